Context: an optimization exercise on an open-source flow, tuned for small area, a short achievable clock period and few clock cycles. The choices shown serve that exercise and are no tape-out recipe.
At most, simulation tests tie the RTL to the original design; equivalence was not proved.
The runs stand in the order in which they began. Some may have run side by side, so a run need not build on the results above it, and the first need not be the original design.
Not every run is shown, and edits may drop behaviour that the tests do not exercise.
Only the layout flow was run in runs 6 to 12 and 14; the RTL was not checked for function there.
No driver is modelled on the clock port, so clocking that relies on it looks cheaper here than on a real chip.

==> flow/run.sh <==
#!/bin/bash
# synth_recipe.tcl (not shown) runs the flow's synth.tcl, then flattens the netlist and writes it again
# the make line also repeats each setting of config.mk as NAME=value (left out here)
make -C /OpenROAD-flow-scripts/flow DESIGN_CONFIG=/design/flow/config.mk WORK_HOME=/design/flow/orfs CLKGATE_MAP_FILE= SYNTH_SCRIPT=/design/flow/synth_recipe.tcl finish
==> flow/config.mk <==
export PLATFORM = sky130hd
export DESIGN_NAME = linebuf_pad_top
export DESIGN_NICKNAME = linebuf_pad_top
export VERILOG_FILES = /design/flow/design.v
export SDC_FILE = /design/flow/constraint.sdc
export NUM_CORES = 4
export LEC_CHECK = 0
export CAP_MARGIN = 20
export CORE_MARGIN = 2
export CORE_UTILIZATION = 40
export SLEW_MARGIN = 20
==> flow/constraint.sdc <==
create_clock -name core_clock -period 6.0 [get_ports {clk}]
set_input_delay 1.2000 -clock core_clock [delete_from_list [all_inputs] [get_ports {clk}]]
set_output_delay 1.2000 -clock core_clock [all_outputs]
set_load 0.01 [all_outputs]
==> flow/design.v <==
module pipe_delay #(
  parameter int WIDTH = 1,
  parameter int DEPTH = 1
) (
  input  logic             clk,
  input  logic             xrst,
  input  logic [WIDTH-1:0] din,
  output logic [WIDTH-1:0] dout
);
  logic [WIDTH-1:0] stage [DEPTH];
  always_ff @(posedge clk) begin
    if (!xrst) begin
      for (int i = 0; i < DEPTH; i++) begin
        stage[i] <= '0;
      end
    end else begin
      stage[0] <= din;
      for (int i = 1; i < DEPTH; i++) begin
        stage[i] <= stage[i-1];
      end
    end
  end
  assign dout = stage[DEPTH-1];
endmodule
module line_mem (
  input  logic          clk,
  input  logic          xrst,
  input  logic          we,
  input  logic [4:0]    addr,      
  input  logic [2:0]    wsel,
  input  logic [2:0]    rsel,      
  input  logic [2:0]    row_en_in,
  input  logic [15:0]   pixel,
  output logic [47:0]   col,       
  output logic [2:0]    row_en
);
  localparam int MAX_FIL    = 3;
  localparam int MAX_IMG    = 32;
  localparam int BUF_LINE   = MAX_FIL + 1;
  localparam int CTRL_DELAY = 1;    
  logic [15:0] bank [BUF_LINE*MAX_IMG];    
  function automatic logic [1:0] bank_of(input logic [2:0] sel, input integer k);
    integer s;
    s = sel;
    s = (s - 1 + k) % BUF_LINE;
    if (s < 0)
      s = s + BUF_LINE;
    bank_of = s[1:0];
  endfunction
  always_ff @(posedge clk) begin
    if (we && wsel != '0) begin
      bank[{bank_of(wsel, 0), addr}] <= pixel;
    end
  end
  always_ff @(posedge clk) begin
    for (int k = 0; k < MAX_FIL; k++) begin
      col[k*16 +: 16] <= bank[{bank_of(rsel, k), addr}];
    end
  end
  pipe_delay #(
    .WIDTH (MAX_FIL),
    .DEPTH (CTRL_DELAY)
  ) row_dly (
    .clk  (clk),
    .xrst (xrst),
    .din  (row_en_in),
    .dout (row_en)
  );
endmodule
module window_shift (
  input  logic          clk,
  input  logic          xrst,
  input  logic [47:0]   col,        
  input  logic [2:0]    row_en,
  input  logic [2:0]    mark_in,    
  output logic [143:0]  win,        
  output logic [2:0]    mark
);
  localparam int MAX_FIL = 3;
  logic [47:0] col_m;
  always_comb begin
    for (int k = 0; k < MAX_FIL; k++) begin
      col_m[k*16 +: 16] = row_en[k] ? col[k*16 +: 16] : 16'd0;
    end
  end
  always_ff @(posedge clk) begin
    for (int k = 0; k < MAX_FIL; k++) begin
      for (int m = 0; m < MAX_FIL - 1; m++) begin
        win[(k*MAX_FIL+m)*16 +: 16] <= win[(k*MAX_FIL+m+1)*16 +: 16];    
      end
      win[(k*MAX_FIL+MAX_FIL-1)*16 +: 16] <= col_m[k*16 +: 16];
    end
  end
  always_ff @(posedge clk) begin
    if (!xrst) begin
      mark <= '0;
    end else begin
      mark <= mark_in;    
    end
  end
endmodule
module linebuf_ctrl (
  input  logic        clk,
  input  logic        xrst,
  input  logic [5:0]  img_size,
  input  logic [5:0]  fil_size,
  input  logic [5:0]  pad_size,
  input  logic        req,
  output logic        ack,
  output logic        ready,
  output logic        mem_we,
  output logic [4:0]  mem_addr,
  output logic [2:0]  mem_wsel,
  output logic [2:0]  mem_rsel,
  output logic [2:0]  mem_row_en,
  output logic [2:0]  mark         
);
  localparam int MAX_FIL  = 3;
  localparam int BUF_LINE = MAX_FIL + 1;
  localparam int LINE_W   = 3;
  localparam logic [1:0] S_WAIT   = 2'd0;
  localparam logic [1:0] S_CHARGE = 2'd1;
  localparam logic [1:0] S_ACTIVE = 2'd2;
  logic [1:0]        state;
  logic [5:0]        cfg_img;
  logic [5:0]        cfg_fil;
  logic [5:0]        cfg_pad;
  logic [2:0]        ack_sr;
  logic              take;
  logic [5:0]        col_cnt;
  logic [5:0]        row_cnt;
  logic [LINE_W-1:0] bank_cnt;    
  logic [5:0]        offs;
  logic [5:0]        lag;
  logic [5:0]        width;
  logic              col_last;
  logic              charge_end;
  logic              active_end;
  logic              done;
  logic              real_col;
  logic [2:0]        row_mask;
  logic [5:0]        addr_next;
  function automatic logic [LINE_W-1:0] read_sel(input logic [LINE_W-1:0] bank,
                                                 input logic [5:0] back);
    integer s;
    integer b;
    s = bank;
    b = back;
    s = (s - b) % BUF_LINE;
    if (s < 0)
      s = s + BUF_LINE;
    s = s + 1;
    read_sel = s[LINE_W-1:0];
  endfunction
  function automatic logic [5:0] centre_offs(input logic [5:0] fil);
    integer o;
    o = fil;
    o = (MAX_FIL - o) / 2;
    centre_offs = o[5:0];
  endfunction
  assign offs  = centre_offs(cfg_fil);
  assign lag   = 6'd2 - offs;    
  assign width = cfg_img + (cfg_pad << 1) + 6'd3 - cfg_fil - offs;
  assign col_last   = col_cnt == width - 1'b1;
  assign charge_end = state == S_CHARGE && row_cnt == cfg_fil - cfg_pad - 1'b1 && col_last;
  assign active_end = state == S_ACTIVE && row_cnt == cfg_img + cfg_pad && col_last;
  assign take = state == S_WAIT && req && ack;
  assign ack  = state == S_WAIT && ack_sr[2];
  always_ff @(posedge clk) begin
    if (!xrst) begin
      state <= S_WAIT;
    end else begin
      case (state)
        S_WAIT:   if (take) state <= S_CHARGE;
        S_CHARGE: if (charge_end) state <= S_ACTIVE;
        S_ACTIVE: if (active_end) state <= S_WAIT;
        default:  state <= S_WAIT;
      endcase
    end
  end
  always_ff @(posedge clk) begin
    if (!xrst) begin
      cfg_img <= '0;
      cfg_fil <= '0;
      cfg_pad <= '0;
    end else if (take) begin
      cfg_img <= img_size;
      cfg_fil <= fil_size;
      cfg_pad <= pad_size;
    end
  end
  always_ff @(posedge clk) begin
    if (!xrst) begin
      ack_sr <= '0;
    end else begin
      ack_sr <= {ack_sr[1:0], state == S_WAIT};    
    end
  end
  always_ff @(posedge clk) begin
    if (!xrst) begin
      col_cnt  <= '0;
      row_cnt  <= '0;
      bank_cnt <= '0;
    end else if (state == S_WAIT || active_end) begin
      col_cnt  <= '0;
      row_cnt  <= '0;
      bank_cnt <= '0;
    end else if (col_last) begin
      col_cnt  <= '0;
      row_cnt  <= row_cnt + 1'b1;
      bank_cnt <= (bank_cnt == 3'd3) ? '0 : bank_cnt + 1'b1;
    end else begin
      col_cnt <= col_cnt + 1'b1;
    end
  end
  assign addr_next = col_cnt - cfg_pad;
  assign real_col = col_cnt >= cfg_pad && col_cnt < cfg_img + cfg_pad;
  assign ready    = state != S_WAIT && row_cnt < cfg_img && real_col;
  always_comb begin
    for (int k = 0; k < MAX_FIL; k++) begin
      row_mask[k] = real_col
                 && k[5:0] >= offs
                 && k[5:0] < offs + cfg_fil
                 && row_cnt + k[5:0] >= cfg_fil + offs
                 && row_cnt + k[5:0] < cfg_img + cfg_fil + offs;
    end
  end
  always_ff @(posedge clk) begin
    if (!xrst) begin
      mem_we     <= '0;
      mem_addr   <= '0;
      mem_wsel   <= '0;
      mem_rsel   <= '0;
      mem_row_en <= '0;
    end else if (state == S_WAIT) begin
      mem_we     <= '0;
      mem_addr   <= '0;
      mem_wsel   <= '0;
      mem_rsel   <= '0;
      mem_row_en <= '0;
    end else begin
      mem_we     <= ready;    
      mem_addr   <= addr_next[4:0];
      mem_wsel   <= bank_cnt + 1'b1;
      mem_rsel   <= read_sel(bank_cnt, cfg_fil + offs);
      mem_row_en <= row_mask;
    end
  end
  always_ff @(posedge clk) begin
    if (!xrst) begin
      done <= 1'b0;
      mark <= '0;
    end else begin
      done    <= active_end;
      mark[2] <= state == S_ACTIVE && row_cnt == cfg_fil - cfg_pad && col_cnt == lag;
      mark[1] <= state == S_ACTIVE && col_cnt >= lag;
      mark[0] <= done;    
    end
  end
endmodule
module linebuf_pad_top (
  input  logic          clk,
  input  logic          xrst,
  input  logic [5:0]    img_size,
  input  logic [5:0]    fil_size,
  input  logic [5:0]    pad_size,
  input  logic          req,
  input  logic [15:0]   pixel,
  output logic          ack,
  output logic          ready,
  output logic [143:0]  win,      
  output logic          start,
  output logic          valid,
  output logic          stop
);
  localparam int MAX_FIL    = 3;
  localparam int CTRL_DELAY = 1;    
  logic        mem_we;
  logic [4:0]  mem_addr;
  logic [2:0]  mem_wsel;
  logic [2:0]  mem_rsel;
  logic [2:0]  mem_row_en;
  logic [2:0]  ctrl_mark;    
  logic [2:0]  line_mark;    
  logic [2:0]  win_mark;
  logic [47:0] col;
  logic [2:0]  row_en;
  linebuf_ctrl ctrl_unit (
    .clk        (clk),
    .xrst       (xrst),
    .img_size   (img_size),
    .fil_size   (fil_size),
    .pad_size   (pad_size),
    .req        (req),
    .ack        (ack),
    .ready      (ready),
    .mem_we     (mem_we),
    .mem_addr   (mem_addr),
    .mem_wsel   (mem_wsel),
    .mem_rsel   (mem_rsel),
    .mem_row_en (mem_row_en),
    .mark       (ctrl_mark)
  );
  pipe_delay #(
    .WIDTH (3),
    .DEPTH (CTRL_DELAY)
  ) mark_dly (
    .clk  (clk),
    .xrst (xrst),
    .din  (ctrl_mark),
    .dout (line_mark)
  );
  line_mem line_buf (
    .clk       (clk),
    .xrst      (xrst),
    .we        (mem_we),
    .addr      (mem_addr),
    .wsel      (mem_wsel),
    .rsel      (mem_rsel),
    .row_en_in (mem_row_en),
    .pixel     (pixel),
    .col       (col),
    .row_en    (row_en)
  );
  window_shift win_shift (
    .clk     (clk),
    .xrst    (xrst),
    .col     (col),
    .row_en  (row_en),
    .mark_in (line_mark),
    .win     (win),
    .mark    (win_mark)
  );
  assign start = win_mark[2];
  assign valid = win_mark[1];
  assign stop  = win_mark[0];
endmodule
==> impl_results.md, run 1 <==
- Clock latency on the worst-skew pair: 0.88 ns
- Post-synth EDFFs: 2048
- CP Launch Type: flop
- Initial antenna violation count: 15
- CTS root buf: clkbuf_16
- Vias: 54.0k
- PortBufs: 185
- Final cycle utilization of the critical path: 95.6%
- Syn Nets: 5590
- Synthesized flop and latch total: 2305
- # setup viols final: 0
- Htree depth: 4
- Avg WL per Cell: 31.9 µm
- Area Growth Syn to Fin: 15.6%
- Skew final: 0.0753 ns
- Relative slew margins: 24.1%
- Worst Setup Path Type: reg2out
- GR Overflow Total: 0
- Via density: 6.00
- Setup Buffers After CTS: 0
- Routability cong.: 0.922
- Unique masters post-synth: 87
- Synth Area per Inst: 16.6 µm²
- Slew @ Worst Pin: 1.13 ns
- Cells after synthesis: 5440
- Detail Route Antenna Nets: 0
- Endpoint class of the critical path: output pin
- Total CTS buffers: 223
- CP Data Arrival Time: 4.54 ns
- Fin crit period: 5.74 ns
- Drt first pass iters: 8
- Layout cell share with drive strength beyond 1: 16.4%
- Fin. Hold Viols: 0
- Slew Viols, Final: 0
- Initial DRC Count: 6859
- Hpwl dp: 172000 µm
- First-pass GRT wire length: 404000 µm
- CTS tree: done
- Async S/R FF share, synth: 0%
- DIE HEIGHT: 478 µm
- Min-Delay Path Class: reg2reg
- Reg clk slew, reported paths: 0.06 ns
- Clock Path Buffers: 3
- WL final: 287000 µm
- Yosys Warn Count: 5
- DIE WIDTH: 478 µm
- F_max: 174 MHz
- Final nets: 5958
- RSZ-0062 raised after global routing: no
- Max Cap Viol: 0
- Synthesized area: 0.0901 mm²
- Row cnt: 174
- Drc violations: 0
- Status: no timing/DRC/antenna violations
- CP Data Required Time: 4.80 ns
- Number of global-route vias before repair: 52.2k
- CTS resizes: 2
- Setup tns final: 0 ns
- Starting Density: 40.2%
- Worst Path Max Fanout: 5
- Sink Count: 2305
- Ys flop type: edfxtp_1
- Hold buffers post-CTS: 0
- Largest net degree at the start of global routing: 103
- Gr usage total: 24.6%
- Die area: 0.229 mm²
- Sequential cell area fraction in the yosys report: 74.0%
- I/O Pins: 186
- Core footprint: 0.224 mm²
==> stage by stage <==
| step | instance area (µm²) | cells | hold slack (ns) | util (%) | setup WS, ns |
|---|---|---|---|---|---|
| floorplan | 90100 | 5440 | 0.382 | - | 0.733 |
| global placement | 96600 | 8571 | 0.335 | 43.1 | 0.369 |
| detailed placement | 96600 | 8572 | 0.338 | 43.1 | 0.392 |
| CTS | 104000 | 8990 | 0.351 | 46.4 | 0.181 |
| global route | 104000 | 8994 | 0.358 | 46.4 | 0.0236 |
| finish | 104000 | 9001 | 0.349 | 46.4 | 0.263 |
==> critical path: stages, from the launching register on <==
cell             delay, ns
dfxtp_1               0.37
ha_1                  0.26
fa_1                  0.52
inv_1                 0.05
ha_1                  0.26
a21o_1                0.16
a21o_1                0.17
a21o_1                0.17
a21o_1                0.17
a221o_1               0.42
a2111oi_2             0.50
clkdlybuf4s50_1       0.63
==> cell type report <==
class	count	area, µm²
diodes	8	20.0
clock buffers	276	5990
clock inverters	142	1390
fillers	19200	120000
inverters	63	250
multi-input cells	2729	21700
flip-flops and latches	2305	66700
well taps	2992	3740
repair buffers	486	4380
==> cell families after synthesis <==
logic type               after synthesis  share of synthesized area (%)
AO/OA/AOI/OAI                       1148                           9.07
XOR/XNOR                              78                          0.774
adder cells (fa/ha/maj)              113                           1.69
buffers and inverters                406                           2.10
flip-flops                          2305                           74.0
multiplexers                         547                           8.26
AND/OR/NAND/NOR                      843                           4.10
==> routing by layer <==
layer / global-route usage, % / vias to the layer above / wire, µm
met5: 0 / - / 69
met4: 7.99 / 12 / 9790
met3: 5.32 / 498 / 29400
met2: 39.2 / 3146 / 134000
met1: 33.5 / 28000 / 113000
li1: - / 22400 / -
==> state kept, by name (all words and copies together) (netlist names), 5 cells and up <==
register	count
ctrl_unit.row_cnt	6
ctrl_unit.mem_addr	5
win_shift.win	144
ctrl_unit.cfg_img	6
ctrl_unit.cfg_pad	6
line_buf.col	48
ctrl_unit.cfg_fil	6
line_buf.bank	2048
ctrl_unit.col_cnt	6
==> synthesized netlist by cell type, drive strengths merged (8+ instances only) <==
cell type     n  area share [%]
mux2i       272             3.0
nand3        35            0.19
a221oi      266             2.6
nand2b       15            0.10
buf         206             1.3
and2         71            0.49
a2111oi       8           0.085
a21oi       233             1.3
nor2        392             1.6
a311oi        8           0.078
a21o         22            0.18
a21boi        8           0.067
a221o        27            0.30
o221a         8            0.10
o221ai       57            0.55
a211o         8           0.078
xor2         26            0.25
o2bb2ai      22            0.21
inv          62            0.26
mux4        144             3.6
dfxtp       257             5.7
fa           15            0.33
edfxtp     2048              68
o31a         11            0.11
ha           98             1.4
o21bai        9           0.075
clkbuf      137            0.57
nor3         28            0.16
o211ai       12            0.10
a22o         31            0.30
a31oi        26            0.18
and3         12           0.083
xnor2        51            0.50
nand2       237             1.0
o31ai        13            0.11
o22ai        34            0.24
o21ai       191             1.1
a22oi        86            0.72
a211oi       23            0.19
mux2        131             1.6
nor2b        19            0.13
==> cell usage in the layout, fill, tap and decap left out, drive strengths merged, types with 9 or more instances in the layout <==
cell           instances
a211oi                23
a21o                  22
a21oi                233
a221o                 27
a221oi               266
a22o                  31
a22oi                 86
a31oi                 26
and2                  71
and3                  12
buf                  317
bufinv                19
clkbuf               276
clkdlybuf4s50        169
clkinv               112
dfxtp                257
edfxtp              2048
fa                    15
ha                    98
inv                   66
mux2                 131
mux2i                272
mux4                 144
nand2                237
nand2b                15
nand3                 35
nor2                 392
nor2b                 19
nor3                  28
o211ai                12
o21ai                191
o21bai                 9
o221ai                57
o22ai                 34
o2bb2ai               22
o31a                  11
o31ai                 13
xnor2                 51
xor2                  26
==> final timing paths <==
kind                            cells past startpoint                  to  slack (ns)                 start
worst max register to register                     22  ctrl_unit.state[1]        0.37  ctrl_unit.cfg_fil[3]
worst min register to register                      0   win_shift.win[12]        0.35     win_shift.win[28]
worst min-delay path                                0   win_shift.win[12]        0.35     win_shift.win[28]
worst max-delay path                               11               ready        0.26  ctrl_unit.cfg_pad[0]
Testbench counts, summed over its fixed seeds: cycles 25,353.
Power of run 1 is not shown: the default activity estimate is doubtful for this run.
==> run 2: changes to the inputs <==
==> flow/design.v (replaced) <==
module pipe_delay #(
  parameter int WIDTH = 1,
  parameter int DEPTH = 1
) (
  input  logic             clk,
  input  logic             xrst,
  input  logic [WIDTH-1:0] din,
  output logic [WIDTH-1:0] dout
);
  logic [WIDTH-1:0] stage [DEPTH];
  always_ff @(posedge clk) begin
    if (!xrst) begin
      for (int i = 0; i < DEPTH; i++) begin
        stage[i] <= '0;
      end
    end else begin
      stage[0] <= din;
      for (int i = 1; i < DEPTH; i++) begin
        stage[i] <= stage[i-1];
      end
    end
  end
  assign dout = stage[DEPTH-1];
endmodule
module line_mem (
  input  logic        clk,
  input  logic [4:0]  sel,
  input  logic [15:0] din,
  output logic [15:0] dout
);
  logic [15:0] s1;
  logic [15:0] s2  [2];
  logic [15:0] s4  [4];
  logic [15:0] s8  [8];
  logic [15:0] s16 [16];
  logic [15:0] x1, x2, x4, x8;
  always_ff @(posedge clk) begin
    s1 <= din;
    s2[0] <= x1;
    for (int i = 1; i < 2; i++) s2[i] <= s2[i-1];
    s4[0] <= x2;
    for (int i = 1; i < 4; i++) s4[i] <= s4[i-1];
    s8[0] <= x4;
    for (int i = 1; i < 8; i++) s8[i] <= s8[i-1];
    s16[0] <= x8;
    for (int i = 1; i < 16; i++) s16[i] <= s16[i-1];
  end
  assign x1   = sel[0] ? s1      : din;
  assign x2   = sel[1] ? s2[1]   : x1;
  assign x4   = sel[2] ? s4[3]   : x2;
  assign x8   = sel[3] ? s8[7]   : x4;
  assign dout = sel[4] ? s16[15] : x8;
endmodule
module window_shift (
  input  logic          clk,
  input  logic [15:0]   pixel,
  input  logic [4:0]    line_sel,
  input  logic [8:0]    tap_en,     
  output logic [143:0]  win         
);
  logic [15:0] w [9];
  logic [15:0] y1, y0;
  line_mem line1 (.clk(clk), .sel(line_sel), .din(w[8]), .dout(y1));
  line_mem line0 (.clk(clk), .sel(line_sel), .din(w[5]), .dout(y0));
  always_ff @(posedge clk) begin
    w[8] <= pixel;
    w[7] <= w[8];
    w[6] <= w[7];
    w[5] <= y1;
    w[4] <= w[5];
    w[3] <= w[4];
    w[2] <= y0;
    w[1] <= w[2];
    w[0] <= w[1];
  end
  always_comb begin
    for (int t = 0; t < 9; t++)
      win[t*16 +: 16] = tap_en[t] ? w[t] : 16'd0;
  end
endmodule
module linebuf_ctrl (
  input  logic        clk,
  input  logic        xrst,
  input  logic [5:0]  img_size,
  input  logic [5:0]  fil_size,
  input  logic [5:0]  pad_size,
  input  logic        req,
  output logic        ack,
  output logic        ready,
  output logic [4:0]  line_sel,
  output logic [8:0]  tap_en,
  output logic        start,
  output logic        valid,
  output logic        stop
);
  logic       pend_v;
  logic [5:0] pend_n;
  logic       pend_f1, pend_f2, pend_p1;
  logic       in_busy;
  logic [4:0] in_n1;         
  logic [5:0] in_n;
  logic       in_f1, in_f2, in_p1;
  logic [4:0] icol, irow;
  logic       in_last;
  logic [5:0] hold;          
  logic [5:0] in_r;          
  logic [6:0] timer;         
  logic       s1, s2;
  logic       take, go, fire, gap_ok, small_d0;
  logic [6:0] d0p2;
  logic       o_act;
  logic [4:0] wr, wc;
  logic [4:0] o_n1, o_nn1, o_nn2;    
  logic       o_p1;
  logic       wr0, wrl, wc0, wcl;
  logic       wr0_n, wrl_n, wc0_n, wcl_n;
  logic       p1_n;
  assign take     = req && ack;
  assign in_last  = icol == in_n1 && irow == in_n1;
  assign small_d0 = pend_f1 || (pend_p1 && pend_n == 6'd1);
  assign gap_ok   = (in_busy && in_last) ? (in_r <= (small_d0 ? 6'd2 : 6'd3))
                                         : (hold <= (small_d0 ? 6'd3 : 6'd4));
  assign go       = pend_v && (!in_busy || in_last) && timer[6:1] == '0 && gap_ok;
  assign fire     = timer == 7'd1;
  assign d0p2     = pend_f1 ? 7'd4 : pend_p1 ? {1'b0, pend_n} + 7'd3
                                             : {pend_n, 1'b0} + 7'd4;
  always_ff @(posedge clk) begin
    if (!xrst) begin
      pend_v  <= 1'b0;
      ack     <= 1'b1;
      in_busy <= 1'b0;
      hold    <= '0;
      timer   <= '0;
      s1      <= 1'b0;
      s2      <= 1'b0;
    end else begin
      if (take) begin
        pend_v <= 1'b1;
        ack    <= 1'b0;
      end else if (go) begin
        pend_v <= 1'b0;
        ack    <= 1'b1;
      end
      if (go)
        in_busy <= 1'b1;
      else if (in_last)
        in_busy <= 1'b0;
      if (in_busy && in_last)
        hold <= in_r;
      else if (hold != '0)
        hold <= hold - 1'b1;
      if (go)
        timer <= d0p2;
      else if (timer != '0)
        timer <= timer - 1'b1;
      s1 <= go;
      s2 <= s1;
    end
  end
  assign ready = in_busy;
  always_ff @(posedge clk) begin
    if (take) begin
      pend_n  <= img_size;
      pend_f1 <= fil_size[1:0] == 2'd1;
      pend_f2 <= fil_size[1:0] == 2'd2;
      pend_p1 <= pad_size[0];
    end
  end
  always_ff @(posedge clk) begin
    if (go) begin
      in_n  <= pend_n;
      in_n1 <= 5'(pend_n - 1'b1);
      in_f1 <= pend_f1;
      in_f2 <= pend_f2;
      in_p1 <= pend_p1;
      in_r  <= pend_f1 ? 6'd3 : (pend_p1 || pend_f2) ? pend_n + 6'd2 : 6'd1;
      icol  <= '0;
      irow  <= '0;
    end else if (in_busy) begin
      if (icol == in_n1) begin
        icol <= '0;
        irow <= irow + 1'b1;
      end else begin
        icol <= icol + 1'b1;
      end
    end
    if (s2)
      line_sel <= in_f1 ? 5'd0 : in_n1;
  end
  always_comb begin
    wr0_n = wr0;
    wrl_n = wrl;
    wc0_n = wc0;
    wcl_n = wcl;
    p1_n  = o_p1;
    if (fire) begin
      wr0_n = 1'b1;
      wrl_n = in_n == 6'd1;
      wc0_n = 1'b1;
      wcl_n = in_n == 6'd1;
      p1_n  = in_p1;
    end else if (wcl) begin
      wr0_n = 1'b0;
      wrl_n = wr == o_nn2;
      wc0_n = 1'b1;
      wcl_n = o_nn1 == '0;
    end else begin
      wc0_n = 1'b0;
      wcl_n = wc == o_nn2;
    end
  end
  always_ff @(posedge clk) begin
    if (!xrst) begin
      o_act <= 1'b0;
      start <= 1'b0;
      valid <= 1'b0;
      stop  <= 1'b0;
    end else if (fire) begin
      o_act <= 1'b1;
      start <= 1'b1;
      valid <= 1'b1;
      stop  <= 1'b0;
    end else if (o_act) begin
      start <= 1'b0;
      if (wr == o_n1 && wc == o_n1) begin
        o_act <= 1'b0;
        valid <= 1'b0;
        stop  <= 1'b1;
      end else begin
        valid <= wcl || (valid && wc != o_n1);
      end
    end else begin
      start <= 1'b0;
      valid <= 1'b0;
      stop  <= 1'b0;
    end
  end
  always_ff @(posedge clk) begin
    if (fire) begin
      wr    <= '0;
      wc    <= '0;
      o_nn1 <= in_n1;
      o_nn2 <= 5'(in_n - 6'd2);
      o_n1  <= (in_f1 || in_p1) ? in_n1 : in_f2 ? 5'(in_n - 6'd2) : 5'(in_n - 6'd3);
    end else if (wcl) begin
      wc <= '0;
      wr <= wr + 1'b1;
    end else begin
      wc <= wc + 1'b1;
    end
    wr0  <= wr0_n;
    wrl  <= wrl_n;
    wc0  <= wc0_n;
    wcl  <= wcl_n;
    o_p1 <= p1_n;
    for (int r = 0; r < 3; r++)
      for (int c = 0; c < 3; c++)
        tap_en[r*3+c] <= !(p1_n && ((r == 0 && wr0_n) || (r == 2 && wrl_n) ||
                                    (c == 0 && wc0_n) || (c == 2 && wcl_n)));
  end
endmodule
module linebuf_pad_top (
  input  logic          clk,
  input  logic          xrst,
  input  logic [5:0]    img_size,
  input  logic [5:0]    fil_size,
  input  logic [5:0]    pad_size,
  input  logic          req,
  input  logic [15:0]   pixel,
  output logic          ack,
  output logic          ready,
  output logic [143:0]  win,      
  output logic          start,
  output logic          valid,
  output logic          stop
);
  logic [4:0] line_sel;
  logic [8:0] tap_en;
  linebuf_ctrl ctrl_unit (
    .clk      (clk),
    .xrst     (xrst),
    .img_size (img_size),
    .fil_size (fil_size),
    .pad_size (pad_size),
    .req      (req),
    .ack      (ack),
    .ready    (ready),
    .line_sel (line_sel),
    .tap_en   (tap_en),
    .start    (start),
    .valid    (valid),
    .stop     (stop)
  );
  window_shift win_shift (
    .clk      (clk),
    .pixel    (pixel),
    .line_sel (line_sel),
    .tap_en   (tap_en),
    .win      (win)
  );
endmodule
==> impl_results.md, run 2 <==
- Status: no timing/DRC/antenna violations
- Row cnt: 100
- GR Overflow Total: 0
- I/O Pins: 186
- Area taken by multi-input logic gates: 0.00507 mm²
- Via density: 4.19
- Max Cap Viol: 0
- Gr usage total: 12.2%
- Synth Area per Inst: 16.0 µm²
- Clock latency on the worst-skew pair: 0.66 ns
- WL final: 46200 µm
- Area Growth Syn to Fin: 22.4%
- Unique masters post-synth: 53
- Hold buffers post-CTS: 0
- Post-synth EDFFs: 49
- CP Data Arrival Time: 2.46 ns
- Pre-CTS WS: 2.66 ns
- Synthesized area: 0.0301 mm²
- Synthesized flop and latch total: 1207
- Relative slew margins: 35.5%
- Reg clk slew, reported paths: 0.06 ns
- First-pass GRT wire length: 74700 µm
- Detail Route Antenna Nets: 0
- PnR worst setup slack: 2.34 ns
- Sink Count: 1207
- Ys flop type: dfxtp_1
- Initial DRC Count: 505
- CTS tree: done
- Worst Setup Path Type: reg2out
- Layout cell share with drive strength beyond 1: 16.3%
- Drt first pass iters: 4
- Top post-synthesis cells by count: 1158 x dfxtp_1, 134 x and2_1, 97 x mux2_4
- Regs by FF count: win_shift.line0.s16 (256), win_shift.line1.s16 (256), win_shift.w (144)
- CTS resizes: 0
- Hpwl dp: 29200 µm
- Avg WL per Cell: 14.5 µm
- PortBufs: 176
- Fillers: 6174
- RSZ-0062 raised after global routing: no
- Register Area: 0.0247 mm²
- Async S/R FF share, synth: 0%
- Initial antenna violation count: 3
- Setup Buffers After CTS: 0
- Final nets: 2190
- Cells after synthesis: 1880
- Slew @ Worst Pin: 0.965 ns
- CP Data Required Time: 4.80 ns
- F_max: 273 MHz
- Vias: 13.4k
- Core footprint: 0.0744 mm²
- Starting Density: 40.4%
- Number of global-route vias before repair: 14.0k
- Dominant cell by count in the synthesized netlist: dfxtp_1
- Area share of the largest cell type after synthesis: 77.1%
- Final cycle utilization of the critical path: 60.9%
- DIE HEIGHT: 278 µm
- Most area-consuming cells after synthesis: dfxtp_1 77%, edfxtp_1 4.9%, mux2_4 4.8%, and2_1 2.8%, mux2_2 2.4%
- Fin. Hold Viols: 0
- Most frequent cells in the layout: 1158 x dfxtp_1, 176 x clkdlybuf4s50_1, 134 x and2_1
- CTS root buf: clkbuf_16
- Drc violations: 0
- Fin Hold WS: 0.297 ns
- Sequential cell area fraction in the yosys report: 82.0%
- Syn Nets: 1938
- Commonest non-fill, non-tap cell in the layout: dfxtp_1
- CP Launch Type: flop
- Yosys Warn Count: 9
- Largest net degree at the start of global routing: 33
- Routability cong.: 0.808
- Total CTS buffers: 112
- Slew Viols, Final: 0
- Clock Path Buffers: 3
- Setup tns final: 0 ns
- Endpoint class of the critical path: output pin
- DIE WIDTH: 278 µm
- Worst Path Max Fanout: 16
- Yosys top cell by area: dfxtp_1
- Min-Delay Path Class: reg2reg
- Die area: 0.0773 mm²
- Htree depth: 3
- # setup viols final: 0
- Fin crit period: 3.66 ns
- Skew final: 0.0339 ns
==> run 2: cell count changes in the layout (fill, tap and decap cells not counted), sizes merged, moves of 221 or more <==
cell | previous run | this run
edfxtp | 2048 | 49
dfxtp | 257 | 1158
nor2 | 392 | 41
buf | 317 | 5
a221oi | 266 | 1
mux2i | 272 | 12
a21oi | 233 | 12
==> run 2: logic make-up (layout without fill, tap and decap cells) <==
kind of cell / after synthesis / in the layout / synth area share, %
XOR/XNOR: 62 / 62 / 1.81
multiplexers: 172 / 172 / 7.61
AO/OA/AOI/OAI: 61 / 61 / 1.32
adder cells (fa/ha/maj): 21 / 21 / 0.874
other: 0 / 2 / 0
flip-flops: 1207 / 1207 / 82.0
buffers and inverters: 70 / 417 / 1.08
AND/OR/NAND/NOR: 287 / 287 / 5.27
==> run 2: cell type report <==
class / count / share of cell area (%)
flip-flops and latches: 1207 / 67.0
multi-input cells: 603 / 13.8
clock buffers: 159 / 9.01
repair buffers: 181 / 4.89
well taps: 969 / 3.30
clock inverters: 50 / 1.68
inverters: 27 / 0.276
diodes: 2 / 0.0136
==> run 2: layer usage <==
layer  vias up  GRT usage [%]  routed length, µm
met1      6371           16.6              22500
met5         -              0                  0
met4         0           5.36               1530
met2       291           18.4              19600
met3       111           3.11               2550
li1       6628              -                  -
==> run 2: worst paths after layout <==
path	start	to	slack (ns)	depth (start not counted)
worst max-delay path	ctrl_unit.tap_en[5]	win[87]	2.34	2
worst min-delay path	win_shift.line1.s8[4][0]	win_shift.line1.s8[5][0]	0.30	0
worst max register to register	ctrl_unit.pend_p1	ctrl_unit.timer[4]	2.66	11
worst min register to register	win_shift.line1.s8[4][0]	win_shift.line1.s8[5][0]	0.30	0
==> run 2: worst max-delay path, stage by stage (launching register included) <==
cell             delay (ns)
dfxtp_1                0.85
and2_1                 0.35
clkdlybuf4s50_1        0.59
==> run 2: metrics by stage <==
stage               util (%)  cells  instance area, µm²
finish                  49.4   3198               36800
global route            49.4   3196               36800
CTS                     49.4   3196               36800
detailed placement      44.1   2987               32800
global placement        44.1   2987               32800
floorplan                  -   1880               30100
Testbench counts for the RTL of run 2, summed over its fixed seeds: cycles 22,722.
Power of run 2 is not shown: the default activity estimate is doubtful for this run.
==> run 3: changes to the inputs <==
--- a/flow/config.mk
+++ b/flow/config.mk
@@ -8,4 +8,5 @@
 export CAP_MARGIN = 20
 export CORE_MARGIN = 2
 export CORE_UTILIZATION = 40
+export SETUP_SLACK_MARGIN = 3.3
 export SLEW_MARGIN = 20
==> impl_results.md, run 3 <==
- Clock latency on the worst-skew pair: 0.66 ns
- Setup tns final: 0 ns
- Ys flop type: dfxtp_1
- CP Data Required Time: 4.80 ns
- Regs by FF count: win_shift.line0.s16 (256), win_shift.line1.s16 (256), win_shift.w (144)
- Unique masters post-synth: 53
- Synthesized flop and latch total: 1207
- Yosys Warn Count: 9
- WL final: 48200 µm
- Die area: 0.0773 mm²
- Avg WL per Cell: 14.9 µm
- Number of global-route vias before repair: 14.1k
- Drt first pass iters: 4
- Synth Area per Inst: 16.0 µm²
- Slack of the worst reg-to-reg path: 3.40 ns
- Yosys top cell by area: dfxtp_1
- Fin crit period: 2.76 ns
- CTS tree: done
- Initial DRC Count: 546
- Via density: 4.22
- Worst Setup SP: ctrl_unit.tap_en[5]
- Max Cap Viol: 0
- Commonest non-fill, non-tap cell in the layout: dfxtp_1
- DIE HEIGHT: 278 µm
- Fin. Hold Viols: 0
- Hpwl dp: 29200 µm
- Core footprint: 0.0744 mm²
- Final cycle utilization of the critical path: 46.0%
- Worst Path Max Fanout: 7
- Area Growth Syn to Fin: 24.4%
- Starting Density: 40.4%
- Routability cong.: 0.808
- CTS root buf: clkbuf_16
- CP Launch Type: flop
- Total CTS buffers: 112
- Area share of the largest cell type after synthesis: 77.1%
- Gr usage total: 12.6%
- PortBufs: 176
- F_max: 362 MHz
- Async S/R FF share, synth: 0%
- Drc violations: 0
- Sink Count: 1207
- Reg clk slew, reported paths: 0.06 ns
- Clock Path Buffers: 3
- Most frequent cells in the layout: 1143 x dfxtp_1, 114 x clkbuf_16, 97 x mux2_4
- First-pass GRT wire length: 76700 µm
- Initial antenna violation count: 1
- Worst setup path end: win[88]
- Sequential cell area fraction in the yosys report: 82.0%
- Reg-to-Reg Start: ctrl_unit.pend_n[1]
- GR Overflow Total: 0
- Cells on worst reg2reg path: 12
- Post-synth EDFFs: 49
- Slew Viols, Final: 0
- Slew @ Worst Pin: 0.974 ns
- Dominant cell by count in the synthesized netlist: dfxtp_1
- Synthesized area: 0.0301 mm²
- Vias: 13.7k
- Endpoint class of the critical path: output pin
- Top post-synthesis cells by count: 1158 x dfxtp_1, 134 x and2_1, 97 x mux2_4
- CP Data Arrival Time: 1.56 ns
- Relative slew margins: 34.9%
- Skew final: 0.0329 ns
- Status: no timing/DRC/antenna violations
- Largest net degree at the start of global routing: 33
- # setup viols final: 0
- RSZ-0062 raised after global routing: yes
- Layout cell share with drive strength beyond 1: 27.5%
- Reg2reg end: ctrl_unit.timer[4]
- Htree depth: 3
- Detail Route Antenna Nets: 0
- Cells after synthesis: 1880
- Final nets: 2232
- Min-delay src: win_shift.line1.s8[4][0]
- I/O Pins: 186
- DIE WIDTH: 278 µm
- Min-Delay Path Class: reg2reg
- Row cnt: 100
- Most area-consuming cells after synthesis: dfxtp_1 77%, edfxtp_1 4.9%, mux2_4 4.8%, and2_1 2.8%, mux2_2 2.4%
- Syn Nets: 1938
- Worst Setup Path Type: reg2out
[run 3: timing repair]
item                       in CTS  in global routing
hold buffers                    0                  0
setup buffers                  35                  6
setup endpoints to repair     191                118
cloned                          0                  1
pin swaps                       5                  3
gates resized for setup       651                 59
[run 3: area by class of cell]
cell class                      count  area (µm²)
Inverter                           27         118
Clock buffer                      159        3310
Timing Repair Buffer              222        2150
Multi-Input combinational cell    603        5270
Sequential cell                  1207       24700
Antenna cell                        1        2.50
Timing Repair inverter              1        5.00
Clock inverter                     50         618
Fill cell                        6181       37100
Tap cell                          969        1210
[run 3: logic make-up after synthesis]
family,synth area share (%)
AO/OA/AOI/OAI,1.32
XOR/XNOR,1.81
adder cells (fa/ha/maj),0.874
buffers and inverters,1.08
flip-flops,82.0
multiplexers,7.61
AND/OR/NAND/NOR,5.27
[run 3: how the worst min path moves through the flow]
stage	to	slack, ns	cells after the start
after global placement	win_shift.line1.s4[1][5]	0.31	0
after floorplan	win_shift.line0.s16[10][0]	0.31	0
after CTS	win_shift.line1.s8[5][0]	0.29	0
after detailed placement	win_shift.line1.s16[1][7]	0.31	0
final	win_shift.line1.s8[5][0]	0.30	0
after global routing	win_shift.line1.s8[5][0]	0.31	0
[run 3: worst max-delay path, cell delays in order (launching register included)]
cell	delay (ns)
dfxtp_4	0.38
buf_6	0.14
buf_6	0.11
and2_4	0.15
buf_6	0.12
[run 3: metal layers]
layer  GRT usage (%)  share of wire, %  vias up
li1                -                 -     6722
met1            17.1                49     6544
met2            19.5                44      301
met3            3.02               4.9      104
met4            4.98               2.7        0
met5               0                 0        -
[run 3: stage by stage]
step	hold slack (ns)	instances	worst slack [ns]	instance area, µm²	util (%)
after floorplan	0.310	1880	3.39	30100	-
after global placement	0.310	2987	2.71	32800	44.1
after detailed placement	0.312	2987	2.66	32800	44.1
after CTS	0.287	3231	3.13	37100	49.8
after global routing	0.312	3238	3.17	37400	50.2
final	0.298	3239	3.24	37400	50.2
Power of run 3 is not shown: the default activity estimate is doubtful for this run.
==> run 4: changes to the inputs <==
--- a/flow/config.mk
+++ b/flow/config.mk
@@ -8,5 +8,8 @@
 export CAP_MARGIN = 20
 export CORE_MARGIN = 2
 export CORE_UTILIZATION = 40
+export CTS_BUF_LIST = sky130_fd_sc_hd__clkbuf_8 sky130_fd_sc_hd__clkbuf_16
+export CTS_CLUSTER_DIAMETER = 60
+export CTS_CLUSTER_SIZE = 20
 export SETUP_SLACK_MARGIN = 3.3
 export SLEW_MARGIN = 20
==> impl_results.md, run 4 <==
- Status: no timing/DRC/antenna violations
- Clock latency on the worst-skew pair: 0.63 ns
- Core footprint: 0.0744 mm²
- Drt first pass iters: 5
- Slew @ Worst Pin: 0.982 ns
- Sequential cell area fraction in the yosys report: 82.0%
- F_max: 364 MHz
- Setup tns final: 0 ns
- Metal3 WL: 2680 µm
- Post-synth EDFFs: 49
- Most area-consuming cells after synthesis: dfxtp_1 77%, edfxtp_1 4.9%, mux2_4 4.8%, and2_1 2.8%, mux2_2 2.4%
- Fin. Hold Viols: 0
- Hold buffers post-CTS: 0
- Total CTS buffers: 80
- Sink Count: 1207
- RSZ-0062 raised after global routing: yes
- Synth Area per Inst: 16.0 µm²
- Initial DRC Count: 628
- Row cnt: 100
- CTS tree: done
- Ys flop type: dfxtp_1
- Initial antenna violation count: 1
- Cells after synthesis: 1880
- PortBufs: 176
- Most frequent cells in the layout: 1140 x dfxtp_1, 97 x mux2_4, 83 x clkbuf_16
- Async S/R FF share, synth: 0%
- Final cycle utilization of the critical path: 45.7%
- Highest metal used: met4
- GR Overflow Total: 0
- Min-Delay Path Class: reg2reg
- Layout cell share with drive strength beyond 1: 24.5%
- PnR worst setup slack: 3.26 ns
- Relative slew margins: 34.4%
- Top post-synthesis cells by count: 1158 x dfxtp_1, 134 x and2_1, 97 x mux2_4
- # setup viols final: 0
- Starting Density: 40.4%
- Met2 WL: 21100 µm
- Largest net degree at the start of global routing: 33
- CP Data Required Time: 4.80 ns
- Vias: 13.3k
- Final nets: 2197
- CTS root buf: clkbuf_16
- Reg clk slew, reported paths: 0.07 ns
- Avg WL per Cell: 15.4 µm
- Skew final: 0.0259 ns
- Gr usage total: 12.4%
- Dominant cell by count in the synthesized netlist: dfxtp_1
- Clock Path Buffers: 3
- Die area: 0.0773 mm²
- DIE WIDTH: 278 µm
- Regs by FF count: win_shift.line0.s16 (256), win_shift.line1.s16 (256), win_shift.w (144)
- Min-delay src: win_shift.line0.s8[4][3]
- Slew Viols, Final: 0
- Htree depth: 3
- Yosys Warn Count: 9
- Fin Hold WS: 0.312 ns
- Fin crit period: 2.74 ns
- Number of global-route vias before repair: 13.6k
- Worst Setup SP: ctrl_unit.tap_en[1]
- Routability cong.: 0.808
- Wl on met1: 23600 µm
- DIE HEIGHT: 278 µm
- WL final: 48400 µm
- Worst Path Max Fanout: 7
- Yosys top cell by area: dfxtp_1
- Pre-CTS WS: 2.66 ns
- Reg-to-Reg Start: ctrl_unit.pend_n[1]
- Synthesized area: 0.0301 mm²
- Commonest non-fill, non-tap cell in the layout: dfxtp_1
- Area share of the largest cell type after synthesis: 77.1%
- Syn Nets: 1938
- First-pass GRT wire length: 75200 µm
- Hpwl dp: 29200 µm
- CP Data Arrival Time: 1.54 ns
- Endpoint class of the critical path: output pin
- CP Launch Type: flop
- Area Growth Syn to Fin: 19.5%
- Worst Setup Path Type: reg2out
- Detail Route Antenna Nets: 0
- Drc violations: 0
- Fillers: 6279
- Via density: 4.23
- I/O Pins: 186
- Max Cap Viol: 0
- Unique masters post-synth: 53
- Synthesized flop and latch total: 1207
==> run 4: cell counts after synthesis <==
No cell type changed its count.
==> run 4: worst max-delay path, stage by stage, from the launching register on <==
cell and delay (ns):
dfxtp_4 0.36, buf_12 0.14, clkbuf_16 0.15, and2_1 0.13
buf_2 0.13
==> run 4: area by class of cell <==
cell class	instances	area (µm²)	share of cell area, %
Sequential cell	1207	24700	68.8
Multi-Input combinational cell	603	5240	14.6
Clock buffer	85	2090	5.83
Timing Repair Buffer	218	2030	5.64
Tap cell	969	1210	3.38
Clock inverter	36	519	1.45
Inverter	27	118	0.327
Timing Repair inverter	2	13.8	0.0383
Antenna cell	3	7.51	0.0209
==> run 4: cell families after synthesis <==
group                      Yosys count  share of synthesized area [%]
DFF                               1207                           82.0
and+or+nand+nor                    287                           5.27
muxes                              172                           7.61
buffers and inverters               70                           1.08
xor gates and xnor gates            62                           1.81
AOI/OAI and AO/OA                   61                           1.32
adders and majority gates           21                          0.874
==> run 4: metal layers <==
| metal | track usage, % | vias to the layer above |
|---|---|---|
| li1 | - | 6582 |
| met4 | 4.34 | 0 |
| met3 | 3.17 | 78 |
| met5 | 0 | - |
| met1 | 17.2 | 6384 |
| met2 | 18.9 | 278 |
==> run 4: through the flow <==
| stage | cell area, µm² | std cells | util [%] |
|---|---|---|---|
| 2_1_floorplan | 30100 | 1880 | - |
| 6_report | 35900 | 3150 | 48.3 |
| 3_5_place_dp | 32800 | 2987 | 44.1 |
| 5_1_grt | 35900 | 3147 | 48.2 |
| 3_3_place_gp | 32800 | 2987 | 44.1 |
| 4_1_cts | 35500 | 3140 | 47.7 |
==> run 4: path summary, 6_finish.rpt <==
path,to,slack (ns),cells past startpoint
min,win_shift.line0.s8[5][3],0.31,0
min reg2reg,win_shift.line0.s8[5][3],0.31,0
max,win[23],3.26,4
max reg2reg,ctrl_unit.timer[4],3.39,12
==> run 4: repair_timing <==
action / 4_1_cts / 5_1_grt
endpoints found under the setup margin: 190 / 97
setup buffers: 30 / 4
endpoints found under the hold margin: 0 / 0
gates resized for setup: 586 / 112
pin swaps: 1 / 2
cloned: 2 / 3
Power of run 4 is not shown: the default activity estimate is doubtful for this run.
==> run 5: changes to the inputs <==
--- a/flow/config.mk
+++ b/flow/config.mk
@@ -8,8 +8,8 @@
 export CAP_MARGIN = 20
 export CORE_MARGIN = 2
 export CORE_UTILIZATION = 40
-export CTS_BUF_LIST = sky130_fd_sc_hd__clkbuf_8 sky130_fd_sc_hd__clkbuf_16
-export CTS_CLUSTER_DIAMETER = 60
-export CTS_CLUSTER_SIZE = 20
+export CTS_BUF_LIST = sky130_fd_sc_hd__clkbuf_16
+export CTS_CLUSTER_DIAMETER = 80
+export CTS_CLUSTER_SIZE = 30
 export SETUP_SLACK_MARGIN = 3.3
 export SLEW_MARGIN = 20
==> impl_results.md, run 5 <==
- Status: no timing/DRC/antenna violations
- Met3 GRT Util: 2.48%
- Routability cong.: 0.808
- Hpwl dp: 29200 µm
- Slew @ Worst Pin: 0.949 ns
- Syn Nets: 1938
- Relative slew margins: 36.5%
- Met1 usage: 17.2%
- PnR worst setup slack: 3.26 ns
- GR Overflow Total: 0
- Dominant cell by count in the synthesized netlist: dfxtp_1
- Avg WL per Cell: 15.3 µm
- Post-synth EDFFs: 49
- Setup tns final: 0 ns
- Slowest Stage Delay on Critical Path: 0.39 ns
- Layer with the highest usage: met2
- Area Growth Syn to Fin: 15.9%
- Largest net degree at the start of global routing: 33
- Sink Count: 1207
- Core footprint: 0.0744 mm²
- WL final: 47300 µm
- Max Cap Viol: 0
- Critical Path, Cell by Cell: buf_12 -> buf_16 -> and2_4 -> buf_6
- Most area-consuming cells after synthesis: dfxtp_1 77%, edfxtp_1 4.9%, mux2_4 4.8%, and2_1 2.8%, mux2_2 2.4%
- Cells after synthesis: 1880
- Row cnt: 100
- Ys flop type: dfxtp_1
- Initial DRC Count: 596
- Synthesized flop and latch total: 1207
- Async S/R FF share, synth: 0%
- Final nets: 2166
- Drt first pass iters: 4
- Endpoint class of the critical path: output pin
- Initial antenna violation count: 1
- Top post-synthesis cells by count: 1158 x dfxtp_1, 134 x and2_1, 97 x mux2_4
- Synthesized area: 0.0301 mm²
- Detail Route Antenna Nets: 0
- Slew Viols, Final: 0
- Final cycle utilization of the critical path: 45.7%
- CTS tree: done
- Met2 Track Usage GR: 18.9%
- Gr usage total: 12.2%
- Vias: 13.1k
- Skew final: 0.0169 ns
- Area share of the largest cell type after synthesis: 77.1%
- Synth Area per Inst: 16.0 µm²
- Slowest CP cell: dfxtp_4
- DIE HEIGHT: 278 µm
- CP Launch Type: flop
- Total CTS buffers: 49
- Pre-CTS WS: 2.66 ns
- Sequential cell area fraction in the yosys report: 82.0%
- Regs by FF count: win_shift.line0.s16 (256), win_shift.line1.s16 (256), win_shift.w (144)
- Via density: 4.23
- Clock latency on the worst-skew pair: 0.62 ns
- Crit-path leading delay family: flip-flops
- First-pass GRT wire length: 74200 µm
- Fin crit period: 2.74 ns
- CTS root buf: clkbuf_16
- # setup viols final: 0
- Starting Density: 40.4%
- Yosys Warn Count: 9
- Reg clk slew, reported paths: 0.11 ns
- Unique masters post-synth: 53
- Fillers: 6367
- Buf/Inv on CP: 3
- Commonest non-fill, non-tap cell in the layout: dfxtp_1
- Min-Delay Path Class: reg2reg
- Hold buffers post-CTS: 0
- Drc violations: 0
- Area taken by multi-input logic gates: 0.00526 mm²
- Die area: 0.0773 mm²
- Yosys top cell by area: dfxtp_1
- Worst Setup Path Type: reg2out
- CP Data Arrival Time: 1.54 ns
- F_max: 365 MHz
- Worst Path Max Fanout: 6
- Clock Path Buffers: 3
- Htree depth: 2
- Number of global-route vias before repair: 13.4k
- Most frequent cells in the layout: 1133 x dfxtp_1, 97 x mux2_4, 68 x and2_1
- I/O Pins: 186
- Register Area: 0.0247 mm²
- DIE WIDTH: 278 µm
- CP Data Required Time: 4.80 ns
- PortBufs: 176
- Layout cell share with drive strength beyond 1: 23.5%
- RSZ-0062 raised after global routing: yes
- Fin. Hold Viols: 0
## run 5: routing by layer
layer / part of all wire (%) / vias up
met3: 5.0 / 91
met1: 49 / 6288
met4: 2.7 / 0
li1: - / 6487
met2: 43 / 243
met5: 0 / -
## run 5: layout make-up
class | instances | share of cell area [%]
Sequential cell | 1207 | 71.0
Multi-Input combinational cell | 603 | 15.1
Timing Repair Buffer | 218 | 5.98
Clock buffer | 50 | 3.59
Tap cell | 969 | 3.48
Clock inverter | 18 | 0.496
Inverter | 27 | 0.323
Timing Repair inverter | 2 | 0.0395
Antenna cell | 2 | 0.0144
## run 5: kinds of logic after synthesis
logic type | after synthesis | synth area share (%)
DFF | 1207 | 82.0
and+or+nand+nor | 287 | 5.27
muxes | 172 | 7.61
buffers and inverters | 70 | 1.08
xor gates and xnor gates | 62 | 1.81
AOI/OAI and AO/OA | 61 | 1.32
adders and majority gates | 21 | 0.874
## run 5: metrics by stage
stage	instances	hold slack, ns	cell area [µm²]	util, %
final	3096	0.329	34800	46.8
after CTS	3089	0.330	34300	46.1
after floorplan	1880	0.310	30100	-
after global placement	2987	0.310	32800	44.1
after detailed placement	2987	0.312	32800	44.1
after global routing	3094	0.331	34800	46.8
## run 5: final timing paths
kind              depth (start not counted)                      start                         to  slack, ns
hold reg to reg                           0  win_shift.line1.s16[5][9]  win_shift.line1.s16[6][9]       0.33
setup / recovery                          4        ctrl_unit.tap_en[7]                   win[124]       3.26
setup reg to reg                         12        ctrl_unit.pend_n[1]         ctrl_unit.timer[4]       3.46
hold / removal                            0  win_shift.line1.s16[5][9]  win_shift.line1.s16[6][9]       0.33
## run 5: what timing repair did
item,4_1_cts,5_1_grt
gates resized for setup,593,132
pin swaps,0,2
gates cloned,3,1
setup buffers,31,4
endpoints found under the setup margin,191,110
Power of run 5 is not shown: the default activity estimate is doubtful for this run.
==> run 6: changes to the inputs <==
==> flow/design.v (replaced) <==
module pipe_delay #(
  parameter int WIDTH = 1,
  parameter int DEPTH = 1
) (
  input  logic             clk,
  input  logic             xrst,
  input  logic [WIDTH-1:0] din,
  output logic [WIDTH-1:0] dout
);
  logic [WIDTH-1:0] stage [DEPTH];
  always_ff @(posedge clk) begin
    if (!xrst) begin
      for (int i = 0; i < DEPTH; i++) begin
        stage[i] <= '0;
      end
    end else begin
      stage[0] <= din;
      for (int i = 1; i < DEPTH; i++) begin
        stage[i] <= stage[i-1];
      end
    end
  end
  assign dout = stage[DEPTH-1];
endmodule
module line_mem (
  input  logic        clk,
  input  logic [4:0]  sel,
  input  logic [15:0] din,
  output logic [15:0] dout
);
  logic [15:0] s1;
  logic [15:0] s2  [2];
  logic [15:0] s4  [4];
  logic [15:0] s8  [8];
  logic [15:0] s14 [14];
  logic [15:0] x1, x2, x4, x8;
  always_ff @(posedge clk) begin
    s1 <= din;
    s2[0] <= x1;
    for (int i = 1; i < 2; i++) s2[i] <= s2[i-1];
    s4[0] <= x2;
    for (int i = 1; i < 4; i++) s4[i] <= s4[i-1];
    s8[0] <= x4;
    for (int i = 1; i < 8; i++) s8[i] <= s8[i-1];
    s14[0] <= x8;
    for (int i = 1; i < 14; i++) s14[i] <= s14[i-1];
  end
  assign x1   = sel[0] ? s1      : din;
  assign x2   = sel[1] ? s2[1]   : x1;
  assign x4   = sel[2] ? s4[3]   : x2;
  assign x8   = sel[3] ? s8[7]   : x4;
  assign dout = sel[4] ? s14[13] : x8;
endmodule
module window_shift (
  input  logic          clk,
  input  logic [15:0]   pixel,
  input  logic [4:0]    line_sel,
  input  logic [8:0]    tap_en,     
  output logic [143:0]  win         
);
  logic [15:0] w [9];               
  logic [15:0] u2, u1, u0;          
  logic [15:0] a1, a2, b1, b2;      
  logic [15:0] y1, y0;
  line_mem line1 (.clk(clk), .sel(line_sel), .din(a2), .dout(y1));
  line_mem line0 (.clk(clk), .sel(line_sel), .din(b2), .dout(y0));
  always_ff @(posedge clk) begin
    u2 <= pixel;
    a1 <= u2;
    a2 <= a1;
    u1 <= y1;
    b1 <= u1;
    b2 <= b1;
    u0 <= y0;
    w[8] <= tap_en[8] ? pixel : 16'd0;
    w[7] <= tap_en[7] ? u2    : 16'd0;
    w[6] <= tap_en[6] ? w[7]  : 16'd0;
    w[5] <= tap_en[5] ? y1    : 16'd0;
    w[4] <= tap_en[4] ? u1    : 16'd0;
    w[3] <= tap_en[3] ? w[4]  : 16'd0;
    w[2] <= tap_en[2] ? y0    : 16'd0;
    w[1] <= tap_en[1] ? u0    : 16'd0;
    w[0] <= tap_en[0] ? w[1]  : 16'd0;
  end
  always_comb begin
    for (int t = 0; t < 9; t++)
      win[t*16 +: 16] = w[t];
  end
endmodule
module linebuf_ctrl (
  input  logic        clk,
  input  logic        xrst,
  input  logic [5:0]  img_size,
  input  logic [5:0]  fil_size,
  input  logic [5:0]  pad_size,
  input  logic        req,
  output logic        ack,
  output logic        ready,
  output logic [4:0]  line_sel,
  output logic [8:0]  tap_en,       
  output logic        start,
  output logic        valid,
  output logic        stop
);
  logic       pend_v;
  logic [5:0] pend_n;
  logic       pend_f1, pend_f2, pend_p1, pend_small;
  logic       in_busy;
  logic [5:0] in_n;
  logic [4:0] in_n1, in_n2;        
  logic [4:0] in_per1, in_per2;    
  logic       in_f1, in_f2, in_p1;
  logic       in_r4, in_r5;        
  logic [4:0] icol, irow;
  logic       coll, rowl, in_last;
  logic [5:0] hold;                
  logic [5:0] in_r;
  logic [6:0] timer;               
  logic [3:0] sdly;
  logic       take, go, fire, gap_ok;
  logic [6:0] d0p2;
  logic [5:0] lin_d;
  logic       o_act;
  logic [4:0] wr, wc;
  logic [4:0] o_n1, o_nn1, o_nn2, o_per1, o_per2;
  logic       o_p1, o_last;
  logic       wcl, r0m, r2m, c0m, c2m;
  logic       wcl_n, r0m_n, r2m_n, c0m_n, c2m_n, p1_n, mask_on;
  assign take    = req && ack;
  assign in_last = coll && rowl;
  assign gap_ok  = (in_busy && in_last) ? (pend_small ? in_r4 : in_r5)
                                        : (hold <= (pend_small ? 6'd5 : 6'd6));
  assign go      = pend_v && (!in_busy || in_last) && timer[6:1] == '0 && gap_ok;
  assign fire    = timer == 7'd1;
  assign d0p2    = pend_f1 ? 7'd6 :
                   pend_p1 ? ((pend_n <= 6'd3) ? 7'd6 : {1'b0, pend_n} + 7'd3) :
                             ((pend_n <= 6'd3) ? 7'd10 : {pend_n, 1'b0} + 7'd4);
  assign in_r    = pend_f1 ? 6'd5 : (pend_p1 || pend_f2) ? pend_n + 6'd2 : 6'd1;
  always_ff @(posedge clk) begin
    if (!xrst) begin
      pend_v  <= 1'b0;
      ack     <= 1'b1;
      in_busy <= 1'b0;
      ready   <= 1'b0;
      hold    <= '0;
      timer   <= '0;
      sdly    <= '0;
    end else begin
      if (take) begin
        pend_v <= 1'b1;
        ack    <= 1'b0;
      end else if (go) begin
        pend_v <= 1'b0;
        ack    <= 1'b1;
      end
      if (go) begin
        in_busy <= 1'b1;
        ready   <= 1'b1;
      end else if (in_busy && in_last) begin
        in_busy <= 1'b0;
        ready   <= 1'b0;
      end else if (in_busy) begin
        ready   <= coll || (ready && icol != in_n1);
      end
      if (in_busy && in_last)
        hold <= in_r4 ? 6'd4 : in_r5 ? 6'd5 : {1'b0, in_n1} + 6'd3;
      else if (hold != '0)
        hold <= hold - 1'b1;
      if (go)
        timer <= d0p2;
      else if (timer != '0)
        timer <= timer - 1'b1;
      sdly <= {sdly[2:0], go};
    end
  end
  always_ff @(posedge clk) begin
    if (take) begin
      pend_n     <= img_size;
      pend_f1    <= fil_size[1:0] == 2'd1;
      pend_f2    <= fil_size[1:0] == 2'd2;
      pend_p1    <= pad_size[0];
      pend_small <= fil_size[1:0] == 2'd1 || (pad_size[0] && img_size <= 6'd3);
    end
  end
  always_ff @(posedge clk) begin
    if (go) begin
      in_n    <= pend_n;
      in_n1   <= 5'(pend_n - 6'd1);
      in_n2   <= 5'(pend_n - 6'd2);
      in_per1 <= (pend_f1 || pend_n >= 6'd3) ? 5'(pend_n - 6'd1) : 5'd2;
      in_per2 <= (pend_f1 || pend_n >= 6'd3) ? 5'(pend_n - 6'd2) : 5'd1;
      in_f1   <= pend_f1;
      in_f2   <= pend_f2;
      in_p1   <= pend_p1;
      in_r4   <= in_r <= 6'd4;
      in_r5   <= in_r <= 6'd5;
      icol    <= '0;
      irow    <= '0;
      coll    <= pend_f1 && pend_n == 6'd1;
      rowl    <= pend_n == 6'd1;
    end else if (in_busy) begin
      if (coll) begin
        icol <= '0;
        irow <= irow + 1'b1;
        coll <= in_per1 == '0;
        rowl <= irow == in_n2;
      end else begin
        icol <= icol + 1'b1;
        coll <= icol == in_per2;
      end
    end
  end
  assign lin_d = (in_f1 || in_n <= 6'd3) ? 6'd0 : in_n - 6'd3;
  always_ff @(posedge clk) begin
    if (sdly[3])
      line_sel <= (lin_d >= 6'd14) ? {1'b1, 4'(lin_d - 6'd14)} : {1'b0, lin_d[3:0]};
  end
  assign o_last = wr == o_n1 && wc == o_n1;
  always_comb begin
    wcl_n   = wcl;
    r0m_n   = r0m;
    r2m_n   = r2m;
    c0m_n   = c0m;
    c2m_n   = c2m;
    p1_n    = o_p1;
    mask_on = o_act && !o_last;
    if (fire) begin
      wcl_n   = in_per1 == '0;
      r0m_n   = 1'b1;
      r2m_n   = in_n1 == '0;
      c0m_n   = 1'b1;
      c2m_n   = in_n1 == '0;
      p1_n    = in_p1;
      mask_on = 1'b1;
    end else if (wcl) begin
      wcl_n = o_per1 == '0;
      r0m_n = 1'b0;
      r2m_n = wr == o_nn2;
      c0m_n = 1'b1;
      c2m_n = o_nn1 == '0;
    end else begin
      wcl_n = wc == o_per2;
      c0m_n = 1'b0;
      c2m_n = wc == o_nn2;
    end
    for (int r = 0; r < 3; r++)
      for (int c = 0; c < 3; c++)
        tap_en[r*3+c] = !(mask_on && p1_n && ((r == 0 && r0m_n) || (r == 2 && r2m_n) ||
                                              (c == 0 && c0m_n) || (c == 2 && c2m_n)));
  end
  always_ff @(posedge clk) begin
    if (!xrst) begin
      o_act <= 1'b0;
      start <= 1'b0;
      valid <= 1'b0;
      stop  <= 1'b0;
    end else if (fire) begin
      o_act <= 1'b1;
      start <= 1'b1;
      valid <= 1'b1;
      stop  <= 1'b0;
    end else if (o_act) begin
      start <= 1'b0;
      if (o_last) begin
        o_act <= 1'b0;
        valid <= 1'b0;
        stop  <= 1'b1;
      end else begin
        valid <= wcl || (valid && wc != o_n1);
      end
    end else begin
      start <= 1'b0;
      valid <= 1'b0;
      stop  <= 1'b0;
    end
  end
  always_ff @(posedge clk) begin
    if (fire) begin
      wr     <= '0;
      wc     <= '0;
      o_nn1  <= in_n1;
      o_nn2  <= in_n2;
      o_per1 <= in_per1;
      o_per2 <= in_per2;
      o_n1   <= (in_f1 || in_p1) ? in_n1 : in_f2 ? in_n2 : 5'(in_n2 - 1'b1);
    end else if (wcl) begin
      wc <= '0;
      wr <= wr + 1'b1;
    end else begin
      wc <= wc + 1'b1;
    end
    wcl  <= wcl_n;
    r0m  <= r0m_n;
    r2m  <= r2m_n;
    c0m  <= c0m_n;
    c2m  <= c2m_n;
    o_p1 <= p1_n;
  end
endmodule
module linebuf_pad_top (
  input  logic          clk,
  input  logic          xrst,
  input  logic [5:0]    img_size,
  input  logic [5:0]    fil_size,
  input  logic [5:0]    pad_size,
  input  logic          req,
  input  logic [15:0]   pixel,
  output logic          ack,
  output logic          ready,
  output logic [143:0]  win,      
  output logic          start,
  output logic          valid,
  output logic          stop
);
  logic [4:0] line_sel;
  logic [8:0] tap_en;
  linebuf_ctrl ctrl_unit (
    .clk      (clk),
    .xrst     (xrst),
    .img_size (img_size),
    .fil_size (fil_size),
    .pad_size (pad_size),
    .req      (req),
    .ack      (ack),
    .ready    (ready),
    .line_sel (line_sel),
    .tap_en   (tap_en),
    .start    (start),
    .valid    (valid),
    .stop     (stop)
  );
  window_shift win_shift (
    .clk      (clk),
    .pixel    (pixel),
    .line_sel (line_sel),
    .tap_en   (tap_en),
    .win      (win)
  );
endmodule
--- a/flow/config.mk
+++ b/flow/config.mk
@@ -11,5 +11,5 @@
 export CTS_BUF_LIST = sky130_fd_sc_hd__clkbuf_16
 export CTS_CLUSTER_DIAMETER = 80
 export CTS_CLUSTER_SIZE = 30
-export SETUP_SLACK_MARGIN = 3.3
+export SETUP_SLACK_MARGIN = 3.5
 export SLEW_MARGIN = 20
==> impl_results.md, run 6 <==
- Synth Area per Inst: 15.7 µm²
- I/O Pins: 186
- F_max: 400 MHz
- Post-synth EDFFs: 72
- Gr usage total: 12.8%
- Detail Route Antenna Nets: 0
- Slowest Stage Delay on Critical Path: 0.43 ns
- Synthesized area: 0.0322 mm²
- Vias: 14.5k
- Total CTS buffers: 52
- Area share of the largest cell type after synthesis: 75.6%
- Most used cell along the critical path: mux2_4
- Clock latency on the worst-skew pair: 0.63 ns
- Reg clk slew, reported paths: 0.10 ns
- CTS root buf: clkbuf_16
- CP Launch Type: flop
- Max Cap Viol: 0
- Endpoint class of the critical path: flop
- Clock Path Buffers: 3
- Relative slew margins: 36.0%
- Drt first pass iters: 5
- Row cnt: 104
- PortBufs: 176
- Htree depth: 2
- Hpwl dp: 34500 µm
- Yosys top cell by area: dfxtp_1
- Initial antenna violation count: 1
- # setup viols final: 0
- Fin. Hold Viols: 0
- DIE HEIGHT: 288 µm
- Most frequent cells in the layout: 1181 x dfxtp_1, 82 x mux2_2, 80 x mux2_4
- Top post-synthesis cells by count: 1217 x dfxtp_1, 132 x mux2_2, 72 x edfxtp_1
- Reg2reg end: win_shift.w[2][6]
- Buf/Inv on CP: 2
- WL final: 53300 µm
- Starting Density: 40.2%
- Routability cong.: 0.802
- Ys flop type: dfxtp_1
- DIE WIDTH: 288 µm
- Crit-path leading delay family: multiplexers
- Worst setup path end: win_shift.w[2][6]
- Die area: 0.0829 mm²
- Final cycle utilization of the critical path: 41.7%
- Worst Path Max Fanout: 8
- Slew @ Worst Pin: 0.959 ns
- Final nets: 2320
- Critical Path, Cell by Cell: buf_12 -> buf_12 -> mux2_4 -> mux2_4 -> mux2_4 -> mux2_4 -> mux2_4 -> a21boi_1
- CTS tree: done
- Core footprint: 0.0802 mm²
- Fin crit period: 2.50 ns
- Slew Viols, Final: 0
- Sequential cell area fraction in the yosys report: 82.3%
- Cells on worst reg2reg path: 8
- Most area-consuming cells after synthesis: dfxtp_1 76%, edfxtp_1 6.7%, mux2_2 4.6%, mux2_4 1.4%, xor2_1 1.1%
- First-pass GRT wire length: 83200 µm
- Via density: 4.33
- CP Data Arrival Time: 2.99 ns
- Regs by FF count: win_shift.line0.s14 (224), win_shift.line1.s14 (224), win_shift.w (144)
- Slowest CP cell: edfxtp_1
- Initial DRC Count: 792
- Synthesized flop and latch total: 1289
- Drc violations: 0
- CP Data Required Time: 6.49 ns
- Skew final: 0.0256 ns
- Area Growth Syn to Fin: 15.9%
- Worst Setup Path Type: reg2reg
- Avg WL per Cell: 16.0 µm
- Crit. path cell count: 8
- GR Overflow Total: 0
- Yosys Warn Count: 8
- Dominant cell by count in the synthesized netlist: dfxtp_1
- Slack of the worst reg-to-reg path: 3.50 ns
- Layout cell share with drive strength beyond 1: 16.3%
- Syn Nets: 2105
- Sink Count: 1289
- Status: no timing/DRC/antenna violations
- Number of global-route vias before repair: 14.8k
- Commonest non-fill, non-tap cell in the layout: dfxtp_1
- Worst Setup SP: ctrl_unit.line_sel[0]
- RSZ-0062 raised after global routing: yes
- Reg-to-Reg Start: ctrl_unit.line_sel[0]
- Async S/R FF share, synth: 0%
- Fillers: 6964
- Unique masters post-synth: 59
- Cells after synthesis: 2047
- Largest net degree at the start of global routing: 49
- Setup tns final: 0 ns
- Min-Delay Path Class: reg2reg
==> run 6: layer usage <==
metal,GRT usage [%],wire length [µm],up-vias
met5,0,0,-
met4,3.26,1010,0
met3,2.42,2300,66
met2,21.7,25100,245
met1,16.9,24900,7003
li1,-,-,7136
==> run 6: how the worst min path moves through the flow <==
stage                                     startpoint                    endpoint  slack (ns)  cells after the start
after floorplan                      win_shift.a1[0]             win_shift.a2[0]        0.31                      0
after global placement    win_shift.line0.s14[5][11]  win_shift.line0.s14[6][11]        0.31                      0
after detailed placement    win_shift.line0.s4[2][3]    win_shift.line0.s4[3][3]        0.31                      0
after CTS                 win_shift.line0.s14[12][6]  win_shift.line0.s14[13][6]        0.32                      0
after global routing       win_shift.line1.s8[4][12]   win_shift.line1.s8[5][12]        0.33                      0
final                     win_shift.line0.s14[12][6]  win_shift.line0.s14[13][6]        0.32                      0
==> run 6: final cells by class <==
cell class	instances	area (µm²)	share of cell area, %
clock inverter	12	159	0.426
tap	1060	1330	3.55
inverter	24	116	0.312
timing repair buffer	220	2080	5.58
sequential	1289	26600	71.3
antenna	1	2.50	0.00670
multi-input combinational	675	5670	15.2
clock buffer	55	1380	3.69
==> run 6: worst reg2reg max path, delay by kind of cell, from the launching register on <==
family                 cells  cell delay (ns)
multiplexers               5             1.48
flip-flops                 1             0.43
AO/OA/AOI/OAI              1             0.14
buffers and inverters      2             0.33
==> run 6: kinds of logic (layout without fill, tap and decap cells) <==
kind of cell | after synthesis | after routing | share of synthesized area, %
buffers and inverters | 83 | 311 | 1.13
adders and majority gates | 21 | 21 | 0.815
AOI/OAI and AO/OA | 119 | 119 | 2.52
other | 0 | 1 | 0
and+or+nand+nor | 292 | 292 | 5.01
DFF | 1289 | 1289 | 82.3
xor gates and xnor gates | 78 | 78 | 2.12
muxes | 165 | 165 | 6.10
==> run 6: per-stage QoR <==
stage	worst slack (ns)	std cells	cell area [µm²]	hold WS (ns)	util [%]
after detailed placement	2.11	3234	35100	0.312	43.8
after global routing	3.45	3335	37300	0.326	46.6
after global placement	2.28	3233	35100	0.310	43.8
after floorplan	3.53	2047	32200	0.310	-
final	3.50	3336	37300	0.315	46.6
after CTS	3.46	3321	37200	0.323	46.4
==> run 6: what timing repair did <==
| action | in CTS | in global routing |
|---|---|---|
| pin swaps | 3 | 2 |
| hold buffers | 0 | 0 |
| gates resized for setup | 355 | 55 |
| gates cloned | 4 | 1 |
| setup buffers | 16 | 13 |
| setup endpoints to repair | 343 | 140 |
Power of run 6 is not shown: the default activity estimate is doubtful for this run.
==> run 7: changes to the inputs <==
--- a/flow/config.mk
+++ b/flow/config.mk
@@ -11,5 +11,5 @@
 export CTS_BUF_LIST = sky130_fd_sc_hd__clkbuf_16
 export CTS_CLUSTER_DIAMETER = 80
 export CTS_CLUSTER_SIZE = 30
-export SETUP_SLACK_MARGIN = 3.5
+export SETUP_SLACK_MARGIN = 3.8
 export SLEW_MARGIN = 20
==> impl_results.md, run 7 <==
- WL final: 56200 µm
- Initial antenna violation count: 2
- Min-Delay Endpoint: win_shift.w[4][7]
- Post-synth EDFFs: 72
- Core footprint: 0.0802 mm²
- Area share of the largest cell type after synthesis: 75.6%
- I/O Pins: 186
- Most used cell along the critical path: mux2_4
- Initial DRC Count: 823
- Sequential cell area fraction in the yosys report: 82.3%
- Avg WL per Cell: 16.6 µm
- Ys flop type: dfxtp_1
- Slew Viols, Final: 0
- Endpoint class of the critical path: flop
- Total CTS buffers: 52
- Most area-consuming cells after synthesis: dfxtp_1 76%, edfxtp_1 6.7%, mux2_2 4.6%, mux2_4 1.4%, xor2_1 1.1%
- Synthesized flop and latch total: 1289
- Layout cell share with drive strength beyond 1: 26.7%
- CTS root buf: clkbuf_16
- PortBufs: 176
- Dominant cell by count in the synthesized netlist: dfxtp_1
- Relative slew margins: 43.7%
- Synth Area per Inst: 15.7 µm²
- Reg-to-Reg Start: ctrl_unit.line_sel[0]
- Critical Path, Cell by Cell: buf_6 -> clkbuf_16 -> mux2_4 -> mux2_4 -> mux2_4 -> mux2_4 -> mux2_4 -> o21a_1
- Worst Path Max Fanout: 8
- Slowest CP cell: edfxtp_1
- Min-Delay Path Class: reg2reg
- Area Growth Syn to Fin: 18.4%
- Async S/R FF share, synth: 0%
- RSZ-0062 raised after global routing: yes
- Row cnt: 104
- Detail Route Antenna Nets: 0
- Reg2reg end: win_shift.w[5][8]
- Cells on worst reg2reg path: 8
- Top post-synthesis cells by count: 1217 x dfxtp_1, 132 x mux2_2, 72 x edfxtp_1
- Fin. Hold Viols: 0
- Placed cell count: 3234
- DIE HEIGHT: 288 µm
- DIE WIDTH: 288 µm
- Gr usage total: 13.5%
- Final cycle utilization of the critical path: 41.5%
- Reg clk slew, reported paths: 0.11 ns
- CP Data Arrival Time: 3.03 ns
- GR Overflow Total: 0
- Yosys top cell by area: dfxtp_1
- Fin crit period: 2.49 ns
- Fillers: 6882
- Hpwl dp: 34500 µm
- Vias: 14.7k
- Routability cong.: 0.796
- Setup tns final: 0 ns
- Clock latency on the worst-skew pair: 0.64 ns
- Clock Path Buffers: 3
- Largest net degree at the start of global routing: 33
- CP Data Required Time: 6.54 ns
- Htree depth: 2
- Commonest non-fill, non-tap cell in the layout: dfxtp_1
- Slowest Stage Delay on Critical Path: 0.46 ns
- Slew @ Worst Pin: 0.843 ns
- Regs by FF count: win_shift.line0.s14 (224), win_shift.line1.s14 (224), win_shift.w (144)
- First-pass GRT wire length: 87300 µm
- Drc violations: 0
- CTS tree: done
- Die area: 0.0829 mm²
- Hold buffers post-CTS: 0
- Hold depth: 0
- Status: no timing/DRC/antenna violations
- Synthesized area: 0.0322 mm²
- Syn Nets: 2105
- Min-delay src: win_shift.u1[7]
- Final Non-Filler Cells: 3380
- Slack of the worst reg-to-reg path: 3.51 ns
- # setup viols final: 0
- Skew final: 0.0347 ns
- Number of global-route vias before repair: 15.2k
- Cells after synthesis: 2047
- Drt first pass iters: 5
- Unique masters post-synth: 59
- Via density: 4.33
- Most frequent cells in the layout: 1100 x dfxtp_1, 121 x buf_6, 98 x dfxtp_2
- Final nets: 2363
- F_max: 402 MHz
- Sink Count: 1289
- Max Cap Viol: 0
- Yosys Warn Count: 8
- Starting Density: 40.2%
- Worst Setup Path Type: reg2reg
- CP Launch Type: flop
## run 7: cell counts after synthesis
No cell type changed its count.
## run 7: cell type report
cell class                 count  area (µm²)  area share [%]
tap                         1060        1330            3.48
clock buffer                  53        1330            3.48
multi-input combinational    676        5760            15.1
inverter                      24         106           0.279
timing repair buffer         260        2710            7.11
clock inverter                15         186           0.489
sequential                  1289       26700            70.0
antenna                        1        2.50         0.00656
timing repair inverter         2        17.5          0.0459
## run 7: worst max path at each step
stage	start	end	slack, ns	cells after the start
2_1_floorplan	ctrl_unit.line_sel[0]	win_shift.w[2][10]	3.78	8
3_3_place_gp	ctrl_unit.timer[2]	win_shift.w[6][1]	1.90	8
3_5_place_dp	ctrl_unit.timer[2]	win_shift.w[1][7]	1.79	8
4_1_cts	ctrl_unit.line_sel[0]	win_shift.w[2][5]	3.48	8
5_1_grt	ctrl_unit.line_sel[0]	win_shift.w[5][14]	3.47	8
6_report	ctrl_unit.line_sel[0]	win_shift.w[5][8]	3.51	8
## run 7: per-layer routing
metal	part of all wire, %	GRT usage (%)	vias to the layer above
met5	0	0	-
met3	4.6	2.49	83
met4	2.3	3.83	0
met2	46	22.2	268
li1	-	-	7224
met1	47	18.3	7077
## run 7: what timing repair did
action	in CTS	in global routing
pin swaps	16	9
setup buffers	50	11
setup endpoints to repair	391	345
gates cloned	14	2
endpoints found under the hold margin	0	0
resized for setup	883	102
## run 7: stage by stage
step | util, % | setup slack, ns | hold WS (ns) | instance area, µm²
after floorplan | - | 3.78 | 0.310 | 32200
after global placement | 43.8 | 1.90 | 0.310 | 35100
after detailed placement | 43.8 | 1.79 | 0.312 | 35100
after CTS | 46.9 | 3.48 | 0.313 | 37600
after global routing | 47.6 | 3.47 | 0.312 | 38200
final | 47.6 | 3.51 | 0.311 | 38200
## run 7: kinds of logic after synthesis
| group | after synthesis | share of synthesized area (%) |
|---|---|---|
| buf+inv | 83 | 1.13 |
| compound gates | 119 | 2.52 |
| xor+xnor | 78 | 2.12 |
| mux | 165 | 6.10 |
| flops | 1289 | 82.3 |
| simple gates | 292 | 5.01 |
| fa+ha+maj | 21 | 0.815 |
## run 7: critical path: cells and delay by family (launching register included)
family          cells  cell delay, ns
flops               1            0.46
compound gates      1            0.11
mux                 5            1.46
buf+inv             2            0.34
Power of run 7 is not shown: the default activity estimate is doubtful for this run.
==> run 8: changes to the inputs <==
==> flow/design.v (replaced) <==
module pipe_delay #(
  parameter int WIDTH = 1,
  parameter int DEPTH = 1
) (
  input  logic             clk,
  input  logic             xrst,
  input  logic [WIDTH-1:0] din,
  output logic [WIDTH-1:0] dout
);
  logic [WIDTH-1:0] stage [DEPTH];
  always_ff @(posedge clk) begin
    if (!xrst) begin
      for (int i = 0; i < DEPTH; i++) begin
        stage[i] <= '0;
      end
    end else begin
      stage[0] <= din;
      for (int i = 1; i < DEPTH; i++) begin
        stage[i] <= stage[i-1];
      end
    end
  end
  assign dout = stage[DEPTH-1];
endmodule
module line_mem (
  input  logic        clk,
  input  logic [4:0]  sel,
  input  logic [15:0] din,
  output logic [15:0] dout
);
  logic [15:0] s1;
  logic [15:0] s2  [2];
  logic [15:0] s4  [4];
  logic [15:0] s8  [8];
  logic [15:0] s12 [12];
  logic [15:0] m1, m2, m4, m8, r1, r2;
  always_ff @(posedge clk) begin
    s1 <= din;
    s2[0] <= m1;
    for (int i = 1; i < 2; i++) s2[i] <= s2[i-1];
    r1 <= m2;
    s4[0] <= r1;
    for (int i = 1; i < 4; i++) s4[i] <= s4[i-1];
    s8[0] <= m4;
    for (int i = 1; i < 8; i++) s8[i] <= s8[i-1];
    r2 <= m8;
    s12[0] <= r2;
    for (int i = 1; i < 12; i++) s12[i] <= s12[i-1];
  end
  assign m1   = sel[0] ? s1      : din;
  assign m2   = sel[1] ? s2[1]   : m1;
  assign m4   = sel[2] ? s4[3]   : r1;
  assign m8   = sel[3] ? s8[7]   : m4;
  assign dout = sel[4] ? s12[11] : r2;
endmodule
module window_shift (
  input  logic          clk,
  input  logic [15:0]   pixel,
  input  logic [4:0]    sel1,       
  input  logic [4:0]    sel0,
  input  logic [8:0]    tap_en,     
  output logic [143:0]  win         
);
  logic [15:0] w [9];               
  logic [15:0] u2, u1, u0;          
  logic [15:0] a1, a2, b1, b2;      
  logic [15:0] y1, y0;
  line_mem line1 (.clk(clk), .sel(sel1), .din(a2), .dout(y1));
  line_mem line0 (.clk(clk), .sel(sel0), .din(b2), .dout(y0));
  always_ff @(posedge clk) begin
    u2 <= pixel;
    a1 <= u2;
    a2 <= a1;
    u1 <= y1;
    b1 <= u1;
    b2 <= b1;
    u0 <= y0;
    w[8] <= tap_en[8] ? pixel : 16'd0;
    w[7] <= tap_en[7] ? u2    : 16'd0;
    w[6] <= tap_en[6] ? w[7]  : 16'd0;
    w[5] <= tap_en[5] ? y1    : 16'd0;
    w[4] <= tap_en[4] ? u1    : 16'd0;
    w[3] <= tap_en[3] ? w[4]  : 16'd0;
    w[2] <= tap_en[2] ? y0    : 16'd0;
    w[1] <= tap_en[1] ? u0    : 16'd0;
    w[0] <= tap_en[0] ? w[1]  : 16'd0;
  end
  always_comb begin
    for (int t = 0; t < 9; t++)
      win[t*16 +: 16] = w[t];
  end
endmodule
module linebuf_ctrl (
  input  logic        clk,
  input  logic        xrst,
  input  logic [5:0]  img_size,
  input  logic [5:0]  fil_size,
  input  logic [5:0]  pad_size,
  input  logic        req,
  output logic        ack,
  output logic        ready,
  output logic [4:0]  sel1,
  output logic [4:0]  sel0,
  output logic [8:0]  tap_en,       
  output logic        start,
  output logic        valid,
  output logic        stop
);
  logic       pend_v;
  logic [5:0] pend_n;
  logic       pend_f1, pend_f2, pend_p1;
  logic       in_busy;
  logic [5:0] in_n;
  logic [4:0] in_n1, in_n2;        
  logic [4:0] in_per1, in_per2;    
  logic       in_f1, in_f2, in_p1;
  logic [5:0] in_r;                
  logic       in_r5;               
  logic [4:0] icol, irow;
  logic       coll, rowl, in_last;
  logic [5:0] hold;                
  logic [6:0] timer;               
  logic [4:0] sdly;
  logic       take, go, fire;
  logic [6:0] d0p1;
  logic       pend_wide;           
  logic [5:0] lin_d;
  logic [4:0] lsel;
  logic       o_act;
  logic [4:0] wr, wc;
  logic [4:0] o_n1, o_nn2, o_per1, o_per2;
  logic       o_p1, o_last, o_n1is0;
  logic       wcl, r0m, r2m, c0m, c2m;
  logic       e_start, e_valid, e_stop;
  assign take      = req && ack;
  assign in_last   = coll && rowl;
  assign go        = pend_v && (!in_busy || in_last) && timer[6:1] == '0 &&
                     ((in_busy && in_last) ? in_r5 : hold <= 6'd6);
  assign fire      = timer == 7'd1;
  assign pend_wide = !pend_f1 && pend_n >= 6'd5;
  assign d0p1      = !pend_wide ? (pend_p1 || pend_f1 ? 7'd7 : 7'd13) :
                     pend_p1    ? {1'b0, pend_n} + 7'd2 : {pend_n, 1'b0} + 7'd3;
  always_ff @(posedge clk) begin
    if (!xrst) begin
      pend_v  <= 1'b0;
      ack     <= 1'b1;
      in_busy <= 1'b0;
      ready   <= 1'b0;
      hold    <= '0;
      timer   <= '0;
      sdly    <= '0;
    end else begin
      if (take) begin
        pend_v <= 1'b1;
        ack    <= 1'b0;
      end else if (go) begin
        pend_v <= 1'b0;
        ack    <= 1'b1;
      end
      if (go) begin
        in_busy <= 1'b1;
        ready   <= 1'b1;
      end else if (in_busy && in_last) begin
        in_busy <= 1'b0;
        ready   <= 1'b0;
      end else if (in_busy) begin
        ready   <= coll || (ready && icol != in_n1);
      end
      if (in_busy && in_last)
        hold <= in_r;
      else if (hold != '0)
        hold <= hold - 1'b1;
      if (go)
        timer <= d0p1;
      else if (timer != '0)
        timer <= timer - 1'b1;
      sdly <= {sdly[3:0], go};
    end
  end
  always_ff @(posedge clk) begin
    if (take) begin
      pend_n  <= img_size;
      pend_f1 <= fil_size[1:0] == 2'd1;
      pend_f2 <= fil_size[1:0] == 2'd2;
      pend_p1 <= pad_size[0];
    end
  end
  always_ff @(posedge clk) begin
    if (go) begin
      in_n    <= pend_n;
      in_n1   <= 5'(pend_n - 6'd1);
      in_n2   <= 5'(pend_n - 6'd2);
      in_per1 <= (pend_f1 || pend_n >= 6'd5) ? 5'(pend_n - 6'd1) : 5'd4;
      in_per2 <= (pend_f1 || pend_n >= 6'd5) ? 5'(pend_n - 6'd2) : 5'd3;
      in_f1   <= pend_f1;
      in_f2   <= pend_f2;
      in_p1   <= pend_p1;
      in_r    <= pend_f1 ? 6'd7 : (pend_p1 || pend_f2) ? pend_n + 6'd2 : 6'd1;
      in_r5   <= !pend_f1 && ((!pend_p1 && !pend_f2) || pend_n <= 6'd3);
      icol    <= '0;
      irow    <= '0;
      coll    <= pend_f1 && pend_n == 6'd1;
      rowl    <= pend_n == 6'd1;
    end else if (in_busy) begin
      if (coll) begin
        icol <= '0;
        irow <= irow + 1'b1;
        coll <= in_per1 == '0;
        rowl <= irow == in_n2;
      end else begin
        icol <= icol + 1'b1;
        coll <= icol == in_per2;
      end
    end
  end
  assign lin_d = (in_f1 || in_n <= 6'd5) ? 6'd0 : in_n - 6'd5;
  assign lsel  = (lin_d >= 6'd12) ? {1'b1, 4'(lin_d - 6'd12)} : {1'b0, lin_d[3:0]};
  always_ff @(posedge clk) begin
    if (sdly[3])
      sel1 <= lsel;
    if (sdly[4])
      sel0 <= lsel;
  end
  assign o_last = wr == o_n1 && wc == o_n1;
  always_ff @(posedge clk) begin
    if (!xrst) begin
      o_act   <= 1'b0;
      e_start <= 1'b0;
      e_valid <= 1'b0;
      e_stop  <= 1'b0;
      start   <= 1'b0;
      valid   <= 1'b0;
      stop    <= 1'b0;
    end else begin
      if (fire) begin
        o_act   <= 1'b1;
        e_start <= 1'b1;
        e_valid <= 1'b1;
        e_stop  <= 1'b0;
      end else if (o_act) begin
        e_start <= 1'b0;
        if (o_last) begin
          o_act   <= 1'b0;
          e_valid <= 1'b0;
          e_stop  <= 1'b1;
        end else begin
          e_valid <= wcl || (e_valid && wc != o_n1);
        end
      end else begin
        e_start <= 1'b0;
        e_valid <= 1'b0;
        e_stop  <= 1'b0;
      end
      start <= e_start;
      valid <= e_valid;
      stop  <= e_stop;
    end
  end
  always_ff @(posedge clk) begin
    if (fire) begin
      wr      <= '0;
      wc      <= '0;
      o_nn2   <= in_n2;
      o_n1is0 <= in_n1 == '0;
      o_per1  <= in_per1;
      o_per2  <= in_per2;
      o_n1    <= (in_f1 || in_p1) ? in_n1 : in_f2 ? in_n2 : 5'(in_n2 - 1'b1);
      wcl     <= in_per1 == '0;
      r0m     <= 1'b1;
      r2m     <= in_n1 == '0;
      c0m     <= 1'b1;
      c2m     <= in_n1 == '0;
      o_p1    <= in_p1;
    end else if (wcl) begin
      wc  <= '0;
      wr  <= wr + 1'b1;
      wcl <= o_per1 == '0;
      r0m <= 1'b0;
      r2m <= wr == o_nn2;
      c0m <= 1'b1;
      c2m <= o_n1is0;
    end else begin
      wc  <= wc + 1'b1;
      wcl <= wc == o_per2;
      c0m <= 1'b0;
      c2m <= wc == o_nn2;
    end
  end
  always_comb begin
    for (int r = 0; r < 3; r++)
      for (int c = 0; c < 3; c++)
        tap_en[r*3+c] = !(o_act && o_p1 &&
                          ((r == 0 && r0m) || (r == 2 && r2m) ||
                           (c == 0 && c0m) || (c == 2 && c2m)));
  end
endmodule
module linebuf_pad_top (
  input  logic          clk,
  input  logic          xrst,
  input  logic [5:0]    img_size,
  input  logic [5:0]    fil_size,
  input  logic [5:0]    pad_size,
  input  logic          req,
  input  logic [15:0]   pixel,
  output logic          ack,
  output logic          ready,
  output logic [143:0]  win,      
  output logic          start,
  output logic          valid,
  output logic          stop
);
  logic [4:0] sel1, sel0;
  logic [8:0] tap_en;
  linebuf_ctrl ctrl_unit (
    .clk      (clk),
    .xrst     (xrst),
    .img_size (img_size),
    .fil_size (fil_size),
    .pad_size (pad_size),
    .req      (req),
    .ack      (ack),
    .ready    (ready),
    .sel1     (sel1),
    .sel0     (sel0),
    .tap_en   (tap_en),
    .start    (start),
    .valid    (valid),
    .stop     (stop)
  );
  window_shift win_shift (
    .clk      (clk),
    .pixel    (pixel),
    .sel1     (sel1),
    .sel0     (sel0),
    .tap_en   (tap_en),
    .win      (win)
  );
endmodule
--- a/flow/config.mk
+++ b/flow/config.mk
@@ -11,5 +11,5 @@
 export CTS_BUF_LIST = sky130_fd_sc_hd__clkbuf_16
 export CTS_CLUSTER_DIAMETER = 80
 export CTS_CLUSTER_SIZE = 30
-export SETUP_SLACK_MARGIN = 3.8
+export SETUP_SLACK_MARGIN = 4.0
 export SLEW_MARGIN = 20
==> impl_results.md, run 8 <==
- Status: no timing/DRC/antenna violations
- Final nets: 2329
- Crit-path leading delay family: flip-flops
- Routability cong.: 0.784
- PortBufs: 176
- Synth Area per Inst: 15.8 µm²
- Area share of the largest cell type after synthesis: 76.1%
- Slowest CP cell: dfxtp_4
- CTS tree: done
- Yosys Warn Count: 8
- Cells on worst reg2reg path: 8
- Ant diodes: 0
- Via density: 4.32
- Regs by FF count: win_shift.line0.s12 (192), win_shift.line1.s12 (192), win_shift.w (144)
- Critical Path, Cell by Cell: buf_6
- Setup tns final: 0 ns
- Row cnt: 103
- Cells after synthesis: 2028
- Slack of the worst reg-to-reg path: 3.77 ns
- Worst Setup Path Type: reg2out
- WL final: 49100 µm
- Reg-to-Reg Start: ctrl_unit.timer[3]
- Slew Viols, Final: 0
- Synthesized flop and latch total: 1300
- Sequential cell area fraction in the yosys report: 83.5%
- GR Overflow Total: 0
- Initial antenna violation count: 1
- Most frequent cells in the layout: 1118 x dfxtp_1, 160 x mux2_2, 107 x buf_6
- Initial DRC Count: 673
- Total CTS buffers: 52
- F_max: 427 MHz
- Avg WL per Cell: 14.7 µm
- Min-Delay Path Class: reg2reg
- Most area-consuming cells after synthesis: dfxtp_1 76%, edfxtp_1 7.4%, mux2_2 5.6%, and2_1 1.5%, and3_1 1.3%
- Ys flop type: dfxtp_1
- Sink Count: 1300
- Die area: 0.0825 mm²
- Number of global-route vias before repair: 14.7k
- Hold buffers post-CTS: 0
- Htree depth: 2
- Final cycle utilization of the critical path: 39.1%
- Gr usage total: 11.8%
- CP Data Arrival Time: 1.14 ns
- Async S/R FF share, synth: 0%
- Slowest Stage Delay on Critical Path: 0.41 ns
- Slew @ Worst Pin: 0.977 ns
- Detail Route Antenna Nets: 0
- Min-Delay Endpoint: win_shift.line1.s4[2][8]
- Relative slew margins: 34.9%
- CP Data Required Time: 4.80 ns
- Pre-CTS WS: 3.03 ns
- Clock latency on the worst-skew pair: 0.63 ns
- Hold depth: 0
- CTS root buf: clkbuf_16
- Fin crit period: 2.34 ns
- DIE HEIGHT: 287 µm
- # setup viols final: 0
- Reg clk slew, reported paths: 0.10 ns
- Largest net degree at the start of global routing: 49
- Layout cell share with drive strength beyond 1: 26.8%
- RSZ-0062 raised after global routing: yes
- Unique masters post-synth: 57
- Worst Path Max Fanout: 3
- Vias: 14.4k
- Buf/Inv on CP: 1
- First-pass GRT wire length: 77800 µm
- Area Growth Syn to Fin: 17.2%
- Syn Nets: 2083
- Drt first pass iters: 5
- Endpoint class of the critical path: output pin
- CP Launch Type: flop
- Min-delay src: win_shift.line1.s4[1][8]
- Starting Density: 40.5%
- Commonest non-fill, non-tap cell in the layout: dfxtp_1
- I/O Pins: 186
- PnR worst setup slack: 3.66 ns
- Top post-synthesis cells by count: 1221 x dfxtp_1, 161 x mux2_2, 79 x edfxtp_1
- Dominant cell by count in the synthesized netlist: dfxtp_1
- Hpwl dp: 30300 µm
- Fin. Hold Viols: 0
- Skew final: 0.0159 ns
- Clock Path Buffers: 3
- Core footprint: 0.0793 mm²
- DIE WIDTH: 287 µm
- Post-synth EDFFs: 79
- Reg2reg end: ctrl_unit.timer[5]
- Max Cap Viol: 0
- Drc violations: 0
- Yosys top cell by area: dfxtp_1
- Fin Hold WS: 0.321 ns
- Synthesized area: 0.0321 mm²
[run 8: cell type report]
cell class	count	area (µm²)
flip-flops and latches	1300	27000
inverters	28	138
multi-input cells	638	5270
repair inverters	7	136
clock buffers	54	1350
repair buffers	247	2260
fillers	6723	41600
well taps	1050	1310
clock inverters	13	203
[run 8: metrics by stage]
step                cells  area, µm²  utilization, %
floorplan            2028      32200               -
global placement     3196      35000            44.2
detailed placement   3196      35000            44.2
CTS                  3329      37300            47.1
global route         3337      37600            47.5
finish               3337      37600            47.5
[run 8: timing repair]
action                     4_1_cts  5_1_grt
resized for setup              830       67
setup endpoints to repair      259      221
pin swaps                       19        6
gates cloned                     7        0
setup buffers                   59        8
[run 8: how the worst max path moves through the flow]
stage                             startpoint                end  cells past startpoint  slack [ns]
after global routing      win_shift.w[4][13]            win[77]                      1        3.60
after CTS                 win_shift.w[4][13]            win[77]                      1        3.61
after global placement                  xrst  ctrl_unit.hold[2]                      3        3.10
after floorplan           ctrl_unit.timer[2]     ctrl_unit.coll                      7        3.76
final                     win_shift.w[4][11]            win[75]                      1        3.66
after detailed placement                xrst  ctrl_unit.hold[4]                      3        3.03
[run 8: cells by family (layout without fill, tap and decap cells)]
| logic type | count (synthesis) | after routing | share of synthesized area [%] |
|---|---|---|---|
| fa+ha+maj | 18 | 18 | 0.701 |
| xor+xnor | 80 | 80 | 2.18 |
| flops | 1300 | 1300 | 83.5 |
| mux | 162 | 162 | 5.68 |
| simple gates | 307 | 307 | 5.27 |
| buf+inv | 90 | 349 | 1.15 |
| compound gates | 71 | 71 | 1.49 |
[run 8: metal layers]
| metal | track usage, % | up-vias | part of all wire (%) | routed length, µm |
|---|---|---|---|---|
| met5 | 0 | - | 0 | 0 |
| met4 | 3.58 | 0 | 2.2 | 1060 |
| met1 | 15.5 | 6962 | 47 | 22900 |
| li1 | - | 7087 | - | - |
| met3 | 2.16 | 72 | 4.5 | 2190 |
| met2 | 19.8 | 285 | 47 | 22900 |
Power of run 8 is not shown: the default activity estimate is doubtful for this run.
==> run 9: changes to the inputs <==
--- a/flow/config.mk
+++ b/flow/config.mk
@@ -11,5 +11,5 @@
 export CTS_BUF_LIST = sky130_fd_sc_hd__clkbuf_16
 export CTS_CLUSTER_DIAMETER = 80
 export CTS_CLUSTER_SIZE = 30
-export SETUP_SLACK_MARGIN = 4.0
+export SETUP_SLACK_MARGIN = 3.7
 export SLEW_MARGIN = 20
==> impl_results.md, run 9 <==
- Async S/R FF share, synth: 0%
- Fin crit period: 2.39 ns
- Max Cap Viol: 0
- Drt first pass iters: 5
- Sink Count: 1300
- Fillers: 6897
- Synthesized area: 0.0321 mm²
- F_max: 419 MHz
- CP Launch Type: flop
- Hpwl dp: 29700 µm
- Starting Density: 40.5%
- I/O Pins: 186
- Commonest non-fill, non-tap cell in the layout: dfxtp_1
- Endpoint class of the critical path: output pin
- Layout cell share with drive strength beyond 1: 23.7%
- Min-Delay Path Class: reg2reg
- Initial antenna violation count: 0
- CP Data Arrival Time: 1.19 ns
- Area share of the largest cell type after synthesis: 76.1%
- Routability cong.: 0.768
- Slew Viols, Final: 0
- Area taken by multi-input logic gates: 0.00501 mm²
- Final cycle utilization of the critical path: 39.8%
- Slowest CP cell: dfxtp_4
- Synth Area per Inst: 15.8 µm²
- Most area-consuming cells after synthesis: dfxtp_1 76%, edfxtp_1 7.4%, mux2_2 5.6%, and2_1 1.5%, and3_1 1.3%
- WL final: 47600 µm
- Total CTS buffers: 53
- DIE HEIGHT: 287 µm
- Synthesized flop and latch total: 1300
- Unique masters post-synth: 57
- Yosys Warn Count: 8
- CP Data Required Time: 4.80 ns
- Layer with the highest usage: met2
- RSZ-0062 raised after global routing: yes
- Clock latency on the worst-skew pair: 0.66 ns
- Met1 usage: 15.5%
- Post-synth EDFFs: 79
- Slowest Stage Delay on Critical Path: 0.42 ns
- Gr usage total: 11.5%
- Number of global-route vias before repair: 14.5k
- Clock Path Buffers: 3
- Final nets: 2289
- Register Area: 0.0269 mm²
- Syn Nets: 2083
- Met2 Track Usage GR: 18.8%
- Crit-path leading delay family: flip-flops
- CTS root buf: clkbuf_16
- Dominant cell by count in the synthesized netlist: dfxtp_1
- Area Growth Syn to Fin: 14.8%
- Top post-synthesis cells by count: 1221 x dfxtp_1, 161 x mux2_2, 79 x edfxtp_1
- # setup viols final: 0
- Slew @ Worst Pin: 0.973 ns
- GR Overflow Total: 0
- Initial DRC Count: 616
- Setup tns final: 0 ns
- Avg WL per Cell: 14.4 µm
- Vias: 14.2k
- Largest net degree at the start of global routing: 49
- Detail Route Antenna Nets: 0
- PortBufs: 176
- Relative slew margins: 35.2%
- Htree depth: 2
- First-pass GRT wire length: 76500 µm
- Hold buffers post-CTS: 0
- Buf/Inv on CP: 1
- Core footprint: 0.0793 mm²
- DIE WIDTH: 287 µm
- Ys flop type: dfxtp_1
- Cells after synthesis: 2028
- Yosys top cell by area: dfxtp_1
- Die area: 0.0825 mm²
- Status: no timing/DRC/antenna violations
- Fin. Hold Viols: 0
- Sequential cell area fraction in the yosys report: 83.5%
- Reg clk slew, reported paths: 0.10 ns
- Worst Setup Path Type: reg2out
- Met3 GRT Util: 2.15%
- Row cnt: 103
- Regs by FF count: win_shift.line0.s12 (192), win_shift.line1.s12 (192), win_shift.w (144)
- Worst Path Max Fanout: 3
- CTS tree: done
- Skew final: 0.0425 ns
- Most frequent cells in the layout: 1129 x dfxtp_1, 161 x mux2_2, 93 x buf_6
- Critical Path, Cell by Cell: buf_6
- Via density: 4.30
- Drc violations: 0
==> run 9: cell types whose count changed in the layout (fill, tap and decap cells not counted), sizes merged <==
cell | previous run | this run
inv | 37 | 40
clkbuf | 55 | 54
bufinv | 2 | 0
dlygate4sd2 | 0 | 1
diode | 0 | 2
buf | 220 | 183
==> run 9: final timing paths <==
check                           slack, ns  cells after the start                        from                     endpoint
worst max-delay path                 3.61                      1          win_shift.w[4][12]                      win[76]
worst min-delay path                 0.31                      0  win_shift.line0.s12[9][13]  win_shift.line0.s12[10][13]
worst max register to register       3.77                      9           ctrl_unit.in_n[0]            ctrl_unit.sel1[3]
worst min register to register       0.31                      0  win_shift.line0.s12[9][13]  win_shift.line0.s12[10][13]
==> run 9: cell families after synthesis <==
group,count (synthesis),synth area share (%)
mux,162,5.68
fa+ha+maj,18,0.701
compound gates,71,1.49
buf+inv,90,1.15
flops,1300,83.5
simple gates,307,5.27
xor+xnor,80,2.18
==> run 9: metrics by stage <==
stage                     hold WS, ns  util, %  area (µm²)  setup WS, ns  cells
after floorplan                 0.310        -       32100          3.69   2028
after global routing            0.316     46.5       36900          3.55   3301
after global placement          0.310     44.1       35000          3.09   3196
final                           0.309     46.5       36900          3.61   3303
after CTS                       0.314     46.1       36600          3.53   3289
after detailed placement        0.312     44.1       35000          2.96   3196
==> run 9: final cells by class <==
cell class,count,share of cell area [%]
Antenna cell,2,0.0136
Sequential cell,1300,73.1
Inverter,28,0.367
Multi-Input combinational cell,638,13.6
Tap cell,1050,3.56
Timing Repair Buffer,210,5.02
Clock buffer,54,3.67
Clock inverter,18,0.591
Timing Repair inverter,3,0.0950
==> run 9: layer usage <==
layer,wire [µm],vias to the layer above
li1,-,7011
met1,22500,6836
met2,21800,262
met3,2150,90
met4,1180,0
met5,0,-
==> run 9: what timing repair did <==
| action | 4_1_cts | 5_1_grt |
|---|---|---|
| gates resized for setup | 753 | 58 |
| setup endpoints to repair | 255 | 172 |
| endpoints found under the hold margin | 0 | 0 |
| gates cloned | 2 | 1 |
| setup buffers | 19 | 11 |
| pin swaps | 3 | 3 |
Power of run 9 is not shown: the default activity estimate is doubtful for this run.
==> run 10: changes to the inputs <==
--- a/flow/config.mk
+++ b/flow/config.mk
@@ -9,7 +9,7 @@
 export CORE_MARGIN = 2
 export CORE_UTILIZATION = 40
 export CTS_BUF_LIST = sky130_fd_sc_hd__clkbuf_16
-export CTS_CLUSTER_DIAMETER = 80
-export CTS_CLUSTER_SIZE = 30
-export SETUP_SLACK_MARGIN = 3.7
+export CTS_CLUSTER_DIAMETER = 60
+export CTS_CLUSTER_SIZE = 40
+export SETUP_SLACK_MARGIN = 3.8
 export SLEW_MARGIN = 20
==> impl_results.md, run 10 <==
- Vias: 14.3k
- XOR/XNOR Fraction of Synth Area: 2.18%
- Highest metal used: met4
- Gr usage total: 11.8%
- Slowest Stage Delay on Critical Path: 0.41 ns
- Number of global-route vias before repair: 14.6k
- Core footprint: 0.0793 mm²
- Pre-CTS WS: 3.00 ns
- DIE WIDTH: 287 µm
- Met2 WL: 22400 µm
- Relative slew margins: 31.2%
- First-pass GRT wire length: 77600 µm
- Wl on met1: 22800 µm
- Sink Count: 1300
- Crit-path leading delay family: flip-flops
- Area share of the largest cell type after synthesis: 76.1%
- RSZ-0062 raised after global routing: yes
- Max Cap Viol: 0
- GR Overflow Total: 0
- Worst Path Max Fanout: 2
- Skew final: 0.0514 ns
- Unique masters post-synth: 57
- Fin. Hold Viols: 0
- Async S/R FF share, synth: 0%
- Syn Nets: 2083
- Most frequent cells in the layout: 1123 x dfxtp_1, 160 x mux2_2, 98 x buf_6
- Slew Viols, Final: 0
- Slowest CP cell: dfxtp_4
- DIE HEIGHT: 287 µm
- Sequential cell area fraction in the yosys report: 83.5%
- Largest net degree at the start of global routing: 49
- Yosys Warn Count: 8
- Fin crit period: 2.37 ns
- Clock latency on the worst-skew pair: 0.65 ns
- Row cnt: 103
- Synth Area per Inst: 15.8 µm²
- Area Growth Syn to Fin: 18.8%
- Die area: 0.0825 mm²
- I/O Pins: 186
- Top post-synthesis cells by count: 1221 x dfxtp_1, 161 x mux2_2, 79 x edfxtp_1
- PortBufs: 176
- Htree depth: 3
- Status: no timing/DRC/antenna violations
- Dominant cell by count in the synthesized netlist: dfxtp_1
- Regs by FF count: win_shift.line0.s12 (192), win_shift.line1.s12 (192), win_shift.w (144)
- Placed cell count: 3196
- Metal3 WL: 2250 µm
- Ant diodes: 0
- Yosys top cell by area: dfxtp_1
- Critical Path, Cell by Cell: buf_6
- Starting Density: 40.5%
- Most area-consuming cells after synthesis: dfxtp_1 76%, edfxtp_1 7.4%, mux2_2 5.6%, and2_1 1.5%, and3_1 1.3%
- Layout cell share with drive strength beyond 1: 26.7%
- CP Data Arrival Time: 1.17 ns
- CP Data Required Time: 4.80 ns
- Synthesized flop and latch total: 1300
- Detail Route Antenna Nets: 0
- Final Non-Filler Cells: 3372
- Post-synthesis mux area share: 5.68%
- Total CTS buffers: 67
- Adder-cell share of the synthesized area: 0.701%
- Initial antenna violation count: 3
- Initial DRC Count: 618
- Synthesized area: 0.0321 mm²
- Post-synth EDFFs: 79
- Buf/Inv on CP: 1
- Worst Setup Path Type: reg2out
- Cells after synthesis: 2028
- PnR worst setup slack: 3.63 ns
- # setup viols final: 0
- Setup tns final: 0 ns
- Hpwl dp: 29900 µm
- F_max: 422 MHz
- Main combinational cell family by area after synthesis: multiplexers
- Via density: 4.25
- Avg WL per Cell: 14.4 µm
- CTS tree: done
- Slew @ Worst Pin: 1.03 ns
- CTS root buf: clkbuf_16
- Drc violations: 0
- Endpoint class of the critical path: output pin
- Ys flop type: dfxtp_1
- Min-Delay Path Class: reg2reg
- CP Launch Type: flop
- Final cycle utilization of the critical path: 39.5%
- Routability cong.: 0.769
- Clock Path Buffers: 3
- Compound-Gate Fraction of Synth Area: 1.49%
- Commonest non-fill, non-tap cell in the layout: dfxtp_1
- Drt first pass iters: 4
- Reg clk slew, reported paths: 0.12 ns
- Final nets: 2322
- Simple-gate portion of the synthesized area: 5.27%
- WL final: 48600 µm
## run 10: cell counts after synthesis
No cell type changed its count.
## run 10: timing repair
action,4_1_cts,5_1_grt
resized for setup,766,67
setup endpoints to repair,257,170
setup buffers,28,18
hold buffers,0,0
gates cloned,6,0
pin swaps,7,8
## run 10: worst reg2reg max path: stages (launching register included)
cell and delay [ns]:
dfxtp_2 0.33, or4_4 0.56, or4_4 0.45, or2_4 0.35, buf_6 0.15, a31oi_1 0.16, a211oi_1 0.07
## run 10: cell families (layout without fill, tap and decap cells)
| group | count (synthesis) | in the layout |
|---|---|---|
| AO/OA/AOI/OAI | 71 | 71 |
| XOR/XNOR | 80 | 80 |
| adder cells (fa/ha/maj) | 18 | 18 |
| buffers and inverters | 90 | 383 |
| flip-flops | 1300 | 1300 |
| multiplexers | 162 | 162 |
| AND/OR/NAND/NOR | 307 | 308 |
## run 10: final cells by class
class / instances / area, µm²
flip-flops and latches: 1300 / 26900
inverters: 28 / 135
repair inverters: 5 / 65.1
well taps: 1050 / 1310
repair buffers: 226 / 2020
clock buffers: 70 / 1750
multi-input cells: 639 / 5070
fillers: 6744 / 41100
clock inverters: 54 / 848
## run 10: per-layer routing
metal / vias up / GRT usage [%]
met4: 0 / 3.61
li1: 7103 / -
met2: 259 / 19.3
met5: - / 0
met3: 74 / 2.75
met1: 6884 / 15.6
## run 10: per-stage QoR
step	hold slack (ns)	util [%]	area, µm²
CTS	0.288	47.6	37800
detailed placement	0.312	44.2	35000
floorplan	0.310	-	32200
global route	0.299	48.1	38200
finish	0.288	48.1	38200
global placement	0.310	44.2	35000
## run 10: worst paths after layout
path / startpoint / end / slack (ns) / cells past startpoint
min: win_shift.line1.s4[0][8] / win_shift.line1.s4[1][8] / 0.29 / 0
max: win_shift.w[4][12] / win[76] / 3.63 / 1
max reg2reg: ctrl_unit.timer[2] / ctrl_unit.timer[3] / 3.80 / 6
min reg2reg: win_shift.line1.s4[0][8] / win_shift.line1.s4[1][8] / 0.29 / 0
Power of run 10 is not shown: the default activity estimate is doubtful for this run.
==> run 11: changes to the inputs <==
--- a/flow/config.mk
+++ b/flow/config.mk
@@ -7,9 +7,9 @@
 export LEC_CHECK = 0
 export CAP_MARGIN = 20
 export CORE_MARGIN = 2
-export CORE_UTILIZATION = 40
+export CORE_UTILIZATION = 65
 export CTS_BUF_LIST = sky130_fd_sc_hd__clkbuf_16
-export CTS_CLUSTER_DIAMETER = 60
-export CTS_CLUSTER_SIZE = 40
+export CTS_CLUSTER_DIAMETER = 80
+export CTS_CLUSTER_SIZE = 30
 export SETUP_SLACK_MARGIN = 3.8
 export SLEW_MARGIN = 20
==> impl_results.md, run 11 <==
- Most area-consuming cells after synthesis: dfxtp_1 76%, edfxtp_1 7.4%, mux2_2 5.6%, and2_1 1.5%, and3_1 1.3%
- Fin. Hold Viols: 0
- Area Growth Syn to Fin: 13.4%
- Slew Viols, Final: 0
- Yosys Warn Count: 8
- Fin crit period: 2.31 ns
- Post-synth EDFFs: 79
- Post-synthesis mux area share: 5.68%
- Total CTS buffers: 50
- Compound-Gate Fraction of Synth Area: 1.49%
- Setup tns final: 0 ns
- Ys flop type: dfxtp_1
- Worst Path Max Fanout: 1
- Most frequent cells in the layout: 1122 x dfxtp_1, 160 x mux2_2, 100 x buf_6
- Unique masters post-synth: 57
- Dominant cell by count in the synthesized netlist: dfxtp_1
- DIE WIDTH: 226 µm
- Number of global-route vias before repair: 14.2k
- Hpwl dp: 29500 µm
- CP Launch Type: flop
- Max Cap Viol: 0
- Largest net degree at the start of global routing: 49
- CP Data Arrival Time: 1.11 ns
- Initial antenna violation count: 2
- Htree depth: 2
- Vias: 14.1k
- Endpoint class of the critical path: output pin
- Final cycle utilization of the critical path: 38.5%
- GR Overflow Total: 0
- Row cnt: 81
- Gr usage total: 18.4%
- Layout cell share with drive strength beyond 1: 24.6%
- Top post-synthesis cells by count: 1221 x dfxtp_1, 161 x mux2_2, 79 x edfxtp_1
- Slack of the worst reg-to-reg path: 3.75 ns
- Relative slew margins: 35.4%
- CTS root buf: clkbuf_16
- XOR/XNOR Fraction of Synth Area: 2.18%
- Crit-path leading delay family: flip-flops
- # setup viols final: 0
- Synthesized flop and latch total: 1300
- WL final: 46900 µm
- Starting Density: 65.7%
- Syn Nets: 2083
- Slowest CP cell: dfxtp_2
- PortBufs: 176
- Critical Path, Cell by Cell: buf_6
- Initial DRC Count: 655
- Synthesized area: 0.0321 mm²
- Sequential cell area fraction in the yosys report: 83.5%
- Die area: 0.0512 mm²
- Routability cong.: 0.789
- Main combinational cell family by area after synthesis: multiplexers
- Drt first pass iters: 5
- Skew final: 0.0171 ns
- Status: no timing/DRC/antenna violations
- First-pass GRT wire length: 73600 µm
- Worst Setup Path Type: reg2out
- Drc violations: 0
- Simple-gate portion of the synthesized area: 5.27%
- I/O Pins: 186
- Slew @ Worst Pin: 0.969 ns
- Synth Area per Inst: 15.8 µm²
- Detail Route Antenna Nets: 0
- Adder-cell share of the synthesized area: 0.701%
- Core footprint: 0.0488 mm²
- Regs by FF count: win_shift.line0.s12 (192), win_shift.line1.s12 (192), win_shift.w (144)
- F_max: 433 MHz
- Via density: 4.83
- Yosys top cell by area: dfxtp_1
- Sink Count: 1300
- CTS tree: done
- Area share of the largest cell type after synthesis: 76.1%
- Async S/R FF share, synth: 0%
- Slowest Stage Delay on Critical Path: 0.37 ns
- Reg clk slew, reported paths: 0.10 ns
- Buf/Inv on CP: 1
- Hold buffers post-CTS: 0
- Commonest non-fill, non-tap cell in the layout: dfxtp_1
- RSZ-0062 raised after global routing: yes
- Clock latency on the worst-skew pair: 0.62 ns
- Cells after synthesis: 2028
- Min-Delay Path Class: reg2reg
- Final nets: 2298
- DIE HEIGHT: 226 µm
- Clock Path Buffers: 3
- CP Data Required Time: 4.80 ns
- Avg WL per Cell: 16.1 µm
run 11: cell counts after synthesis:
No cell type changed its count.
run 11: layer usage:
layer  global-route usage (%)  vias to the layer above  part of all wire, %
met4                     5.62                        0                  2.3
met2                     30.7                      258                   47
met5                        0                        -                    0
li1                         -                     7011                    -
met1                     24.4                     6738                   46
met3                     3.77                       76                  4.7
run 11: cell families (layout without fill, tap and decap cells):
group,Yosys count,after routing
flip-flops,1300,1300
AND/OR/NAND/NOR,307,307
multiplexers,162,162
buffers and inverters,90,315
XOR/XNOR,80,80
AO/OA/AOI/OAI,71,71
adder cells (fa/ha/maj),18,18
other,0,1
run 11: stage by stage:
| stage | cells | worst slack (ns) | util (%) | cell area (µm²) | hold WS, ns |
|---|---|---|---|---|---|
| 3_5_place_dp | 2810 | 3.04 | 70.7 | 34500 | 0.312 |
| 6_report | 2918 | 3.69 | 74.5 | 36400 | 0.329 |
| 5_1_grt | 2917 | 3.64 | 74.5 | 36400 | 0.335 |
| 4_1_cts | 2901 | 3.63 | 73.7 | 36000 | 0.328 |
| 2_1_floorplan | 2028 | 3.76 | - | 32200 | 0.310 |
| 3_3_place_gp | 2809 | 3.13 | 70.6 | 34500 | 0.310 |
run 11: layout make-up:
class | count | area, µm²
Sequential cell | 1300 | 26900
Fill cell | 3092 | 12500
Multi-Input combinational cell | 638 | 5070
Timing Repair Buffer | 220 | 1990
Clock buffer | 51 | 1280
Tap cell | 664 | 831
Inverter | 28 | 121
Clock inverter | 11 | 101
Timing Repair inverter | 5 | 57.6
Antenna cell | 1 | 2.50
run 11: what timing repair did:
item | in CTS | in global routing
cloned | 4 | 1
pin swaps | 3 | 10
endpoints found under the setup margin | 258 | 225
setup buffers | 25 | 15
gates resized for setup | 765 | 72
run 11: final timing paths:
check	startpoint	to	cells after the start
worst max-delay path	win_shift.w[6][10]	win[106]	1
worst min-delay path	win_shift.line1.s12[9][15]	win_shift.line1.s12[10][15]	0
worst max register to register	ctrl_unit.timer[2]	ctrl_unit.timer[3]	5
worst min register to register	win_shift.line1.s12[9][15]	win_shift.line1.s12[10][15]	0
Power of run 11 is not shown: the default activity estimate is doubtful for this run.
==> run 12: changes to the inputs <==
--- a/flow/design.v
+++ b/flow/design.v
@@ -110,13 +110,14 @@
   logic [5:0] pend_n;
   logic       pend_f1, pend_f2, pend_p1;
   logic       in_busy;
-  logic [5:0] in_n;
-  logic [4:0] in_n1, in_n2;        
-  logic [4:0] in_per1, in_per2;    
+  logic [4:0] in_n1;               
+  logic [4:0] in_per1;             
+  logic [2:0] in_bub;              
   logic       in_f1, in_f2, in_p1;
   logic [5:0] in_r;                
   logic       in_r5;               
-  logic [4:0] icol, irow;
+  logic [4:0] in_lsel;
+  logic [4:0] icol, irow;          
   logic       coll, rowl, in_last;
   logic [5:0] hold;                
   logic [6:0] timer;               
@@ -125,10 +126,11 @@
   logic [6:0] d0p1;
   logic       pend_wide;           
   logic [5:0] lin_d;
-  logic [4:0] lsel;
   logic       o_act;
-  logic [4:0] wr, wc;
-  logic [4:0] o_n1, o_nn2, o_per1, o_per2;
+  logic [4:0] wr, wc;              
+  logic [4:0] o_per1;
+  logic [2:0] o_vb;                
+  logic [2:0] o_bub1;              
   logic       o_p1, o_last, o_n1is0;
   logic       wcl, r0m, r2m, c0m, c2m;
   logic       e_start, e_valid, e_stop;
@@ -137,9 +139,11 @@
   assign go        = pend_v && (!in_busy || in_last) && timer[6:1] == '0 &&
                      ((in_busy && in_last) ? in_r5 : hold <= 6'd6);
   assign fire      = timer == 7'd1;
-  assign pend_wide = !pend_f1 && pend_n >= 6'd5;
-  assign d0p1      = !pend_wide ? (pend_p1 || pend_f1 ? 7'd7 : 7'd13) :
+  assign pend_wide = pend_f1 || pend_n >= 6'd5;
+  assign d0p1      = pend_f1 ? 7'd7 :
+                     !pend_wide ? (pend_p1 ? 7'd7 : 7'd13) :
                      pend_p1    ? {1'b0, pend_n} + 7'd2 : {pend_n, 1'b0} + 7'd3;
+  assign lin_d     = (pend_f1 || pend_n <= 6'd5) ? 6'd0 : pend_n - 6'd5;
   always_ff @(posedge clk) begin
     if (!xrst) begin
       pend_v  <= 1'b0;
@@ -164,7 +168,7 @@
         in_busy <= 1'b0;
         ready   <= 1'b0;
       end else if (in_busy) begin
-        ready   <= coll || (ready && icol != in_n1);
+        ready   <= coll || (ready && icol != 5'(in_bub));
       end
       if (in_busy && in_last)
         hold <= in_r;
@@ -187,41 +191,38 @@
   end
   always_ff @(posedge clk) begin
     if (go) begin
-      in_n    <= pend_n;
       in_n1   <= 5'(pend_n - 6'd1);
-      in_n2   <= 5'(pend_n - 6'd2);
-      in_per1 <= (pend_f1 || pend_n >= 6'd5) ? 5'(pend_n - 6'd1) : 5'd4;
-      in_per2 <= (pend_f1 || pend_n >= 6'd5) ? 5'(pend_n - 6'd2) : 5'd3;
+      in_per1 <= pend_wide ? 5'(pend_n - 6'd1) : 5'd4;
+      in_bub  <= pend_wide ? 3'd0 : 3'(6'd5 - pend_n);
       in_f1   <= pend_f1;
       in_f2   <= pend_f2;
       in_p1   <= pend_p1;
       in_r    <= pend_f1 ? 6'd7 : (pend_p1 || pend_f2) ? pend_n + 6'd2 : 6'd1;
       in_r5   <= !pend_f1 && ((!pend_p1 && !pend_f2) || pend_n <= 6'd3);
-      icol    <= '0;
-      irow    <= '0;
+      in_lsel <= (lin_d >= 6'd12) ? {1'b1, 4'(lin_d - 6'd12)} : {1'b0, lin_d[3:0]};
+      icol    <= pend_wide ? 5'(pend_n - 6'd1) : 5'd4;
+      irow    <= 5'(pend_n - 6'd1);
       coll    <= pend_f1 && pend_n == 6'd1;
       rowl    <= pend_n == 6'd1;
     end else if (in_busy) begin
       if (coll) begin
-        icol <= '0;
-        irow <= irow + 1'b1;
+        icol <= in_per1;
+        irow <= irow - 1'b1;
         coll <= in_per1 == '0;
-        rowl <= irow == in_n2;
+        rowl <= irow == 5'd1;
       end else begin
-        icol <= icol + 1'b1;
-        coll <= icol == in_per2;
+        icol <= icol - 1'b1;
+        coll <= icol == 5'd1;
       end
     end
   end
-  assign lin_d = (in_f1 || in_n <= 6'd5) ? 6'd0 : in_n - 6'd5;
-  assign lsel  = (lin_d >= 6'd12) ? {1'b1, 4'(lin_d - 6'd12)} : {1'b0, lin_d[3:0]};
   always_ff @(posedge clk) begin
     if (sdly[3])
-      sel1 <= lsel;
+      sel1 <= in_lsel;
     if (sdly[4])
-      sel0 <= lsel;
+      sel0 <= sel1;
   end
-  assign o_last = wr == o_n1 && wc == o_n1;
+  assign o_last = wr == '0 && wc == 5'(o_vb);
   always_ff @(posedge clk) begin
     if (!xrst) begin
       o_act   <= 1'b0;
@@ -244,7 +245,7 @@
           e_valid <= 1'b0;
           e_stop  <= 1'b1;
         end else begin
-          e_valid <= wcl || (e_valid && wc != o_n1);
+          e_valid <= wcl || (e_valid && wc != 5'(o_vb));
         end
       end else begin
         e_start <= 1'b0;
@@ -258,13 +259,12 @@
   end
   always_ff @(posedge clk) begin
     if (fire) begin
-      wr      <= '0;
-      wc      <= '0;
-      o_nn2   <= in_n2;
-      o_n1is0 <= in_n1 == '0;
+      wr      <= (in_f1 || in_p1) ? in_n1 : in_f2 ? 5'(in_n1 - 1'b1) : 5'(in_n1 - 2'd2);
+      wc      <= in_per1;
       o_per1  <= in_per1;
-      o_per2  <= in_per2;
-      o_n1    <= (in_f1 || in_p1) ? in_n1 : in_f2 ? in_n2 : 5'(in_n2 - 1'b1);
+      o_vb    <= in_bub + ((in_f1 || in_p1) ? 3'd0 : in_f2 ? 3'd1 : 3'd2);
+      o_bub1  <= in_bub + 1'b1;
+      o_n1is0 <= in_n1 == '0;
       wcl     <= in_per1 == '0;
       r0m     <= 1'b1;
       r2m     <= in_n1 == '0;
@@ -272,18 +272,18 @@
       c2m     <= in_n1 == '0;
       o_p1    <= in_p1;
     end else if (wcl) begin
-      wc  <= '0;
-      wr  <= wr + 1'b1;
+      wc  <= o_per1;
+      wr  <= wr - 1'b1;
       wcl <= o_per1 == '0;
       r0m <= 1'b0;
-      r2m <= wr == o_nn2;
+      r2m <= wr == 5'd1;
       c0m <= 1'b1;
       c2m <= o_n1is0;
     end else begin
-      wc  <= wc + 1'b1;
-      wcl <= wc == o_per2;
+      wc  <= wc - 1'b1;
+      wcl <= wc == 5'd1;
       c0m <= 1'b0;
-      c2m <= wc == o_nn2;
+      c2m <= wc == 5'(o_bub1);
     end
   end
   always_comb begin
==> impl_results.md, run 12 <==
- Post-synthesis mux area share: 6.00%
- Via density: 4.90
- Initial antenna violation count: 1
- Worst Path Max Fanout: 4
- Setup tns final: 0 ns
- WL final: 46300 µm
- Clock Path Buffers: 3
- Slew Viols, Final: 0
- Endpoint class of the critical path: flop
- Simple-gate portion of the synthesized area: 5.31%
- Die area: 0.0507 mm²
- Worst Setup Path Type: reg2reg
- DIE HEIGHT: 225 µm
- Most frequent cells in the layout: 1116 x dfxtp_1, 162 x mux2_2, 92 x buf_6
- Layout cell share with drive strength beyond 1: 24.2%
- Reg clk slew, reported paths: 0.10 ns
- Syn Nets: 2087
- Final nets: 2310
- DIE WIDTH: 225 µm
- Relative slew margins: 31.3%
- Routability cong.: 0.783
- Clock latency on the worst-skew pair: 0.62 ns
- Number of global-route vias before repair: 14.1k
- Core footprint: 0.0485 mm²
- CTS root buf: clkbuf_16
- Ant diodes: 0
- Commonest non-fill, non-tap cell in the layout: dfxtp_1
- Adder-cell share of the synthesized area: 1.13%
- Slew @ Worst Pin: 1.03 ns
- Placed instance area: 0.0341 mm²
- Hold buffers post-CTS: 0
- Slack of the worst reg-to-reg path: 3.67 ns
- CP Data Arrival Time: 2.71 ns
- PortBufs: 176
- Area Growth Syn to Fin: 13.4%
- Starting Density: 65.5%
- Worst setup path end: ctrl_unit.in_lsel[3]
- Async S/R FF share, synth: 0%
- Fin. Hold Viols: 0
- Drt first pass iters: 7
- GR Overflow Total: 0
- Register Area: 0.0266 mm²
- Reg2reg end: ctrl_unit.in_lsel[3]
- Top post-synthesis cells by count: 1206 x dfxtp_1, 163 x mux2_2, 78 x edfxtp_1
- Drc violations: 0
- Ys flop type: dfxtp_1
- Yosys Warn Count: 8
- Synthesized area: 0.0318 mm²
- I/O Pins: 186
- Post-synth EDFFs: 78
- Row cnt: 81
- Gr usage total: 18.2%
- Hpwl dp: 29200 µm
- Sink Count: 1284
- Unique masters post-synth: 55
- Area taken by multi-input logic gates: 0.00504 mm²
- First-pass GRT wire length: 73000 µm
- Initial DRC Count: 743
- Total CTS buffers: 49
- Sequential cell area fraction in the yosys report: 83.4%
- Min-Delay Path Class: reg2reg
- Largest net degree at the start of global routing: 49
- Placed cell count: 2761
- Fin crit period: 2.33 ns
- Reg-to-Reg Start: ctrl_unit.pend_n[0]
- Status: no timing/DRC/antenna violations
- F_max: 430 MHz
- CTS tree: done
- Final cycle utilization of the critical path: 38.8%
- Main combinational cell family by area after synthesis: multiplexers
- Htree depth: 2
- Skew final: 0.0165 ns
- Max Cap Viol: 0
- CP Launch Type: flop
- Post-route design area: 0.0360 mm²
- Compound-Gate Fraction of Synth Area: 1.78%
- Most area-consuming cells after synthesis: dfxtp_1 76%, edfxtp_1 7.4%, mux2_2 5.8%, and2_1 1.4%, and3_1 1.3%
- Cells on worst reg2reg path: 9
- Avg WL per Cell: 16.1 µm
- # setup viols final: 0
- Area share of the largest cell type after synthesis: 76.0%
- Final core occ: 74.2%
- XOR/XNOR Fraction of Synth Area: 1.19%
- Regs by FF count: win_shift.line0.s12 (192), win_shift.line1.s12 (192), win_shift.w (144)
- CP Data Required Time: 6.38 ns
- Detail Route Antenna Nets: 0
- Final Non-Filler Cells: 2878
- Yosys top cell by area: dfxtp_1
- Cells after synthesis: 2022
- Vias: 14.1k
- Synth Area per Inst: 15.7 µm²
- Dominant cell by count in the synthesized netlist: dfxtp_1
- RSZ-0062 raised after global routing: yes
- Worst Setup SP: ctrl_unit.pend_n[0]
- Synthesized flop and latch total: 1284
- Fillers: 3056
## run 12: logic make-up after synthesis
logic type,after synthesis
flip-flops,1284
AND/OR/NAND/NOR,310
multiplexers,170
buffers and inverters,97
AO/OA/AOI/OAI,90
XOR/XNOR,43
adder cells (fa/ha/maj),28
## run 12: per-layer routing
metal  track usage (%)  routed length (µm)  vias up
met5                 0                   0        -
met4              4.55                 811        0
met3              3.90                2270       59
met2              30.4               21900      290
met1              24.5               21300     6729
li1                  -                   -     7035
## run 12: worst min-delay path by stage
stage,startpoint,to,cells past startpoint
detailed placement,win_shift.line0.s12[10][7],win_shift.line0.s12[11][7],0
floorplan,win_shift.a1[0],win_shift.a2[0],0
global placement,win_shift.line1.s4[2][1],win_shift.line1.s4[3][1],0
global route,win_shift.line1.s12[4][1],win_shift.line1.s12[5][1],0
finish,win_shift.line0.s8[0][14],win_shift.line0.s8[1][14],0
CTS,win_shift.line0.s4[0][14],win_shift.line0.s4[1][14],0
## run 12: stage by stage
step / setup WS (ns) / hold WS (ns)
after detailed placement: 2.92 / 0.312
after global routing: 3.61 / 0.328
final: 3.67 / 0.327
after CTS: 3.64 / 0.328
after global placement: 2.99 / 0.310
after floorplan: 3.80 / 0.310
## run 12: what timing repair did
| item | CTS | global route |
|---|---|---|
| setup endpoints to repair | 251 | 207 |
| pin swaps | 9 | 5 |
| gates cloned | 1 | 0 |
| setup buffers | 43 | 11 |
| gates resized for setup | 764 | 53 |
## run 12: area by class of cell
class                           count  share of cell area [%]
Sequential cell                  1284                    73.9
Multi-Input combinational cell    641                    14.0
Timing Repair Buffer              233                    5.76
Clock buffer                       51                    3.54
Tap cell                          622                    2.16
Inverter                           35                   0.431
Clock inverter                     11                   0.212
Timing Repair inverter              1                  0.0243
## run 12: worst max-delay path, stage by stage (launching register included)
cell and delay (ns):
edfxtp_1 0.54, inv_2 0.10, ha_4 0.19, buf_12 0.13
xor2_4 0.18, nor3b_2 0.24, ha_2 0.25, nor2_2 0.04
o2bb2ai_2 0.13, mux2_4 0.29
Power of run 12 is not shown: the default activity estimate is doubtful for this run.
==> run 13: changes to the inputs <==
--- a/flow/design.v
+++ b/flow/design.v
@@ -107,8 +107,9 @@
   output logic        stop
 );
   logic       pend_v;
-  logic [5:0] pend_n;
+  logic [4:0] pend_n1;             
   logic       pend_f1, pend_f2, pend_p1;
+  logic       pend_wide;           
   logic       in_busy;
   logic [4:0] in_n1;               
   logic [4:0] in_per1;             
@@ -116,7 +117,6 @@
   logic       in_f1, in_f2, in_p1;
   logic [5:0] in_r;                
   logic       in_r5;               
-  logic [4:0] in_lsel;
   logic [4:0] icol, irow;          
   logic       coll, rowl, in_last;
   logic [5:0] hold;                
@@ -124,8 +124,7 @@
   logic [4:0] sdly;
   logic       take, go, fire;
   logic [6:0] d0p1;
-  logic       pend_wide;           
-  logic [5:0] lin_d;
+  logic [4:0] lin_d;
   logic       o_act;
   logic [4:0] wr, wc;              
   logic [4:0] o_per1;
@@ -139,11 +138,10 @@
   assign go        = pend_v && (!in_busy || in_last) && timer[6:1] == '0 &&
                      ((in_busy && in_last) ? in_r5 : hold <= 6'd6);
   assign fire      = timer == 7'd1;
-  assign pend_wide = pend_f1 || pend_n >= 6'd5;
   assign d0p1      = pend_f1 ? 7'd7 :
                      !pend_wide ? (pend_p1 ? 7'd7 : 7'd13) :
-                     pend_p1    ? {1'b0, pend_n} + 7'd2 : {pend_n, 1'b0} + 7'd3;
-  assign lin_d     = (pend_f1 || pend_n <= 6'd5) ? 6'd0 : pend_n - 6'd5;
+                     pend_p1    ? {2'b0, pend_n1} + 7'd3 : {1'b0, pend_n1, 1'b0} + 7'd5;
+  assign lin_d     = (in_f1 || in_n1 <= 5'd4) ? 5'd0 : in_n1 - 5'd4;
   always_ff @(posedge clk) begin
     if (!xrst) begin
       pend_v  <= 1'b0;
@@ -183,7 +181,8 @@
   end
   always_ff @(posedge clk) begin
     if (take) begin
-      pend_n  <= img_size;
+      pend_n1   <= 5'(img_size - 6'd1);
+      pend_wide <= fil_size[1:0] == 2'd1 || img_size >= 6'd5;
       pend_f1 <= fil_size[1:0] == 2'd1;
       pend_f2 <= fil_size[1:0] == 2'd2;
       pend_p1 <= pad_size[0];
@@ -191,19 +190,18 @@
   end
   always_ff @(posedge clk) begin
     if (go) begin
-      in_n1   <= 5'(pend_n - 6'd1);
-      in_per1 <= pend_wide ? 5'(pend_n - 6'd1) : 5'd4;
-      in_bub  <= pend_wide ? 3'd0 : 3'(6'd5 - pend_n);
+      in_n1   <= pend_n1;
+      in_per1 <= pend_wide ? pend_n1 : 5'd4;
+      in_bub  <= pend_wide ? 3'd0 : 3'(3'd4 - pend_n1[2:0]);
       in_f1   <= pend_f1;
       in_f2   <= pend_f2;
       in_p1   <= pend_p1;
-      in_r    <= pend_f1 ? 6'd7 : (pend_p1 || pend_f2) ? pend_n + 6'd2 : 6'd1;
-      in_r5   <= !pend_f1 && ((!pend_p1 && !pend_f2) || pend_n <= 6'd3);
-      in_lsel <= (lin_d >= 6'd12) ? {1'b1, 4'(lin_d - 6'd12)} : {1'b0, lin_d[3:0]};
-      icol    <= pend_wide ? 5'(pend_n - 6'd1) : 5'd4;
-      irow    <= 5'(pend_n - 6'd1);
-      coll    <= pend_f1 && pend_n == 6'd1;
-      rowl    <= pend_n == 6'd1;
+      in_r    <= pend_f1 ? 6'd7 : (pend_p1 || pend_f2) ? {1'b0, pend_n1} + 6'd3 : 6'd1;
+      in_r5   <= !pend_f1 && ((!pend_p1 && !pend_f2) || pend_n1 <= 5'd2);
+      icol    <= pend_wide ? pend_n1 : 5'd4;
+      irow    <= pend_n1;
+      coll    <= pend_f1 && pend_n1 == '0;
+      rowl    <= pend_n1 == '0;
     end else if (in_busy) begin
       if (coll) begin
         icol <= in_per1;
@@ -218,7 +216,7 @@
   end
   always_ff @(posedge clk) begin
     if (sdly[3])
-      sel1 <= in_lsel;
+      sel1 <= (lin_d >= 5'd12) ? {1'b1, 4'(lin_d - 5'd12)} : {1'b0, lin_d[3:0]};
     if (sdly[4])
       sel0 <= sel1;
   end
==> impl_results.md, run 13 <==
- Final cycle utilization of the critical path: 38.5%
- Area share of the largest cell type after synthesis: 76.2%
- Detail Route Antenna Nets: 0
- Synthesized area: 0.0317 mm²
- Area taken by multi-input logic gates: 0.00500 mm²
- Slack of the worst reg-to-reg path: 3.88 ns
- Initial antenna violation count: 2
- Register Area: 0.0265 mm²
- Ys flop type: dfxtp_1
- Total CTS buffers: 50
- Row cnt: 80
- Slowest Stage Delay on Critical Path: 0.37 ns
- Clock latency on the worst-skew pair: 0.62 ns
- Layout cell share with drive strength beyond 1: 23.8%
- WL final: 46100 µm
- RSZ-0062 raised after global routing: yes
- Relative slew margins: 35.3%
- Clock Path Buffers: 3
- PortBufs: 176
- Drt first pass iters: 5
- Largest net degree at the start of global routing: 49
- GR Overflow Total: 0
- Initial DRC Count: 676
- Fin. Hold Viols: 0
- Skew final: 0.0199 ns
- Die area: 0.0505 mm²
- Slew @ Worst Pin: 0.970 ns
- CP Data Required Time: 4.80 ns
- Routability cong.: 0.850
- Fillers: 3031
- CP Data Arrival Time: 1.11 ns
- Vias: 13.8k
- Most area-consuming cells after synthesis: dfxtp_1 76%, edfxtp_1 6.9%, mux2_2 5.9%, and2_1 1.5%, and3_1 1.3%
- Fin crit period: 2.31 ns
- Crit-path leading delay family: flip-flops
- Dominant cell by count in the synthesized netlist: dfxtp_1
- Hpwl dp: 29500 µm
- Yosys top cell by area: dfxtp_1
- Critical Path, Cell by Cell: buf_6
- Syn Nets: 2063
- Area Growth Syn to Fin: 12.9%
- Synth Area per Inst: 15.9 µm²
- Post-synth EDFFs: 73
- DIE HEIGHT: 225 µm
- Buf/Inv on CP: 1
- CP Launch Type: flop
- Slew Viols, Final: 0
- Final nets: 2264
- CTS tree: done
- DIE WIDTH: 225 µm
- Most frequent cells in the layout: 1108 x dfxtp_1, 164 x mux2_2, 98 x buf_6
- Commonest non-fill, non-tap cell in the layout: dfxtp_1
- Sequential cell area fraction in the yosys report: 83.2%
- F_max: 433 MHz
- CTS root buf: clkbuf_16
- Starting Density: 66.0%
- Synthesized flop and latch total: 1279
- Max Cap Viol: 0
- Slowest CP cell: dfxtp_4
- Min-Delay Path Class: reg2reg
- # setup viols final: 0
- Worst Path Max Fanout: 2
- Gr usage total: 18.2%
- I/O Pins: 186
- Drc violations: 0
- Via density: 4.90
- Worst Setup Path Type: reg2out
- Sink Count: 1279
- Status: no timing/DRC/antenna violations
- Async S/R FF share, synth: 0%
- Core footprint: 0.0479 mm²
- Unique masters post-synth: 60
- Htree depth: 2
- Top post-synthesis cells by count: 1206 x dfxtp_1, 165 x mux2_2, 75 x and2_1
- Setup tns final: 0 ns
- Yosys Warn Count: 8
- Number of global-route vias before repair: 13.9k
- Endpoint class of the critical path: output pin
- First-pass GRT wire length: 72600 µm
- Cells after synthesis: 1995
- Reg clk slew, reported paths: 0.10 ns
- Regs by FF count: win_shift.line0.s12 (192), win_shift.line1.s12 (192), win_shift.w (144)
- Avg WL per Cell: 16.3 µm
[run 13: cell types whose count changed after synthesis, sizes merged, moves of 5 or more]
| cell | change |
|---|---|
| buf | -7 |
| xor2 | +7 |
| nor2 | -24 |
| xnor2 | -9 |
| edfxtp | -5 |
| nor4 | +6 |
| inv | +6 |
| nand2 | -12 |
| nand3 | -6 |
[run 13: layout make-up]
cell class | instances | share of cell area [%]
antenna | 1 | 0.00700
clock buffer | 53 | 3.71
clock inverter | 11 | 0.374
inverter | 40 | 0.462
multi-input combinational | 619 | 14.0
sequential | 1279 | 74.0
tap | 615 | 2.15
timing repair buffer | 206 | 5.28
[run 13: kinds of logic (layout without fill, tap and decap cells)]
family | after synthesis | count (layout) | synth area share (%)
buf+inv | 97 | 310 | 1.20
mux | 174 | 174 | 6.15
fa+ha+maj | 31 | 31 | 1.25
flops | 1279 | 1279 | 83.2
xor+xnor | 41 | 41 | 1.13
simple gates | 280 | 280 | 5.16
compound gates | 93 | 93 | 1.94
other cells | 0 | 1 | 0
[run 13: metal layers]
| layer | vias to the layer above | GRT usage, % | routed length, µm |
|---|---|---|---|
| li1 | 6922 | - | - |
| met5 | - | 0 | 11 |
| met4 | 2 | 5.81 | 1030 |
| met3 | 68 | 3.83 | 2210 |
| met1 | 6624 | 23.9 | 21100 |
| met2 | 231 | 30.6 | 21700 |
[run 13: stage by stage]
stage               util (%)  worst slack [ns]  area [µm²]  cells  hold WS [ns]
finish                  74.6              3.69       35800   2824         0.313
floorplan                  -              3.84       31700   1995         0.310
global placement        70.9              2.88       34000   2731         0.310
global route            74.6              3.64       35700   2823         0.315
detailed placement      71.0              2.89       34000   2732         0.312
CTS                     74.0              3.65       35500   2813         0.313
[run 13: final timing paths]
path | from | endpoint | depth (start not counted)
max | win_shift.w[7][8] | win[120] | 1
min | win_shift.line1.s8[6][13] | win_shift.line1.s8[7][13] | 0
max reg2reg | ctrl_unit.timer[2] | ctrl_unit.irow[2] | 4
min reg2reg | win_shift.line1.s8[6][13] | win_shift.line1.s8[7][13] | 0
[run 13: timing repair]
| item | in CTS | in global routing |
|---|---|---|
| endpoints found under the setup margin | 240 | 170 |
| pin swaps | 2 | 3 |
| resized for setup | 770 | 51 |
| setup buffers | 17 | 9 |
| hold buffers | 0 | 0 |
Testbench counts for the RTL of run 13, summed over its fixed seeds: cycles 22,692.
Power of run 13 is not shown: the default activity estimate is doubtful for this run.
==> run 14: changes to the inputs <==
--- a/flow/design.v
+++ b/flow/design.v
@@ -77,10 +77,10 @@
     u0 <= y0;
     w[8] <= tap_en[8] ? pixel : 16'd0;
     w[7] <= tap_en[7] ? u2    : 16'd0;
-    w[6] <= tap_en[6] ? w[7]  : 16'd0;
+    w[6] <= tap_en[6] ? a1    : 16'd0;
     w[5] <= tap_en[5] ? y1    : 16'd0;
     w[4] <= tap_en[4] ? u1    : 16'd0;
-    w[3] <= tap_en[3] ? w[4]  : 16'd0;
+    w[3] <= tap_en[3] ? b1    : 16'd0;
     w[2] <= tap_en[2] ? y0    : 16'd0;
     w[1] <= tap_en[1] ? u0    : 16'd0;
     w[0] <= tap_en[0] ? w[1]  : 16'd0;
==> flow/flow/run.sh (new file) <==
#!/bin/bash
set -euo pipefail
bash standard.sh cts > log_1_to_cts.txt 2>&1
openroad -no_init -exit flow/skiproot.tcl > log_2_skiproot.txt 2>&1
bash standard.sh finish > log_3_to_finish.txt 2>&1
==> flow/flow/skiproot.tcl (new file) <==
# Remove the clock tree's root buffer: the clock port net takes over its loads.
set odb orfs/results/sky130hd/linebuf_pad_top/base/4_cts.odb
read_db $odb
set block [ord::get_db_block]
set port [$block findBTerm clk]
set clknet [$port getNet]
set iterms [$clknet getITerms]
if {[llength $iterms] != 1} {
  puts "clock port drives [llength $iterms] pins; left as is"
} else {
  set root [[lindex $iterms 0] getInst]
  set rname [$root getName]
  set rout [$root findITerm X]
  set onet [$rout getNet]
  set loads {}
  foreach it [$onet getITerms] {
    if {[$it isInputSignal]} { lappend loads $it }
  }
  if {[llength $loads] > 4} {
    puts "root drives [llength $loads] pins; left as is"
  } else {
    foreach it $loads {
      $it disconnect
      $it connect $clknet
    }
    [$root findITerm A] disconnect
    $rout disconnect
    odb::dbInst_destroy $root
    odb::dbNet_destroy $onet
    puts "removed root $rname; clock port drives [llength $loads] buffers"
  }
}
write_db $odb
==> flow/standard.sh (new file) <==
#!/bin/bash
# synth_recipe.tcl (not shown) runs the flow's synth.tcl, then flattens the netlist and writes it again
# the make line also repeats each setting of config.mk as NAME=value (left out here)
make -C /OpenROAD-flow-scripts/flow DESIGN_CONFIG=/design/flow/config.mk WORK_HOME=/design/flow/orfs CLKGATE_MAP_FILE= SYNTH_SCRIPT=/design/flow/synth_recipe.tcl "${@:-finish}"
removed: flow/run.sh
==> impl_results.md, run 14 <==
- Status: no timing/DRC/antenna violations
- Most area-consuming cells after synthesis: dfxtp_1 76%, edfxtp_1 6.9%, mux2_2 5.9%, and2_1 1.5%, and3_1 1.3%
- Fin crit period: 2.25 ns
- Synthesized area: 0.0317 mm²
- Slowest CP cell: edfxtp_1
- Skew final: 0.0212 ns
- Via density: 4.91
- RSZ-0062 raised after global routing: yes
- Regs by FF count: win_shift.line0.s12 (192), win_shift.line1.s12 (192), win_shift.w (144)
- Top post-synthesis cells by count: 1206 x dfxtp_1, 165 x mux2_2, 75 x and2_1
- Setup tns final: 0 ns
- Dominant cell by count in the synthesized netlist: dfxtp_1
- Async S/R FF share, synth: 0%
- Sequential cell area fraction in the yosys report: 83.2%
- First-pass GRT wire length: 73000 µm
- Relative slew margins: 31.1%
- Most used cell along the critical path: ha_1
- # setup viols final: 0
- Clock latency on the worst-skew pair: 0.44 ns
- Slew Viols, Final: 0
- Sink Count: 1279
- Ys flop type: dfxtp_1
- Worst Path Max Fanout: 5
- Starting Density: 66.0%
- Worst Setup Path Type: reg2reg
- Final cycle utilization of the critical path: 37.5%
- Fin. Hold Viols: 0
- Largest net degree at the start of global routing: 49
- Core footprint: 0.0479 mm²
- Total CTS buffers: 49
- Number of global-route vias before repair: 14.1k
- Die area: 0.0505 mm²
- Clock Path Buffers: 3
- Gr usage total: 18.2%
- Reg clk slew, reported paths: 0.11 ns
- CTS tree: done
- Unique masters post-synth: 60
- CP Launch Type: flop
- Cells after synthesis: 1995
- Max Cap Viol: 0
- Final nets: 2256
- Yosys top cell by area: dfxtp_1
- Crit-path leading delay family: compound AO/OA/AOI/OAI gates
- CTS root buf: clkbuf_16
- Post-synth EDFFs: 73
- Most frequent cells in the layout: 1138 x dfxtp_1, 165 x mux2_2, 80 x buf_2
- Area Growth Syn to Fin: 11.7%
- Ant diodes: 0
- WL final: 46000 µm
- Slew @ Worst Pin: 1.03 ns
- Drt first pass iters: 5
- Area share of the largest cell type after synthesis: 76.2%
- Initial DRC Count: 688
- Synthesized flop and latch total: 1279
- Routability cong.: 0.878
- Syn Nets: 2063
- GR Overflow Total: 0
- Min-Delay Path Class: reg2reg
- Hold buffers post-CTS: 0
- Detail Route Antenna Nets: 0
- F_max: 444 MHz
- Htree depth: 2
- Synth Area per Inst: 15.9 µm²
- Layout cell share with drive strength beyond 1: 22.0%
- CP Data Required Time: 6.20 ns
- Yosys Warn Count: 8
- PortBufs: 176
- Vias: 13.8k
- Commonest non-fill, non-tap cell in the layout: dfxtp_1
- Row cnt: 80
- CP Data Arrival Time: 2.45 ns
- I/O Pins: 186
- Final Non-Filler Cells: 2815
- Placed cell count: 2733
- Endpoint class of the critical path: flop
- Critical Path, Cell by Cell: inv_1 -> ha_1 -> a2bb2oi_1 -> o21ai_2 -> nor2_1 -> ha_1 -> a2bb2oi_2 -> mux2_2
- DIE HEIGHT: 225 µm
- Drc violations: 0
- Initial antenna violation count: 1
- Avg WL per Cell: 16.3 µm
- Slowest Stage Delay on Critical Path: 0.42 ns
- Buf/Inv on CP: 1
- Hpwl dp: 29300 µm
- DIE WIDTH: 225 µm
-- run 14: metrics by stage --
stage / hold slack [ns] / util (%) / instance area, µm² / worst slack, ns
CTS: 0.324 / 73.7 / 35300 / 3.64
global placement: 0.310 / 70.9 / 34000 / 3.33
global route: 0.322 / 73.8 / 35400 / 3.65
detailed placement: 0.312 / 71.0 / 34000 / 3.32
floorplan: 0.310 / - / 31700 / 3.84
finish: 0.321 / 73.8 / 35400 / 3.75
-- run 14: worst reg2reg max path: stages (launching register included) --
cell	delay [ns]
edfxtp_1	0.42
inv_1	0.17
ha_1	0.23
a2bb2oi_1	0.12
o21ai_2	0.22
nor2_1	0.09
ha_1	0.21
a2bb2oi_2	0.20
mux2_2	0.35
-- run 14: layout make-up --
cell class	count	area, µm²
inverters	40	165
flip-flops and latches	1279	26400
fillers	3041	12600
clock buffers	50	1250
well taps	615	769
multi-input cells	619	4980
repair buffers	200	1680
clock inverters	12	109
-- run 14: timing repair --
action	CTS	global route
setup buffers	18	1
endpoints found under the setup margin	225	40
pin swaps	3	0
hold endpoints to repair	0	0
gates resized for setup	743	12
-- run 14: cell families (layout without fill, tap and decap cells) --
family                   Yosys count  in the layout  share of synthesized area [%]
flip-flops                      1279           1279                           83.2
buffers and inverters             97            302                           1.20
XOR/XNOR                          41             41                           1.13
AO/OA/AOI/OAI                     93             93                           1.94
AND/OR/NAND/NOR                  280            280                           5.16
multiplexers                     174            174                           6.15
adder cells (fa/ha/maj)           31             31                           1.25
-- run 14: layer usage --
layer | GRT usage (%) | vias up | routed length [µm]
li1 | - | 6904 | -
met1 | 24.1 | 6605 | 21400
met2 | 30.5 | 249 | 21500
met3 | 3.84 | 70 | 2190
met4 | 5.21 | 2 | 900
met5 | 0 | - | 13
-- run 14: final timing paths --
path / startpoint / endpoint / slack, ns / cells after the start
max: ctrl_unit.in_n1[1] / ctrl_unit.sel1[3] / 3.75 / 8
min reg2reg: win_shift.line1.s2[0][3] / win_shift.line1.s2[1][3] / 0.32 / 0
min: win_shift.line1.s2[0][3] / win_shift.line1.s2[1][3] / 0.32 / 0
max reg2reg: ctrl_unit.in_n1[1] / ctrl_unit.sel1[3] / 3.75 / 8
Power of run 14 is not shown: the default activity estimate is doubtful for this run.
==> run 15: changes to the inputs <==
--- a/flow/design.v
+++ b/flow/design.v
@@ -124,7 +124,7 @@
   logic [4:0] sdly;
   logic       take, go, fire;
   logic [6:0] d0p1;
-  logic [4:0] lin_d;
+  logic       tle1, hle6;          
   logic       o_act;
   logic [4:0] wr, wc;              
   logic [4:0] o_per1;
@@ -135,13 +135,12 @@
   logic       e_start, e_valid, e_stop;
   assign take      = req && ack;
   assign in_last   = coll && rowl;
-  assign go        = pend_v && (!in_busy || in_last) && timer[6:1] == '0 &&
-                     ((in_busy && in_last) ? in_r5 : hold <= 6'd6);
+  assign go        = pend_v && (!in_busy || in_last) && tle1 &&
+                     ((in_busy && in_last) ? in_r5 : hle6);
   assign fire      = timer == 7'd1;
   assign d0p1      = pend_f1 ? 7'd7 :
                      !pend_wide ? (pend_p1 ? 7'd7 : 7'd13) :
                      pend_p1    ? {2'b0, pend_n1} + 7'd3 : {1'b0, pend_n1, 1'b0} + 7'd5;
-  assign lin_d     = (in_f1 || in_n1 <= 5'd4) ? 5'd0 : in_n1 - 5'd4;
   always_ff @(posedge clk) begin
     if (!xrst) begin
       pend_v  <= 1'b0;
@@ -150,6 +149,8 @@
       ready   <= 1'b0;
       hold    <= '0;
       timer   <= '0;
+      tle1    <= 1'b1;
+      hle6    <= 1'b1;
       sdly    <= '0;
     end else begin
       if (take) begin
@@ -168,14 +169,22 @@
       end else if (in_busy) begin
         ready   <= coll || (ready && icol != 5'(in_bub));
       end
-      if (in_busy && in_last)
+      if (in_busy && in_last) begin
         hold <= in_r;
-      else if (hold != '0)
-        hold <= hold - 1'b1;
-      if (go)
+        hle6 <= in_r <= 6'd6;
+      end else begin
+        if (hold != '0)
+          hold <= hold - 1'b1;
+        hle6 <= hold <= 6'd7;
+      end
+      if (go) begin
         timer <= d0p1;
-      else if (timer != '0)
-        timer <= timer - 1'b1;
+        tle1  <= 1'b0;
+      end else begin
+        if (timer != '0)
+          timer <= timer - 1'b1;
+        tle1 <= timer <= 7'd2;
+      end
       sdly <= {sdly[3:0], go};
     end
   end
@@ -216,7 +225,8 @@
   end
   always_ff @(posedge clk) begin
     if (sdly[3])
-      sel1 <= (lin_d >= 5'd12) ? {1'b1, 4'(lin_d - 5'd12)} : {1'b0, lin_d[3:0]};
+      sel1 <= (in_f1 || in_n1 <= 5'd4) ? 5'd0 :
+              in_n1[4] ? {1'b1, in_n1[3:0]} : {1'b0, in_n1[3:2] - 2'd1, in_n1[1:0]};
     if (sdly[4])
       sel0 <= sel1;
   end
--- a/flow/config.mk
+++ b/flow/config.mk
@@ -11,5 +11,5 @@
 export CTS_BUF_LIST = sky130_fd_sc_hd__clkbuf_16
 export CTS_CLUSTER_DIAMETER = 80
 export CTS_CLUSTER_SIZE = 30
-export SETUP_SLACK_MARGIN = 3.8
+export SETUP_SLACK_MARGIN = 4.2
 export SLEW_MARGIN = 20
==> impl_results.md, run 15 <==
- Status: no timing/DRC/antenna violations
- Dominant cell by count in the synthesized netlist: dfxtp_1
- Fin Hold WS: 0.321 ns
- Unique masters post-synth: 54
- Hpwl dp: 28800 µm
- Syn Nets: 2070
- Drt first pass iters: 5
- Relative slew margins: 36.9%
- Layout cell share with drive strength beyond 1: 25.0%
- Final cycle utilization of the critical path: 35.7%
- Highest metal used: met4
- Clock Path Buffers: 3
- Max Cap Viol: 0
- CP Launch Type: flop
- Fin crit period: 2.14 ns
- Largest net degree at the start of global routing: 49
- Area taken by multi-input logic gates: 0.00505 mm²
- Sequential cell area fraction in the yosys report: 83.4%
- Area share of the largest cell type after synthesis: 76.5%
- Yosys top cell by area: dfxtp_1
- Vias: 14.0k
- Total CTS buffers: 49
- Core footprint: 0.0478 mm²
- Die area: 0.0504 mm²
- Async S/R FF share, synth: 0%
- Slew @ Worst Pin: 0.946 ns
- CP Data Required Time: 4.80 ns
- Commonest non-fill, non-tap cell in the layout: dfxtp_1
- PortBufs: 176
- Skew final: 0.0186 ns
- Min-Delay Path Class: reg2reg
- DIE HEIGHT: 225 µm
- Buf/Inv on CP: 1
- First-pass GRT wire length: 73100 µm
- Synthesized flop and latch total: 1281
- Starting Density: 66.1%
- Avg WL per Cell: 16.6 µm
- Sink Count: 1281
- Worst Setup Path Type: reg2out
- Yosys Warn Count: 8
- Met2 WL: 22300 µm
- Synthesized area: 0.0316 mm²
- CTS tree: done
- Htree depth: 2
- Metal3 WL: 2140 µm
- DIE WIDTH: 225 µm
- Routability cong.: 0.802
- Hold buffers post-CTS: 0
- Slowest CP cell: dfxtp_4
- Number of global-route vias before repair: 14.0k
- CP Data Arrival Time: 0.94 ns
- Slowest Stage Delay on Critical Path: 0.38 ns
- Reg clk slew, reported paths: 0.11 ns
- Ant diodes: 0
- Ys flop type: dfxtp_1
- RSZ-0062 raised after global routing: yes
- Area Growth Syn to Fin: 13.9%
- Setup tns final: 0 ns
- Initial DRC Count: 770
- Clock latency on the worst-skew pair: 0.44 ns
- Drc violations: 0
- Endpoint class of the critical path: output pin
- Fin. Hold Viols: 0
- Gr usage total: 18.3%
- Regs by FF count: win_shift.line0.s12 (192), win_shift.line1.s12 (192), win_shift.w (144)
- Top post-synthesis cells by count: 1208 x dfxtp_1, 160 x mux2_2, 75 x and2_1
- Via density: 4.90
- Register Area: 0.0265 mm²
- WL final: 47600 µm
- Critical Path, Cell by Cell: buf_6
- Synth Area per Inst: 15.8 µm²
- I/O Pins: 186
- Fillers: 3012
- Row cnt: 80
- Detail Route Antenna Nets: 0
- Most frequent cells in the layout: 1115 x dfxtp_1, 160 x mux2_2, 93 x buf_6
- F_max: 467 MHz
- Most area-consuming cells after synthesis: dfxtp_1 76%, edfxtp_1 6.9%, mux2_2 5.7%, and2_1 1.5%, and3_1 1.3%
- Final nets: 2301
- Slew Viols, Final: 0
- CTS root buf: clkbuf_16
- GR Overflow Total: 0
- Worst Path Max Fanout: 2
- Initial antenna violation count: 3
- Cells after synthesis: 2002
- Crit-path leading delay family: flip-flops
- Post-synth EDFFs: 73
- # setup viols final: 0
- Wl on met1: 22100 µm
[run 15: cell type report]
| type | instances | share of cell area [%] |
|---|---|---|
| Clock buffer | 49 | 3.41 |
| Clock inverter | 12 | 0.295 |
| Inverter | 40 | 0.567 |
| Multi-Input combinational cell | 627 | 14.0 |
| Sequential cell | 1281 | 73.6 |
| Tap cell | 615 | 2.14 |
| Timing Repair Buffer | 231 | 5.84 |
| Timing Repair inverter | 4 | 0.0939 |
[run 15: worst paths after layout]
path                                     from                     endpoint  depth (start not counted)  slack [ns]
setup / recovery              ctrl_unit.ready                        ready                          1        3.86
hold / removal    win_shift.line0.s12[10][12]  win_shift.line0.s12[11][12]                          0        0.32
setup reg to reg              ctrl_unit.in_p1            ctrl_unit.o_vb[1]                          4        4.23
hold reg to reg   win_shift.line0.s12[10][12]  win_shift.line0.s12[11][12]                          0        0.32
[run 15: metrics by stage]
step	utilization (%)	instance area, µm²	setup slack [ns]	cells
2_1_floorplan	-	31700	3.93	2002
3_3_place_gp	71.0	34000	3.26	2737
3_5_place_dp	71.0	34000	3.27	2738
4_1_cts	74.1	35500	3.63	2835
5_1_grt	75.2	36000	3.83	2859
6_report	75.2	36000	3.86	2859
[run 15: layer usage]
layer / track usage [%] / up-vias
li1: - / 6969
met1: 24.5 / 6722
met2: 30.6 / 249
met3: 3.38 / 72
met4: 5.30 / 0
met5: 0 / -
[run 15: logic make-up after synthesis]
group	after synthesis	share of synthesized area [%]
AO/OA/AOI/OAI	87	1.73
XOR/XNOR	42	1.16
adder cells (fa/ha/maj)	31	1.25
buffers and inverters	98	1.25
flip-flops	1281	83.4
multiplexers	168	5.97
AND/OR/NAND/NOR	295	5.20
[run 15: what timing repair did]
item                       in CTS  in global routing
setup buffers                  33                 19
gates cloned                    2                  6
hold endpoints to repair        0                  0
resized for setup             755                100
setup endpoints to repair     305                231
pin swaps                       5                 12
Testbench counts for the RTL of run 15, summed over its fixed seeds: cycles 22,692.
Power of run 15 is not shown: the default activity estimate is doubtful for this run.
==> run 16: changes to the inputs <==
--- a/flow/config.mk
+++ b/flow/config.mk
@@ -11,5 +11,5 @@
 export CTS_BUF_LIST = sky130_fd_sc_hd__clkbuf_16
 export CTS_CLUSTER_DIAMETER = 80
 export CTS_CLUSTER_SIZE = 30
-export SETUP_SLACK_MARGIN = 4.2
+export SETUP_SLACK_MARGIN = 4.0
 export SLEW_MARGIN = 20
==> impl_results.md, run 16 <==
- DIE WIDTH: 225 µm
- Status: no timing/DRC/antenna violations
- Hold buffers post-CTS: 0
- Unique masters post-synth: 54
- Dominant cell by count in the synthesized netlist: dfxtp_1
- # setup viols final: 0
- GR Overflow Total: 0
- Slowest Stage Delay on Critical Path: 0.38 ns
- Row cnt: 80
- CTS tree: done
- Initial antenna violation count: 1
- Layout cell share with drive strength beyond 1: 23.5%
- Worst Setup Path Type: reg2out
- Vias: 13.9k
- Slew @ Worst Pin: 1.06 ns
- Setup tns final: 0 ns
- Most area-consuming cells after synthesis: dfxtp_1 76%, edfxtp_1 6.9%, mux2_2 5.7%, and2_1 1.5%, and3_1 1.3%
- I/O Pins: 186
- CP Data Arrival Time: 0.94 ns
- Via density: 4.89
- Most frequent cells in the layout: 1113 x dfxtp_1, 160 x mux2_2, 96 x buf_6
- Htree depth: 2
- Largest net degree at the start of global routing: 49
- Total CTS buffers: 49
- Fin. Hold Viols: 0
- Final cycle utilization of the critical path: 35.6%
- Critical Path, Cell by Cell: buf_6
- Post-synth EDFFs: 73
- Fin crit period: 2.14 ns
- Fillers: 3031
- Crit-path leading delay family: flip-flops
- Die area: 0.0504 mm²
- Area Growth Syn to Fin: 12.8%
- First-pass GRT wire length: 71400 µm
- Avg WL per Cell: 15.9 µm
- CP Launch Type: flop
- Reg clk slew, reported paths: 0.11 ns
- Slowest CP cell: dfxtp_4
- Routability cong.: 0.780
- Syn Nets: 2070
- Async S/R FF share, synth: 0%
- Final nets: 2273
- Min-Delay Path Class: reg2reg
- RSZ-0062 raised after global routing: yes
- Synth Area per Inst: 15.8 µm²
- Fin Hold WS: 0.320 ns
- PortBufs: 176
- Synthesized flop and latch total: 1281
- CP Data Required Time: 4.80 ns
- Core footprint: 0.0478 mm²
- Ys flop type: dfxtp_1
- Buf/Inv on CP: 1
- Post-route design area: 0.0356 mm²
- Drt first pass iters: 5
- Yosys top cell by area: dfxtp_1
- WL final: 45100 µm
- Sequential cell area fraction in the yosys report: 83.4%
- Slew Viols, Final: 0
- Skew final: 0.0195 ns
- Drc violations: 0
- Clock Path Buffers: 3
- Commonest non-fill, non-tap cell in the layout: dfxtp_1
- Cells after synthesis: 2002
- Sink Count: 1281
- Synthesized area: 0.0316 mm²
- CTS root buf: clkbuf_16
- Initial DRC Count: 598
- Yosys Warn Count: 8
- Starting Density: 66.1%
- Detail Route Antenna Nets: 0
- Clock latency on the worst-skew pair: 0.44 ns
- Number of global-route vias before repair: 13.8k
- DIE HEIGHT: 225 µm
- Area share of the largest cell type after synthesis: 76.5%
- Placed instance area: 0.0340 mm²
- Final core occ: 74.5%
- Regs by FF count: win_shift.line0.s12 (192), win_shift.line1.s12 (192), win_shift.w (144)
- Relative slew margins: 29.1%
- Worst Path Max Fanout: 2
- Gr usage total: 17.7%
- Max Cap Viol: 0
- F_max: 468 MHz
- Top post-synthesis cells by count: 1208 x dfxtp_1, 160 x mux2_2, 75 x and2_1
- Hpwl dp: 28300 µm
- Endpoint class of the critical path: output pin
==> run 16: cell counts after synthesis <==
Identical to the previous run, type by type.
==> run 16: final cells by class <==
cell class              instances  area [µm²]  share of cell area, %
inverters                      40         186                  0.523
clock buffers                  50        1250                   3.51
multi-input cells             624        4940                   13.9
flip-flops and latches       1281       26500                   74.3
repair buffers                210        1900                   5.33
diodes                          1        2.50                0.00702
well taps                     615         769                   2.16
clock inverters                11         100                  0.281
==> run 16: final timing paths <==
kind                       startpoint                  endpoint  slack [ns]  depth (start not counted)
max                   ctrl_unit.ready                     ready        3.86                          1
min          win_shift.line1.s8[1][2]  win_shift.line1.s8[2][2]        0.32                          0
max reg2reg        ctrl_unit.timer[3]             ctrl_unit.r2m        4.08                          4
min reg2reg  win_shift.line1.s8[1][2]  win_shift.line1.s8[2][2]        0.32                          0
==> run 16: repair_timing <==
item / CTS / global route
pin swaps: 1 / 2
gates resized for setup: 752 / 69
gates cloned: 1 / 0
setup buffers: 22 / 9
setup endpoints to repair: 276 / 193
==> run 16: metrics by stage <==
stage / setup WS, ns / cells
2_1_floorplan: 3.93 / 2002
3_3_place_gp: 3.18 / 2737
3_5_place_dp: 3.15 / 2738
4_1_cts: 3.64 / 2823
5_1_grt: 3.83 / 2831
6_report: 3.86 / 2832
==> run 16: cell families (layout without fill, tap and decap cells) <==
family | Yosys count | count (layout) | synth area share, %
buffers and inverters | 98 | 311 | 1.25
other | 0 | 1 | 0
AND/OR/NAND/NOR | 295 | 295 | 5.20
multiplexers | 168 | 168 | 5.97
AO/OA/AOI/OAI | 87 | 88 | 1.73
flip-flops | 1281 | 1281 | 83.4
XOR/XNOR | 42 | 42 | 1.16
adder cells (fa/ha/maj) | 31 | 31 | 1.25
==> run 16: routing by layer <==
layer	GRT usage [%]	vias up	share of wire (%)
met5	0	-	0
met4	5.08	0	2.1
met3	3.37	63	4.7
met2	28.9	250	46
met1	24.5	6639	47
li1	-	6905	-
Power of run 16 is not shown: the default activity estimate is doubtful for this run.
==> run 17: changes to the inputs <==
--- a/flow/config.mk
+++ b/flow/config.mk
@@ -5,6 +5,7 @@
 export SDC_FILE = /design/flow/constraint.sdc
 export NUM_CORES = 4
 export LEC_CHECK = 0
+export ABC_AREA = 1
 export CAP_MARGIN = 20
 export CORE_MARGIN = 2
 export CORE_UTILIZATION = 65
==> impl_results.md, run 17 <==
- Status: no timing/DRC/antenna violations
- Sink Count: 1281
- CTS root buf: clkbuf_16
- Endpoint class of the critical path: output pin
- I/O Pins: 186
- Row cnt: 81
- Area taken by multi-input logic gates: 0.00452 mm²
- PortBufs: 176
- Slew @ Worst Pin: 0.915 ns
- Drt first pass iters: 5
- Critical Path, Cell by Cell: buf_6
- Layout cell share with drive strength beyond 1: 15.5%
- DIE WIDTH: 226 µm
- Post-synthesis mux area share: 2.26%
- Regs by FF count: win_shift.line0.s12 (192), win_shift.line1.s12 (192), win_shift.w (144)
- Number of global-route vias before repair: 15.0k
- CP Data Required Time: 4.80 ns
- Worst Path Max Fanout: 3
- Die area: 0.0509 mm²
- First-pass GRT wire length: 73700 µm
- Dominant cell by count in the synthesized netlist: dfxtp_1
- Slew Viols, Final: 0
- Sequential cell area fraction in the yosys report: 82.6%
- Fin crit period: 2.13 ns
- DIE HEIGHT: 226 µm
- Register Area: 0.0265 mm²
- CP Launch Type: flop
- Min-Delay Path Class: reg2reg
- Unique masters post-synth: 38
- Skew final: 0.0281 ns
- Relative slew margins: 39.0%
- # setup viols final: 0
- Hold buffers post-CTS: 0
- Hpwl dp: 30000 µm
- Vias: 15.3k
- Crit-path leading delay family: flip-flops
- RSZ-0062 raised after global routing: yes
- Yosys top cell by area: dfxtp_1
- Most area-consuming cells after synthesis: dfxtp_1 76%, edfxtp_1 6.9%, nand2_1 5.2%, inv_1 2.7%, mux2_2 2.3%
- Htree depth: 2
- Setup tns final: 0 ns
- CTS tree: done
- Gr usage total: 18.0%
- Routability cong.: 0.856
- Total CTS buffers: 49
- Compound-Gate Fraction of Synth Area: 2.04%
- Ant diodes: 0
- Slowest Stage Delay on Critical Path: 0.38 ns
- Detail Route Antenna Nets: 0
- Buf/Inv on CP: 1
- Fillers: 3311
- Syn Nets: 2490
- Initial DRC Count: 749
- Max Cap Viol: 0
- Most frequent cells in the layout: 1117 x dfxtp_1, 440 x nand2_1, 233 x inv_1
- Clock Path Buffers: 3
- Async S/R FF share, synth: 0%
- Fin. Hold Viols: 0
- Core footprint: 0.0487 mm²
- Largest net degree at the start of global routing: 39
- Avg WL per Cell: 14.1 µm
- Drc violations: 0
- Main combinational cell family by area after synthesis: simple AND/OR/NAND/NOR gates
- Area Growth Syn to Fin: 12.1%
- Commonest non-fill, non-tap cell in the layout: dfxtp_1
- Post-synth EDFFs: 73
- Final nets: 2691
- Simple-gate portion of the synthesized area: 7.90%
- Slowest CP cell: dfxtp_4
- Area share of the largest cell type after synthesis: 75.7%
- Reg clk slew, reported paths: 0.11 ns
- XOR/XNOR Fraction of Synth Area: 0.576%
- GR Overflow Total: 0
- WL final: 46400 µm
- Via density: 4.65
- CP Data Arrival Time: 0.93 ns
- Adder-cell share of the synthesized area: 1.24%
- Cells after synthesis: 2422
- Synthesized flop and latch total: 1281
- Synth Area per Inst: 13.2 µm²
- Worst Setup Path Type: reg2out
- Synthesized area: 0.0319 mm²
- F_max: 470 MHz
- Ys flop type: dfxtp_1
- Yosys Warn Count: 8
- Top post-synthesis cells by count: 1208 x dfxtp_1, 444 x nand2_1, 231 x inv_1
- Initial antenna violation count: 0
- Clock latency on the worst-skew pair: 0.43 ns
- Final cycle utilization of the critical path: 35.5%
- Starting Density: 65.5%
## run 17: changes by cell type in the layout (fill, tap and decap cells not counted), sizes merged, moves of 10 or more
cell / change
xnor2: -22
a21oi: +15
mux2: -97
nand3: +25
nor2b: -10
and2: -75
and3: -66
o21ai: +30
buf: -15
nand2: +412
nor2: +71
inv: +193
## run 17: layer usage
metal / part of all wire, % / up-vias / GRT usage, %
li1: - / 7810 / -
met1: 46 / 7177 / 24.1
met2: 47 / 252 / 30.5
met3: 3.8 / 78 / 2.67
met4: 2.6 / 0 / 5.73
met5: 0 / - / 0
## run 17: final cells by class
class,count,area share [%]
Clock inverter,9,0.231
Multi-Input combinational cell,864,12.6
Inverter,233,2.46
Sequential cell,1281,74.1
Timing Repair Buffer,195,4.85
Tap cell,664,2.32
Clock buffer,49,3.43
## run 17: cell families (layout without fill, tap and decap cells)
kind of cell / after synthesis / count (layout)
multiplexers: 64 / 64
adder cells (fa/ha/maj): 31 / 31
AND/OR/NAND/NOR: 629 / 630
buffers and inverters: 278 / 486
flip-flops: 1281 / 1281
AO/OA/AOI/OAI: 118 / 118
XOR/XNOR: 21 / 21
## run 17: timing repair
action / CTS / global route
hold endpoints to repair: 0 / 0
setup buffers: 14 / 2
resized for setup: 756 / 61
pin swaps: 0 / 1
cloned: 0 / 1
setup endpoints to repair: 220 / 175
## run 17: through the flow
| step | setup slack (ns) | cells | util, % | cell area [µm²] | hold WS, ns |
|---|---|---|---|---|---|
| 6_report | 3.87 | 3295 | 73.4 | 35800 | 0.318 |
| 5_1_grt | 3.84 | 3295 | 73.4 | 35800 | 0.327 |
| 4_1_cts | 3.65 | 3292 | 73.0 | 35600 | 0.324 |
| 3_5_place_dp | 3.10 | 3219 | 70.4 | 34300 | 0.312 |
| 3_3_place_gp | 3.18 | 3219 | 70.4 | 34300 | 0.310 |
| 2_1_floorplan | 4.06 | 2422 | - | 31900 | 0.310 |
## run 17: final timing paths
path,slack (ns),cells past startpoint,start,to
worst min-delay path,0.32,0,win_shift.line1.s12[0][15],win_shift.line1.s12[1][15]
worst max-delay path,3.87,1,win_shift.w[4][15],win[79]
worst max register to register,4.16,4,ctrl_unit.coll,ctrl_unit.rowl
worst min register to register,0.32,0,win_shift.line1.s12[0][15],win_shift.line1.s12[1][15]
Power of run 17 is not shown: the default activity estimate is doubtful for this run.
==> run 18: changes to the inputs <==
--- a/flow/config.mk
+++ b/flow/config.mk
@@ -5,10 +5,9 @@
 export SDC_FILE = /design/flow/constraint.sdc
 export NUM_CORES = 4
 export LEC_CHECK = 0
-export ABC_AREA = 1
 export CAP_MARGIN = 20
 export CORE_MARGIN = 2
-export CORE_UTILIZATION = 65
+export CORE_UTILIZATION = 72
 export CTS_BUF_LIST = sky130_fd_sc_hd__clkbuf_16
 export CTS_CLUSTER_DIAMETER = 80
 export CTS_CLUSTER_SIZE = 30
==> impl_results.md, run 18 <==
- Hpwl dp: 29200 µm
- Max Cap Viol: 0
- Sequential cell area fraction in the yosys report: 83.4%
- Detail Route Antenna Nets: 0
- Cells after synthesis: 2002
- Fillers: 2254
- Hold buffers post-CTS: 0
- Crit. path cell count: 1
- Dominant cell by count in the synthesized netlist: dfxtp_1
- Largest net degree at the start of global routing: 49
- I/O Pins: 186
- Fin. Hold Viols: 0
- Most area-consuming cells after synthesis: dfxtp_1 76%, edfxtp_1 6.9%, mux2_2 5.7%, and2_1 1.5%, and3_1 1.3%
- WL final: 47800 µm
- Cells on worst reg2reg path: 4
- Synthesized area: 0.0316 mm²
- Htree depth: 2
- Total CTS buffers: 48
- Clock Path Buffers: 3
- Buf/Inv on CP: 1
- PnR worst setup slack: 3.88 ns
- Layer with the highest usage: met2
- Skew final: 0.0184 ns
- Post-synth EDFFs: 73
- Yosys Warn Count: 8
- Gr usage total: 21.0%
- Hold depth: 0
- Final cycle utilization of the critical path: 35.4%
- Final nets: 2270
- CP Launch Type: flop
- Core footprint: 0.0432 mm²
- CTS root buf: clkbuf_16
- Slowest Stage Delay on Critical Path: 0.38 ns
- # setup viols final: 0
- Commonest non-fill, non-tap cell in the layout: dfxtp_1
- Fin Hold WS: 0.324 ns
- PortBufs: 176
- Synth Area per Inst: 15.8 µm²
- Initial DRC Count: 744
- Syn Nets: 2070
- Clock latency on the worst-skew pair: 0.43 ns
- DIE HEIGHT: 214 µm
- Via density: 4.95
- RSZ-0062 raised after global routing: yes
- Pre-CTS WS: 3.24 ns
- GR Overflow Total: 0
- Synthesized flop and latch total: 1281
- Die area: 0.0456 mm²
- Vias: 13.9k
- Initial antenna violation count: 0
- Met1 usage: 27.6%
- Number of global-route vias before repair: 14.0k
- Routability cong.: 0.851
- Critical Path, Cell by Cell: buf_6
- Area share of the largest cell type after synthesis: 76.5%
- Avg WL per Cell: 17.1 µm
- F_max: 471 MHz
- Ys flop type: dfxtp_1
- Async S/R FF share, synth: 0%
- Regs by FF count: win_shift.line0.s12 (192), win_shift.line1.s12 (192), win_shift.w (144)
- Row cnt: 76
- Slew Viols, Final: 0
- Worst Setup Path Type: reg2out
- Area Growth Syn to Fin: 12.4%
- CP Data Arrival Time: 0.92 ns
- CP Data Required Time: 4.80 ns
- Met3 GRT Util: 3.87%
- Reg clk slew, reported paths: 0.10 ns
- Unique masters post-synth: 54
- Most frequent cells in the layout: 1108 x dfxtp_1, 160 x mux2_2, 102 x buf_6
- Crit-path leading delay family: flip-flops
- Setup tns final: 0 ns
- Status: no timing/DRC/antenna violations
- DIE WIDTH: 214 µm
- Yosys top cell by area: dfxtp_1
- Relative slew margins: 31.2%
- Fin crit period: 2.12 ns
- Drt first pass iters: 5
- Endpoint class of the critical path: output pin
- Slew @ Worst Pin: 1.03 ns
- Layout cell share with drive strength beyond 1: 23.4%
- Slowest CP cell: dfxtp_2
- Top post-synthesis cells by count: 1208 x dfxtp_1, 160 x mux2_2, 75 x and2_1
- Met2 Track Usage GR: 36.7%
- Drc violations: 0
- First-pass GRT wire length: 74400 µm
- Worst Path Max Fanout: 1
- CTS tree: done
- Sink Count: 1281
- Starting Density: 73.2%
- Min-Delay Path Class: reg2reg
[run 18: path summary, 6_finish.rpt]
check / slack [ns] / startpoint / to
setup / recovery: 3.88 / win_shift.w[6][1] / win[97]
hold / removal: 0.32 / win_shift.line1.s8[6][14] / win_shift.line1.s8[7][14]
setup reg to reg: 4.09 / ctrl_unit.timer[3] / ctrl_unit.wr[2]
hold reg to reg: 0.32 / win_shift.line1.s8[6][14] / win_shift.line1.s8[7][14]
[run 18: logic make-up (layout without fill, tap and decap cells)]
group	count (synthesis)	count (layout)	synth area share [%]
flip-flops	1281	1281	83.4
AO/OA/AOI/OAI	87	88	1.73
other	0	1	0
adder cells (fa/ha/maj)	31	31	1.25
XOR/XNOR	42	42	1.16
buffers and inverters	98	306	1.25
AND/OR/NAND/NOR	295	295	5.20
multiplexers	168	168	5.97
[run 18: cell type report]
class,instances,area [µm²],area share [%]
inverter,40,181,0.511
multi-input combinational,624,4940,13.9
tap,585,732,2.06
antenna,1,2.50,0.00704
sequential,1281,26500,74.6
clock inverter,11,98.8,0.278
clock buffer,47,1180,3.31
timing repair buffer,208,1900,5.35
[run 18: repair_timing]
action,CTS,global route
setup buffers,20,10
cloned,1,0
pin swaps,1,0
endpoints found under the setup margin,323,175
resized for setup,741,91
[run 18: metrics by stage]
step / instance area [µm²] / utilization [%] / instances
after floorplan: 31600 / - / 2002
final: 35500 / 82.3 / 2797
after detailed placement: 33900 / 78.6 / 2707
after global placement: 33900 / 78.6 / 2707
after global routing: 35500 / 82.3 / 2796
after CTS: 35200 / 81.5 / 2787
[run 18: per-layer routing]
layer,vias to the layer above,routed length (µm)
met5,-,0
met4,0,818
met3,63,2110
met2,253,23700
met1,6649,21200
li1,6885,-
Power of run 18 is not shown: the default activity estimate is doubtful for this run.
==> run 19: changes to the inputs <==
--- a/flow/design.v
+++ b/flow/design.v
@@ -115,7 +115,6 @@
   logic [4:0] in_per1;             
   logic [2:0] in_bub;              
   logic       in_f1, in_f2, in_p1;
-  logic [5:0] in_r;                
   logic       in_r5;               
   logic [4:0] icol, irow;          
   logic       coll, rowl, in_last;
@@ -170,8 +169,8 @@
         ready   <= coll || (ready && icol != 5'(in_bub));
       end
       if (in_busy && in_last) begin
-        hold <= in_r;
-        hle6 <= in_r <= 6'd6;
+        hold <= in_f1 ? 6'd7 : (in_p1 || in_f2) ? {1'b0, in_n1} + 6'd3 : 6'd1;
+        hle6 <= !in_f1 && ((!in_p1 && !in_f2) || in_n1 <= 5'd3);
       end else begin
         if (hold != '0)
           hold <= hold - 1'b1;
@@ -205,7 +204,6 @@
       in_f1   <= pend_f1;
       in_f2   <= pend_f2;
       in_p1   <= pend_p1;
-      in_r    <= pend_f1 ? 6'd7 : (pend_p1 || pend_f2) ? {1'b0, pend_n1} + 6'd3 : 6'd1;
       in_r5   <= !pend_f1 && ((!pend_p1 && !pend_f2) || pend_n1 <= 5'd2);
       icol    <= pend_wide ? pend_n1 : 5'd4;
       irow    <= pend_n1;
--- a/flow/config.mk
+++ b/flow/config.mk
@@ -9,7 +9,7 @@
 export CORE_MARGIN = 2
 export CORE_UTILIZATION = 72
 export CTS_BUF_LIST = sky130_fd_sc_hd__clkbuf_16
-export CTS_CLUSTER_DIAMETER = 80
-export CTS_CLUSTER_SIZE = 30
+export CTS_CLUSTER_DIAMETER = 60
+export CTS_CLUSTER_SIZE = 20
 export SETUP_SLACK_MARGIN = 4.0
 export SLEW_MARGIN = 20
==> impl_results.md, run 19 <==
- Status: no timing/DRC/antenna violations
- Area share of the largest cell type after synthesis: 76.6%
- Layout cell share with drive strength beyond 1: 24.6%
- Clock Path Buffers: 3
- Async S/R FF share, synth: 0%
- Slew @ Worst Pin: 1.04 ns
- Endpoint class of the critical path: output pin
- Avg WL per Cell: 18.6 µm
- Hold depth: 0
- Worst Path Max Fanout: 2
- Commonest non-fill, non-tap cell in the layout: dfxtp_1
- WL final: 52300 µm
- Buf/Inv on CP: 1
- Synthesized area: 0.0316 mm²
- Slowest Stage Delay on Critical Path: 0.36 ns
- RSZ-0062 raised after global routing: yes
- Detail Route Antenna Nets: 0
- Fin. Hold Viols: 0
- Skew final: 0.0223 ns
- CP Launch Type: flop
- DIE WIDTH: 213 µm
- Fin crit period: 2.30 ns
- Gr usage total: 23.3%
- Sink Count: 1275
- Drc violations: 0
- Setup tns final: 0 ns
- Reg-to-Reg Start: ctrl_unit.coll
- Initial DRC Count: 867
- Sequential cell area fraction in the yosys report: 83.0%
- Min-Delay Path Class: reg2reg
- Fillers: 2074
- Max Cap Viol: 0
- Vias: 14.2k
- Number of global-route vias before repair: 15.0k
- Die area: 0.0455 mm²
- Dominant cell by count in the synthesized netlist: dfxtp_1
- Htree depth: 3
- Slew Viols, Final: 0
- Initial antenna violation count: 1
- Crit-path leading delay family: flip-flops
- Largest net degree at the start of global routing: 49
- CTS tree: done
- Unique masters post-synth: 66
- # setup viols final: 0
- CP Data Arrival Time: 1.10 ns
- GR Overflow Total: 0
- Final nets: 2283
- Routability cong.: 0.791
- Synthesized flop and latch total: 1275
- Area Growth Syn to Fin: 14.5%
- Starting Density: 73.1%
- Reg2reg end: ctrl_unit.timer[2]
- I/O Pins: 186
- Final cycle utilization of the critical path: 38.3%
- Worst Setup Path Type: reg2out
- Synth Area per Inst: 15.8 µm²
- Cells after synthesis: 1995
- DIE HEIGHT: 213 µm
- Cells on worst reg2reg path: 4
- Regs by FF count: win_shift.line0.s12 (192), win_shift.line1.s12 (192), win_shift.w (144)
- Fin Hold WS: 0.316 ns
- Yosys Warn Count: 8
- First-pass GRT wire length: 81200 µm
- Syn Nets: 2067
- Total CTS buffers: 74
- CTS root buf: clkbuf_16
- Critical Path, Cell by Cell: buf_6
- Row cnt: 76
- Hpwl dp: 29200 µm
- CP Data Required Time: 4.80 ns
- PortBufs: 176
- Slowest CP cell: dfxtp_4
- Most area-consuming cells after synthesis: dfxtp_1 77%, edfxtp_1 6.4%, mux2_2 5.7%, and2_1 1.5%, ha_1 1.3%
- Core footprint: 0.0432 mm²
- Ys flop type: dfxtp_1
- Via density: 5.06
- Clock latency on the worst-skew pair: 0.63 ns
- Yosys top cell by area: dfxtp_1
- Post-synth EDFFs: 67
- Reg clk slew, reported paths: 0.08 ns
- Min-delay src: win_shift.line1.s12[9][9]
- Min-Delay Endpoint: win_shift.line1.s12[10][9]
- Slack of the worst reg-to-reg path: 4.11 ns
- Most frequent cells in the layout: 1104 x dfxtp_1, 161 x mux2_2, 106 x buf_6
- F_max: 435 MHz
- Drt first pass iters: 4
- Top post-synthesis cells by count: 1208 x dfxtp_1, 161 x mux2_2, 75 x and2_1
- Relative slew margins: 30.9%
## run 19: changes by cell type in the layout (fill, tap and decap cells not counted), moves of 5 or more
cell and delta:
a21oi_1 +6, edfxtp_1 -6, clkbuf_16 +30, a211oi_1 -5, buf_4 -7, nand3b_1 -5
dfxtp_2 +5, buf_2 -5, nor2b_1 -5
## run 19: metrics by stage
stage	setup WS [ns]	instance area (µm²)	utilization [%]	instances
3_5_place_dp	3.31	33800	78.3	2699
6_report	3.70	36100	83.7	2816
2_1_floorplan	3.89	31600	-	1995
3_3_place_gp	3.32	33800	78.3	2699
5_1_grt	3.66	36100	83.7	2815
4_1_cts	3.67	35900	83.1	2812
## run 19: worst register-to-register path, stage by stage, from the launching register on
cell and delay [ns]:
edfxtp_1 0.61, nand4_1 0.21, a21o_4 0.31, clkinv_8 0.22, o311a_1 0.42
## run 19: cells by family (layout without fill, tap and decap cells)
| logic type | Yosys count | after routing | synth area share [%] |
|---|---|---|---|
| multiplexers | 170 | 170 | 6.03 |
| flip-flops | 1275 | 1275 | 83.0 |
| AO/OA/AOI/OAI | 93 | 93 | 1.89 |
| XOR/XNOR | 42 | 42 | 1.17 |
| other | 0 | 1 | 0 |
| buffers and inverters | 94 | 329 | 1.32 |
| adder cells (fa/ha/maj) | 35 | 35 | 1.41 |
| AND/OR/NAND/NOR | 286 | 286 | 5.18 |
## run 19: metal layers
layer,share of wire (%),vias up,global-route usage [%]
met5,0,-,0
met4,1.9,0,5.82
met3,4.5,70,5.08
met2,52,292,42.3
met1,42,6923,28.4
li1,-,6952,-
## run 19: area by class of cell
| class | count | area (µm²) | area share [%] |
|---|---|---|---|
| clock inverter | 18 | 124 | 0.343 |
| tap | 585 | 732 | 2.03 |
| sequential | 1275 | 26300 | 72.8 |
| clock buffer | 77 | 1930 | 5.33 |
| antenna | 1 | 2.50 | 0.00692 |
| inverter | 34 | 151 | 0.419 |
| timing repair buffer | 200 | 1870 | 5.18 |
| multi-input combinational | 626 | 5000 | 13.8 |
## run 19: worst max-delay path by stage
stage | start | to | slack (ns) | cells after the start
6_report | ctrl_unit.ready | ready | 3.70 | 1
5_1_grt | win_shift.w[5][0] | win[80] | 3.66 | 1
4_1_cts | win_shift.w[4][13] | win[77] | 3.67 | 1
3_5_place_dp | xrst | ctrl_unit.timer[0] | 3.31 | 5
3_3_place_gp | xrst | ctrl_unit.hle6 | 3.32 | 4
2_1_floorplan | img_size[1] | ctrl_unit.pend_n1[4] | 3.89 | 5
## run 19: timing repair
item                       in CTS  in global routing
hold endpoints to repair        0                  0
setup endpoints to repair     219                157
gates resized for setup       754                 70
setup buffers                  18                  3
hold buffers                    0                  0
Testbench counts for the RTL of run 19, summed over its fixed seeds: cycles 22,692.
Power of run 19 is not shown: the default activity estimate is doubtful for this run.
==> run 20: changes to the inputs <==
--- a/flow/config.mk
+++ b/flow/config.mk
@@ -7,9 +7,9 @@
 export LEC_CHECK = 0
 export CAP_MARGIN = 20
 export CORE_MARGIN = 2
-export CORE_UTILIZATION = 72
+export CORE_UTILIZATION = 65
 export CTS_BUF_LIST = sky130_fd_sc_hd__clkbuf_16
-export CTS_CLUSTER_DIAMETER = 60
-export CTS_CLUSTER_SIZE = 20
+export CTS_CLUSTER_DIAMETER = 80
+export CTS_CLUSTER_SIZE = 30
 export SETUP_SLACK_MARGIN = 4.0
 export SLEW_MARGIN = 20
==> impl_results.md, run 20 <==
- Die area: 0.0503 mm²
- Layout cell share with drive strength beyond 1: 23.4%
- Clock latency on the worst-skew pair: 0.43 ns
- Clock Path Buffers: 3
- Buf/Inv on CP: 1
- Final cycle utilization of the critical path: 35.3%
- Cells on worst reg2reg path: 5
- Htree depth: 2
- Setup tns final: 0 ns
- Drc violations: 0
- Largest net degree at the start of global routing: 49
- I/O Pins: 186
- First-pass GRT wire length: 71700 µm
- Slowest Stage Delay on Critical Path: 0.37 ns
- Min-delay src: win_shift.line1.s8[1][5]
- Via density: 4.88
- Worst Path Max Fanout: 3
- Initial DRC Count: 737
- Syn Nets: 2067
- Dominant cell by count in the synthesized netlist: dfxtp_1
- # setup viols final: 0
- Total CTS buffers: 49
- Ys flop type: dfxtp_1
- WL final: 44400 µm
- Max Cap Viol: 0
- Vias: 13.8k
- Slew @ Worst Pin: 0.975 ns
- F_max: 473 MHz
- Hpwl dp: 28100 µm
- Critical Path, Cell by Cell: buf_6
- Yosys top cell by area: dfxtp_1
- Post-synth EDFFs: 67
- Detail Route Antenna Nets: 0
- CTS tree: done
- Fin crit period: 2.12 ns
- Commonest non-fill, non-tap cell in the layout: dfxtp_1
- CTS root buf: clkbuf_16
- CP Launch Type: flop
- Final nets: 2265
- Relative slew margins: 35.0%
- Core footprint: 0.0478 mm²
- Cells after synthesis: 1995
- Worst Setup Path Type: reg2out
- Gr usage total: 17.7%
- PortBufs: 176
- Reg2reg end: ctrl_unit.coll
- Fillers: 2988
- DIE WIDTH: 224 µm
- Sink Count: 1275
- Min-Delay Endpoint: win_shift.line1.s8[2][5]
- Reg-to-Reg Start: ctrl_unit.pend_n1[1]
- CP Data Arrival Time: 0.92 ns
- Starting Density: 66.0%
- RSZ-0062 raised after global routing: yes
- Unique masters post-synth: 66
- Area Growth Syn to Fin: 12.4%
- Reg clk slew, reported paths: 0.10 ns
- Hold depth: 0
- DIE HEIGHT: 224 µm
- Synth Area per Inst: 15.8 µm²
- Skew final: 0.0186 ns
- Yosys Warn Count: 8
- Routability cong.: 0.772
- GR Overflow Total: 0
- Endpoint class of the critical path: output pin
- Avg WL per Cell: 15.7 µm
- Area share of the largest cell type after synthesis: 76.6%
- Slowest CP cell: dfxtp_4
- Slack of the worst reg-to-reg path: 4.18 ns
- Most frequent cells in the layout: 1118 x dfxtp_1, 161 x mux2_2, 91 x buf_6
- Min-Delay Path Class: reg2reg
- Initial antenna violation count: 1
- Number of global-route vias before repair: 14.1k
- Drt first pass iters: 4
- CP Data Required Time: 4.80 ns
- Row cnt: 80
- Crit-path leading delay family: flip-flops
- Fin. Hold Viols: 0
- Synthesized flop and latch total: 1275
- Status: no timing/DRC/antenna violations
- Top post-synthesis cells by count: 1208 x dfxtp_1, 161 x mux2_2, 75 x and2_1
- Async S/R FF share, synth: 0%
- Regs by FF count: win_shift.line0.s12 (192), win_shift.line1.s12 (192), win_shift.w (144)
- Most area-consuming cells after synthesis: dfxtp_1 77%, edfxtp_1 6.4%, mux2_2 5.7%, and2_1 1.5%, ha_1 1.3%
- Sequential cell area fraction in the yosys report: 83.0%
- Slew Viols, Final: 0
- Synthesized area: 0.0316 mm²
-- run 20: changes by cell type in the layout (fill, tap and decap cells not counted), sizes merged --
cell	previous run	this run
clkbuf	77	52
clkdlybuf4s50	25	24
buf	173	180
clkinv	2	1
inv	49	42
dlymetal6s2s	1	3
dlygate4sd2	1	0
-- run 20: metal layers --
metal / track usage, % / up-vias / part of all wire [%]
met2: 30.0 / 234 / 47
met1: 23.4 / 6567 / 46
met4: 5.06 / 0 / 2.0
li1: - / 6892 / -
met5: 0 / - / 0
met3: 3.37 / 61 / 4.8
-- run 20: area by class of cell --
type	instances	area, µm²	share of cell area [%]
Sequential cell	1275	26300	74.2
Multi-Input combinational cell	626	5000	14.1
Timing Repair Buffer	208	1880	5.29
Clock buffer	51	1280	3.60
Tap cell	615	769	2.17
Inverter	34	149	0.420
Clock inverter	10	75.1	0.212
Antenna cell	1	2.50	0.00706
-- run 20: logic make-up after synthesis --
| logic type | after synthesis | synth area share (%) |
|---|---|---|
| buffers and inverters | 94 | 1.32 |
| adder cells (fa/ha/maj) | 35 | 1.41 |
| AO/OA/AOI/OAI | 93 | 1.89 |
| multiplexers | 170 | 6.03 |
| AND/OR/NAND/NOR | 286 | 5.18 |
| flip-flops | 1275 | 83.0 |
| XOR/XNOR | 42 | 1.17 |
-- run 20: through the flow --
step | cells | setup WS (ns) | instance area [µm²] | hold slack, ns | utilization, %
final | 2820 | 3.88 | 35500 | 0.326 | 74.1
after global routing | 2819 | 3.85 | 35500 | 0.329 | 74.1
after CTS | 2808 | 3.65 | 35200 | 0.327 | 73.5
after detailed placement | 2730 | 3.30 | 33900 | 0.312 | 70.8
after global placement | 2729 | 3.30 | 33900 | 0.310 | 70.8
after floorplan | 1995 | 3.89 | 31600 | 0.310 | -
-- run 20: how the worst max path moves through the flow --
stage | start | endpoint | slack [ns] | cells past startpoint
after global placement | xrst | ctrl_unit.hle6 | 3.30 | 4
after CTS | ctrl_unit.ready | ready | 3.65 | 1
after global routing | win_shift.w[4][15] | win[79] | 3.85 | 1
after detailed placement | xrst | ctrl_unit.timer[0] | 3.30 | 5
after floorplan | img_size[1] | ctrl_unit.pend_n1[4] | 3.89 | 5
final | win_shift.w[4][15] | win[79] | 3.88 | 1
-- run 20: timing repair --
action | CTS | global route
setup buffers | 16 | 11
cloned | 0 | 1
setup endpoints to repair | 196 | 187
hold buffers | 0 | 0
pin swaps | 0 | 2
resized for setup | 745 | 59
Power of run 20 is not shown: the default activity estimate is doubtful for this run.
==> run 21: changes to the inputs <==
--- a/flow/config.mk
+++ b/flow/config.mk
@@ -7,7 +7,7 @@
 export LEC_CHECK = 0
 export CAP_MARGIN = 20
 export CORE_MARGIN = 2
-export CORE_UTILIZATION = 65
+export CORE_UTILIZATION = 72
 export CTS_BUF_LIST = sky130_fd_sc_hd__clkbuf_16
 export CTS_CLUSTER_DIAMETER = 80
 export CTS_CLUSTER_SIZE = 30
==> impl_results.md, run 21 <==
- Worst Setup Path Type: reg2out
- Gr usage total: 20.8%
- Synthesized area: 0.0316 mm²
- Min-delay src: win_shift.line1.s8[3][5]
- Reg clk slew, reported paths: 0.11 ns
- Die area: 0.0455 mm²
- Ant diodes: 0
- Critical Path, Cell by Cell: buf_6
- Area Growth Syn to Fin: 12.3%
- CP Launch Type: flop
- Relative slew margins: 33.0%
- Largest net degree at the start of global routing: 49
- CTS root buf: clkbuf_16
- Simple-gate portion of the synthesized area: 5.18%
- Detail Route Antenna Nets: 0
- Sequential cell area fraction in the yosys report: 83.0%
- Endpoint class of the critical path: output pin
- Core footprint: 0.0432 mm²
- Yosys Warn Count: 8
- Cells on worst reg2reg path: 4
- Final nets: 2258
- Most area-consuming cells after synthesis: dfxtp_1 77%, edfxtp_1 6.4%, mux2_2 5.7%, and2_1 1.5%, ha_1 1.3%
- Top post-synthesis cells by count: 1208 x dfxtp_1, 161 x mux2_2, 75 x and2_1
- Unique masters post-synth: 66
- Reg-to-Reg Start: ctrl_unit.in_f2
- XOR/XNOR Fraction of Synth Area: 1.17%
- Slowest Stage Delay on Critical Path: 0.37 ns
- Hold buffers post-CTS: 0
- Commonest non-fill, non-tap cell in the layout: dfxtp_1
- Clock Path Buffers: 3
- GR Overflow Total: 0
- Worst Path Max Fanout: 2
- Total CTS buffers: 49
- Cells after synthesis: 1995
- Post-synthesis mux area share: 6.03%
- Slew @ Worst Pin: 1.00 ns
- Synthesized flop and latch total: 1275
- Fin crit period: 2.12 ns
- CTS tree: done
- First-pass GRT wire length: 73900 µm
- Slack of the worst reg-to-reg path: 4.09 ns
- RSZ-0062 raised after global routing: yes
- Regs by FF count: win_shift.line0.s12 (192), win_shift.line1.s12 (192), win_shift.w (144)
- Initial antenna violation count: 2
- Sink Count: 1275
- Reg2reg end: ctrl_unit.o_vb[1]
- Main combinational cell family by area after synthesis: multiplexers
- Synth Area per Inst: 15.8 µm²
- Fillers: 2257
- Avg WL per Cell: 17.2 µm
- Htree depth: 2
- # setup viols final: 0
- F_max: 471 MHz
- Via density: 4.97
- Syn Nets: 2067
- Skew final: 0.0168 ns
- I/O Pins: 186
- Vias: 13.8k
- Ys flop type: dfxtp_1
- Post-synth EDFFs: 67
- Most frequent cells in the layout: 1110 x dfxtp_1, 161 x mux2_2, 99 x buf_6
- Final cycle utilization of the critical path: 35.4%
- CP Data Required Time: 4.80 ns
- Layout cell share with drive strength beyond 1: 23.4%
- Row cnt: 76
- Clock latency on the worst-skew pair: 0.44 ns
- Drc violations: 0
- Dominant cell by count in the synthesized netlist: dfxtp_1
- Slew Viols, Final: 0
- Area share of the largest cell type after synthesis: 76.6%
- Drt first pass iters: 5
- Routability cong.: 0.791
- Max Cap Viol: 0
- Starting Density: 73.1%
- Min-Delay Path Class: reg2reg
- Async S/R FF share, synth: 0%
- Yosys top cell by area: dfxtp_1
- Compound-Gate Fraction of Synth Area: 1.89%
- Initial DRC Count: 784
- Adder-cell share of the synthesized area: 1.41%
- Hpwl dp: 29200 µm
- Number of global-route vias before repair: 14.1k
- Worst Setup SP: ctrl_unit.ready
- Setup tns final: 0 ns
- DIE HEIGHT: 213 µm
- PortBufs: 176
- Buf/Inv on CP: 1
- Fin. Hold Viols: 0
- Status: no timing/DRC/antenna violations
- DIE WIDTH: 213 µm
- Slowest CP cell: dfxtp_4
- Min-Delay Endpoint: win_shift.line1.s8[4][5]
- Hold depth: 0
- CP Data Arrival Time: 0.92 ns
- WL final: 48000 µm
- Crit-path leading delay family: flip-flops
run 21: area by class of cell:
class,count,area [µm²],share of cell area (%)
flip-flops and latches,1275,26300,74.3
well taps,585,732,2.07
clock inverters,11,106,0.300
multi-input cells,626,5000,14.1
clock buffers,50,1250,3.53
repair buffers,201,1880,5.30
inverters,34,149,0.420
run 21: stage by stage:
| step | area, µm² | utilization (%) | setup slack, ns | hold WS, ns | instances |
|---|---|---|---|---|---|
| 3_5_place_dp | 33800 | 78.3 | 3.31 | 0.312 | 2699 |
| 5_1_grt | 35400 | 82.1 | 3.84 | 0.319 | 2782 |
| 4_1_cts | 35200 | 81.5 | 3.65 | 0.316 | 2778 |
| 3_3_place_gp | 33800 | 78.3 | 3.32 | 0.310 | 2699 |
| 2_1_floorplan | 31600 | - | 3.89 | 0.310 | 1995 |
| 6_report | 35400 | 82.1 | 3.88 | 0.316 | 2782 |
run 21: metal layers:
layer  part of all wire [%]  vias to the layer above  global-route usage, %
li1                       -                     6892                      -
met1                     43                     6637                   26.6
met2                     51                      248                   36.9
met3                    4.8                       55                   3.85
met4                    1.6                        2                   5.17
met5                  0.023                        -                      0
run 21: cells by family after synthesis:
kind of cell / after synthesis
flops: 1275
simple gates: 286
mux: 170
buf+inv: 94
compound gates: 93
xor+xnor: 42
fa+ha+maj: 35
run 21: worst max-delay path by stage:
| stage | to | slack [ns] | depth (start not counted) |
|---|---|---|---|
| 2_1_floorplan | ctrl_unit.pend_n1[4] | 3.89 | 5 |
| 3_3_place_gp | ctrl_unit.hle6 | 3.32 | 4 |
| 3_5_place_dp | ctrl_unit.timer[0] | 3.31 | 5 |
| 4_1_cts | win[77] | 3.65 | 1 |
| 5_1_grt | ready | 3.84 | 1 |
| 6_report | ready | 3.88 | 1 |
run 21: what timing repair did:
action / CTS / global route
setup buffers: 17 / 4
endpoints found under the setup margin: 254 / 166
gates resized for setup: 750 / 64
cloned: 0 / 1
Power of run 21 is not shown: the default activity estimate is doubtful for this run.
==> run 22: changes to the inputs <==
--- a/flow/config.mk
+++ b/flow/config.mk
@@ -7,9 +7,9 @@
 export LEC_CHECK = 0
 export CAP_MARGIN = 20
 export CORE_MARGIN = 2
-export CORE_UTILIZATION = 72
+export CORE_UTILIZATION = 65
 export CTS_BUF_LIST = sky130_fd_sc_hd__clkbuf_16
 export CTS_CLUSTER_DIAMETER = 80
 export CTS_CLUSTER_SIZE = 30
-export SETUP_SLACK_MARGIN = 4.0
+export SETUP_SLACK_MARGIN = 3.85
 export SLEW_MARGIN = 20
==> impl_results.md, run 22 <==
- Status: no timing/DRC/antenna violations
- Total CTS buffers: 49
- Row cnt: 80
- Worst Path Max Fanout: 2
- Commonest non-fill, non-tap cell in the layout: dfxtp_1
- Drt first pass iters: 4
- Htree depth: 2
- Clock Path Buffers: 3
- Regs by FF count: win_shift.line0.s12 (192), win_shift.line1.s12 (192), win_shift.w (144)
- Relative slew margins: 36.3%
- CTS tree: done
- Async S/R FF share, synth: 0%
- Gr usage total: 17.6%
- Reg clk slew, reported paths: 0.10 ns
- Final cycle utilization of the critical path: 35.7%
- Cells after synthesis: 1995
- Fin crit period: 2.14 ns
- Synthesized area: 0.0316 mm²
- Via density: 4.88
- CTS root buf: clkbuf_16
- Top post-synthesis cells by count: 1208 x dfxtp_1, 161 x mux2_2, 75 x and2_1
- Layout cell share with drive strength beyond 1: 21.9%
- CP Launch Type: flop
- Setup tns final: 0 ns
- Buf/Inv on CP: 1
- I/O Pins: 186
- Ant diodes: 0
- DIE WIDTH: 224 µm
- PortBufs: 176
- Yosys top cell by area: dfxtp_1
- Sink Count: 1275
- Unique masters post-synth: 66
- Yosys Warn Count: 8
- Final nets: 2250
- Dominant cell by count in the synthesized netlist: dfxtp_1
- Avg WL per Cell: 15.8 µm
- Max Cap Viol: 0
- Critical Path, Cell by Cell: buf_6
- Vias: 13.7k
- Area Growth Syn to Fin: 11.5%
- Largest net degree at the start of global routing: 49
- Slowest CP cell: dfxtp_4
- Drc violations: 0
- Slowest Stage Delay on Critical Path: 0.37 ns
- Slew @ Worst Pin: 0.956 ns
- Routability cong.: 0.782
- Fin. Hold Viols: 0
- Starting Density: 66.0%
- First-pass GRT wire length: 71100 µm
- Endpoint class of the critical path: output pin
- Core footprint: 0.0478 mm²
- Sequential cell area fraction in the yosys report: 83.0%
- Initial DRC Count: 647
- Fillers: 3093
- RSZ-0062 raised after global routing: yes
- WL final: 44300 µm
- Synth Area per Inst: 15.8 µm²
- Ys flop type: dfxtp_1
- Hold buffers post-CTS: 0
- Min-Delay Path Class: reg2reg
- # setup viols final: 0
- Slew Viols, Final: 0
- Worst Setup Path Type: reg2out
- Skew final: 0.0343 ns
- Clock latency on the worst-skew pair: 0.45 ns
- Initial antenna violation count: 1
- Final core occ: 73.5%
- Synthesized flop and latch total: 1275
- Number of global-route vias before repair: 13.8k
- Hpwl dp: 28100 µm
- Post-synth EDFFs: 67
- CP Data Required Time: 4.80 ns
- Most area-consuming cells after synthesis: dfxtp_1 77%, edfxtp_1 6.4%, mux2_2 5.7%, and2_1 1.5%, ha_1 1.3%
- Detail Route Antenna Nets: 0
- CP Data Arrival Time: 0.94 ns
- F_max: 466 MHz
- Most frequent cells in the layout: 1135 x dfxtp_1, 161 x mux2_2, 76 x buf_6
- GR Overflow Total: 0
- Die area: 0.0503 mm²
- DIE HEIGHT: 224 µm
- Crit-path leading delay family: flip-flops
- Syn Nets: 2067
- Area share of the largest cell type after synthesis: 76.6%
run 22: cell counts after synthesis:
No cell type changed its count.
run 22: worst register-to-register path, stage by stage, from the launching register on:
cell and delay, ns:
dfxtp_1 0.34, inv_1 0.11, ha_1 0.16, nor3b_1 0.23, nand2_2 0.29, inv_6 0.32, a221oi_1 0.15, a211oi_1 0.28
run 22: cells by family after synthesis:
group / synth area share, %
multiplexers: 6.03
AO/OA/AOI/OAI: 1.89
flip-flops: 83.0
XOR/XNOR: 1.17
adder cells (fa/ha/maj): 1.41
buffers and inverters: 1.32
AND/OR/NAND/NOR: 5.18
run 22: final timing paths:
kind | startpoint | to | slack (ns) | cells after the start
hold / removal | win_shift.line1.s12[10][13] | win_shift.line1.s12[11][13] | 0.32 | 0
setup reg to reg | ctrl_unit.timer[1] | ctrl_unit.e_valid | 4.03 | 7
hold reg to reg | win_shift.line1.s12[10][13] | win_shift.line1.s12[11][13] | 0.32 | 0
setup / recovery | ctrl_unit.ready | ready | 3.86 | 1
run 22: metrics by stage:
step	setup slack, ns	area, µm²	instances	hold slack [ns]
after floorplan	3.85	31600	1995	0.310
after global placement	3.31	33800	2729	0.310
after detailed placement	3.31	33900	2730	0.312
after CTS	3.63	35100	2802	0.314
after global routing	3.81	35200	2806	0.323
final	3.86	35200	2806	0.317
run 22: area by class of cell:
type | count | area [µm²] | area share [%]
well taps | 615 | 769 | 2.19
clock buffers | 49 | 1230 | 3.49
repair buffers | 193 | 1660 | 4.72
flip-flops and latches | 1275 | 26300 | 74.7
inverters | 34 | 149 | 0.423
multi-input cells | 626 | 4970 | 14.1
clock inverters | 14 | 116 | 0.331
run 22: timing repair:
item,in CTS,in global routing
pin swaps,0,0
setup buffers,8,4
resized for setup,755,9
cloned,0,0
setup endpoints to repair,151,16
run 22: layer usage:
metal	share of wire [%]	global-route usage [%]	vias up
met3	5.1	4.22	64
li1	-	-	6868
met5	0	0	-
met2	46	29.3	246
met4	2.1	4.53	0
met1	46	23.3	6505
Power of run 22 is not shown: the default activity estimate is doubtful for this run.
==> run 23: changes to the inputs <==
--- a/flow/config.mk
+++ b/flow/config.mk
@@ -11,5 +11,5 @@
 export CTS_BUF_LIST = sky130_fd_sc_hd__clkbuf_16
 export CTS_CLUSTER_DIAMETER = 80
 export CTS_CLUSTER_SIZE = 30
-export SETUP_SLACK_MARGIN = 3.85
+export SETUP_SLACK_MARGIN = 3.92
 export SLEW_MARGIN = 20
==> impl_results.md, run 23 <==
- Yosys top cell by area: dfxtp_1
- Slack of the worst reg-to-reg path: 4.07 ns
- Setup tns final: 0 ns
- Clock Path Buffers: 3
- DIE HEIGHT: 224 µm
- Layout cell share with drive strength beyond 1: 22.9%
- Vias: 13.7k
- Fin crit period: 2.12 ns
- Unique masters post-synth: 66
- Placed instance area: 0.0339 mm²
- Cells on worst reg2reg path: 5
- Worst Setup SP: ctrl_unit.ready
- Fin. Hold Viols: 0
- Most area-consuming cells after synthesis: dfxtp_1 77%, edfxtp_1 6.4%, mux2_2 5.7%, and2_1 1.5%, ha_1 1.3%
- CTS root buf: clkbuf_16
- First-pass GRT wire length: 71600 µm
- Critical Path, Cell by Cell: buf_6
- Post-route design area: 0.0354 mm²
- Sink Count: 1275
- Initial DRC Count: 634
- Avg WL per Cell: 15.7 µm
- Die area: 0.0503 mm²
- Final cycle utilization of the critical path: 35.3%
- Buf/Inv on CP: 1
- F_max: 472 MHz
- Commonest non-fill, non-tap cell in the layout: dfxtp_1
- Reg-to-Reg Start: ctrl_unit.in_n1[1]
- Crit. path cell count: 1
- Drc violations: 0
- Final nets: 2256
- Synthesized area: 0.0316 mm²
- PortBufs: 176
- Syn Nets: 2067
- # setup viols final: 0
- Clock latency on the worst-skew pair: 0.43 ns
- Worst Setup Path Type: reg2out
- Regs by FF count: win_shift.line0.s12 (192), win_shift.line1.s12 (192), win_shift.w (144)
- Cells after synthesis: 1995
- Gr usage total: 17.7%
- WL final: 44200 µm
- Initial antenna violation count: 3
- Async S/R FF share, synth: 0%
- Synth Area per Inst: 15.8 µm²
- Crit-path leading delay family: flip-flops
- Worst Path Max Fanout: 2
- Yosys Warn Count: 8
- RSZ-0062 raised after global routing: yes
- Hold buffers post-CTS: 0
- Largest net degree at the start of global routing: 49
- Skew final: 0.0186 ns
- I/O Pins: 186
- Slew Viols, Final: 0
- Slew @ Worst Pin: 0.981 ns
- Sequential cell area fraction in the yosys report: 83.0%
- Most frequent cells in the layout: 1118 x dfxtp_1, 161 x mux2_2, 91 x buf_6
- Placed cell count: 2730
- CP Launch Type: flop
- Hpwl dp: 28100 µm
- Reg2reg end: ctrl_unit.wr[2]
- CP Data Required Time: 4.80 ns
- Post-synth EDFFs: 67
- Core footprint: 0.0478 mm²
- Via density: 4.88
- Area Growth Syn to Fin: 12.1%
- Drt first pass iters: 5
- Slowest CP cell: dfxtp_4
- Routability cong.: 0.772
- Reg clk slew, reported paths: 0.10 ns
- Top post-synthesis cells by count: 1208 x dfxtp_1, 161 x mux2_2, 75 x and2_1
- Area share of the largest cell type after synthesis: 76.6%
- Final Non-Filler Cells: 2813
- Number of global-route vias before repair: 14.1k
- Final core occ: 74.0%
- Row cnt: 80
- Status: no timing/DRC/antenna violations
- Min-Delay Path Class: reg2reg
- Starting Density: 66.0%
- Ys flop type: dfxtp_1
- Slowest Stage Delay on Critical Path: 0.38 ns
- Relative slew margins: 34.6%
- Worst setup path end: ready
- CP Data Arrival Time: 0.92 ns
- Htree depth: 2
- Min-delay src: win_shift.u1[8]
- Synthesized flop and latch total: 1275
- Detail Route Antenna Nets: 0
- GR Overflow Total: 0
- Total CTS buffers: 49
- DIE WIDTH: 224 µm
- Endpoint class of the critical path: output pin
- Max Cap Viol: 0
- CTS tree: done
- Dominant cell by count in the synthesized netlist: dfxtp_1
[run 23: repair_timing]
| action | 4_1_cts | 5_1_grt |
|---|---|---|
| resized for setup | 742 | 57 |
| setup endpoints to repair | 161 | 161 |
| setup buffers | 12 | 6 |
| pin swaps | 0 | 1 |
[run 23: how the worst min path moves through the flow]
stage	to	slack (ns)	cells past startpoint
2_1_floorplan	win_shift.line0.s12[10][0]	0.31	0
3_3_place_gp	win_shift.line1.s2[1][1]	0.31	0
3_5_place_dp	win_shift.line0.s12[10][6]	0.31	0
4_1_cts	win_shift.line1.s2[1][11]	0.33	0
5_1_grt	win_shift.line1.s8[2][5]	0.33	0
6_report	win_shift.w[4][8]	0.33	0
[run 23: area by class of cell]
type	instances	area [µm²]
diodes	3	7.51
clock buffers	51	1280
clock inverters	10	75.1
fillers	3001	12500
inverters	34	149
multi-input cells	626	4990
flip-flops and latches	1275	26300
well taps	615	769
repair buffers	199	1810
[run 23: worst reg2reg max path, delay by kind of cell (launching register included)]
kind                     cells  cell delay, ns
AO/OA/AOI/OAI                3            0.61
adder cells (fa/ha/maj)      1            0.33
flip-flops                   1            0.48
buffers and inverters        1            0.25
[run 23: cells by family (layout without fill, tap and decap cells)]
| family | count (synthesis) | count (layout) | synth area share [%] |
|---|---|---|---|
| and+or+nand+nor | 286 | 286 | 5.18 |
| muxes | 170 | 170 | 6.03 |
| xor gates and xnor gates | 42 | 42 | 1.17 |
| other | 0 | 3 | 0 |
| AOI/OAI and AO/OA | 93 | 93 | 1.89 |
| adders and majority gates | 35 | 35 | 1.41 |
| DFF | 1275 | 1275 | 83.0 |
| buffers and inverters | 94 | 294 | 1.32 |
[run 23: per-layer routing]
| layer | track usage (%) | wire, µm |
|---|---|---|
| met5 | 0 | 0 |
| met4 | 5.11 | 906 |
| met3 | 3.36 | 2110 |
| met2 | 29.9 | 20800 |
| met1 | 23.3 | 20400 |
[run 23: stage by stage]
stage,setup slack [ns],hold slack [ns]
5_1_grt,3.85,0.329
6_report,3.88,0.327
3_3_place_gp,3.30,0.310
2_1_floorplan,3.89,0.310
4_1_cts,3.65,0.327
3_5_place_dp,3.30,0.312
Power of run 23 is not shown: the default activity estimate is doubtful for this run.

separate check: timing with driven ports:
The flow's constraints put no driver on any port. The routed layouts listed below were extracted and timed again, unchanged, in two steps. Step 1: set_driving_cell puts a clkbuf_16 on clk and a buf_2 on each other input, an assumption about the parent block. Step 2 times the ports against the registers' clock, not the clock port: input delays grow and output delays shrink by t, the midpoint of the rising clock arrivals with the driver on. Three values: ideal ports, drivers, drivers and shift; two values: the first two.
| run | t, ns | slack for setup (ns) | clock arrival spread, ns |
|---|---|---|---|
| run 1 | 0.930 | 0.263 / 0.181 / 0.369 | 0.080 / 0.080 |
| run 2 | 0.702 | 2.344 / 2.282 / 2.661 | 0.036 / 0.036 |
| run 3 | 0.703 | 3.241 / 3.179 / 3.070 | 0.036 / 0.036 |
| run 4 | 0.669 | 3.255 / 3.195 / 3.059 | 0.034 / 0.034 |
| run 5 | 0.669 | 3.258 / 3.198 / 3.070 | 0.021 / 0.021 |
| run 6 | 0.682 | 3.498 / 3.494 / 3.347 | 0.028 / 0.027 |
| run 7 | 0.691 | 3.512 / 3.512 / 3.512 | 0.038 / 0.039 |
| run 8 | 0.683 | 3.656 / 3.592 / 3.630 | 0.022 / 0.022 |
| run 9 | 0.700 | 3.615 / 3.552 / 3.246 | 0.046 / 0.046 |
| run 10 | 0.685 | 3.628 / 3.568 / 3.279 | 0.065 / 0.064 |
| run 11 | 0.678 | 3.690 / 3.631 / 3.317 | 0.022 / 0.022 |
| run 12 | 0.669 | 3.672 / 3.626 / 3.309 | 0.023 / 0.023 |
| run 13 | 0.669 | 3.688 / 3.632 / 3.300 | 0.024 / 0.024 |
| run 14 | 0.551 | 3.747 / 3.747 / 3.440 | 0.024 / 0.024 |
| run 15 | 0.548 | 3.861 / 3.744 / 3.730 | 0.026 / 0.027 |
| run 16 | 0.550 | 3.865 / 3.747 / 3.562 | 0.028 / 0.029 |
| run 17 | 0.534 | 3.871 / 3.758 / 3.633 | 0.030 / 0.030 |
| run 18 | 0.540 | 3.876 / 3.757 / 3.659 | 0.024 / 0.023 |
| run 19 | 0.676 | 3.700 / 3.645 / 3.428 | 0.026 / 0.026 |
| run 20 | 0.540 | 3.884 / 3.765 / 3.539 | 0.022 / 0.021 |
| run 21 | 0.546 | 3.878 / 3.761 / 3.650 | 0.017 / 0.018 |
| run 22 | 0.550 | 3.855 / 3.735 / 3.424 | 0.036 / 0.035 |
| run 23 | 0.541 | 3.880 / 3.761 / 3.479 | 0.022 / 0.022 |
After both steps every run listed still meets setup and hold. The setup slack of run 22, which loses most, moves by -0.120 ns with the drivers and by -0.431 ns with both steps.
